Background: an optimization exercise with open tools, aiming at small area. Do not read the settings as production practice.
RTL that was checked went through simulation tests only; none was proved equivalent to the original.
Order is by start time. A run may have started before the one above it ended, and the first run may already hold edits.
The series may have gaps, and a smaller design here may also do less where the tests do not look.
No functional check of the RTL was part of runs 4 to 7.
The flow treats the clock pin as an ideal source, which a real chip does not have.

==> design/flow/design.v <==
package fma_pkg;
    localparam int FP_W     = 64;
    localparam int EXP_W    = 11;
    localparam int FRAC_W   = 52;
    localparam int EXP_BIAS = 1023;
    localparam int EXP_MAX  = 2047;
    localparam int PP_W    = 17;
    localparam int PROD_W  = 89;
    localparam int ALIGN_W = 56;
    localparam int MAG_W   = 55;
    localparam int LZC_W   = 6;
    typedef struct packed {
        logic              sign;
        logic [EXP_W-1:0]  exp;
        logic [FRAC_W-1:0] frac;
    } fp64_t;
    typedef struct packed {
        logic              valid;
        logic              error;
        logic              sign;
        logic [EXP_W-1:0]  exp;
        logic [PROD_W-1:0] psum0;
        logic [PROD_W-1:0] psum1;
    } mult_out_t;
    typedef struct packed {
        logic                      valid;
        logic                      error;
        logic [EXP_W-1:0]          exp;
        logic signed [ALIGN_W-1:0] term_p;
        logic signed [ALIGN_W-1:0] term_c;
    } align_out_t;
    typedef struct packed {
        logic             valid;
        logic             error;
        logic             sign;
        logic [EXP_W-1:0] exp;
        logic [MAG_W-1:0] mag;
    } norm_out_t;
endpackage
`timescale 1ns/100ps
module fma_lzc (
    input  logic [fma_pkg::MAG_W-1:0] mag,
    output logic [fma_pkg::LZC_W-1:0] count
);
    always_comb begin
        count = fma_pkg::LZC_W'(fma_pkg::MAG_W);
        for (int i = 0; i < fma_pkg::MAG_W; i++) begin
            if (mag[i]) begin
                count = fma_pkg::LZC_W'(fma_pkg::MAG_W - 1 - i);
            end
        end
    end
endmodule
`timescale 1ns/100ps
module fma_mant_mult (
    input  logic               clk,
    input  logic               rst,
    input  logic               in_valid,
    input  fma_pkg::fp64_t     a,
    input  fma_pkg::fp64_t     b,
    output fma_pkg::mult_out_t mult
);
    logic [fma_pkg::EXP_W:0]      exp_sum;
    logic                exp_bad;
    logic [3:0]          vld_q;
    logic [3:0]          err_q;
    logic                sign_q [4];
    logic [fma_pkg::EXP_W-1:0]    exp_q [4];
    logic [2*fma_pkg::PP_W-1:0]   pp_q [9];
    logic [fma_pkg::FRAC_W+2:0]   glue_q [2];
    logic [fma_pkg::PROD_W-1:0]   row_q [8];
    logic [fma_pkg::PROD_W-1:0]   lvl0_q [4];
    logic [fma_pkg::PROD_W-1:0]   lvl1_q [2];
    assign exp_sum = {1'b0, a.exp} + {1'b0, b.exp};
    assign exp_bad = (exp_sum < (fma_pkg::EXP_W+1)'(fma_pkg::EXP_BIAS)) ||
                     (exp_sum > (fma_pkg::EXP_W+1)'(fma_pkg::EXP_MAX + fma_pkg::EXP_BIAS));
    always_ff @(posedge clk or posedge rst) begin
        if (rst) begin
            vld_q <= '0;
            err_q <= '0;
        end else begin
            vld_q <= {vld_q[2:0], in_valid};
            err_q <= {err_q[2:0], in_valid & exp_bad};
        end
    end
    always_ff @(posedge clk) begin
        exp_q[0]  <= a.exp + b.exp - fma_pkg::EXP_W'(fma_pkg::EXP_BIAS);
        sign_q[0] <= a.sign ^ b.sign;
        for (int i = 0; i < 3; i++) begin
            for (int j = 0; j < 3; j++) begin
                pp_q[3*i+j] <= a.frac[fma_pkg::PP_W*i +: fma_pkg::PP_W] * b.frac[fma_pkg::PP_W*j +: fma_pkg::PP_W];
            end
        end
        glue_q[0] <= {1'b1, a.frac} * {1'b1, b.frac[fma_pkg::FRAC_W-1]};
        glue_q[1] <= b.frac[fma_pkg::FRAC_W-2:0] * {1'b1, a.frac[fma_pkg::FRAC_W-1]};
    end
    always_ff @(posedge clk) begin
        for (int s = 1; s < 4; s++) begin
            exp_q[s]  <= exp_q[s-1];
            sign_q[s] <= sign_q[s-1];
        end
        row_q[0] <= fma_pkg::PROD_W'(glue_q[0]) << (2*fma_pkg::PP_W);
        row_q[1] <= fma_pkg::PROD_W'(glue_q[1]) << (2*fma_pkg::PP_W);
        row_q[2] <= fma_pkg::PROD_W'(pp_q[0] >> fma_pkg::PP_W) | (fma_pkg::PROD_W'(pp_q[8]) << (3*fma_pkg::PP_W));
        row_q[3] <= fma_pkg::PROD_W'(pp_q[1]) | (fma_pkg::PROD_W'(pp_q[7]) << (2*fma_pkg::PP_W));
        row_q[4] <= fma_pkg::PROD_W'(pp_q[3]) | (fma_pkg::PROD_W'(pp_q[5]) << (2*fma_pkg::PP_W));
        row_q[5] <= fma_pkg::PROD_W'(pp_q[2]) << fma_pkg::PP_W;
        row_q[6] <= fma_pkg::PROD_W'(pp_q[4]) << fma_pkg::PP_W;
        row_q[7] <= fma_pkg::PROD_W'(pp_q[6]) << fma_pkg::PP_W;
        for (int k = 0; k < 4; k++) begin
            lvl0_q[k] <= row_q[2*k] + row_q[2*k+1];
        end
        lvl1_q[0] <= lvl0_q[0] + lvl0_q[1];
        lvl1_q[1] <= lvl0_q[2] + lvl0_q[3];
    end
    assign mult.valid = vld_q[3];
    assign mult.error = err_q[3];
    assign mult.sign  = sign_q[3];
    assign mult.exp   = exp_q[3];
    assign mult.psum0 = lvl1_q[0];
    assign mult.psum1 = lvl1_q[1];
endmodule
`timescale 1ns/100ps
module fma_align (
    input  logic                clk,
    input  logic                rst,
    input  fma_pkg::mult_out_t  mult,
    input  fma_pkg::fp64_t      c,
    output fma_pkg::align_out_t aligned
);
    logic [fma_pkg::PROD_W-1:0]         prod_sum;
    logic [fma_pkg::ALIGN_W-1:0]        p_mag;
    logic [fma_pkg::ALIGN_W-1:0]        c_mag;
    logic [1:0]                vld_q;
    logic [1:0]                err_q;
    logic signed [fma_pkg::ALIGN_W-1:0] term_p5_q;
    logic signed [fma_pkg::ALIGN_W-1:0] term_c5_q;
    logic [fma_pkg::EXP_W-1:0]          exp5_q;
    logic [fma_pkg::EXP_W-1:0]          diff_q;
    logic                      shift_c_q;
    logic signed [fma_pkg::ALIGN_W-1:0] term_p6_q;
    logic signed [fma_pkg::ALIGN_W-1:0] term_c6_q;
    logic [fma_pkg::EXP_W-1:0]          exp6_q;
    assign prod_sum = mult.psum0 + mult.psum1;
    assign p_mag    = {2'b00, prod_sum[fma_pkg::PROD_W-1 -: fma_pkg::ALIGN_W-2]};
    assign c_mag    = {4'b0001, c.frac};
    always_ff @(posedge clk or posedge rst) begin
        if (rst) begin
            vld_q <= '0;
            err_q <= '0;
        end else begin
            vld_q <= {vld_q[0], mult.valid};
            err_q <= {err_q[0], mult.error};
        end
    end
    always_ff @(posedge clk) begin
        term_p5_q <= mult.sign ? -p_mag : p_mag;
        term_c5_q <= c.sign ? -c_mag : c_mag;
        if (mult.exp < c.exp) begin
            shift_c_q <= 1'b0;
            diff_q    <= c.exp - mult.exp;
            exp5_q    <= c.exp;
        end else begin
            shift_c_q <= 1'b1;
            diff_q    <= mult.exp - c.exp;
            exp5_q    <= mult.exp;
        end
    end
    always_ff @(posedge clk) begin
        term_p6_q <= shift_c_q ? term_p5_q : term_p5_q >>> diff_q;
        term_c6_q <= shift_c_q ? term_c5_q >>> diff_q : term_c5_q;
        exp6_q    <= exp5_q;
    end
    assign aligned.valid  = vld_q[1];
    assign aligned.error  = err_q[1];
    assign aligned.exp    = exp6_q;
    assign aligned.term_p = term_p6_q;
    assign aligned.term_c = term_c6_q;
endmodule
`timescale 1ns/100ps
module fma_add_norm (
    input  logic                clk,
    input  logic                rst,
    input  fma_pkg::align_out_t aligned,
    output fma_pkg::norm_out_t  norm
);
    logic [3:0]                vld_q;
    logic [3:0]                err_q;
    logic [fma_pkg::EXP_W-1:0]          exp_q [3];
    logic signed [fma_pkg::ALIGN_W-1:0] sum_q;
    logic                      sign8_q;
    logic [fma_pkg::MAG_W-1:0]          mag8_q;
    logic [fma_pkg::LZC_W-1:0]          lz_count;
    logic                      sign9_q;
    logic [fma_pkg::MAG_W-1:0]          mag9_q;
    logic [fma_pkg::LZC_W-1:0]          cnt_q;
    logic                      sign10_q;
    logic [fma_pkg::MAG_W-1:0]          mag10_q;
    logic [fma_pkg::EXP_W-1:0]          exp10_q;
    logic [fma_pkg::EXP_W:0]            exp_room;
    logic                      uflow;
    fma_lzc i_lzc (
        .mag   (mag8_q),
        .count (lz_count)
    );
    assign exp_room = {1'b0, exp_q[2]} + (fma_pkg::EXP_W+1)'(2);
    assign uflow    = ((fma_pkg::EXP_W+1)'(cnt_q) > exp_room) || (cnt_q == fma_pkg::LZC_W'(fma_pkg::MAG_W));
    always_ff @(posedge clk or posedge rst) begin
        if (rst) begin
            vld_q <= '0;
            err_q <= '0;
        end else begin
            vld_q    <= {vld_q[2:0], aligned.valid};
            err_q[0] <= aligned.error;
            err_q[1] <= err_q[0];
            err_q[2] <= err_q[1];
            err_q[3] <= err_q[2] | (vld_q[2] & uflow);
        end
    end
    always_ff @(posedge clk) begin
        exp_q[0] <= aligned.exp;
        exp_q[1] <= exp_q[0];
        exp_q[2] <= exp_q[1];
        sum_q <= aligned.term_p + aligned.term_c;
        sign8_q <= sum_q[fma_pkg::ALIGN_W-1];
        mag8_q  <= sum_q[fma_pkg::ALIGN_W-1] ? -sum_q[fma_pkg::MAG_W-1:0] : sum_q[fma_pkg::MAG_W-1:0];
        cnt_q   <= lz_count;
        mag9_q  <= mag8_q;
        sign9_q <= sign8_q;
        mag10_q  <= mag9_q << cnt_q;
        exp10_q  <= fma_pkg::EXP_W'(exp_room - (fma_pkg::EXP_W+1)'(cnt_q));
        sign10_q <= sign9_q;
    end
    assign norm.valid = vld_q[3];
    assign norm.error = err_q[3];
    assign norm.sign  = sign10_q;
    assign norm.exp   = exp10_q;
    assign norm.mag   = mag10_q;
endmodule
`timescale 1ns/100ps
module fma_round (
    input  logic               clk,
    input  logic               rst,
    input  fma_pkg::norm_out_t norm,
    output fma_pkg::fp64_t     result,
    output logic               out_valid,
    output logic               error
);
    logic [fma_pkg::FRAC_W-1:0] frac_trunc;
    logic              guard;
    logic              sticky;
    logic              round_up;
    logic [fma_pkg::FRAC_W:0]   frac_rnd;
    logic [fma_pkg::FP_W-1:0]   res_d;
    assign frac_trunc = norm.mag[fma_pkg::MAG_W-2 -: fma_pkg::FRAC_W];
    assign guard      = norm.mag[1];
    assign sticky     = norm.mag[0];
    assign round_up   = guard & (sticky | frac_trunc[0]);
    assign frac_rnd   = {1'b0, frac_trunc} + (fma_pkg::FRAC_W+1)'(round_up);
    assign res_d = {norm.sign,
                    norm.exp + fma_pkg::EXP_W'(frac_rnd[fma_pkg::FRAC_W]),
                    frac_rnd[fma_pkg::FRAC_W-1:0]};
    always_ff @(posedge clk or posedge rst) begin
        if (rst) begin
            out_valid <= 1'b0;
            error     <= 1'b0;
        end else begin
            out_valid <= norm.valid;
            error     <= norm.valid & norm.error;
        end
    end
    always_ff @(posedge clk) begin
        result <= res_d;
    end
endmodule
`timescale 1ns/100ps
module fma_top (
    input  logic           clk,
    input  logic           rst,
    input  logic           in_valid,
    input  fma_pkg::fp64_t a,
    input  fma_pkg::fp64_t b,
    input  fma_pkg::fp64_t c,
    output logic           c_req,
    output fma_pkg::fp64_t result,
    output logic           out_valid,
    output logic           error
);
    fma_pkg::mult_out_t  mult_w;
    fma_pkg::align_out_t align_w;
    fma_pkg::norm_out_t  norm_w;
    fma_mant_mult i_mant_mult (
        .clk      (clk),
        .rst      (rst),
        .in_valid (in_valid),
        .a        (a),
        .b        (b),
        .mult     (mult_w)
    );
    assign c_req = mult_w.valid;
    fma_align i_align (
        .clk     (clk),
        .rst     (rst),
        .mult    (mult_w),
        .c       (c),
        .aligned (align_w)
    );
    fma_add_norm i_add_norm (
        .clk     (clk),
        .rst     (rst),
        .aligned (align_w),
        .norm    (norm_w)
    );
    fma_round i_round (
        .clk       (clk),
        .rst       (rst),
        .norm      (norm_w),
        .result    (result),
        .out_valid (out_valid),
        .error     (error)
    );
endmodule
==> design/flow/run.sh <==
#!/bin/bash
# synth_recipe.tcl (not shown) runs the flow's synth.tcl, then flattens the netlist and writes it again
# the make line also repeats each setting of config.mk as NAME=value (left out here)
make -C /OpenROAD-flow-scripts/flow DESIGN_CONFIG=/design/flow/config.mk WORK_HOME=/design/flow/orfs CLKGATE_MAP_FILE= SYNTH_SCRIPT=/design/flow/synth_recipe.tcl finish
==> design/flow/config.mk <==
export PLATFORM = sky130hd
export DESIGN_NAME = fma_top
export DESIGN_NICKNAME = fma_top
export VERILOG_FILES = /design/flow/design.v
export SDC_FILE = /design/flow/constraint.sdc
export NUM_CORES = 4
export LEC_CHECK = 0
export CAP_MARGIN = 20
export CORE_MARGIN = 2
export CORE_UTILIZATION = 40
export SETUP_SLACK_MARGIN = 0.2
export SLEW_MARGIN = 20
==> design/flow/constraint.sdc <==
create_clock -name core_clock -period 7.5 [get_ports {clk}]
set_input_delay 1.5000 -clock core_clock [delete_from_list [all_inputs] [get_ports {clk}]]
set_output_delay 1.5000 -clock core_clock [all_outputs]
set_load 0.01 [all_outputs]
==> results of run 1 <==
routing by layer:
metal | global-route usage | vias up | share of wire
met4 | 0.09829 | 20 | 0.048
met5 | 0 | - | 0.00026
met1 | 0.2880 | 61080 | 0.42
met2 | 0.4048 | 3263 | 0.48
li1 | - | 58770 | -
met3 | 0.03145 | 874 | 0.054
state kept, by name (all words and copies together) (netlist names), 55 cells and up:
signal and flops:
i_mant_mult.row_q 397, i_add_norm.mag8_q 55, i_align.term_p5_q 56, i_mant_mult.lvl0_q 245, i_mant_mult.pp_q 289, i_mant_mult.glue_q 108, i_round.result 64, i_mant_mult.lvl1_q 159
i_add_norm.sum_q 56, i_align.term_p6_q 56
cells in the final DEF, fill, tap and decap left out, drive strengths merged, types with 27 or more instances in the layout:
master	Yosys	layout
dfxtp	1836	1836
nor4	34	34
o22ai	45	45
bufinv	0	29
nand3	194	194
inv	2625	2650
xnor2	687	687
o41ai	27	27
o31ai	69	69
diode	0	28
ha	1500	1500
a31oi	90	90
fa	2037	2037
nand2	2363	2363
or4	46	46
and3	114	114
a21o	235	235
a21boi	40	40
a21oi	761	761
nand4	71	71
mux4	49	49
clkinv	1	36
nor2b	102	102
o21a	147	147
or3	72	72
clkdlybuf4s50	0	157
and2	1039	1039
o211ai	63	63
a211oi	114	114
buf	47	1219
o21bai	86	86
xor2	258	258
nand2b	122	122
mux2	117	117
nor3	163	163
or2	37	37
mux2i	251	251
clkbuf	829	270
o21ai	619	619
nor2	765	765
final cells by class:
type / count / share of cell area
clock buffer: 256 / 0.02941
clock inverter: 108 / 0.008473
antenna: 28 / 0.0003742
multi-input combinational: 12620 / 0.6077
sequential: 1858 / 0.1993
timing repair buffer: 1390 / 0.06581
inverter: 2626 / 0.05267
tap: 5428 / 0.03627
worst min path at each step:
stage                     slack [ns]                       from  depth (start not counted)                        to
after global routing            0.27    i_mant_mult.pp_q[7][16]                          0  i_mant_mult.row_q[3][50]
after CTS                       0.27    i_mant_mult.pp_q[7][16]                          0  i_mant_mult.row_q[3][50]
after floorplan                 0.31          i_align.exp6_q[0]                          0    i_add_norm.exp_q[0][0]
final                           0.27    i_mant_mult.pp_q[7][16]                          0  i_mant_mult.row_q[3][50]
after detailed placement        0.31          i_align.exp5_q[1]                          0         i_align.exp6_q[1]
after global placement          0.31  i_mant_mult.glue_q[1][31]                          0  i_mant_mult.row_q[1][65]
kinds of logic after synthesis:
group,share of synthesized area
simple gates,0.1494
fa+ha+maj,0.3642
buf+inv,0.08048
compound gates,0.09690
flops,0.2282
xor+xnor,0.05063
mux,0.03018
what timing repair did:
item | in CTS | in global routing
gates resized for setup | 3 | 129
pin swaps | 0 | 49
setup buffers | 0 | 14
hold buffers | 0 | 0
cloned | 0 | 5
hold endpoints to repair | 0 | 0
endpoints found under the setup margin | 3 | 40
stage by stage:
stage	worst slack [ns]	TNS (ns)	hold slack (ns)	cell area, sq um
2_1_floorplan	-0.1661	-0.4062	0.3096	165100
3_3_place_gp	-0.7441	-30.00	0.3095	179300
3_5_place_dp	-0.7684	-31.35	0.3121	179300
4_1_cts	0.2093	0	0.2656	186400
5_1_grt	0.1102	0	0.2744	187200
6_report	0.3473	0	0.2662	187300
==> results.ini, run 1 <==
[status]
status=no timing/DRC/antenna violations

[timing]
report.final.slew_viol_count=0
grt_setup_unrepaired=yes
setup_viol=0
relSlewSlack=0.2026
hold_violations=0
finalCritPeriodShare=0.9537
fmax_mhz=139.8
fin_skew_ns=0.1250
fin_crit_ns=7.153
worstMarginPinSlew_ns=1.188

[cts]
ctsLongestPathBuffers=4
cts_tree=done
clock-root-buffer=clkbuf_16
cts_made_buffers=199
clock_sinks=1858
clk_latency_ns=0.93
clk_pin_slew_ns=0.06
htreeDepth=4

[synthesis]
synth_area_leaders=fa_1 25%, dfxtp_1 22%, ha_1 11%
postSynthAreaPerCell_sq_um=9.091
synthFlopType=dfxtp_1
yosys_warnings=13
synth_seq_cells=1858
synth_commonest_cells=2622 x inv_1, 2363 x nand2_1, 2037 x fa_1
async_reset_ff_frac=0.01184
synthCells=17980
yosysTopAreaCell=fa_1
yosysUniqueCellTypes=89
synth_top_area_share=0.2494
syn_area_sq_um=163500
synth_edf_count=0
synth_most_common_cell=inv_1
yosysSeqAreaShare=0.2282

[global_routing]
grt_max_degree=93
groute.usage.overall=0.2325
globalRouteOverflowTotal=0
grt_pass1_wl_um=747300
antenna_found_initial=52
grt_pass1_vias=127900

[placed_design]
gp_congestion=0.9630
place_inst=23910
dpl.hpwl_um=403700
io_buffers=261

[die]
core-area_sq_um=406700
io_pins=262
dieWidth_um=643.3
start_util=0.4020
fp-row-count=234
die_area_sq_um=413800
die_h_um=643.3

[drt]
drt_iter0_markers=7529
first_pass_iters=8
wirelength_um=485200
viasPerCell=5.100
antenna_left=0
num_vias=124000
wl_per_cell_um=19.95
drc=0

[setup_path]
startpoint_type=input port
worst-path-max-fanout=4
cp-end-kind=flip-flop
r2r_setup_slack_ns=1.30
r2r-end=i_align.term_p5_q[48]
worst_path_max_delay_cell=fa_1
cpPeakStageDelay_ns=0.59
r2r-start=i_mant_mult.lvl1_q[1][24]
worst-path-stages=29
crit_arrival_ns=7.89
crit_path_end=i_mant_mult.pp_q[0][33]
critical_path_required_ns=8.24
crit_buf_inv=7
path_class=input port to flip-flop
crit_top_cell=fa_1
cp-startpoint=b[3]
path_delay_family=adder cells
r2r_cells=17

[cells_and_area]
areaGrowthSynthToFinish_pct=14.54
seqCellArea_sq_um=37330
post_layout_nonfiller_instances=24320
post-route-util=0.4604
nets=22430
multi_input_area_sq_um=113800
layout-drive-gt1-share=0.1035
n_fill_cell=39160

[hold_path]
hold_path_class=flip-flop to flip-flop

[flow_run]
max_cap_viol_count=0

Power of run 1 is not shown: the default activity estimate is doubtful for this run.
## Run 2: large edit since run 1, in outline
design/flow/design.v: 322 -> 7606 lines; modules unchanged: 1
  fma_fa: new, 10 lines
  fma_ha: new, 9 lines
  fma_mul_lo: new, 2887 lines, not shown
  fma_mul_hi: new, 4431 lines, shown in part
  fma_align_ctl: new, 19 lines
  fma_align: edited, 56 -> 36 lines
  fma_add_norm: edited, 59 -> 13 lines
  fma_round: edited, 35 -> 23 lines
  fma_top: edited, 46 -> 148 lines
  removed: fma_mant_mult
  code outside the modules changed too, not shown
==> module fma_fa as of run 2 <==
module fma_fa (
    input  logic a,
    input  logic b,
    input  logic c,
    output logic s,
    output logic co
);
    assign s  = a ^ b ^ c;
    assign co = (a & b) | (a & c) | (b & c);
endmodule
==> module fma_ha as of run 2 <==
module fma_ha (
    input  logic a,
    input  logic b,
    output logic s,
    output logic co
);
    assign s  = a ^ b;
    assign co = a & b;
endmodule
==> module fma_mul_hi as of run 2, first 109 of 4431 lines <==
module fma_mul_hi (
    input  logic [51:0] fa,
    input  logic [51:21] b,
    input  logic [52:0] plo,
    output logic [53:0] pm
);
    logic [52:0] a;
    assign a = {1'b1, fa};
    logic pp1;
    logic pp2;
    logic pp3;
    logic pp4;
    logic pp5;
    logic pp6;
    logic pp7;
    logic pp8;
    logic pp9;
    logic pp10;
    logic pp11;
    logic pp12;
    logic pp13;
    logic pp14;
    logic pp15;
    logic pp16;
    logic pp17;
    logic pp18;
    logic pp19;
    logic pp20;
    logic pp21;
    logic pp22;
    logic pp23;
    logic pp24;
    logic pp25;
    logic pp26;
    logic pp27;
    logic pp28;
    logic pp29;
    logic pp30;
    logic pp31;
    logic pp32;
    logic pp33;
    logic pp34;
    logic pp35;
    logic pp36;
    logic pp37;
    logic pp38;
    logic pp39;
    logic pp40;
    logic pp41;
    logic pp42;
    logic pp43;
    logic pp44;
    logic pp45;
    logic pp46;
    logic pp47;
    logic pp48;
    logic pp49;
    logic pp50;
    logic pp51;
    logic pp52;
    logic pp53;
    logic pp54;
    logic nn55;
    logic pp56;
    logic pp57;
    logic pp58;
    logic pp59;
    logic pp60;
    logic pp61;
    logic pp62;
    logic pp63;
    logic pp64;
    logic pp65;
    logic pp66;
    logic pp67;
    logic pp68;
    logic pp69;
    logic pp70;
    logic pp71;
    logic pp72;
    logic pp73;
    logic pp74;
    logic pp75;
    logic pp76;
    logic pp77;
    logic pp78;
    logic pp79;
    logic pp80;
    logic pp81;
    logic pp82;
    logic pp83;
    logic pp84;
    logic pp85;
    logic pp86;
    logic pp87;
    logic pp88;
    logic pp89;
    logic pp90;
    logic pp91;
    logic pp92;
    logic pp93;
    logic pp94;
    logic pp95;
    logic pp96;
    logic pp97;
    logic pp98;
    logic pp99;
    logic pp100;
    logic pp101;
==> module fma_align_ctl as of run 2 <==
module fma_align_ctl (
    input  logic [fma_pkg::EXP_W-1:0] pe,
    input  logic [fma_pkg::EXP_W-1:0] ec,
    output logic                      pe_lt,
    output logic [5:0]                d,
    output logic                      big,
    output logic [fma_pkg::EXP_W-1:0] ex
);
    logic [fma_pkg::EXP_W:0]   d_pc;
    logic [fma_pkg::EXP_W-1:0] d_cp;
    logic [fma_pkg::EXP_W-1:0] dd;
    assign d_pc  = {1'b0, pe} - {1'b0, ec};
    assign d_cp  = ec - pe;
    assign pe_lt = d_pc[fma_pkg::EXP_W];
    assign dd    = pe_lt ? d_cp : d_pc[fma_pkg::EXP_W-1:0];
    assign d     = dd[5:0];
    assign big   = |dd[fma_pkg::EXP_W-1:6];
    assign ex    = pe_lt ? ec : pe;
endmodule
==> module fma_align as of run 2 <==
module fma_align (
    input  logic [fma_pkg::PM_W-1:0]     pm,
    input  logic                         ps,
    input  logic [fma_pkg::FRAC_W-1:0]   cf,
    input  logic                         sc,
    input  logic                         pe_lt,
    input  logic [5:0]                   d,
    input  logic                         big,
    output logic [fma_pkg::ALIGN_W-1:0]  s1,
    output logic                         sx
);
    logic [fma_pkg::PM_W-1:0]  cm;
    logic [fma_pkg::PM_W-1:0]  x;
    logic [fma_pkg::PM_W-1:0]  y;
    logic                      sy;
    logic [fma_pkg::PM_W-1:0]  sh [7];
    logic [6:0]                st;
    logic                      sub;
    logic [fma_pkg::ALIGN_W-1:0] b_op;
    logic                      cin;
    assign cm = {2'b01, cf};
    assign x  = pe_lt ? cm : pm;
    assign y  = pe_lt ? pm : cm;
    assign sx = pe_lt ? sc : ps;
    assign sy = pe_lt ? ps : sc;
    assign sh[0] = y;
    assign st[0] = 1'b0;
    for (genvar k = 0; k < 6; k++) begin : g_sh
        assign sh[k+1] = d[k] ? (sh[k] >> (1 << k)) : sh[k];
        assign st[k+1] = st[k] | (d[k] & (|sh[k][(1 << k)-1:0]));
    end
    assign sub  = sx ^ sy;
    assign b_op = {2'b00, (big ? '0 : sh[6])} ^ {fma_pkg::ALIGN_W{sub}};
    assign cin  = sub ^ ((big | st[6]) & sy);
    assign s1   = {2'b00, x} + b_op + fma_pkg::ALIGN_W'(cin);
endmodule
==> module fma_add_norm as of run 2 <==
module fma_add_norm (
    input  logic [fma_pkg::ALIGN_W-1:0] s1,
    output logic                        neg,
    output logic [fma_pkg::MAG_W-1:0]   mag,
    output logic [fma_pkg::LZC_W-1:0]   cnt
);
    assign neg = s1[fma_pkg::ALIGN_W-1];
    assign mag = (s1[fma_pkg::MAG_W-1:0] ^ {fma_pkg::MAG_W{neg}}) + fma_pkg::MAG_W'(neg);
    fma_lzc i_lzc (
        .mag   (mag),
        .count (cnt)
    );
endmodule
==> module fma_round as of run 2 <==
module fma_round (
    input  logic                      sg,
    input  logic [fma_pkg::EXP_W-1:0] ex,
    input  logic [fma_pkg::MAG_W-1:0] mag,
    input  logic [fma_pkg::LZC_W-1:0] cnt,
    output logic [fma_pkg::FP_W-1:0]  res,
    output logic                      uf
);
    logic [fma_pkg::MAG_W-1:0]   mn;
    logic [fma_pkg::EXP_W:0]     room;
    logic [fma_pkg::EXP_W-1:0]   en;
    logic [fma_pkg::FRAC_W-1:0]  ft;
    logic                        up;
    logic [fma_pkg::FRAC_W:0]    fr;
    assign mn   = mag << cnt;
    assign room = {1'b0, ex} + (fma_pkg::EXP_W+1)'(2);
    assign uf   = ((fma_pkg::EXP_W+1)'(cnt) > room) || (cnt == fma_pkg::LZC_W'(fma_pkg::MAG_W));
    assign en   = fma_pkg::EXP_W'(room - (fma_pkg::EXP_W+1)'(cnt));
    assign ft   = mn[fma_pkg::MAG_W-2:2];
    assign up   = mn[1] & (mn[0] | ft[0]);
    assign fr   = {1'b0, ft} + (fma_pkg::FRAC_W+1)'(up);
    assign res  = {sg, en + fma_pkg::EXP_W'(fr[fma_pkg::FRAC_W]), fr[fma_pkg::FRAC_W-1:0]};
endmodule
==> module fma_top as of run 2 <==
module fma_top (
    input  logic        clk,
    input  logic        rst,
    input  logic        in_valid,
    input  logic [63:0] a,
    input  logic [63:0] b,
    input  logic [63:0] c,
    output logic        c_req,
    output logic [63:0] result,
    output logic        out_valid,
    output logic        error
);
    localparam int M2 = 22;    
    logic                           v1_q;
    logic [fma_pkg::FRAC_W-1:0]     fa_q;
    logic [fma_pkg::FRAC_W-1:M2-1]  fb_q;
    logic [52:0]                    plo_q;
    logic                           ps1_q;
    logic [fma_pkg::EXP_W-1:0]      pe1_q;
    logic                           bad1_q;
    logic                           v2_q;
    logic [fma_pkg::PM_W-1:0]       pm_q;
    logic                           ps2_q;
    logic [fma_pkg::FRAC_W-1:0]     cf_q;
    logic                           sc_q;
    logic                           pe_lt_q;
    logic [5:0]                     d_q;
    logic                           big_q;
    logic [fma_pkg::EXP_W-1:0]      ex2_q;
    logic                           bad2_q;
    logic                           v3_q;
    logic [fma_pkg::ALIGN_W-1:0]    s1_q;
    logic                           sx_q;
    logic [fma_pkg::EXP_W-1:0]      ex3_q;
    logic                           bad3_q;
    logic                           v4_q;
    logic [fma_pkg::MAG_W-1:0]      mag_q;
    logic [fma_pkg::LZC_W-1:0]      cnt_q;
    logic                           sg_q;
    logic [fma_pkg::EXP_W-1:0]      ex4_q;
    logic                           bad4_q;
    logic [fma_pkg::EXP_W:0]        esum;
    logic                           bad;
    logic [52:0]                    plo;
    logic [fma_pkg::PM_W-1:0]       pm;
    logic                           pe_lt;
    logic [5:0]                     d;
    logic                           big;
    logic [fma_pkg::EXP_W-1:0]      ex;
    logic [fma_pkg::ALIGN_W-1:0]    s1;
    logic                           sx;
    logic                           neg;
    logic [fma_pkg::MAG_W-1:0]      mag;
    logic [fma_pkg::LZC_W-1:0]      cnt;
    logic [fma_pkg::FP_W-1:0]       res;
    logic                           uf;
    assign esum = {1'b0, a[62:52]} + {1'b0, b[62:52]};
    assign bad  = (esum < 12'd1023) || (esum > 12'd3070);
    fma_mul_lo i_mul_lo (
        .fa  (a[51:0]),
        .b   (b[M2-1:0]),
        .plo (plo)
    );
    fma_mul_hi i_mul_hi (
        .fa  (fa_q),
        .b   (fb_q),
        .plo (plo_q),
        .pm  (pm)
    );
    assign c_req = v1_q;
    fma_align_ctl i_align_ctl (
        .pe    (pe1_q),
        .ec    (c[62:52]),
        .pe_lt (pe_lt),
        .d     (d),
        .big   (big),
        .ex    (ex)
    );
    fma_align i_align (
        .pm    (pm_q),
        .ps    (ps2_q),
        .cf    (cf_q),
        .sc    (sc_q),
        .pe_lt (pe_lt_q),
        .d     (d_q),
        .big   (big_q),
        .s1    (s1),
        .sx    (sx)
    );
    fma_add_norm i_norm (
        .s1  (s1_q),
        .neg (neg),
        .mag (mag),
        .cnt (cnt)
    );
    fma_round i_round (
        .sg  (sg_q),
        .ex  (ex4_q),
        .mag (mag_q),
        .cnt (cnt_q),
        .res (res),
        .uf  (uf)
    );
    always_ff @(posedge clk or posedge rst) begin
        if (rst) begin
            v1_q      <= 1'b0;
            v2_q      <= 1'b0;
            v3_q      <= 1'b0;
            v4_q      <= 1'b0;
            out_valid <= 1'b0;
            error     <= 1'b0;
        end else begin
            v1_q      <= in_valid;
            v2_q      <= v1_q;
            v3_q      <= v2_q;
            v4_q      <= v3_q;
            out_valid <= v4_q;
            error     <= v4_q & (bad4_q | uf);
        end
    end
    always_ff @(posedge clk) begin
        fa_q    <= a[51:0];
        fb_q    <= b[51:M2-1];
        plo_q   <= plo;
        ps1_q   <= a[63] ^ b[63];
        pe1_q   <= a[62:52] + b[62:52] - 11'd1023;
        bad1_q  <= bad;
        pm_q    <= pm;
        ps2_q   <= ps1_q;
        cf_q    <= c[51:0];
        sc_q    <= c[63];
        pe_lt_q <= pe_lt;
        d_q     <= d;
        big_q   <= big;
        ex2_q   <= ex;
        bad2_q  <= bad1_q;
        s1_q    <= s1;
        sx_q    <= sx;
        ex3_q   <= ex2_q;
        bad3_q  <= bad2_q;
        mag_q   <= mag;
        cnt_q   <= cnt;
        sg_q    <= sx_q ^ neg;
        ex4_q   <= ex3_q;
        bad4_q  <= bad3_q;
        result  <= res;
    end
endmodule
--- a/design/flow/config.mk
+++ b/design/flow/config.mk
@@ -9,4 +9,7 @@
 export CORE_MARGIN = 2
 export CORE_UTILIZATION = 40
+export GPL_TIMING_DRIVEN = 0
 export SETUP_SLACK_MARGIN = 0.2
 export SLEW_MARGIN = 20
+export SYNTH_HIERARCHICAL = 1
+export SYNTH_MINIMUM_KEEP_SIZE = 0
==> results.ini, run 2 <==
[die]
start_util=0.4021
die_h_um=490
fp-row-count=178
dieWidth_um=490
die_area_sq_um=240100
io_pins=262
core-area_sq_um=235000

[cells_and_area]
seqCellArea_sq_um=9856
reg.largest.list=result: 64 flops, s1_q: 56 flops
n_fill_cell=22090
largest_register_ffs=64
areaGrowthSynthToFinish_pct=18.96
final_common_cell=xnor2_1
nets=12260
multi_input_area_sq_um=83400
final_cell_mix=1492 x xnor2_1, 1204 x a22oi_1, 1204 x fa_1
top_register=result
final_area_sq_um=112400
layout-drive-gt1-share=0.1974

[setup_path]
cpPeakStageDelay_ns=0.61
worst-path-max-fanout=10
path_delay_family=adder cells
crit_chain=clkdlybuf4s15_2 > clkbuf_4 > a22oi_2 > xnor2_4 > fa_1 > fa_1 > fa_2 > fa_1 > fa_1 > ha_1 > buf_6 > nand4_1 > nor4_4 > buf_6 > nand4_1 > a2111oi_4 > a221oi_4 > buf_6 > o211ai_4 > o41ai_4 > o31a_1 > o31ai_4 > xor2_1
cp-end-kind=flip-flop
critical_path_required_ns=8.13
crit_arrival_ns=8.40
crit_top_cell=fa_1
path_class=input port to flip-flop
crit_buf_inv=5
worst_path_max_delay_cell=fa_1
startpoint_type=input port

[drt]
first_pass_iters=7
num_vias=87310
antenna_left=0
drc=0
wirelength_um=464600
viasPerCell=6.437
drt_iter0_markers=10800
wl_per_cell_um=34.26

[cts]
clock_sinks=489
htreeDepth=2
cts_tree=done
clk_pin_slew_ns=0.07
clock-root-buffer=clkbuf_16
clk_latency_ns=0.77
cts_made_buffers=59
holdBufCountCts=0
ctsLongestPathBuffers=3

[global_routing]
groute.usage.overall=0.3738
grt_max_degree=20
grt_pass1_wl_um=656000
globalRouteOverflowTotal=0
antenna_found_initial=29
grt_pass1_vias=88490

[timing]
finalCritPeriodShare=1.037
report.final.slew_viol_count=0
hold_ws_ns=0.3249
worstMarginPinSlew_ns=1.146
relSlewSlack=0.2304
setup_viol=11
grt_setup_unrepaired=yes
finalSetupTns_ns=-0.8442
hold_violations=0
fmax_mhz=128.6
fin_crit_ns=7.774
fin_ws_ns=-0.2744
fin_skew_ns=0.07058

[synthesis]
yosys_warnings=10
postSynthAreaPerCell_sq_um=9.617
synthCells=9824
syn_area_sq_um=94480

[placed_design]
gp_congestion=1.111
io_buffers=260
dpl.hpwl_um=379600
place_area_sq_um=101900

[status]
status=finished with violations
so_faults=setup timing

[hold_path]
hold_path_class=flip-flop to flip-flop

[flow_run]
max_cap_viol_count=0

run 2: path summary, 6_finish.rpt:
kind	start	to	slack [ns]	cells past startpoint
max in group asynchronous	rst	out_valid	6.33	2
min reg2reg	ex2_q[4]	ex3_q[4]	0.32	0
max	a[28]	plo_q[45]	-0.27	23
max reg2reg	fa_q[51]	pm_q[53]	-0.04	17
min in group asynchronous	rst	v1_q	0.99	2
min	ex2_q[4]	ex3_q[4]	0.32	0
run 2: layout make-up:
class | count | share of cell area
buffer | 941 | 0.06352
clock inverter | 40 | 0.003841
antenna | 11 | 0.0002449
tap | 3150 | 0.03507
sequential | 489 | 0.08769
clock buffer | 71 | 0.01425
inverter | 281 | 0.01161
multi-input combinational | 8109 | 0.7421
timing repair buffer | 472 | 0.04170
run 2: through the flow:
| stage | instances | worst slack [ns] | util |
|---|---|---|---|
| after detailed placement | 13250 | -3.173 | 0.4336 |
| final | 13560 | -0.2744 | 0.4783 |
| after floorplan | 9824 | 0.2041 | - |
| after CTS | 13490 | -0.1820 | 0.4691 |
| after global placement | 13230 | -4.218 | 0.4324 |
| after global routing | 13550 | -0.3888 | 0.4782 |
run 2: worst register-to-register path: stages, from the launching register on:
cell and delay, ns:
dfxtp_1 0.49, clkbuf_1 0.57, a21oi_1 0.29, xnor2_2 0.47, fa_1 0.53, fa_1 0.57, fa_1 0.47, fa_1 0.50
fa_1 0.44, fa_1 0.67, ha_1 0.61, nand4_1 0.17, or3_1 0.45, or4_1 0.55, o211ai_1 0.18, a311oi_2 0.18
o31ai_4 0.11, xnor2_2 0.14
run 2: what timing repair did:
item / 4_1_cts / 5_1_grt
gates resized for setup: 1655 / 536
setup endpoints to repair: 146 / 89
setup buffers: 131 / 60
pin swaps: 265 / 222
cloned: 4 / 2
run 2: routing by layer:
| layer | part of all wire | vias up | wire, um | track usage |
|---|---|---|---|---|
| li1 | - | 36130 | - | - |
| met4 | 0.075 | 16 | 34850 | 0.2305 |
| met1 | 0.38 | 44050 | 177600 | 0.4703 |
| met5 | 0.00031 | - | 145 | 0.002183 |
| met3 | 0.11 | 1390 | 52350 | 0.1063 |
| met2 | 0.43 | 5722 | 199700 | 0.5649 |
Power of run 2 is not shown: default switching activity piles up to over one toggle a cycle in this logic, so the estimate is an artifact.
==> run 3, diff against run 2 <==
--- a/design/flow/config.mk
+++ b/design/flow/config.mk
@@ -9,5 +9,4 @@
 export CORE_MARGIN = 2
 export CORE_UTILIZATION = 40
-export GPL_TIMING_DRIVEN = 0
 export SETUP_SLACK_MARGIN = 0.2
 export SLEW_MARGIN = 20
==> results.ini, run 3 <==
[timing]
fin_crit_ns=7.277
grt_setup_unrepaired=yes
report.final.slew_viol_count=0
fin_skew_ns=0.06524
worstMarginPinSlew_ns=0.9244
hold_violations=0
finalCritPeriodShare=0.9702
hold_ws_ns=0.2955
relSlewSlack=0.3790
fmax_mhz=137.4
setup_viol=0

[cells_and_area]
seqCellArea_sq_um=9867
largest_register_ffs=64
n_fill_cell=21690
areaGrowthSynthToFinish_pct=22.34
final_area_sq_um=115600
final_common_cell=xnor2_1
reg.largest.list=result: 64 flops, s1_q: 56 flops
top_register=result
nets=12590
final_cell_mix=1533 x xnor2_1, 1233 x buf_4, 1218 x a22oi_1
multi_input_area_sq_um=82320
layout-drive-gt1-share=0.2282

[cts]
clock_sinks=489
cts_tree=done
cts_made_buffers=54
ctsLongestPathBuffers=3
clock-root-buffer=clkbuf_16
clk_latency_ns=0.72
clk_pin_slew_ns=0.06
htreeDepth=2

[setup_path]
r2r_cells=25
critical_path_required_ns=8.10
path_class=flip-flop to flip-flop
r2r-end=pm_q[50]
r2r_setup_slack_ns=0.22
cp-startpoint=fb_q[37]
cp-end-kind=flip-flop
worst_path_max_delay_cell=fa_1
cpPeakStageDelay_ns=0.59
worst-path-max-fanout=7
r2r-start=fb_q[37]
crit_top_cell=fa_1
startpoint_type=flip-flop
crit_arrival_ns=7.88

[drt]
drc=0
num_vias=85660
wl_per_cell_um=27.90
drt_iter0_markers=10120
antenna_left=0
viasPerCell=6.172
wirelength_um=387300
first_pass_iters=9

[die]
fp-row-count=178
start_util=0.4021
io_pins=262
die_area_sq_um=240100
core-area_sq_um=235000
die_h_um=490
dieWidth_um=490

[hold_path]
holdPathEnd=ex4_q[9]
whs_path_depth=0
min_from=ex3_q[9]
hold_path_class=flip-flop to flip-flop

[global_routing]
globalRouteOverflowTotal=0
groute.usage.overall=0.3097
antenna_found_initial=5
grt_pass1_wl_um=570700
grt_max_degree=60
grt_pass1_vias=86720

[synthesis]
postSynthAreaPerCell_sq_um=9.617
syn_area_sq_um=94480
yosys_warnings=10
synthCells=9824

[placed_design]
io_buffers=261
gp_congestion=1.006
place_area_sq_um=109700
dpl.hpwl_um=306000

[flow_run]
max_cap_viol_count=0

[status]
status=no timing/DRC/antenna violations

run 3: repair_timing:
item                                    CTS  global route
gates cloned                              6             4
hold buffers                              0             0
endpoints found under the setup margin   87            56
gates resized for setup                 268           322
setup buffers                            69            46
pin swaps                               199           294
run 3: how the worst max path moves through the flow:
stage | end | slack, ns
final | pm_q[50] | 0.22
after global placement | plo_q[50] | -1.18
after global routing | plo_q[45] | 0.06
after detailed placement | plo_q[41] | -1.20
after floorplan | plo_q[50] | 0.20
after CTS | pm_q[51] | 0.17
run 3: layout make-up:
cell class	count	area share
antenna	1	0.00002165
clock buffer	72	0.01341
clock inverter	30	0.003854
inverter	281	0.009385
multi-input combinational	8109	0.7122
sequential	489	0.08537
tap	3150	0.03410
timing repair buffer	1746	0.1416
timing repair inverter	1	0.00005413
run 3: routing by layer:
layer	routed length, um	track usage	vias up	part of all wire
met5	69	0.002183	-	0.00018
met4	22060	0.1422	2	0.057
met3	37460	0.05837	894	0.097
met2	174100	0.4889	5036	0.45
met1	153500	0.4097	43030	0.40
li1	-	-	36700	-
run 3: worst max-delay path, delay by kind of cell (launching register included):
kind            cells  cell delay, ns
xor+xnor            2            0.48
simple gates        2            0.55
buf+inv             6            0.84
fa+ha+maj           7            3.39
flops               1            0.36
compound gates      8            1.59
run 3: stage by stage:
step | utilization | setup WS [ns] | setup TNS [ns] | std cells
floorplan | - | 0.2041 | 0 | 9824
global placement | 0.4667 | -1.182 | -39.23 | 13650
detailed placement | 0.4667 | -1.204 | -44.87 | 13650
CTS | 0.4836 | 0.1741 | 0 | 13830
global route | 0.4919 | 0.05612 | 0 | 13880
finish | 0.4919 | 0.2233 | 0 | 13880
Power of run 3 is left out for the same reason.
==> run 4, diff against run 3 <==
--- a/design/flow/design.v
+++ b/design/flow/design.v
@@ -42,4 +42,93 @@
     end
 endmodule
+module fma_tzc (
+    input  logic [fma_pkg::PM_W-1:0] y,
+    output logic [5:0]               count
+);
+    always_comb begin
+        count = 6'(fma_pkg::PM_W);
+        for (int i = fma_pkg::PM_W - 1; i >= 0; i--) begin
+            if (y[i]) begin
+                count = 6'(i);
+            end
+        end
+    end
+endmodule
+module fma_add56 (
+    input  logic [55:0] x,
+    input  logic [55:0] y,
+    input  logic         ci,
+    output logic [55:0] s
+);
+    localparam int W = 56;
+    localparam int L = $clog2(W);
+    logic [W-1:0] g [L+1];
+    logic [W-1:0] p [L+1];
+    logic [W-1:0] hp;
+    assign hp      = x ^ y;
+    assign g[0][0] = (x[0] & y[0]) | (hp[0] & ci);
+    assign p[0][0] = 1'b0;
+    assign g[0][W-1:1] = x[W-1:1] & y[W-1:1];
+    assign p[0][W-1:1] = hp[W-1:1];
+    for (genvar l = 0; l < L; l++) begin : g_lvl
+        for (genvar i = 0; i < W; i++) begin : g_bit
+            if (((i >> l) & 1) == 1) begin : g_node
+                localparam int J = ((i >> l) << l) - 1;
+                assign g[l+1][i] = g[l][i] | (p[l][i] & g[l][J]);
+                assign p[l+1][i] = p[l][i] & p[l][J];
+            end else begin : g_pass
+                assign g[l+1][i] = g[l][i];
+                assign p[l+1][i] = p[l][i];
+            end
+        end
+    end
+    assign s = hp ^ {g[L][W-2:0], ci};
+endmodule
+module fma_inc55 (
+    input  logic [54:0] x,
+    input  logic         ci,
+    output logic [54:0] s,
+    output logic         co
+);
+    localparam int W = 55;
+    localparam int L = $clog2(W);
+    logic [W-1:0] p [L+1];
+    assign p[0] = x;
+    for (genvar l = 0; l < L; l++) begin : g_lvl
+        for (genvar i = 0; i < W; i++) begin : g_bit
+            if (((i >> l) & 1) == 1) begin : g_node
+                localparam int J = ((i >> l) << l) - 1;
+                assign p[l+1][i] = p[l][i] & p[l][J];
+            end else begin : g_pass
+                assign p[l+1][i] = p[l][i];
+            end
+        end
+    end
+    assign s  = x ^ ({p[L][W-2:0], 1'b1} & {W{ci}});
+    assign co = ci & p[L][W-1];
+endmodule
+module fma_inc52 (
+    input  logic [51:0] x,
+    input  logic         ci,
+    output logic [51:0] s,
+    output logic         co
+);
+    localparam int W = 52;
+    localparam int L = $clog2(W);
+    logic [W-1:0] p [L+1];
+    assign p[0] = x;
+    for (genvar l = 0; l < L; l++) begin : g_lvl
+        for (genvar i = 0; i < W; i++) begin : g_bit
+            if (((i >> l) & 1) == 1) begin : g_node
+                localparam int J = ((i >> l) << l) - 1;
+                assign p[l+1][i] = p[l][i] & p[l][J];
+            end else begin : g_pass
+                assign p[l+1][i] = p[l][i];
+            end
+        end
+    end
+    assign s  = x ^ ({p[L][W-2:0], 1'b1} & {W{ci}});
+    assign co = ci & p[L][W-1];
+endmodule
 `timescale 1ns/100ps
 module fma_mul_lo (
@@ -2924,8 +3013,724 @@
     assign s1684 = ~pp604;
     assign c1685 = pp604;
-    logic [74:0] r0, r1, sum;
+    logic [74:0] r0, r1;
+    logic [74:22] sum;
     assign r0 = {nn605, s1684, s1682, s1680, s1678, s1676, s1674, s1672, s1670, s1668, s1666, s1664, s1662, s1660, s1658, s1656, s1654, s1652, s1650, s1648, s1646, s1644, s1642, s1640, s1638, s1636, s1634, s1632, s1630, s1628, s1626, s1624, s1622, s1620, s1618, s1616, s1614, s1612, s1610, s1608, s1606, s1604, s1602, s1600, s1598, s1596, s1594, s1592, s1590, s1588, s1586, s1584, s1582, s1580, s1578, s1576, s1574, s1572, s1570, s1568, s1566, s1564, s1562, s1560, s1558, s1556, s1554, s1552, s1550, s1548, s1546, s1544, neg_1, pp2, pp1};
     assign r1 = {c1685, c1683, c1681, c1679, c1677, c1675, c1673, c1671, c1669, c1667, c1665, c1663, c1661, c1659, c1657, c1655, c1653, c1651, c1649, c1647, c1645, c1643, c1641, c1639, c1637, c1635, c1633, c1631, c1629, c1627, c1625, c1623, c1621, c1619, c1617, c1615, c1613, c1611, c1609, c1607, c1605, c1603, c1601, c1599, c1597, c1595, c1593, c1591, c1589, c1587, c1585, c1583, c1581, c1579, c1577, c1575, c1573, c1571, c1569, c1567, c1565, c1563, c1561, c1559, c1557, c1555, c1553, c1551, c1549, c1547, c1545, c1543, s1542, 1'b0, neg_0};
-    assign sum = r0 + r1;
+    logic [74:0] pg, gg;
+    assign pg = r0 ^ r1;
+    assign gg = r0 & r1;
+    logic cg1, cp1;
+    assign cg1 = gg[1] | (pg[1] & gg[0]);
+    assign cp1 = 1'b0;
+    logic cg2, cp2;
+    assign cg2 = gg[3] | (pg[3] & gg[2]);
+    assign cp2 = pg[3] & pg[2];
+    logic cg3, cp3;
+    assign cg3 = gg[5] | (pg[5] & gg[4]);
+    assign cp3 = pg[5] & pg[4];
+    logic cg4, cp4;
+    assign cg4 = gg[7] | (pg[7] & gg[6]);
+    assign cp4 = pg[7] & pg[6];
+    logic cg5, cp5;
+    assign cg5 = gg[9] | (pg[9] & gg[8]);
+    assign cp5 = pg[9] & pg[8];
+    logic cg6, cp6;
+    assign cg6 = gg[11] | (pg[11] & gg[10]);
+    assign cp6 = pg[11] & pg[10];
+    logic cg7, cp7;
+    assign cg7 = gg[13] | (pg[13] & gg[12]);
+    assign cp7 = pg[13] & pg[12];
+    logic cg8, cp8;
+    assign cg8 = gg[15] | (pg[15] & gg[14]);
+    assign cp8 = pg[15] & pg[14];
+    logic cg9, cp9;
+    assign cg9 = gg[17] | (pg[17] & gg[16]);
+    assign cp9 = pg[17] & pg[16];
+    logic cg10, cp10;
+    assign cg10 = gg[19] | (pg[19] & gg[18]);
+    assign cp10 = pg[19] & pg[18];
+    logic cg11, cp11;
+    assign cg11 = gg[21] | (pg[21] & gg[20]);
+    assign cp11 = pg[21] & pg[20];
+    logic cg12, cp12;
+    assign cg12 = gg[23] | (pg[23] & gg[22]);
+    assign cp12 = pg[23] & pg[22];
+    logic cg13, cp13;
+    assign cg13 = gg[25] | (pg[25] & gg[24]);
+    assign cp13 = pg[25] & pg[24];
+    logic cg14, cp14;
+    assign cg14 = gg[27] | (pg[27] & gg[26]);
+    assign cp14 = pg[27] & pg[26];
+    logic cg15, cp15;
+    assign cg15 = gg[29] | (pg[29] & gg[28]);
+    assign cp15 = pg[29] & pg[28];
+    logic cg16, cp16;
+    assign cg16 = gg[31] | (pg[31] & gg[30]);
+    assign cp16 = pg[31] & pg[30];
+    logic cg17, cp17;
+    assign cg17 = gg[33] | (pg[33] & gg[32]);
+    assign cp17 = pg[33] & pg[32];
+    logic cg18, cp18;
+    assign cg18 = gg[35] | (pg[35] & gg[34]);
+    assign cp18 = pg[35] & pg[34];
+    logic cg19, cp19;
+    assign cg19 = gg[37] | (pg[37] & gg[36]);
+    assign cp19 = pg[37] & pg[36];
+    logic cg20, cp20;
+    assign cg20 = gg[39] | (pg[39] & gg[38]);
+    assign cp20 = pg[39] & pg[38];
+    logic cg21, cp21;
+    assign cg21 = gg[41] | (pg[41] & gg[40]);
+    assign cp21 = pg[41] & pg[40];
+    logic cg22, cp22;
+    assign cg22 = gg[43] | (pg[43] & gg[42]);
+    assign cp22 = pg[43] & pg[42];
+    logic cg23, cp23;
+    assign cg23 = gg[45] | (pg[45] & gg[44]);
+    assign cp23 = pg[45] & pg[44];
+    logic cg24, cp24;
+    assign cg24 = gg[47] | (pg[47] & gg[46]);
+    assign cp24 = pg[47] & pg[46];
+    logic cg25, cp25;
+    assign cg25 = gg[49] | (pg[49] & gg[48]);
+    assign cp25 = pg[49] & pg[48];
+    logic cg26, cp26;
+    assign cg26 = gg[51] | (pg[51] & gg[50]);
+    assign cp26 = pg[51] & pg[50];
+    logic cg27, cp27;
+    assign cg27 = gg[53] | (pg[53] & gg[52]);
+    assign cp27 = pg[53] & pg[52];
+    logic cg28, cp28;
+    assign cg28 = gg[55] | (pg[55] & gg[54]);
+    assign cp28 = pg[55] & pg[54];
+    logic cg29, cp29;
+    assign cg29 = gg[57] | (pg[57] & gg[56]);
+    assign cp29 = pg[57] & pg[56];
+    logic cg30, cp30;
+    assign cg30 = gg[59] | (pg[59] & gg[58]);
+    assign cp30 = pg[59] & pg[58];
+    logic cg31, cp31;
+    assign cg31 = gg[61] | (pg[61] & gg[60]);
+    assign cp31 = pg[61] & pg[60];
+    logic cg32, cp32;
+    assign cg32 = gg[63] | (pg[63] & gg[62]);
+    assign cp32 = pg[63] & pg[62];
+    logic cg33, cp33;
+    assign cg33 = gg[65] | (pg[65] & gg[64]);
+    assign cp33 = pg[65] & pg[64];
+    logic cg34, cp34;
+    assign cg34 = gg[67] | (pg[67] & gg[66]);
+    assign cp34 = pg[67] & pg[66];
+    logic cg35, cp35;
+    assign cg35 = gg[69] | (pg[69] & gg[68]);
+    assign cp35 = pg[69] & pg[68];
+    logic cg36, cp36;
+    assign cg36 = gg[71] | (pg[71] & gg[70]);
+    assign cp36 = pg[71] & pg[70];
+    logic cg37, cp37;
+    assign cg37 = gg[73] | (pg[73] & gg[72]);
+    assign cp37 = pg[73] & pg[72];
+    logic cg38, cp38;
+    assign cg38 = gg[2] | (pg[2] & cg1);
+    assign cp38 = 1'b0;
+    logic cg39, cp39;
+    assign cg39 = cg2 | (cp2 & cg1);
+    assign cp39 = 1'b0;
+    logic cg40, cp40;
+    assign cg40 = gg[6] | (pg[6] & cg3);
+    assign cp40 = pg[6] & cp3;
+    logic cg41, cp41;
+    assign cg41 = cg4 | (cp4 & cg3);
+    assign cp41 = cp4 & cp3;
+    logic cg42, cp42;
+    assign cg42 = gg[10] | (pg[10] & cg5);
+    assign cp42 = pg[10] & cp5;
+    logic cg43, cp43;
+    assign cg43 = cg6 | (cp6 & cg5);
+    assign cp43 = cp6 & cp5;
+    logic cg44, cp44;
+    assign cg44 = gg[14] | (pg[14] & cg7);
+    assign cp44 = pg[14] & cp7;
+    logic cg45, cp45;
+    assign cg45 = cg8 | (cp8 & cg7);
+    assign cp45 = cp8 & cp7;
+    logic cg46, cp46;
+    assign cg46 = gg[18] | (pg[18] & cg9);
+    assign cp46 = pg[18] & cp9;
+    logic cg47, cp47;
+    assign cg47 = cg10 | (cp10 & cg9);
+    assign cp47 = cp10 & cp9;
+    logic cg48, cp48;
+    assign cg48 = gg[22] | (pg[22] & cg11);
+    assign cp48 = pg[22] & cp11;
+    logic cg49, cp49;
+    assign cg49 = cg12 | (cp12 & cg11);
+    assign cp49 = cp12 & cp11;
+    logic cg50, cp50;
+    assign cg50 = gg[26] | (pg[26] & cg13);
+    assign cp50 = pg[26] & cp13;
+    logic cg51, cp51;
+    assign cg51 = cg14 | (cp14 & cg13);
+    assign cp51 = cp14 & cp13;
+    logic cg52, cp52;
+    assign cg52 = gg[30] | (pg[30] & cg15);
+    assign cp52 = pg[30] & cp15;
+    logic cg53, cp53;
+    assign cg53 = cg16 | (cp16 & cg15);
+    assign cp53 = cp16 & cp15;
+    logic cg54, cp54;
+    assign cg54 = gg[34] | (pg[34] & cg17);
+    assign cp54 = pg[34] & cp17;
+    logic cg55, cp55;
+    assign cg55 = cg18 | (cp18 & cg17);
+    assign cp55 = cp18 & cp17;
+    logic cg56, cp56;
+    assign cg56 = gg[38] | (pg[38] & cg19);
+    assign cp56 = pg[38] & cp19;
+    logic cg57, cp57;
+    assign cg57 = cg20 | (cp20 & cg19);
+    assign cp57 = cp20 & cp19;
+    logic cg58, cp58;
+    assign cg58 = gg[42] | (pg[42] & cg21);
+    assign cp58 = pg[42] & cp21;
+    logic cg59, cp59;
+    assign cg59 = cg22 | (cp22 & cg21);
+    assign cp59 = cp22 & cp21;
+    logic cg60, cp60;
+    assign cg60 = gg[46] | (pg[46] & cg23);
+    assign cp60 = pg[46] & cp23;
+    logic cg61, cp61;
+    assign cg61 = cg24 | (cp24 & cg23);
+    assign cp61 = cp24 & cp23;
+    logic cg62, cp62;
+    assign cg62 = gg[50] | (pg[50] & cg25);
+    assign cp62 = pg[50] & cp25;
+    logic cg63, cp63;
+    assign cg63 = cg26 | (cp26 & cg25);
+    assign cp63 = cp26 & cp25;
+    logic cg64, cp64;
+    assign cg64 = gg[54] | (pg[54] & cg27);
+    assign cp64 = pg[54] & cp27;
+    logic cg65, cp65;
+    assign cg65 = cg28 | (cp28 & cg27);
+    assign cp65 = cp28 & cp27;
+    logic cg66, cp66;
+    assign cg66 = gg[58] | (pg[58] & cg29);
+    assign cp66 = pg[58] & cp29;
+    logic cg67, cp67;
+    assign cg67 = cg30 | (cp30 & cg29);
+    assign cp67 = cp30 & cp29;
+    logic cg68, cp68;
+    assign cg68 = gg[62] | (pg[62] & cg31);
+    assign cp68 = pg[62] & cp31;
+    logic cg69, cp69;
+    assign cg69 = cg32 | (cp32 & cg31);
+    assign cp69 = cp32 & cp31;
+    logic cg70, cp70;
+    assign cg70 = gg[66] | (pg[66] & cg33);
+    assign cp70 = pg[66] & cp33;
+    logic cg71, cp71;
+    assign cg71 = cg34 | (cp34 & cg33);
+    assign cp71 = cp34 & cp33;
+    logic cg72, cp72;
+    assign cg72 = gg[70] | (pg[70] & cg35);
+    assign cp72 = pg[70] & cp35;
+    logic cg73, cp73;
+    assign cg73 = cg36 | (cp36 & cg35);
+    assign cp73 = cp36 & cp35;
+    logic cg74, cp74;
+    assign cg74 = gg[74] | (pg[74] & cg37);
+    assign cp74 = pg[74] & cp37;
+    logic cg75, cp75;
+    assign cg75 = gg[4] | (pg[4] & cg39);
+    assign cp75 = 1'b0;
+    logic cg76, cp76;
+    assign cg76 = cg3 | (cp3 & cg39);
+    assign cp76 = 1'b0;
+    logic cg77, cp77;
+    assign cg77 = cg40 | (cp40 & cg39);
+    assign cp77 = 1'b0;
+    logic cg78, cp78;
+    assign cg78 = cg41 | (cp41 & cg39);
+    assign cp78 = 1'b0;
+    logic cg79, cp79;
+    assign cg79 = gg[12] | (pg[12] & cg43);
+    assign cp79 = pg[12] & cp43;
+    logic cg80, cp80;
+    assign cg80 = cg7 | (cp7 & cg43);
+    assign cp80 = cp7 & cp43;
+    logic cg81, cp81;
+    assign cg81 = cg44 | (cp44 & cg43);
+    assign cp81 = cp44 & cp43;
+    logic cg82, cp82;
+    assign cg82 = cg45 | (cp45 & cg43);
+    assign cp82 = cp45 & cp43;
+    logic cg83, cp83;
+    assign cg83 = gg[20] | (pg[20] & cg47);
+    assign cp83 = pg[20] & cp47;
+    logic cg84, cp84;
+    assign cg84 = cg11 | (cp11 & cg47);
+    assign cp84 = cp11 & cp47;
+    logic cg85, cp85;
+    assign cg85 = cg48 | (cp48 & cg47);
+    assign cp85 = cp48 & cp47;
+    logic cg86, cp86;
+    assign cg86 = cg49 | (cp49 & cg47);
+    assign cp86 = cp49 & cp47;
+    logic cg87, cp87;
+    assign cg87 = gg[28] | (pg[28] & cg51);
+    assign cp87 = pg[28] & cp51;
+    logic cg88, cp88;
+    assign cg88 = cg15 | (cp15 & cg51);
+    assign cp88 = cp15 & cp51;
+    logic cg89, cp89;
+    assign cg89 = cg52 | (cp52 & cg51);
+    assign cp89 = cp52 & cp51;
+    logic cg90, cp90;
+    assign cg90 = cg53 | (cp53 & cg51);
+    assign cp90 = cp53 & cp51;
+    logic cg91, cp91;
+    assign cg91 = gg[36] | (pg[36] & cg55);
+    assign cp91 = pg[36] & cp55;
+    logic cg92, cp92;
+    assign cg92 = cg19 | (cp19 & cg55);
+    assign cp92 = cp19 & cp55;
+    logic cg93, cp93;
+    assign cg93 = cg56 | (cp56 & cg55);
+    assign cp93 = cp56 & cp55;
+    logic cg94, cp94;
+    assign cg94 = cg57 | (cp57 & cg55);
+    assign cp94 = cp57 & cp55;
+    logic cg95, cp95;
+    assign cg95 = gg[44] | (pg[44] & cg59);
+    assign cp95 = pg[44] & cp59;
+    logic cg96, cp96;
+    assign cg96 = cg23 | (cp23 & cg59);
+    assign cp96 = cp23 & cp59;
+    logic cg97, cp97;
+    assign cg97 = cg60 | (cp60 & cg59);
+    assign cp97 = cp60 & cp59;
+    logic cg98, cp98;
+    assign cg98 = cg61 | (cp61 & cg59);
+    assign cp98 = cp61 & cp59;
+    logic cg99, cp99;
+    assign cg99 = gg[52] | (pg[52] & cg63);
+    assign cp99 = pg[52] & cp63;
+    logic cg100, cp100;
+    assign cg100 = cg27 | (cp27 & cg63);
+    assign cp100 = cp27 & cp63;
+    logic cg101, cp101;
+    assign cg101 = cg64 | (cp64 & cg63);
+    assign cp101 = cp64 & cp63;
+    logic cg102, cp102;
+    assign cg102 = cg65 | (cp65 & cg63);
+    assign cp102 = cp65 & cp63;
+    logic cg103, cp103;
+    assign cg103 = gg[60] | (pg[60] & cg67);
+    assign cp103 = pg[60] & cp67;
+    logic cg104, cp104;
+    assign cg104 = cg31 | (cp31 & cg67);
+    assign cp104 = cp31 & cp67;
+    logic cg105, cp105;
+    assign cg105 = cg68 | (cp68 & cg67);
+    assign cp105 = cp68 & cp67;
+    logic cg106, cp106;
+    assign cg106 = cg69 | (cp69 & cg67);
+    assign cp106 = cp69 & cp67;
+    logic cg107, cp107;
+    assign cg107 = gg[68] | (pg[68] & cg71);
+    assign cp107 = pg[68] & cp71;
+    logic cg108, cp108;
+    assign cg108 = cg35 | (cp35 & cg71);
+    assign cp108 = cp35 & cp71;
+    logic cg109, cp109;
+    assign cg109 = cg72 | (cp72 & cg71);
+    assign cp109 = cp72 & cp71;
+    logic cg110, cp110;
+    assign cg110 = cg73 | (cp73 & cg71);
+    assign cp110 = cp73 & cp71;
+    logic cg111, cp111;
+    assign cg111 = gg[8] | (pg[8] & cg78);
+    assign cp111 = 1'b0;
+    logic cg112, cp112;
+    assign cg112 = cg5 | (cp5 & cg78);
+    assign cp112 = 1'b0;
+    logic cg113, cp113;
+    assign cg113 = cg42 | (cp42 & cg78);
+    assign cp113 = 1'b0;
+    logic cg114, cp114;
+    assign cg114 = cg43 | (cp43 & cg78);
+    assign cp114 = 1'b0;
+    logic cg115, cp115;
+    assign cg115 = cg79 | (cp79 & cg78);
+    assign cp115 = 1'b0;
+    logic cg116, cp116;
+    assign cg116 = cg80 | (cp80 & cg78);
+    assign cp116 = 1'b0;
+    logic cg117, cp117;
+    assign cg117 = cg81 | (cp81 & cg78);
+    assign cp117 = 1'b0;
+    logic cg118, cp118;
+    assign cg118 = cg82 | (cp82 & cg78);
+    assign cp118 = 1'b0;
+    logic cg119, cp119;
+    assign cg119 = gg[24] | (pg[24] & cg86);
+    assign cp119 = pg[24] & cp86;
+    logic cg120, cp120;
+    assign cg120 = cg13 | (cp13 & cg86);
+    assign cp120 = cp13 & cp86;
+    logic cg121, cp121;
+    assign cg121 = cg50 | (cp50 & cg86);
+    assign cp121 = cp50 & cp86;
+    logic cg122, cp122;
+    assign cg122 = cg51 | (cp51 & cg86);
+    assign cp122 = cp51 & cp86;
+    logic cg123, cp123;
+    assign cg123 = cg87 | (cp87 & cg86);
+    assign cp123 = cp87 & cp86;
+    logic cg124, cp124;
+    assign cg124 = cg88 | (cp88 & cg86);
+    assign cp124 = cp88 & cp86;
+    logic cg125, cp125;
+    assign cg125 = cg89 | (cp89 & cg86);
+    assign cp125 = cp89 & cp86;
+    logic cg126, cp126;
+    assign cg126 = cg90 | (cp90 & cg86);
+    assign cp126 = cp90 & cp86;
+    logic cg127, cp127;
+    assign cg127 = gg[40] | (pg[40] & cg94);
+    assign cp127 = pg[40] & cp94;
+    logic cg128, cp128;
+    assign cg128 = cg21 | (cp21 & cg94);
+    assign cp128 = cp21 & cp94;
+    logic cg129, cp129;
+    assign cg129 = cg58 | (cp58 & cg94);
+    assign cp129 = cp58 & cp94;
+    logic cg130, cp130;
+    assign cg130 = cg59 | (cp59 & cg94);
+    assign cp130 = cp59 & cp94;
+    logic cg131, cp131;
+    assign cg131 = cg95 | (cp95 & cg94);
+    assign cp131 = cp95 & cp94;
+    logic cg132, cp132;
+    assign cg132 = cg96 | (cp96 & cg94);
+    assign cp132 = cp96 & cp94;
+    logic cg133, cp133;
+    assign cg133 = cg97 | (cp97 & cg94);
+    assign cp133 = cp97 & cp94;
+    logic cg134, cp134;
+    assign cg134 = cg98 | (cp98 & cg94);
+    assign cp134 = cp98 & cp94;
+    logic cg135, cp135;
+    assign cg135 = gg[56] | (pg[56] & cg102);
+    assign cp135 = pg[56] & cp102;
+    logic cg136, cp136;
+    assign cg136 = cg29 | (cp29 & cg102);
+    assign cp136 = cp29 & cp102;
+    logic cg137, cp137;
+    assign cg137 = cg66 | (cp66 & cg102);
+    assign cp137 = cp66 & cp102;
+    logic cg138, cp138;
+    assign cg138 = cg67 | (cp67 & cg102);
+    assign cp138 = cp67 & cp102;
+    logic cg139, cp139;
+    assign cg139 = cg103 | (cp103 & cg102);
+    assign cp139 = cp103 & cp102;
+    logic cg140, cp140;
+    assign cg140 = cg104 | (cp104 & cg102);
+    assign cp140 = cp104 & cp102;
+    logic cg141, cp141;
+    assign cg141 = cg105 | (cp105 & cg102);
+    assign cp141 = cp105 & cp102;
+    logic cg142, cp142;
+    assign cg142 = cg106 | (cp106 & cg102);
+    assign cp142 = cp106 & cp102;
+    logic cg143, cp143;
+    assign cg143 = gg[72] | (pg[72] & cg110);
+    assign cp143 = pg[72] & cp110;
+    logic cg144, cp144;
+    assign cg144 = cg37 | (cp37 & cg110);
+    assign cp144 = cp37 & cp110;
+    logic cg145, cp145;
+    assign cg145 = cg74 | (cp74 & cg110);
+    assign cp145 = cp74 & cp110;
+    logic cg146, cp146;
+    assign cg146 = gg[16] | (pg[16] & cg118);
+    assign cp146 = 1'b0;
+    logic cg147, cp147;
+    assign cg147 = cg9 | (cp9 & cg118);
+    assign cp147 = 1'b0;
+    logic cg148, cp148;
+    assign cg148 = cg46 | (cp46 & cg118);
+    assign cp148 = 1'b0;
+    logic cg149, cp149;
+    assign cg149 = cg47 | (cp47 & cg118);
+    assign cp149 = 1'b0;
+    logic cg150, cp150;
+    assign cg150 = cg83 | (cp83 & cg118);
+    assign cp150 = 1'b0;
+    logic cg151, cp151;
+    assign cg151 = cg84 | (cp84 & cg118);
+    assign cp151 = 1'b0;
+    logic cg152, cp152;
+    assign cg152 = cg85 | (cp85 & cg118);
+    assign cp152 = 1'b0;
+    logic cg153, cp153;
+    assign cg153 = cg86 | (cp86 & cg118);
+    assign cp153 = 1'b0;
+    logic cg154, cp154;
+    assign cg154 = cg119 | (cp119 & cg118);
+    assign cp154 = 1'b0;
+    logic cg155, cp155;
+    assign cg155 = cg120 | (cp120 & cg118);
+    assign cp155 = 1'b0;
+    logic cg156, cp156;
+    assign cg156 = cg121 | (cp121 & cg118);
+    assign cp156 = 1'b0;
+    logic cg157, cp157;
+    assign cg157 = cg122 | (cp122 & cg118);
+    assign cp157 = 1'b0;
+    logic cg158, cp158;
+    assign cg158 = cg123 | (cp123 & cg118);
+    assign cp158 = 1'b0;
+    logic cg159, cp159;
+    assign cg159 = cg124 | (cp124 & cg118);
+    assign cp159 = 1'b0;
+    logic cg160, cp160;
+    assign cg160 = cg125 | (cp125 & cg118);
+    assign cp160 = 1'b0;
+    logic cg161, cp161;
+    assign cg161 = cg126 | (cp126 & cg118);
+    assign cp161 = 1'b0;
+    logic cg162, cp162;
+    assign cg162 = gg[48] | (pg[48] & cg134);
+    assign cp162 = pg[48] & cp134;
+    logic cg163, cp163;
+    assign cg163 = cg25 | (cp25 & cg134);
+    assign cp163 = cp25 & cp134;
+    logic cg164, cp164;
+    assign cg164 = cg62 | (cp62 & cg134);
+    assign cp164 = cp62 & cp134;
+    logic cg165, cp165;
+    assign cg165 = cg63 | (cp63 & cg134);
+    assign cp165 = cp63 & cp134;
+    logic cg166, cp166;
+    assign cg166 = cg99 | (cp99 & cg134);
+    assign cp166 = cp99 & cp134;
+    logic cg167, cp167;
+    assign cg167 = cg100 | (cp100 & cg134);
+    assign cp167 = cp100 & cp134;
+    logic cg168, cp168;
+    assign cg168 = cg101 | (cp101 & cg134);
+    assign cp168 = cp101 & cp134;
+    logic cg169, cp169;
+    assign cg169 = cg102 | (cp102 & cg134);
+    assign cp169 = cp102 & cp134;
+    logic cg170, cp170;
+    assign cg170 = cg135 | (cp135 & cg134);
+    assign cp170 = cp135 & cp134;
+    logic cg171, cp171;
+    assign cg171 = cg136 | (cp136 & cg134);
+    assign cp171 = cp136 & cp134;
+    logic cg172, cp172;
+    assign cg172 = cg137 | (cp137 & cg134);
+    assign cp172 = cp137 & cp134;
+    logic cg173, cp173;
+    assign cg173 = cg138 | (cp138 & cg134);
+    assign cp173 = cp138 & cp134;
+    logic cg174, cp174;
+    assign cg174 = cg139 | (cp139 & cg134);
+    assign cp174 = cp139 & cp134;
+    logic cg175, cp175;
+    assign cg175 = cg140 | (cp140 & cg134);
+    assign cp175 = cp140 & cp134;
+    logic cg176, cp176;
+    assign cg176 = cg141 | (cp141 & cg134);
+    assign cp176 = cp141 & cp134;
+    logic cg177, cp177;
+    assign cg177 = cg142 | (cp142 & cg134);
+    assign cp177 = cp142 & cp134;
+    logic cg178, cp178;
+    assign cg178 = gg[32] | (pg[32] & cg161);
+    assign cp178 = 1'b0;
+    logic cg179, cp179;
+    assign cg179 = cg17 | (cp17 & cg161);
+    assign cp179 = 1'b0;
+    logic cg180, cp180;
+    assign cg180 = cg54 | (cp54 & cg161);
+    assign cp180 = 1'b0;
+    logic cg181, cp181;
+    assign cg181 = cg55 | (cp55 & cg161);
+    assign cp181 = 1'b0;
+    logic cg182, cp182;
+    assign cg182 = cg91 | (cp91 & cg161);
+    assign cp182 = 1'b0;
+    logic cg183, cp183;
+    assign cg183 = cg92 | (cp92 & cg161);
+    assign cp183 = 1'b0;
+    logic cg184, cp184;
+    assign cg184 = cg93 | (cp93 & cg161);
+    assign cp184 = 1'b0;
+    logic cg185, cp185;
+    assign cg185 = cg94 | (cp94 & cg161);
+    assign cp185 = 1'b0;
+    logic cg186, cp186;
+    assign cg186 = cg127 | (cp127 & cg161);
+    assign cp186 = 1'b0;
+    logic cg187, cp187;
+    assign cg187 = cg128 | (cp128 & cg161);
+    assign cp187 = 1'b0;
+    logic cg188, cp188;
+    assign cg188 = cg129 | (cp129 & cg161);
+    assign cp188 = 1'b0;
+    logic cg189, cp189;
+    assign cg189 = cg130 | (cp130 & cg161);
+    assign cp189 = 1'b0;
+    logic cg190, cp190;
+    assign cg190 = cg131 | (cp131 & cg161);
+    assign cp190 = 1'b0;
+    logic cg191, cp191;
+    assign cg191 = cg132 | (cp132 & cg161);
+    assign cp191 = 1'b0;
+    logic cg192, cp192;
+    assign cg192 = cg133 | (cp133 & cg161);
+    assign cp192 = 1'b0;
+    logic cg193, cp193;
+    assign cg193 = cg134 | (cp134 & cg161);
+    assign cp193 = 1'b0;
+    logic cg194, cp194;
+    assign cg194 = cg162 | (cp162 & cg161);
+    assign cp194 = 1'b0;
+    logic cg195, cp195;
+    assign cg195 = cg163 | (cp163 & cg161);
+    assign cp195 = 1'b0;
+    logic cg196, cp196;
+    assign cg196 = cg164 | (cp164 & cg161);
+    assign cp196 = 1'b0;
+    logic cg197, cp197;
+    assign cg197 = cg165 | (cp165 & cg161);
+    assign cp197 = 1'b0;
+    logic cg198, cp198;
+    assign cg198 = cg166 | (cp166 & cg161);
+    assign cp198 = 1'b0;
+    logic cg199, cp199;
+    assign cg199 = cg167 | (cp167 & cg161);
+    assign cp199 = 1'b0;
+    logic cg200, cp200;
+    assign cg200 = cg168 | (cp168 & cg161);
+    assign cp200 = 1'b0;
+    logic cg201, cp201;
+    assign cg201 = cg169 | (cp169 & cg161);
+    assign cp201 = 1'b0;
+    logic cg202, cp202;
+    assign cg202 = cg170 | (cp170 & cg161);
+    assign cp202 = 1'b0;
+    logic cg203, cp203;
+    assign cg203 = cg171 | (cp171 & cg161);
+    assign cp203 = 1'b0;
+    logic cg204, cp204;
+    assign cg204 = cg172 | (cp172 & cg161);
+    assign cp204 = 1'b0;
+    logic cg205, cp205;
+    assign cg205 = cg173 | (cp173 & cg161);
+    assign cp205 = 1'b0;
+    logic cg206, cp206;
+    assign cg206 = cg174 | (cp174 & cg161);
+    assign cp206 = 1'b0;
+    logic cg207, cp207;
+    assign cg207 = cg175 | (cp175 & cg161);
+    assign cp207 = 1'b0;
+    logic cg208, cp208;
+    assign cg208 = cg176 | (cp176 & cg161);
+    assign cp208 = 1'b0;
+    logic cg209, cp209;
+    assign cg209 = cg177 | (cp177 & cg161);
+    assign cp209 = 1'b0;
+    logic cg210, cp210;
+    assign cg210 = gg[64] | (pg[64] & cg209);
+    assign cp210 = 1'b0;
+    logic cg211, cp211;
+    assign cg211 = cg33 | (cp33 & cg209);
+    assign cp211 = 1'b0;
+    logic cg212, cp212;
+    assign cg212 = cg70 | (cp70 & cg209);
+    assign cp212 = 1'b0;
+    logic cg213, cp213;
+    assign cg213 = cg71 | (cp71 & cg209);
+    assign cp213 = 1'b0;
+    logic cg214, cp214;
+    assign cg214 = cg107 | (cp107 & cg209);
+    assign cp214 = 1'b0;
+    logic cg215, cp215;
+    assign cg215 = cg108 | (cp108 & cg209);
+    assign cp215 = 1'b0;
+    logic cg216, cp216;
+    assign cg216 = cg109 | (cp109 & cg209);
+    assign cp216 = 1'b0;
+    logic cg217, cp217;
+    assign cg217 = cg110 | (cp110 & cg209);
+    assign cp217 = 1'b0;
+    logic cg218, cp218;
+    assign cg218 = cg143 | (cp143 & cg209);
+    assign cp218 = 1'b0;
+    logic cg219, cp219;
+    assign cg219 = cg144 | (cp144 & cg209);
+    assign cp219 = 1'b0;
+    logic cg220, cp220;
+    assign cg220 = cg145 | (cp145 & cg209);
+    assign cp220 = 1'b0;
+    assign sum[22] = pg[22] ^ cg151;
+    assign sum[23] = pg[23] ^ cg152;
+    assign sum[24] = pg[24] ^ cg153;
+    assign sum[25] = pg[25] ^ cg154;
+    assign sum[26] = pg[26] ^ cg155;
+    assign sum[27] = pg[27] ^ cg156;
+    assign sum[28] = pg[28] ^ cg157;
+    assign sum[29] = pg[29] ^ cg158;
+    assign sum[30] = pg[30] ^ cg159;
+    assign sum[31] = pg[31] ^ cg160;
+    assign sum[32] = pg[32] ^ cg161;
+    assign sum[33] = pg[33] ^ cg178;
+    assign sum[34] = pg[34] ^ cg179;
+    assign sum[35] = pg[35] ^ cg180;
+    assign sum[36] = pg[36] ^ cg181;
+    assign sum[37] = pg[37] ^ cg182;
+    assign sum[38] = pg[38] ^ cg183;
+    assign sum[39] = pg[39] ^ cg184;
+    assign sum[40] = pg[40] ^ cg185;
+    assign sum[41] = pg[41] ^ cg186;
+    assign sum[42] = pg[42] ^ cg187;
+    assign sum[43] = pg[43] ^ cg188;
+    assign sum[44] = pg[44] ^ cg189;
+    assign sum[45] = pg[45] ^ cg190;
+    assign sum[46] = pg[46] ^ cg191;
+    assign sum[47] = pg[47] ^ cg192;
+    assign sum[48] = pg[48] ^ cg193;
+    assign sum[49] = pg[49] ^ cg194;
+    assign sum[50] = pg[50] ^ cg195;
+    assign sum[51] = pg[51] ^ cg196;
+    assign sum[52] = pg[52] ^ cg197;
+    assign sum[53] = pg[53] ^ cg198;
+    assign sum[54] = pg[54] ^ cg199;
+    assign sum[55] = pg[55] ^ cg200;
+    assign sum[56] = pg[56] ^ cg201;
+    assign sum[57] = pg[57] ^ cg202;
+    assign sum[58] = pg[58] ^ cg203;
+    assign sum[59] = pg[59] ^ cg204;
+    assign sum[60] = pg[60] ^ cg205;
+    assign sum[61] = pg[61] ^ cg206;
+    assign sum[62] = pg[62] ^ cg207;
+    assign sum[63] = pg[63] ^ cg208;
+    assign sum[64] = pg[64] ^ cg209;
+    assign sum[65] = pg[65] ^ cg210;
+    assign sum[66] = pg[66] ^ cg211;
+    assign sum[67] = pg[67] ^ cg212;
+    assign sum[68] = pg[68] ^ cg213;
+    assign sum[69] = pg[69] ^ cg214;
+    assign sum[70] = pg[70] ^ cg215;
+    assign sum[71] = pg[71] ^ cg216;
+    assign sum[72] = pg[72] ^ cg217;
+    assign sum[73] = pg[73] ^ cg218;
+    assign sum[74] = pg[74] ^ cg219;
     assign plo = sum[74:22];
 endmodule
@@ -7356,8 +8161,821 @@
     assign s2607 = ~pp879;
     assign c2608 = pp879;
-    logic [83:0] r0, r1, sum;
+    logic [83:0] r0, r1;
+    logic [83:30] sum;
     assign r0 = {s2607, s2605, s2603, s2601, s2599, s2597, s2595, s2593, s2591, s2589, s2587, s2585, s2583, s2581, s2579, s2577, s2575, s2573, s2571, s2569, s2567, s2565, s2563, s2561, s2559, s2557, s2555, s2553, s2551, s2549, s2547, s2545, s2543, s2541, s2539, s2537, s2535, s2533, s2531, s2529, s2527, s2525, s2523, s2521, s2519, s2517, s2515, s2513, s2511, s2509, s2507, s2505, s2503, s2501, s2499, s2497, s2495, s2493, s2491, s2489, s2487, s2485, s2483, s2481, s2479, s2477, s2475, s2473, s2471, s2469, s2467, s2465, s2463, s2461, s2459, s2457, s2455, s2453, s2451, s2449, s2447, s2445, s2443, plo[0]};
     assign r1 = {c2606, c2604, c2602, c2600, c2598, c2596, c2594, c2592, c2590, c2588, c2586, c2584, c2582, c2580, c2578, c2576, c2574, c2572, c2570, c2568, c2566, c2564, c2562, c2560, c2558, c2556, c2554, c2552, c2550, c2548, c2546, c2544, c2542, c2540, c2538, c2536, c2534, c2532, c2530, c2528, c2526, c2524, c2522, c2520, c2518, c2516, c2514, c2512, c2510, c2508, c2506, c2504, c2502, c2500, c2498, c2496, c2494, c2492, c2490, c2488, c2486, c2484, c2482, c2480, c2478, c2476, c2474, c2472, c2470, c2468, c2466, c2464, c2462, c2460, c2458, c2456, c2454, c2452, c2450, c2448, c2446, c2444, c2442, s2441};
-    assign sum = r0 + r1;
+    logic [83:0] pg, gg;
+    assign pg = r0 ^ r1;
+    assign gg = r0 & r1;
+    logic cg1, cp1;
+    assign cg1 = gg[1] | (pg[1] & gg[0]);
+    assign cp1 = 1'b0;
+    logic cg2, cp2;
+    assign cg2 = gg[3] | (pg[3] & gg[2]);
+    assign cp2 = pg[3] & pg[2];
+    logic cg3, cp3;
+    assign cg3 = gg[5] | (pg[5] & gg[4]);
+    assign cp3 = pg[5] & pg[4];
+    logic cg4, cp4;
+    assign cg4 = gg[7] | (pg[7] & gg[6]);
+    assign cp4 = pg[7] & pg[6];
+    logic cg5, cp5;
+    assign cg5 = gg[9] | (pg[9] & gg[8]);
+    assign cp5 = pg[9] & pg[8];
+    logic cg6, cp6;
+    assign cg6 = gg[11] | (pg[11] & gg[10]);
+    assign cp6 = pg[11] & pg[10];
+    logic cg7, cp7;
+    assign cg7 = gg[13] | (pg[13] & gg[12]);
+    assign cp7 = pg[13] & pg[12];
+    logic cg8, cp8;
+    assign cg8 = gg[15] | (pg[15] & gg[14]);
+    assign cp8 = pg[15] & pg[14];
+    logic cg9, cp9;
+    assign cg9 = gg[17] | (pg[17] & gg[16]);
+    assign cp9 = pg[17] & pg[16];
+    logic cg10, cp10;
+    assign cg10 = gg[19] | (pg[19] & gg[18]);
+    assign cp10 = pg[19] & pg[18];
+    logic cg11, cp11;
+    assign cg11 = gg[21] | (pg[21] & gg[20]);
+    assign cp11 = pg[21] & pg[20];
+    logic cg12, cp12;
+    assign cg12 = gg[23] | (pg[23] & gg[22]);
+    assign cp12 = pg[23] & pg[22];
+    logic cg13, cp13;
+    assign cg13 = gg[25] | (pg[25] & gg[24]);
+    assign cp13 = pg[25] & pg[24];
+    logic cg14, cp14;
+    assign cg14 = gg[27] | (pg[27] & gg[26]);
+    assign cp14 = pg[27] & pg[26];
+    logic cg15, cp15;
+    assign cg15 = gg[29] | (pg[29] & gg[28]);
+    assign cp15 = pg[29] & pg[28];
+    logic cg16, cp16;
+    assign cg16 = gg[31] | (pg[31] & gg[30]);
+    assign cp16 = pg[31] & pg[30];
+    logic cg17, cp17;
+    assign cg17 = gg[33] | (pg[33] & gg[32]);
+    assign cp17 = pg[33] & pg[32];
+    logic cg18, cp18;
+    assign cg18 = gg[35] | (pg[35] & gg[34]);
+    assign cp18 = pg[35] & pg[34];
+    logic cg19, cp19;
+    assign cg19 = gg[37] | (pg[37] & gg[36]);
+    assign cp19 = pg[37] & pg[36];
+    logic cg20, cp20;
+    assign cg20 = gg[39] | (pg[39] & gg[38]);
+    assign cp20 = pg[39] & pg[38];
+    logic cg21, cp21;
+    assign cg21 = gg[41] | (pg[41] & gg[40]);
+    assign cp21 = pg[41] & pg[40];
+    logic cg22, cp22;
+    assign cg22 = gg[43] | (pg[43] & gg[42]);
+    assign cp22 = pg[43] & pg[42];
+    logic cg23, cp23;
+    assign cg23 = gg[45] | (pg[45] & gg[44]);
+    assign cp23 = pg[45] & pg[44];
+    logic cg24, cp24;
+    assign cg24 = gg[47] | (pg[47] & gg[46]);
+    assign cp24 = pg[47] & pg[46];
+    logic cg25, cp25;
+    assign cg25 = gg[49] | (pg[49] & gg[48]);
+    assign cp25 = pg[49] & pg[48];
+    logic cg26, cp26;
+    assign cg26 = gg[51] | (pg[51] & gg[50]);
+    assign cp26 = pg[51] & pg[50];
+    logic cg27, cp27;
+    assign cg27 = gg[53] | (pg[53] & gg[52]);
+    assign cp27 = pg[53] & pg[52];
+    logic cg28, cp28;
+    assign cg28 = gg[55] | (pg[55] & gg[54]);
+    assign cp28 = pg[55] & pg[54];
+    logic cg29, cp29;
+    assign cg29 = gg[57] | (pg[57] & gg[56]);
+    assign cp29 = pg[57] & pg[56];
+    logic cg30, cp30;
+    assign cg30 = gg[59] | (pg[59] & gg[58]);
+    assign cp30 = pg[59] & pg[58];
+    logic cg31, cp31;
+    assign cg31 = gg[61] | (pg[61] & gg[60]);
+    assign cp31 = pg[61] & pg[60];
+    logic cg32, cp32;
+    assign cg32 = gg[63] | (pg[63] & gg[62]);
+    assign cp32 = pg[63] & pg[62];
+    logic cg33, cp33;
+    assign cg33 = gg[65] | (pg[65] & gg[64]);
+    assign cp33 = pg[65] & pg[64];
+    logic cg34, cp34;
+    assign cg34 = gg[67] | (pg[67] & gg[66]);
+    assign cp34 = pg[67] & pg[66];
+    logic cg35, cp35;
+    assign cg35 = gg[69] | (pg[69] & gg[68]);
+    assign cp35 = pg[69] & pg[68];
+    logic cg36, cp36;
+    assign cg36 = gg[71] | (pg[71] & gg[70]);
+    assign cp36 = pg[71] & pg[70];
+    logic cg37, cp37;
+    assign cg37 = gg[73] | (pg[73] & gg[72]);
+    assign cp37 = pg[73] & pg[72];
+    logic cg38, cp38;
+    assign cg38 = gg[75] | (pg[75] & gg[74]);
+    assign cp38 = pg[75] & pg[74];
+    logic cg39, cp39;
+    assign cg39 = gg[77] | (pg[77] & gg[76]);
+    assign cp39 = pg[77] & pg[76];
+    logic cg40, cp40;
+    assign cg40 = gg[79] | (pg[79] & gg[78]);
+    assign cp40 = pg[79] & pg[78];
+    logic cg41, cp41;
+    assign cg41 = gg[81] | (pg[81] & gg[80]);
+    assign cp41 = pg[81] & pg[80];
+    logic cg42, cp42;
+    assign cg42 = gg[83] | (pg[83] & gg[82]);
+    assign cp42 = pg[83] & pg[82];
+    logic cg43, cp43;
+    assign cg43 = gg[2] | (pg[2] & cg1);
+    assign cp43 = 1'b0;
+    logic cg44, cp44;
+    assign cg44 = cg2 | (cp2 & cg1);
+    assign cp44 = 1'b0;
+    logic cg45, cp45;
+    assign cg45 = gg[6] | (pg[6] & cg3);
+    assign cp45 = pg[6] & cp3;
+    logic cg46, cp46;
+    assign cg46 = cg4 | (cp4 & cg3);
+    assign cp46 = cp4 & cp3;
+    logic cg47, cp47;
+    assign cg47 = gg[10] | (pg[10] & cg5);
+    assign cp47 = pg[10] & cp5;
+    logic cg48, cp48;
+    assign cg48 = cg6 | (cp6 & cg5);
+    assign cp48 = cp6 & cp5;
+    logic cg49, cp49;
+    assign cg49 = gg[14] | (pg[14] & cg7);
+    assign cp49 = pg[14] & cp7;
+    logic cg50, cp50;
+    assign cg50 = cg8 | (cp8 & cg7);
+    assign cp50 = cp8 & cp7;
+    logic cg51, cp51;
+    assign cg51 = gg[18] | (pg[18] & cg9);
+    assign cp51 = pg[18] & cp9;
+    logic cg52, cp52;
+    assign cg52 = cg10 | (cp10 & cg9);
+    assign cp52 = cp10 & cp9;
+    logic cg53, cp53;
+    assign cg53 = gg[22] | (pg[22] & cg11);
+    assign cp53 = pg[22] & cp11;
+    logic cg54, cp54;
+    assign cg54 = cg12 | (cp12 & cg11);
+    assign cp54 = cp12 & cp11;
+    logic cg55, cp55;
+    assign cg55 = gg[26] | (pg[26] & cg13);
+    assign cp55 = pg[26] & cp13;
+    logic cg56, cp56;
+    assign cg56 = cg14 | (cp14 & cg13);
+    assign cp56 = cp14 & cp13;
+    logic cg57, cp57;
+    assign cg57 = gg[30] | (pg[30] & cg15);
+    assign cp57 = pg[30] & cp15;
+    logic cg58, cp58;
+    assign cg58 = cg16 | (cp16 & cg15);
+    assign cp58 = cp16 & cp15;
+    logic cg59, cp59;
+    assign cg59 = gg[34] | (pg[34] & cg17);
+    assign cp59 = pg[34] & cp17;
+    logic cg60, cp60;
+    assign cg60 = cg18 | (cp18 & cg17);
+    assign cp60 = cp18 & cp17;
+    logic cg61, cp61;
+    assign cg61 = gg[38] | (pg[38] & cg19);
+    assign cp61 = pg[38] & cp19;
+    logic cg62, cp62;
+    assign cg62 = cg20 | (cp20 & cg19);
+    assign cp62 = cp20 & cp19;
+    logic cg63, cp63;
+    assign cg63 = gg[42] | (pg[42] & cg21);
+    assign cp63 = pg[42] & cp21;
+    logic cg64, cp64;
+    assign cg64 = cg22 | (cp22 & cg21);
+    assign cp64 = cp22 & cp21;
+    logic cg65, cp65;
+    assign cg65 = gg[46] | (pg[46] & cg23);
+    assign cp65 = pg[46] & cp23;
+    logic cg66, cp66;
+    assign cg66 = cg24 | (cp24 & cg23);
+    assign cp66 = cp24 & cp23;
+    logic cg67, cp67;
+    assign cg67 = gg[50] | (pg[50] & cg25);
+    assign cp67 = pg[50] & cp25;
+    logic cg68, cp68;
+    assign cg68 = cg26 | (cp26 & cg25);
+    assign cp68 = cp26 & cp25;
+    logic cg69, cp69;
+    assign cg69 = gg[54] | (pg[54] & cg27);
+    assign cp69 = pg[54] & cp27;
+    logic cg70, cp70;
+    assign cg70 = cg28 | (cp28 & cg27);
+    assign cp70 = cp28 & cp27;
+    logic cg71, cp71;
+    assign cg71 = gg[58] | (pg[58] & cg29);
+    assign cp71 = pg[58] & cp29;
+    logic cg72, cp72;
+    assign cg72 = cg30 | (cp30 & cg29);
+    assign cp72 = cp30 & cp29;
+    logic cg73, cp73;
+    assign cg73 = gg[62] | (pg[62] & cg31);
+    assign cp73 = pg[62] & cp31;
+    logic cg74, cp74;
+    assign cg74 = cg32 | (cp32 & cg31);
+    assign cp74 = cp32 & cp31;
+    logic cg75, cp75;
+    assign cg75 = gg[66] | (pg[66] & cg33);
+    assign cp75 = pg[66] & cp33;
+    logic cg76, cp76;
+    assign cg76 = cg34 | (cp34 & cg33);
+    assign cp76 = cp34 & cp33;
+    logic cg77, cp77;
+    assign cg77 = gg[70] | (pg[70] & cg35);
+    assign cp77 = pg[70] & cp35;
+    logic cg78, cp78;
+    assign cg78 = cg36 | (cp36 & cg35);
+    assign cp78 = cp36 & cp35;
+    logic cg79, cp79;
+    assign cg79 = gg[74] | (pg[74] & cg37);
+    assign cp79 = pg[74] & cp37;
+    logic cg80, cp80;
+    assign cg80 = cg38 | (cp38 & cg37);
+    assign cp80 = cp38 & cp37;
+    logic cg81, cp81;
+    assign cg81 = gg[78] | (pg[78] & cg39);
+    assign cp81 = pg[78] & cp39;
+    logic cg82, cp82;
+    assign cg82 = cg40 | (cp40 & cg39);
+    assign cp82 = cp40 & cp39;
+    logic cg83, cp83;
+    assign cg83 = gg[82] | (pg[82] & cg41);
+    assign cp83 = pg[82] & cp41;
+    logic cg84, cp84;
+    assign cg84 = cg42 | (cp42 & cg41);
+    assign cp84 = cp42 & cp41;
+    logic cg85, cp85;
+    assign cg85 = gg[4] | (pg[4] & cg44);
+    assign cp85 = 1'b0;
+    logic cg86, cp86;
+    assign cg86 = cg3 | (cp3 & cg44);
+    assign cp86 = 1'b0;
+    logic cg87, cp87;
+    assign cg87 = cg45 | (cp45 & cg44);
+    assign cp87 = 1'b0;
+    logic cg88, cp88;
+    assign cg88 = cg46 | (cp46 & cg44);
+    assign cp88 = 1'b0;
+    logic cg89, cp89;
+    assign cg89 = gg[12] | (pg[12] & cg48);
+    assign cp89 = pg[12] & cp48;
+    logic cg90, cp90;
+    assign cg90 = cg7 | (cp7 & cg48);
+    assign cp90 = cp7 & cp48;
+    logic cg91, cp91;
+    assign cg91 = cg49 | (cp49 & cg48);
+    assign cp91 = cp49 & cp48;
+    logic cg92, cp92;
+    assign cg92 = cg50 | (cp50 & cg48);
+    assign cp92 = cp50 & cp48;
+    logic cg93, cp93;
+    assign cg93 = gg[20] | (pg[20] & cg52);
+    assign cp93 = pg[20] & cp52;
+    logic cg94, cp94;
+    assign cg94 = cg11 | (cp11 & cg52);
+    assign cp94 = cp11 & cp52;
+    logic cg95, cp95;
+    assign cg95 = cg53 | (cp53 & cg52);
+    assign cp95 = cp53 & cp52;
+    logic cg96, cp96;
+    assign cg96 = cg54 | (cp54 & cg52);
+    assign cp96 = cp54 & cp52;
+    logic cg97, cp97;
+    assign cg97 = gg[28] | (pg[28] & cg56);
+    assign cp97 = pg[28] & cp56;
+    logic cg98, cp98;
+    assign cg98 = cg15 | (cp15 & cg56);
+    assign cp98 = cp15 & cp56;
+    logic cg99, cp99;
+    assign cg99 = cg57 | (cp57 & cg56);
+    assign cp99 = cp57 & cp56;
+    logic cg100, cp100;
+    assign cg100 = cg58 | (cp58 & cg56);
+    assign cp100 = cp58 & cp56;
+    logic cg101, cp101;
+    assign cg101 = gg[36] | (pg[36] & cg60);
+    assign cp101 = pg[36] & cp60;
+    logic cg102, cp102;
+    assign cg102 = cg19 | (cp19 & cg60);
+    assign cp102 = cp19 & cp60;
+    logic cg103, cp103;
+    assign cg103 = cg61 | (cp61 & cg60);
+    assign cp103 = cp61 & cp60;
+    logic cg104, cp104;
+    assign cg104 = cg62 | (cp62 & cg60);
+    assign cp104 = cp62 & cp60;
+    logic cg105, cp105;
+    assign cg105 = gg[44] | (pg[44] & cg64);
+    assign cp105 = pg[44] & cp64;
+    logic cg106, cp106;
+    assign cg106 = cg23 | (cp23 & cg64);
+    assign cp106 = cp23 & cp64;
+    logic cg107, cp107;
+    assign cg107 = cg65 | (cp65 & cg64);
+    assign cp107 = cp65 & cp64;
+    logic cg108, cp108;
+    assign cg108 = cg66 | (cp66 & cg64);
+    assign cp108 = cp66 & cp64;
+    logic cg109, cp109;
+    assign cg109 = gg[52] | (pg[52] & cg68);
+    assign cp109 = pg[52] & cp68;
+    logic cg110, cp110;
+    assign cg110 = cg27 | (cp27 & cg68);
+    assign cp110 = cp27 & cp68;
+    logic cg111, cp111;
+    assign cg111 = cg69 | (cp69 & cg68);
+    assign cp111 = cp69 & cp68;
+    logic cg112, cp112;
+    assign cg112 = cg70 | (cp70 & cg68);
+    assign cp112 = cp70 & cp68;
+    logic cg113, cp113;
+    assign cg113 = gg[60] | (pg[60] & cg72);
+    assign cp113 = pg[60] & cp72;
+    logic cg114, cp114;
+    assign cg114 = cg31 | (cp31 & cg72);
+    assign cp114 = cp31 & cp72;
+    logic cg115, cp115;
+    assign cg115 = cg73 | (cp73 & cg72);
+    assign cp115 = cp73 & cp72;
+    logic cg116, cp116;
+    assign cg116 = cg74 | (cp74 & cg72);
+    assign cp116 = cp74 & cp72;
+    logic cg117, cp117;
+    assign cg117 = gg[68] | (pg[68] & cg76);
+    assign cp117 = pg[68] & cp76;
+    logic cg118, cp118;
+    assign cg118 = cg35 | (cp35 & cg76);
+    assign cp118 = cp35 & cp76;
+    logic cg119, cp119;
+    assign cg119 = cg77 | (cp77 & cg76);
+    assign cp119 = cp77 & cp76;
+    logic cg120, cp120;
+    assign cg120 = cg78 | (cp78 & cg76);
+    assign cp120 = cp78 & cp76;
+    logic cg121, cp121;
+    assign cg121 = gg[76] | (pg[76] & cg80);
+    assign cp121 = pg[76] & cp80;
+    logic cg122, cp122;
+    assign cg122 = cg39 | (cp39 & cg80);
+    assign cp122 = cp39 & cp80;
+    logic cg123, cp123;
+    assign cg123 = cg81 | (cp81 & cg80);
+    assign cp123 = cp81 & cp80;
+    logic cg124, cp124;
+    assign cg124 = cg82 | (cp82 & cg80);
+    assign cp124 = cp82 & cp80;
+    logic cg125, cp125;
+    assign cg125 = gg[8] | (pg[8] & cg88);
+    assign cp125 = 1'b0;
+    logic cg126, cp126;
+    assign cg126 = cg5 | (cp5 & cg88);
+    assign cp126 = 1'b0;
+    logic cg127, cp127;
+    assign cg127 = cg47 | (cp47 & cg88);
+    assign cp127 = 1'b0;
+    logic cg128, cp128;
+    assign cg128 = cg48 | (cp48 & cg88);
+    assign cp128 = 1'b0;
+    logic cg129, cp129;
+    assign cg129 = cg89 | (cp89 & cg88);
+    assign cp129 = 1'b0;
+    logic cg130, cp130;
+    assign cg130 = cg90 | (cp90 & cg88);
+    assign cp130 = 1'b0;
+    logic cg131, cp131;
+    assign cg131 = cg91 | (cp91 & cg88);
+    assign cp131 = 1'b0;
+    logic cg132, cp132;
+    assign cg132 = cg92 | (cp92 & cg88);
+    assign cp132 = 1'b0;
+    logic cg133, cp133;
+    assign cg133 = gg[24] | (pg[24] & cg96);
+    assign cp133 = pg[24] & cp96;
+    logic cg134, cp134;
+    assign cg134 = cg13 | (cp13 & cg96);
+    assign cp134 = cp13 & cp96;
+    logic cg135, cp135;
+    assign cg135 = cg55 | (cp55 & cg96);
+    assign cp135 = cp55 & cp96;
+    logic cg136, cp136;
+    assign cg136 = cg56 | (cp56 & cg96);
+    assign cp136 = cp56 & cp96;
+    logic cg137, cp137;
+    assign cg137 = cg97 | (cp97 & cg96);
+    assign cp137 = cp97 & cp96;
+    logic cg138, cp138;
+    assign cg138 = cg98 | (cp98 & cg96);
+    assign cp138 = cp98 & cp96;
+    logic cg139, cp139;
+    assign cg139 = cg99 | (cp99 & cg96);
+    assign cp139 = cp99 & cp96;
+    logic cg140, cp140;
+    assign cg140 = cg100 | (cp100 & cg96);
+    assign cp140 = cp100 & cp96;
+    logic cg141, cp141;
+    assign cg141 = gg[40] | (pg[40] & cg104);
+    assign cp141 = pg[40] & cp104;
+    logic cg142, cp142;
+    assign cg142 = cg21 | (cp21 & cg104);
+    assign cp142 = cp21 & cp104;
+    logic cg143, cp143;
+    assign cg143 = cg63 | (cp63 & cg104);
+    assign cp143 = cp63 & cp104;
+    logic cg144, cp144;
+    assign cg144 = cg64 | (cp64 & cg104);
+    assign cp144 = cp64 & cp104;
+    logic cg145, cp145;
+    assign cg145 = cg105 | (cp105 & cg104);
+    assign cp145 = cp105 & cp104;
+    logic cg146, cp146;
+    assign cg146 = cg106 | (cp106 & cg104);
+    assign cp146 = cp106 & cp104;
+    logic cg147, cp147;
+    assign cg147 = cg107 | (cp107 & cg104);
+    assign cp147 = cp107 & cp104;
+    logic cg148, cp148;
+    assign cg148 = cg108 | (cp108 & cg104);
+    assign cp148 = cp108 & cp104;
+    logic cg149, cp149;
+    assign cg149 = gg[56] | (pg[56] & cg112);
+    assign cp149 = pg[56] & cp112;
+    logic cg150, cp150;
+    assign cg150 = cg29 | (cp29 & cg112);
+    assign cp150 = cp29 & cp112;
+    logic cg151, cp151;
+    assign cg151 = cg71 | (cp71 & cg112);
+    assign cp151 = cp71 & cp112;
+    logic cg152, cp152;
+    assign cg152 = cg72 | (cp72 & cg112);
+    assign cp152 = cp72 & cp112;
+    logic cg153, cp153;
+    assign cg153 = cg113 | (cp113 & cg112);
+    assign cp153 = cp113 & cp112;
+    logic cg154, cp154;
+    assign cg154 = cg114 | (cp114 & cg112);
+    assign cp154 = cp114 & cp112;
+    logic cg155, cp155;
+    assign cg155 = cg115 | (cp115 & cg112);
+    assign cp155 = cp115 & cp112;
+    logic cg156, cp156;
+    assign cg156 = cg116 | (cp116 & cg112);
+    assign cp156 = cp116 & cp112;
+    logic cg157, cp157;
+    assign cg157 = gg[72] | (pg[72] & cg120);
+    assign cp157 = pg[72] & cp120;
+    logic cg158, cp158;
+    assign cg158 = cg37 | (cp37 & cg120);
+    assign cp158 = cp37 & cp120;
+    logic cg159, cp159;
+    assign cg159 = cg79 | (cp79 & cg120);
+    assign cp159 = cp79 & cp120;
+    logic cg160, cp160;
+    assign cg160 = cg80 | (cp80 & cg120);
+    assign cp160 = cp80 & cp120;
+    logic cg161, cp161;
+    assign cg161 = cg121 | (cp121 & cg120);
+    assign cp161 = cp121 & cp120;
+    logic cg162, cp162;
+    assign cg162 = cg122 | (cp122 & cg120);
+    assign cp162 = cp122 & cp120;
+    logic cg163, cp163;
+    assign cg163 = cg123 | (cp123 & cg120);
+    assign cp163 = cp123 & cp120;
+    logic cg164, cp164;
+    assign cg164 = cg124 | (cp124 & cg120);
+    assign cp164 = cp124 & cp120;
+    logic cg165, cp165;
+    assign cg165 = gg[16] | (pg[16] & cg132);
+    assign cp165 = 1'b0;
+    logic cg166, cp166;
+    assign cg166 = cg9 | (cp9 & cg132);
+    assign cp166 = 1'b0;
+    logic cg167, cp167;
+    assign cg167 = cg51 | (cp51 & cg132);
+    assign cp167 = 1'b0;
+    logic cg168, cp168;
+    assign cg168 = cg52 | (cp52 & cg132);
+    assign cp168 = 1'b0;
+    logic cg169, cp169;
+    assign cg169 = cg93 | (cp93 & cg132);
+    assign cp169 = 1'b0;
+    logic cg170, cp170;
+    assign cg170 = cg94 | (cp94 & cg132);
+    assign cp170 = 1'b0;
+    logic cg171, cp171;
+    assign cg171 = cg95 | (cp95 & cg132);
+    assign cp171 = 1'b0;
+    logic cg172, cp172;
+    assign cg172 = cg96 | (cp96 & cg132);
+    assign cp172 = 1'b0;
+    logic cg173, cp173;
+    assign cg173 = cg133 | (cp133 & cg132);
+    assign cp173 = 1'b0;
+    logic cg174, cp174;
+    assign cg174 = cg134 | (cp134 & cg132);
+    assign cp174 = 1'b0;
+    logic cg175, cp175;
+    assign cg175 = cg135 | (cp135 & cg132);
+    assign cp175 = 1'b0;
+    logic cg176, cp176;
+    assign cg176 = cg136 | (cp136 & cg132);
+    assign cp176 = 1'b0;
+    logic cg177, cp177;
+    assign cg177 = cg137 | (cp137 & cg132);
+    assign cp177 = 1'b0;
+    logic cg178, cp178;
+    assign cg178 = cg138 | (cp138 & cg132);
+    assign cp178 = 1'b0;
+    logic cg179, cp179;
+    assign cg179 = cg139 | (cp139 & cg132);
+    assign cp179 = 1'b0;
+    logic cg180, cp180;
+    assign cg180 = cg140 | (cp140 & cg132);
+    assign cp180 = 1'b0;
+    logic cg181, cp181;
+    assign cg181 = gg[48] | (pg[48] & cg148);
+    assign cp181 = pg[48] & cp148;
+    logic cg182, cp182;
+    assign cg182 = cg25 | (cp25 & cg148);
+    assign cp182 = cp25 & cp148;
+    logic cg183, cp183;
+    assign cg183 = cg67 | (cp67 & cg148);
+    assign cp183 = cp67 & cp148;
+    logic cg184, cp184;
+    assign cg184 = cg68 | (cp68 & cg148);
+    assign cp184 = cp68 & cp148;
+    logic cg185, cp185;
+    assign cg185 = cg109 | (cp109 & cg148);
+    assign cp185 = cp109 & cp148;
+    logic cg186, cp186;
+    assign cg186 = cg110 | (cp110 & cg148);
+    assign cp186 = cp110 & cp148;
+    logic cg187, cp187;
+    assign cg187 = cg111 | (cp111 & cg148);
+    assign cp187 = cp111 & cp148;
+    logic cg188, cp188;
+    assign cg188 = cg112 | (cp112 & cg148);
+    assign cp188 = cp112 & cp148;
+    logic cg189, cp189;
+    assign cg189 = cg149 | (cp149 & cg148);
+    assign cp189 = cp149 & cp148;
+    logic cg190, cp190;
+    assign cg190 = cg150 | (cp150 & cg148);
+    assign cp190 = cp150 & cp148;
+    logic cg191, cp191;
+    assign cg191 = cg151 | (cp151 & cg148);
+    assign cp191 = cp151 & cp148;
+    logic cg192, cp192;
+    assign cg192 = cg152 | (cp152 & cg148);
+    assign cp192 = cp152 & cp148;
+    logic cg193, cp193;
+    assign cg193 = cg153 | (cp153 & cg148);
+    assign cp193 = cp153 & cp148;
+    logic cg194, cp194;
+    assign cg194 = cg154 | (cp154 & cg148);
+    assign cp194 = cp154 & cp148;
+    logic cg195, cp195;
+    assign cg195 = cg155 | (cp155 & cg148);
+    assign cp195 = cp155 & cp148;
+    logic cg196, cp196;
+    assign cg196 = cg156 | (cp156 & cg148);
+    assign cp196 = cp156 & cp148;
+    logic cg197, cp197;
+    assign cg197 = gg[80] | (pg[80] & cg164);
+    assign cp197 = pg[80] & cp164;
+    logic cg198, cp198;
+    assign cg198 = cg41 | (cp41 & cg164);
+    assign cp198 = cp41 & cp164;
+    logic cg199, cp199;
+    assign cg199 = cg83 | (cp83 & cg164);
+    assign cp199 = cp83 & cp164;
+    logic cg200, cp200;
+    assign cg200 = cg84 | (cp84 & cg164);
+    assign cp200 = cp84 & cp164;
+    logic cg201, cp201;
+    assign cg201 = gg[32] | (pg[32] & cg180);
+    assign cp201 = 1'b0;
+    logic cg202, cp202;
+    assign cg202 = cg17 | (cp17 & cg180);
+    assign cp202 = 1'b0;
+    logic cg203, cp203;
+    assign cg203 = cg59 | (cp59 & cg180);
+    assign cp203 = 1'b0;
+    logic cg204, cp204;
+    assign cg204 = cg60 | (cp60 & cg180);
+    assign cp204 = 1'b0;
+    logic cg205, cp205;
+    assign cg205 = cg101 | (cp101 & cg180);
+    assign cp205 = 1'b0;
+    logic cg206, cp206;
+    assign cg206 = cg102 | (cp102 & cg180);
+    assign cp206 = 1'b0;
+    logic cg207, cp207;
+    assign cg207 = cg103 | (cp103 & cg180);
+    assign cp207 = 1'b0;
+    logic cg208, cp208;
+    assign cg208 = cg104 | (cp104 & cg180);
+    assign cp208 = 1'b0;
+    logic cg209, cp209;
+    assign cg209 = cg141 | (cp141 & cg180);
+    assign cp209 = 1'b0;
+    logic cg210, cp210;
+    assign cg210 = cg142 | (cp142 & cg180);
+    assign cp210 = 1'b0;
+    logic cg211, cp211;
+    assign cg211 = cg143 | (cp143 & cg180);
+    assign cp211 = 1'b0;
+    logic cg212, cp212;
+    assign cg212 = cg144 | (cp144 & cg180);
+    assign cp212 = 1'b0;
+    logic cg213, cp213;
+    assign cg213 = cg145 | (cp145 & cg180);
+    assign cp213 = 1'b0;
+    logic cg214, cp214;
+    assign cg214 = cg146 | (cp146 & cg180);
+    assign cp214 = 1'b0;
+    logic cg215, cp215;
+    assign cg215 = cg147 | (cp147 & cg180);
+    assign cp215 = 1'b0;
+    logic cg216, cp216;
+    assign cg216 = cg148 | (cp148 & cg180);
+    assign cp216 = 1'b0;
+    logic cg217, cp217;
+    assign cg217 = cg181 | (cp181 & cg180);
+    assign cp217 = 1'b0;
+    logic cg218, cp218;
+    assign cg218 = cg182 | (cp182 & cg180);
+    assign cp218 = 1'b0;
+    logic cg219, cp219;
+    assign cg219 = cg183 | (cp183 & cg180);
+    assign cp219 = 1'b0;
+    logic cg220, cp220;
+    assign cg220 = cg184 | (cp184 & cg180);
+    assign cp220 = 1'b0;
+    logic cg221, cp221;
+    assign cg221 = cg185 | (cp185 & cg180);
+    assign cp221 = 1'b0;
+    logic cg222, cp222;
+    assign cg222 = cg186 | (cp186 & cg180);
+    assign cp222 = 1'b0;
+    logic cg223, cp223;
+    assign cg223 = cg187 | (cp187 & cg180);
+    assign cp223 = 1'b0;
+    logic cg224, cp224;
+    assign cg224 = cg188 | (cp188 & cg180);
+    assign cp224 = 1'b0;
+    logic cg225, cp225;
+    assign cg225 = cg189 | (cp189 & cg180);
+    assign cp225 = 1'b0;
+    logic cg226, cp226;
+    assign cg226 = cg190 | (cp190 & cg180);
+    assign cp226 = 1'b0;
+    logic cg227, cp227;
+    assign cg227 = cg191 | (cp191 & cg180);
+    assign cp227 = 1'b0;
+    logic cg228, cp228;
+    assign cg228 = cg192 | (cp192 & cg180);
+    assign cp228 = 1'b0;
+    logic cg229, cp229;
+    assign cg229 = cg193 | (cp193 & cg180);
+    assign cp229 = 1'b0;
+    logic cg230, cp230;
+    assign cg230 = cg194 | (cp194 & cg180);
+    assign cp230 = 1'b0;
+    logic cg231, cp231;
+    assign cg231 = cg195 | (cp195 & cg180);
+    assign cp231 = 1'b0;
+    logic cg232, cp232;
+    assign cg232 = cg196 | (cp196 & cg180);
+    assign cp232 = 1'b0;
+    logic cg233, cp233;
+    assign cg233 = gg[64] | (pg[64] & cg232);
+    assign cp233 = 1'b0;
+    logic cg234, cp234;
+    assign cg234 = cg33 | (cp33 & cg232);
+    assign cp234 = 1'b0;
+    logic cg235, cp235;
+    assign cg235 = cg75 | (cp75 & cg232);
+    assign cp235 = 1'b0;
+    logic cg236, cp236;
+    assign cg236 = cg76 | (cp76 & cg232);
+    assign cp236 = 1'b0;
+    logic cg237, cp237;
+    assign cg237 = cg117 | (cp117 & cg232);
+    assign cp237 = 1'b0;
+    logic cg238, cp238;
+    assign cg238 = cg118 | (cp118 & cg232);
+    assign cp238 = 1'b0;
+    logic cg239, cp239;
+    assign cg239 = cg119 | (cp119 & cg232);
+    assign cp239 = 1'b0;
+    logic cg240, cp240;
+    assign cg240 = cg120 | (cp120 & cg232);
+    assign cp240 = 1'b0;
+    logic cg241, cp241;
+    assign cg241 = cg157 | (cp157 & cg232);
+    assign cp241 = 1'b0;
+    logic cg242, cp242;
+    assign cg242 = cg158 | (cp158 & cg232);
+    assign cp242 = 1'b0;
+    logic cg243, cp243;
+    assign cg243 = cg159 | (cp159 & cg232);
+    assign cp243 = 1'b0;
+    logic cg244, cp244;
+    assign cg244 = cg160 | (cp160 & cg232);
+    assign cp244 = 1'b0;
+    logic cg245, cp245;
+    assign cg245 = cg161 | (cp161 & cg232);
+    assign cp245 = 1'b0;
+    logic cg246, cp246;
+    assign cg246 = cg162 | (cp162 & cg232);
+    assign cp246 = 1'b0;
+    logic cg247, cp247;
+    assign cg247 = cg163 | (cp163 & cg232);
+    assign cp247 = 1'b0;
+    logic cg248, cp248;
+    assign cg248 = cg164 | (cp164 & cg232);
+    assign cp248 = 1'b0;
+    logic cg249, cp249;
+    assign cg249 = cg197 | (cp197 & cg232);
+    assign cp249 = 1'b0;
+    logic cg250, cp250;
+    assign cg250 = cg198 | (cp198 & cg232);
+    assign cp250 = 1'b0;
+    logic cg251, cp251;
+    assign cg251 = cg199 | (cp199 & cg232);
+    assign cp251 = 1'b0;
+    logic cg252, cp252;
+    assign cg252 = cg200 | (cp200 & cg232);
+    assign cp252 = 1'b0;
+    assign sum[30] = pg[30] ^ cg178;
+    assign sum[31] = pg[31] ^ cg179;
+    assign sum[32] = pg[32] ^ cg180;
+    assign sum[33] = pg[33] ^ cg201;
+    assign sum[34] = pg[34] ^ cg202;
+    assign sum[35] = pg[35] ^ cg203;
+    assign sum[36] = pg[36] ^ cg204;
+    assign sum[37] = pg[37] ^ cg205;
+    assign sum[38] = pg[38] ^ cg206;
+    assign sum[39] = pg[39] ^ cg207;
+    assign sum[40] = pg[40] ^ cg208;
+    assign sum[41] = pg[41] ^ cg209;
+    assign sum[42] = pg[42] ^ cg210;
+    assign sum[43] = pg[43] ^ cg211;
+    assign sum[44] = pg[44] ^ cg212;
+    assign sum[45] = pg[45] ^ cg213;
+    assign sum[46] = pg[46] ^ cg214;
+    assign sum[47] = pg[47] ^ cg215;
+    assign sum[48] = pg[48] ^ cg216;
+    assign sum[49] = pg[49] ^ cg217;
+    assign sum[50] = pg[50] ^ cg218;
+    assign sum[51] = pg[51] ^ cg219;
+    assign sum[52] = pg[52] ^ cg220;
+    assign sum[53] = pg[53] ^ cg221;
+    assign sum[54] = pg[54] ^ cg222;
+    assign sum[55] = pg[55] ^ cg223;
+    assign sum[56] = pg[56] ^ cg224;
+    assign sum[57] = pg[57] ^ cg225;
+    assign sum[58] = pg[58] ^ cg226;
+    assign sum[59] = pg[59] ^ cg227;
+    assign sum[60] = pg[60] ^ cg228;
+    assign sum[61] = pg[61] ^ cg229;
+    assign sum[62] = pg[62] ^ cg230;
+    assign sum[63] = pg[63] ^ cg231;
+    assign sum[64] = pg[64] ^ cg232;
+    assign sum[65] = pg[65] ^ cg233;
+    assign sum[66] = pg[66] ^ cg234;
+    assign sum[67] = pg[67] ^ cg235;
+    assign sum[68] = pg[68] ^ cg236;
+    assign sum[69] = pg[69] ^ cg237;
+    assign sum[70] = pg[70] ^ cg238;
+    assign sum[71] = pg[71] ^ cg239;
+    assign sum[72] = pg[72] ^ cg240;
+    assign sum[73] = pg[73] ^ cg241;
+    assign sum[74] = pg[74] ^ cg242;
+    assign sum[75] = pg[75] ^ cg243;
+    assign sum[76] = pg[76] ^ cg244;
+    assign sum[77] = pg[77] ^ cg245;
+    assign sum[78] = pg[78] ^ cg246;
+    assign sum[79] = pg[79] ^ cg247;
+    assign sum[80] = pg[80] ^ cg248;
+    assign sum[81] = pg[81] ^ cg249;
+    assign sum[82] = pg[82] ^ cg250;
+    assign sum[83] = pg[83] ^ cg251;
     assign pm = sum[83:30];
 endmodule
@@ -7398,5 +9016,6 @@
     logic                      sy;
     logic [fma_pkg::PM_W-1:0]  sh [7];
-    logic [6:0]                st;
+    logic [5:0]                tz;
+    logic                      st;
     logic                      sub;
     logic [fma_pkg::ALIGN_W-1:0] b_op;
@@ -7408,13 +9027,21 @@
     assign sy = pe_lt ? ps : sc;
     assign sh[0] = y;
-    assign st[0] = 1'b0;
     for (genvar k = 0; k < 6; k++) begin : g_sh
         assign sh[k+1] = d[k] ? (sh[k] >> (1 << k)) : sh[k];
-        assign st[k+1] = st[k] | (d[k] & (|sh[k][(1 << k)-1:0]));
     end
+    fma_tzc i_tzc (
+        .y     (y),
+        .count (tz)
+    );
+    assign st = big | (tz < d);
     assign sub  = sx ^ sy;
     assign b_op = {2'b00, (big ? '0 : sh[6])} ^ {fma_pkg::ALIGN_W{sub}};
-    assign cin  = sub ^ ((big | st[6]) & sy);
-    assign s1   = {2'b00, x} + b_op + fma_pkg::ALIGN_W'(cin);
+    assign cin  = sub ^ (st & sy);
+    fma_add56 i_add (
+        .x  ({2'b00, x}),
+        .y  (b_op),
+        .ci (cin),
+        .s  (s1)
+    );
 endmodule
 `timescale 1ns/100ps
@@ -7426,5 +9053,11 @@
 );
     assign neg = s1[fma_pkg::ALIGN_W-1];
-    assign mag = (s1[fma_pkg::MAG_W-1:0] ^ {fma_pkg::MAG_W{neg}}) + fma_pkg::MAG_W'(neg);
+    logic mag_co;
+    fma_inc55 i_abs (
+        .x  (s1[fma_pkg::MAG_W-1:0] ^ {fma_pkg::MAG_W{neg}}),
+        .ci (neg),
+        .s  (mag),
+        .co (mag_co)
+    );
     fma_lzc i_lzc (
         .mag   (mag),
@@ -7453,5 +9086,10 @@
     assign ft   = mn[fma_pkg::MAG_W-2:2];
     assign up   = mn[1] & (mn[0] | ft[0]);
-    assign fr   = {1'b0, ft} + (fma_pkg::FRAC_W+1)'(up);
+    fma_inc52 i_rnd (
+        .x  (ft),
+        .ci (up),
+        .s  (fr[fma_pkg::FRAC_W-1:0]),
+        .co (fr[fma_pkg::FRAC_W])
+    );
     assign res  = {sg, en + fma_pkg::EXP_W'(fr[fma_pkg::FRAC_W]), fr[fma_pkg::FRAC_W-1:0]};
 endmodule
--- a/design/flow/config.mk
+++ b/design/flow/config.mk
@@ -6,9 +6,10 @@
 export NUM_CORES = 4
 export LEC_CHECK = 0
-export CAP_MARGIN = 20
+export CAP_MARGIN = 10
 export CORE_MARGIN = 2
-export CORE_UTILIZATION = 40
+export CORE_UTILIZATION = 55
+export PLACE_DENSITY = 0.7
 export SETUP_SLACK_MARGIN = 0.2
-export SLEW_MARGIN = 20
+export SLEW_MARGIN = 10
 export SYNTH_HIERARCHICAL = 1
 export SYNTH_MINIMUM_KEEP_SIZE = 0
==> results.ini, run 4 <==
[cts]
htreeDepth=2
clock_sinks=489
cts_made_buffers=59
ctsLongestPathBuffers=3
cts_tree=done
holdBufCountCts=0
clock-root-buffer=clkbuf_16
clk_latency_ns=0.76
clk_pin_slew_ns=0.07

[placed_design]
gp_congestion=1.084
io_buffers=261
place_inst=11890
dpl.hpwl_um=281400

[synthesis]
yosys_warnings=18
syn_area_sq_um=91420
postSynthAreaPerCell_sq_um=9.922
synthCells=9214

[cells_and_area]
final_cell_mix=1494 x xnor2_1, 1238 x fa_1, 1229 x a22oi_1
reg.largest.list=result: 64 flops, s1_q: 56 flops
largest_register_ffs=64
n_fill_cell=13090
layout-drive-gt1-share=0.2120
seqCellArea_sq_um=9867
nets=11760
areaGrowthSynthToFinish_pct=18.45
top_register=result
final_common_cell=xnor2_1
multi_input_area_sq_um=78460
post_layout_nonfiller_instances=12090
post-route-util=0.6564

[setup_path]
cp-end-kind=flip-flop
startpoint_type=flip-flop
path_delay_family=adder cells
critical_path_required_ns=8.14
crit_buf_inv=7
worst_path_max_delay_cell=dfxtp_1
crit_arrival_ns=8.02
cpPeakStageDelay_ns=0.64
r2r_setup_slack_ns=0.12
path_class=flip-flop to flip-flop
worst-path-max-fanout=10

[global_routing]
groute.usage.overall=0.4122
grt_max_degree=70
grt_pass1_wl_um=526200
grt_pass1_vias=81650
globalRouteOverflowTotal=0
antenna_found_initial=9

[die]
die_h_um=411.7
die_area_sq_um=169500
core-area_sq_um=165000
start_util=0.5541
io_pins=262
fp-row-count=149
dieWidth_um=411.7

[status]
status=no timing/DRC/antenna violations

[drt]
antenna_left=0
first_pass_iters=25
num_vias=80580
drt_iter0_markers=10350
wirelength_um=356200
wl_per_cell_um=29.47
drc=0
viasPerCell=6.666

[timing]
fmax_mhz=135.5
hold_violations=0
worstMarginPinSlew_ns=1.193
setup_viol=0
report.final.slew_viol_count=0
finalCritPeriodShare=0.9837
hold_ws_ns=0.3250
relSlewSlack=0.2041
grt_setup_unrepaired=yes
fin_crit_ns=7.377
finalSetupTns_ns=0
fin_skew_ns=0.05904

[hold_path]
hold_path_class=flip-flop to flip-flop

[flow_run]
max_cap_viol_count=0

## run 4: cell types whose count changed in the layout (fill, tap and decap cells not counted), moves of 28 or more
cell      delta
buf_4      -276
nand4_1     -28
mux2_2      +44
fa_1        +29
xnor2_1     -39
a21oi_1    -144
nor3_1      -28
inv_1       +36
a21o_1      -49
o31ai_1     -54
mux2i_1     -62
nand3_1     +29
nand2b_1    +35
nand2_1     -64
## run 4: stage by stage
stage / instance area, sq um / setup slack [ns]
finish: 108300 / 0.1225
global placement: 103300 / -1.160
CTS: 106700 / 0.1295
global route: 108300 / -0.03838
floorplan: 91460 / 0.1961
detailed placement: 103300 / -1.172
## run 4: final cells by class
cell class | instances | share of cell area
antenna | 5 | 0.0001155
clock buffer | 73 | 0.01496
sequential | 489 | 0.09111
timing repair buffer | 1452 | 0.1283
inverter | 311 | 0.01096
tap | 2189 | 0.02529
multi-input combinational | 7532 | 0.7245
clock inverter | 38 | 0.004760
## run 4: path summary, 6_finish.rpt
path | start | endpoint | cells past startpoint
max reg2reg | fa_q[13] | pm_q[47] | 26
max in group asynchronous | rst | v1_q | 2
min | bad3_q | bad4_q | 0
min reg2reg | bad3_q | bad4_q | 0
max | fa_q[13] | pm_q[47] | 26
min in group asynchronous | rst | v2_q | 2
## run 4: worst reg2reg max path: stages, from the launching register on
cell	delay, ns
dfxtp_1	0.64
buf_4	0.26
buf_4	0.20
a22oi_1	0.11
xnor2_1	0.17
fa_1	0.47
fa_1	0.63
fa_1	0.47
fa_2	0.59
fa_1	0.44
fa_1	0.51
ha_4	0.31
nand4_1	0.23
nor4_4	0.26
buf_4	0.16
o211ai_1	0.14
o22ai_2	0.24
buf_6	0.15
o2111ai_4	0.17
a21oi_2	0.17
buf_4	0.13
nor2_4	0.05
o21ai_4	0.18
buf_4	0.14
buf_6	0.09
a21oi_2	0.07
xnor2_2	0.30
## run 4: routing by layer
metal	vias up	track usage	wire, um
met4	6	0.2408	27210
met3	1306	0.1123	42970
met2	5552	0.6249	153700
met1	39890	0.5286	132300
met5	-	0	45
li1	33830	-	-
## run 4: repair_timing
action / in CTS / in global routing
setup buffers: 48 / 39
setup endpoints to repair: 77 / 101
pin swaps: 138 / 210
resized for setup: 195 / 250
gates cloned: 0 / 1
Power of run 4 is left out for the same reason.
==> run 5, diff against run 4 <==
--- a/design/flow/design.v
+++ b/design/flow/design.v
@@ -3738,5 +3738,7 @@
 module fma_mul_hi (
     input  logic [51:0] fa,
-    input  logic [51:21] b,
+    input  logic [26:11] one,
+    input  logic [26:11] two,
+    input  logic [25:11] neg,
     input  logic [52:0] plo,
     output logic [53:0] pm
@@ -6352,7 +6354,7 @@
     logic s2607;
     logic c2608;
-    wire neg_11 = b[23] & ~(b[22] & b[21]);
-    wire one_11 = b[22] ^ b[21];
-    wire two_11 = (b[23] & ~b[22] & ~b[21]) | (~b[23] & b[22] & b[21]);
+    wire one_11 = one[11];
+    wire two_11 = two[11];
+    wire neg_11 = neg[11];
     assign pp1 = ((a[0] & one_11) | (1'b0 & two_11)) ^ neg_11;
     assign pp2 = ((a[1] & one_11) | (a[0] & two_11)) ^ neg_11;
@@ -6410,7 +6412,7 @@
     assign pp54 = ((1'b0 & one_11) | (a[52] & two_11)) ^ neg_11;
     assign nn55 = ~neg_11;
-    wire neg_12 = b[25] & ~(b[24] & b[23]);
-    wire one_12 = b[24] ^ b[23];
-    wire two_12 = (b[25] & ~b[24] & ~b[23]) | (~b[25] & b[24] & b[23]);
+    wire one_12 = one[12];
+    wire two_12 = two[12];
+    wire neg_12 = neg[12];
     assign pp56 = ((a[0] & one_12) | (1'b0 & two_12)) ^ neg_12;
     assign pp57 = ((a[1] & one_12) | (a[0] & two_12)) ^ neg_12;
@@ -6468,7 +6470,7 @@
     assign pp109 = ((1'b0 & one_12) | (a[52] & two_12)) ^ neg_12;
     assign nn110 = ~neg_12;
-    wire neg_13 = b[27] & ~(b[26] & b[25]);
-    wire one_13 = b[26] ^ b[25];
-    wire two_13 = (b[27] & ~b[26] & ~b[25]) | (~b[27] & b[26] & b[25]);
+    wire one_13 = one[13];
+    wire two_13 = two[13];
+    wire neg_13 = neg[13];
     assign pp111 = ((a[0] & one_13) | (1'b0 & two_13)) ^ neg_13;
     assign pp112 = ((a[1] & one_13) | (a[0] & two_13)) ^ neg_13;
@@ -6526,7 +6528,7 @@
     assign pp164 = ((1'b0 & one_13) | (a[52] & two_13)) ^ neg_13;
     assign nn165 = ~neg_13;
-    wire neg_14 = b[29] & ~(b[28] & b[27]);
-    wire one_14 = b[28] ^ b[27];
-    wire two_14 = (b[29] & ~b[28] & ~b[27]) | (~b[29] & b[28] & b[27]);
+    wire one_14 = one[14];
+    wire two_14 = two[14];
+    wire neg_14 = neg[14];
     assign pp166 = ((a[0] & one_14) | (1'b0 & two_14)) ^ neg_14;
     assign pp167 = ((a[1] & one_14) | (a[0] & two_14)) ^ neg_14;
@@ -6584,7 +6586,7 @@
     assign pp219 = ((1'b0 & one_14) | (a[52] & two_14)) ^ neg_14;
     assign nn220 = ~neg_14;
-    wire neg_15 = b[31] & ~(b[30] & b[29]);
-    wire one_15 = b[30] ^ b[29];
-    wire two_15 = (b[31] & ~b[30] & ~b[29]) | (~b[31] & b[30] & b[29]);
+    wire one_15 = one[15];
+    wire two_15 = two[15];
+    wire neg_15 = neg[15];
     assign pp221 = ((a[0] & one_15) | (1'b0 & two_15)) ^ neg_15;
     assign pp222 = ((a[1] & one_15) | (a[0] & two_15)) ^ neg_15;
@@ -6642,7 +6644,7 @@
     assign pp274 = ((1'b0 & one_15) | (a[52] & two_15)) ^ neg_15;
     assign nn275 = ~neg_15;
-    wire neg_16 = b[33] & ~(b[32] & b[31]);
-    wire one_16 = b[32] ^ b[31];
-    wire two_16 = (b[33] & ~b[32] & ~b[31]) | (~b[33] & b[32] & b[31]);
+    wire one_16 = one[16];
+    wire two_16 = two[16];
+    wire neg_16 = neg[16];
     assign pp276 = ((a[0] & one_16) | (1'b0 & two_16)) ^ neg_16;
     assign pp277 = ((a[1] & one_16) | (a[0] & two_16)) ^ neg_16;
@@ -6700,7 +6702,7 @@
     assign pp329 = ((1'b0 & one_16) | (a[52] & two_16)) ^ neg_16;
     assign nn330 = ~neg_16;
-    wire neg_17 = b[35] & ~(b[34] & b[33]);
-    wire one_17 = b[34] ^ b[33];
-    wire two_17 = (b[35] & ~b[34] & ~b[33]) | (~b[35] & b[34] & b[33]);
+    wire one_17 = one[17];
+    wire two_17 = two[17];
+    wire neg_17 = neg[17];
     assign pp331 = ((a[0] & one_17) | (1'b0 & two_17)) ^ neg_17;
     assign pp332 = ((a[1] & one_17) | (a[0] & two_17)) ^ neg_17;
@@ -6758,7 +6760,7 @@
     assign pp384 = ((1'b0 & one_17) | (a[52] & two_17)) ^ neg_17;
     assign nn385 = ~neg_17;
-    wire neg_18 = b[37] & ~(b[36] & b[35]);
-    wire one_18 = b[36] ^ b[35];
-    wire two_18 = (b[37] & ~b[36] & ~b[35]) | (~b[37] & b[36] & b[35]);
+    wire one_18 = one[18];
+    wire two_18 = two[18];
+    wire neg_18 = neg[18];
     assign pp386 = ((a[0] & one_18) | (1'b0 & two_18)) ^ neg_18;
     assign pp387 = ((a[1] & one_18) | (a[0] & two_18)) ^ neg_18;
@@ -6816,7 +6818,7 @@
     assign pp439 = ((1'b0 & one_18) | (a[52] & two_18)) ^ neg_18;
     assign nn440 = ~neg_18;
-    wire neg_19 = b[39] & ~(b[38] & b[37]);
-    wire one_19 = b[38] ^ b[37];
-    wire two_19 = (b[39] & ~b[38] & ~b[37]) | (~b[39] & b[38] & b[37]);
+    wire one_19 = one[19];
+    wire two_19 = two[19];
+    wire neg_19 = neg[19];
     assign pp441 = ((a[0] & one_19) | (1'b0 & two_19)) ^ neg_19;
     assign pp442 = ((a[1] & one_19) | (a[0] & two_19)) ^ neg_19;
@@ -6874,7 +6876,7 @@
     assign pp494 = ((1'b0 & one_19) | (a[52] & two_19)) ^ neg_19;
     assign nn495 = ~neg_19;
-    wire neg_20 = b[41] & ~(b[40] & b[39]);
-    wire one_20 = b[40] ^ b[39];
-    wire two_20 = (b[41] & ~b[40] & ~b[39]) | (~b[41] & b[40] & b[39]);
+    wire one_20 = one[20];
+    wire two_20 = two[20];
+    wire neg_20 = neg[20];
     assign pp496 = ((a[0] & one_20) | (1'b0 & two_20)) ^ neg_20;
     assign pp497 = ((a[1] & one_20) | (a[0] & two_20)) ^ neg_20;
@@ -6932,7 +6934,7 @@
     assign pp549 = ((1'b0 & one_20) | (a[52] & two_20)) ^ neg_20;
     assign nn550 = ~neg_20;
-    wire neg_21 = b[43] & ~(b[42] & b[41]);
-    wire one_21 = b[42] ^ b[41];
-    wire two_21 = (b[43] & ~b[42] & ~b[41]) | (~b[43] & b[42] & b[41]);
+    wire one_21 = one[21];
+    wire two_21 = two[21];
+    wire neg_21 = neg[21];
     assign pp551 = ((a[0] & one_21) | (1'b0 & two_21)) ^ neg_21;
     assign pp552 = ((a[1] & one_21) | (a[0] & two_21)) ^ neg_21;
@@ -6990,7 +6992,7 @@
     assign pp604 = ((1'b0 & one_21) | (a[52] & two_21)) ^ neg_21;
     assign nn605 = ~neg_21;
-    wire neg_22 = b[45] & ~(b[44] & b[43]);
-    wire one_22 = b[44] ^ b[43];
-    wire two_22 = (b[45] & ~b[44] & ~b[43]) | (~b[45] & b[44] & b[43]);
+    wire one_22 = one[22];
+    wire two_22 = two[22];
+    wire neg_22 = neg[22];
     assign pp606 = ((a[0] & one_22) | (1'b0 & two_22)) ^ neg_22;
     assign pp607 = ((a[1] & one_22) | (a[0] & two_22)) ^ neg_22;
@@ -7048,7 +7050,7 @@
     assign pp659 = ((1'b0 & one_22) | (a[52] & two_22)) ^ neg_22;
     assign nn660 = ~neg_22;
-    wire neg_23 = b[47] & ~(b[46] & b[45]);
-    wire one_23 = b[46] ^ b[45];
-    wire two_23 = (b[47] & ~b[46] & ~b[45]) | (~b[47] & b[46] & b[45]);
+    wire one_23 = one[23];
+    wire two_23 = two[23];
+    wire neg_23 = neg[23];
     assign pp661 = ((a[0] & one_23) | (1'b0 & two_23)) ^ neg_23;
     assign pp662 = ((a[1] & one_23) | (a[0] & two_23)) ^ neg_23;
@@ -7106,7 +7108,7 @@
     assign pp714 = ((1'b0 & one_23) | (a[52] & two_23)) ^ neg_23;
     assign nn715 = ~neg_23;
-    wire neg_24 = b[49] & ~(b[48] & b[47]);
-    wire one_24 = b[48] ^ b[47];
-    wire two_24 = (b[49] & ~b[48] & ~b[47]) | (~b[49] & b[48] & b[47]);
+    wire one_24 = one[24];
+    wire two_24 = two[24];
+    wire neg_24 = neg[24];
     assign pp716 = ((a[0] & one_24) | (1'b0 & two_24)) ^ neg_24;
     assign pp717 = ((a[1] & one_24) | (a[0] & two_24)) ^ neg_24;
@@ -7164,7 +7166,7 @@
     assign pp769 = ((1'b0 & one_24) | (a[52] & two_24)) ^ neg_24;
     assign nn770 = ~neg_24;
-    wire neg_25 = b[51] & ~(b[50] & b[49]);
-    wire one_25 = b[50] ^ b[49];
-    wire two_25 = (b[51] & ~b[50] & ~b[49]) | (~b[51] & b[50] & b[49]);
+    wire one_25 = one[25];
+    wire two_25 = two[25];
+    wire neg_25 = neg[25];
     assign pp771 = ((a[0] & one_25) | (1'b0 & two_25)) ^ neg_25;
     assign pp772 = ((a[1] & one_25) | (a[0] & two_25)) ^ neg_25;
@@ -7222,7 +7224,7 @@
     assign pp824 = ((1'b0 & one_25) | (a[52] & two_25)) ^ neg_25;
     assign nn825 = ~neg_25;
-    wire neg_26 = 1'b0 & ~(1'b1 & b[51]);
-    wire one_26 = 1'b1 ^ b[51];
-    wire two_26 = (1'b0 & ~1'b1 & ~b[51]) | (~1'b0 & 1'b1 & b[51]);
+    wire one_26 = one[26];
+    wire two_26 = two[26];
+    wire neg_26 = 1'b0;
     assign pp826 = ((a[0] & one_26) | (1'b0 & two_26)) ^ neg_26;
     assign pp827 = ((a[1] & one_26) | (a[0] & two_26)) ^ neg_26;
@@ -8980,4 +8982,58 @@
     assign pm = sum[83:30];
 endmodule
+module fma_booth_hi (
+    input  logic [51:21] b,
+    output logic [26:11] one,
+    output logic [26:11] two,
+    output logic [25:11] neg
+);
+    assign neg[11] = b[23] & ~(b[22] & b[21]);
+    assign one[11] = b[22] ^ b[21];
+    assign two[11] = (b[23] & ~b[22] & ~b[21]) | (~b[23] & b[22] & b[21]);
+    assign neg[12] = b[25] & ~(b[24] & b[23]);
+    assign one[12] = b[24] ^ b[23];
+    assign two[12] = (b[25] & ~b[24] & ~b[23]) | (~b[25] & b[24] & b[23]);
+    assign neg[13] = b[27] & ~(b[26] & b[25]);
+    assign one[13] = b[26] ^ b[25];
+    assign two[13] = (b[27] & ~b[26] & ~b[25]) | (~b[27] & b[26] & b[25]);
+    assign neg[14] = b[29] & ~(b[28] & b[27]);
+    assign one[14] = b[28] ^ b[27];
+    assign two[14] = (b[29] & ~b[28] & ~b[27]) | (~b[29] & b[28] & b[27]);
+    assign neg[15] = b[31] & ~(b[30] & b[29]);
+    assign one[15] = b[30] ^ b[29];
+    assign two[15] = (b[31] & ~b[30] & ~b[29]) | (~b[31] & b[30] & b[29]);
+    assign neg[16] = b[33] & ~(b[32] & b[31]);
+    assign one[16] = b[32] ^ b[31];
+    assign two[16] = (b[33] & ~b[32] & ~b[31]) | (~b[33] & b[32] & b[31]);
+    assign neg[17] = b[35] & ~(b[34] & b[33]);
+    assign one[17] = b[34] ^ b[33];
+    assign two[17] = (b[35] & ~b[34] & ~b[33]) | (~b[35] & b[34] & b[33]);
+    assign neg[18] = b[37] & ~(b[36] & b[35]);
+    assign one[18] = b[36] ^ b[35];
+    assign two[18] = (b[37] & ~b[36] & ~b[35]) | (~b[37] & b[36] & b[35]);
+    assign neg[19] = b[39] & ~(b[38] & b[37]);
+    assign one[19] = b[38] ^ b[37];
+    assign two[19] = (b[39] & ~b[38] & ~b[37]) | (~b[39] & b[38] & b[37]);
+    assign neg[20] = b[41] & ~(b[40] & b[39]);
+    assign one[20] = b[40] ^ b[39];
+    assign two[20] = (b[41] & ~b[40] & ~b[39]) | (~b[41] & b[40] & b[39]);
+    assign neg[21] = b[43] & ~(b[42] & b[41]);
+    assign one[21] = b[42] ^ b[41];
+    assign two[21] = (b[43] & ~b[42] & ~b[41]) | (~b[43] & b[42] & b[41]);
+    assign neg[22] = b[45] & ~(b[44] & b[43]);
+    assign one[22] = b[44] ^ b[43];
+    assign two[22] = (b[45] & ~b[44] & ~b[43]) | (~b[45] & b[44] & b[43]);
+    assign neg[23] = b[47] & ~(b[46] & b[45]);
+    assign one[23] = b[46] ^ b[45];
+    assign two[23] = (b[47] & ~b[46] & ~b[45]) | (~b[47] & b[46] & b[45]);
+    assign neg[24] = b[49] & ~(b[48] & b[47]);
+    assign one[24] = b[48] ^ b[47];
+    assign two[24] = (b[49] & ~b[48] & ~b[47]) | (~b[49] & b[48] & b[47]);
+    assign neg[25] = b[51] & ~(b[50] & b[49]);
+    assign one[25] = b[50] ^ b[49];
+    assign two[25] = (b[51] & ~b[50] & ~b[49]) | (~b[51] & b[50] & b[49]);
+    assign one[26] = 1'b1 ^ b[51];
+    assign two[26] = (1'b0 & ~1'b1 & ~b[51]) | (~1'b0 & 1'b1 & b[51]);
+endmodule
 `timescale 1ns/100ps
 module fma_align_ctl (
@@ -9110,5 +9166,7 @@
     logic                           v1_q;
     logic [fma_pkg::FRAC_W-1:0]     fa_q;
-    logic [fma_pkg::FRAC_W-1:M2-1]  fb_q;
+    logic [26:M2/2]                 one_q;
+    logic [26:M2/2]                 two_q;
+    logic [25:M2/2]                 neg_q;
     logic [52:0]                    plo_q;
     logic                           ps1_q;
@@ -9139,4 +9197,7 @@
     logic                           bad;
     logic [52:0]                    plo;
+    logic [26:M2/2]                 one;
+    logic [26:M2/2]                 two;
+    logic [25:M2/2]                 neg_d;
     logic [fma_pkg::PM_W-1:0]       pm;
     logic                           pe_lt;
@@ -9158,7 +9219,15 @@
         .plo (plo)
     );
+    fma_booth_hi i_booth_hi (
+        .b   (b[fma_pkg::FRAC_W-1:M2-1]),
+        .one (one),
+        .two (two),
+        .neg (neg_d)
+    );
     fma_mul_hi i_mul_hi (
         .fa  (fa_q),
-        .b   (fb_q),
+        .one (one_q),
+        .two (two_q),
+        .neg (neg_q),
         .plo (plo_q),
         .pm  (pm)
@@ -9217,5 +9286,7 @@
     always_ff @(posedge clk) begin
         fa_q    <= a[51:0];
-        fb_q    <= b[51:M2-1];
+        one_q   <= one;
+        two_q   <= two;
+        neg_q   <= neg_d;
         plo_q   <= plo;
         ps1_q   <= a[63] ^ b[63];
==> design/flow/config.mk (replaced) <==
export PLATFORM = sky130hd
export DESIGN_NAME = fma_top
export DESIGN_NICKNAME = fma_top
export VERILOG_FILES = /design/flow/design.v
export SDC_FILE = /design/flow/constraint.sdc
export NUM_CORES = 4
export LEC_CHECK = 0
export CAP_MARGIN = 20
export CORE_MARGIN = 2
export CORE_UTILIZATION = 40
export SETUP_SLACK_MARGIN = 0.2
export SLEW_MARGIN = 20
export SYNTH_HIERARCHICAL = 1
export SYNTH_MINIMUM_KEEP_SIZE = 0
==> results.ini, run 5 <==
[synthesis]
syn_area_sq_um=91710
postSynthAreaPerCell_sq_um=9.926
synthCells=9239
yosys_warnings=18

[cells_and_area]
areaGrowthSynthToFinish_pct=16.71
final_cell_mix=1531 x xnor2_1, 1282 x a22oi_1, 1270 x fa_1
layout-drive-gt1-share=0.1725
final_common_cell=xnor2_1
top_register=result
nets=11560
final_area_sq_um=107000
largest_register_ffs=64
reg.largest.list=result: 64 flops, s1_q: 56 flops

[drt]
wirelength_um=356500
antenna_left=0
wl_per_cell_um=28.06
viasPerCell=6.255
num_vias=79480
drt_iter0_markers=9579
first_pass_iters=7
drc=0

[cts]
clock-root-buffer=clkbuf_16
ctsLongestPathBuffers=3
clock_sinks=505
htreeDepth=2
clk_latency_ns=0.76
cts_tree=done
cts_made_buffers=60
clk_pin_slew_ns=0.07

[global_routing]
globalRouteOverflowTotal=0
grt_pass1_vias=81270
grt_max_degree=85
antenna_found_initial=9
grt_pass1_wl_um=527300
groute.usage.overall=0.2983

[die]
io_pins=262
core-area_sq_um=227700
die_h_um=482.8
fp-row-count=175
die_area_sq_um=233100
start_util=0.4027
dieWidth_um=482.8

[setup_path]
critical_path_required_ns=8.11
path_class=flip-flop to flip-flop
worst-path-max-fanout=32
r2r_setup_slack_ns=0.35
crit_top_cell=fa_1
crit_arrival_ns=7.76
crit_chain=buf_12 > a22oi_1 > xnor2_1 > fa_1 > fa_2 > fa_1 > fa_1 > fa_1 > fa_1 > ha_1 > buf_4 > and3_1 > and3_1 > and3_1 > a211oi_1 > buf_4 > nand3_4 > a221oi_4 > buf_4 > buf_4 > o21bai_2 > a2111oi_2 > nand4b_1
worst_path_max_delay_cell=fa_2
startpoint_type=flip-flop
cpPeakStageDelay_ns=0.65
cp-end-kind=flip-flop

[hold_path]
hold_path_class=flip-flop to flip-flop

[placed_design]
place_area_sq_um=103800
dpl.hpwl_um=271400
gp_congestion=1.014
io_buffers=261

[timing]
fin_skew_ns=0.09520
hold_violations=0
relSlewSlack=0.2625
fin_crit_ns=7.154
report.final.slew_viol_count=0
setup_viol=0
finalCritPeriodShare=0.9538
fmax_mhz=139.8
grt_setup_unrepaired=yes
worstMarginPinSlew_ns=1.105

[status]
status=no timing/DRC/antenna violations

[flow_run]
max_cap_viol_count=0

==> run 5: critical path, delay by kind of cell, from the launching register on <==
kind,cells,cell delay (ns)
adders and majority gates,7,3.52
AOI/OAI and AO/OA,5,1.04
and+or+nand+nor,5,0.86
buffers and inverters,5,0.85
DFF,1,0.36
xor gates and xnor gates,1,0.26
==> run 5: routing by layer <==
metal  vias up  part of all wire  track usage
met2      5158              0.45       0.4753
met4         2             0.061       0.1463
met1     39810              0.38       0.3835
met5         -          0.000036            0
met3      1101              0.11      0.06437
li1      33410                 -            -
==> run 5: worst paths after layout <==
path	start	end	cells after the start
worst max-delay path	fa_q[43]	pm_q[45]	23
worst min-delay path	ex3_q[6]	ex4_q[6]	0
worst max register to register	fa_q[43]	pm_q[45]	23
worst min register to register	ex3_q[6]	ex4_q[6]	0
max in group asynchronous	rst	v4_q	2
min in group asynchronous	rst	out_valid	2
==> run 5: repair_timing <==
action	4_1_cts	5_1_grt
gates resized for setup	16	105
pin swaps	11	45
hold buffers	0	0
endpoints found under the setup margin	27	75
setup buffers	0	31
cloned	0	7
==> run 5: through the flow <==
step	cells	util	TNS [ns]	hold WS [ns]	setup slack, ns
floorplan	9240	-	0	0.3096	0.1961
global placement	12550	0.4559	-27.49	0.3106	-0.8662
detailed placement	12550	0.4559	-29.48	0.3121	-0.7985
CTS	12670	0.4660	0	0.3166	0.2054
global route	12710	0.4700	0	0.3215	0.1727
finish	12710	0.4700	0	0.3184	0.3461
==> run 5: layout make-up <==
type	instances	area, sq um
Sequential cell	505	10280
Clock buffer	73	1652
Inverter	312	1176
Antenna cell	3	7.507
Tap cell	3009	3765
Timing Repair Buffer	1246	12560
Fill cell	21040	120700
Clock inverter	41	584.3
Multi-Input combinational cell	7518	77010
Power of run 5 is left out for the same reason.
==> run 6, diff against run 5 <==
==> design/flow/flow/run.sh (new file) <==
#!/bin/bash
# Standard layout, with the port buffers made from the smallest buffer cell
# instead of the default choice. Everything else is the standard flow.
set -e
cp standard.sh standard_sh.log
export BUFFER_PORTS_ARGS="-buffer_cell sky130_fd_sc_hd__buf_1"
bash standard.sh > standard.log 2>&1
==> design/flow/standard.sh (new file) <==
#!/bin/bash
# synth_recipe.tcl (not shown) runs the flow's synth.tcl, then flattens the netlist and writes it again
# the make line also repeats each setting of config.mk as NAME=value (left out here)
make -C /OpenROAD-flow-scripts/flow DESIGN_CONFIG=/design/flow/config.mk WORK_HOME=/design/flow/orfs CLKGATE_MAP_FILE= SYNTH_SCRIPT=/design/flow/synth_recipe.tcl "${@:-finish}"
removed: design/flow/run.sh
==> results.ini, run 6 <==
[die]
dieWidth_um=482.8
fp-row-count=175
io_pins=262
start_util=0.4027
die_h_um=482.8
core-area_sq_um=227700
die_area_sq_um=233100

[cts]
cts_made_buffers=59
htreeDepth=2
clk_latency_ns=0.76
clk_pin_slew_ns=0.07
ctsLongestPathBuffers=3
cts_tree=done
clock-root-buffer=clkbuf_16
holdBufCountCts=0
clock_sinks=505

[setup_path]
cp-end-kind=flip-flop
path_class=flip-flop to flip-flop
cpPeakStageDelay_ns=0.64
crit_top_cell=fa_1
worst-path-max-fanout=15
crit_chain=buf_4 > clkbuf_16 > a22oi_2 > xnor2_2 > fa_1 > fa_2 > fa_1 > fa_1 > fa_1 > fa_1 > ha_1 > a21o_1 > a31o_1 > a21oi_2 > a21boi_0 > a211oi_1 > buf_4 > nand3_4 > a221oi_4 > o41ai_2 > buf_4 > o41ai_4 > xnor2_1 > buf_4
startpoint_type=flip-flop
critical_path_required_ns=8.05
worst_path_max_delay_cell=fa_2
crit_arrival_ns=7.72
crit_buf_inv=5
path_delay_family=adder cells

[cells_and_area]
seqCellArea_sq_um=10340
reg.largest.list=result: 64 flops, s1_q: 56 flops
n_fill_cell=21420
layout-drive-gt1-share=0.1677
areaGrowthSynthToFinish_pct=14.72
final_common_cell=xnor2_1
final_cell_mix=1527 x xnor2_1, 1277 x a22oi_1, 1271 x fa_1
post-route-util=0.4620
top_register=result
largest_register_ffs=64
nets=11500
multi_input_area_sq_um=76950

[timing]
fin_crit_ns=7.173
setup_viol=0
worstMarginPinSlew_ns=0.9870
finalCritPeriodShare=0.9564
fin_skew_ns=0.1133
report.final.slew_viol_count=0
relSlewSlack=0.3396
fmax_mhz=139.4
grt_setup_unrepaired=yes
hold_violations=0

[synthesis]
synthCells=9239
postSynthAreaPerCell_sq_um=9.926
syn_area_sq_um=91710
yosys_warnings=18

[drt]
viasPerCell=6.260
first_pass_iters=7
wirelength_um=362400
antenna_left=0
wl_per_cell_um=28.66
drt_iter0_markers=9193
num_vias=79160
drc=0

[global_routing]
globalRouteOverflowTotal=0
grt_pass1_wl_um=522400
met3_usage=0.06514
groute.usage.overall=0.2960
busiest_layer=met2
met1_usage=0.3806
grt_max_degree=65
grt_pass1_vias=80530
antenna_found_initial=15
grtUsageMet2=0.4729

[flow_run]
max_cap_viol_count=0

[hold_path]
hold_path_class=flip-flop to flip-flop

[placed_design]
io_buffers=261
gp_congestion=1.010
dpl.hpwl_um=270500

[status]
status=no timing/DRC/antenna violations

## run 6: metal layers
layer,up-vias,part of all wire
met5,-,0.00029
met3,1194,0.11
met4,12,0.067
met1,39480,0.38
li1,33300,-
met2,5180,0.45
## run 6: final timing paths
kind                            cells past startpoint      start  slack [ns]        end
worst min register to register                      0     bad3_q        0.30     bad4_q
max in group asynchronous                           2        rst        6.42       v3_q
min in group asynchronous                           2        rst        0.72  out_valid
worst max register to register                     24  one_q[13]        0.33   pm_q[53]
worst max-delay path                               24  one_q[13]        0.33   pm_q[53]
worst min-delay path                                0     bad3_q        0.30     bad4_q
## run 6: repair_timing
action | in CTS | in global routing
pin swaps | 0 | 71
cloned | 0 | 28
setup buffers | 0 | 38
setup endpoints to repair | 6 | 66
gates resized for setup | 5 | 124
## run 6: worst register-to-register path: stages, from the launching register on
cell	delay [ns]
dfxtp_4	0.46
buf_4	0.16
clkbuf_16	0.21
a22oi_2	0.12
xnor2_2	0.16
fa_1	0.53
fa_2	0.64
fa_1	0.44
fa_1	0.50
fa_1	0.59
fa_1	0.48
ha_1	0.32
a21o_1	0.24
a31o_1	0.25
a21oi_2	0.17
a21boi_0	0.10
a211oi_1	0.21
buf_4	0.15
nand3_4	0.11
a221oi_4	0.38
o41ai_2	0.13
buf_4	0.16
o41ai_4	0.21
xnor2_1	0.10
buf_4	0.14
## run 6: area by class of cell
type | instances | share of cell area
Antenna cell | 5 | 0.0001189
Clock buffer | 70 | 0.01559
Clock inverter | 39 | 0.004555
Inverter | 312 | 0.01113
Multi-Input combinational cell | 7518 | 0.7314
Sequential cell | 505 | 0.09833
Tap cell | 3009 | 0.03579
Timing Repair Buffer | 1188 | 0.1031
## run 6: through the flow
| stage | setup slack [ns] | instances | setup TNS, ns | hold WS, ns | instance area, sq um |
|---|---|---|---|---|---|
| finish | 0.3267 | 12650 | 0 | 0.3040 | 105200 |
| global route | 0.09518 | 12640 | 0 | 0.3248 | 105200 |
| CTS | 0.2200 | 12580 | 0 | 0.3129 | 103600 |
| detailed placement | -0.5053 | 12470 | -16.08 | 0.3121 | 101500 |
| global placement | -0.4664 | 12470 | -13.47 | 0.3163 | 101500 |
| floorplan | 0.1961 | 9240 | 0 | 0.3096 | 91750 |
Power of run 6 is left out for the same reason.
==> run 7, diff against run 6 <==
--- a/design/flow/design.v
+++ b/design/flow/design.v
@@ -42,17 +42,4 @@
     end
 endmodule
-module fma_tzc (
-    input  logic [fma_pkg::PM_W-1:0] y,
-    output logic [5:0]               count
-);
-    always_comb begin
-        count = 6'(fma_pkg::PM_W);
-        for (int i = fma_pkg::PM_W - 1; i >= 0; i--) begin
-            if (y[i]) begin
-                count = 6'(i);
-            end
-        end
-    end
-endmodule
 module fma_add56 (
     input  logic [55:0] x,
@@ -9072,6 +9059,5 @@
     logic                      sy;
     logic [fma_pkg::PM_W-1:0]  sh [7];
-    logic [5:0]                tz;
-    logic                      st;
+    logic [6:0]                st;
     logic                      sub;
     logic [fma_pkg::ALIGN_W-1:0] b_op;
@@ -9083,15 +9069,12 @@
     assign sy = pe_lt ? ps : sc;
     assign sh[0] = y;
+    assign st[0] = 1'b0;
     for (genvar k = 0; k < 6; k++) begin : g_sh
         assign sh[k+1] = d[k] ? (sh[k] >> (1 << k)) : sh[k];
+        assign st[k+1] = st[k] | (d[k] & (|sh[k][(1 << k)-1:0]));
     end
-    fma_tzc i_tzc (
-        .y     (y),
-        .count (tz)
-    );
-    assign st = big | (tz < d);
     assign sub  = sx ^ sy;
     assign b_op = {2'b00, (big ? '0 : sh[6])} ^ {fma_pkg::ALIGN_W{sub}};
-    assign cin  = sub ^ (st & sy);
+    assign cin  = sub ^ ((big | st[6]) & sy);
     fma_add56 i_add (
         .x  ({2'b00, x}),
==> design/flow/run.sh (new file) <==
#!/bin/bash
# synth_recipe.tcl (not shown) runs the flow's synth.tcl, then flattens the netlist and writes it again
# the make line also repeats each setting of config.mk as NAME=value (left out here)
make -C /OpenROAD-flow-scripts/flow DESIGN_CONFIG=/design/flow/config.mk WORK_HOME=/design/flow/orfs CLKGATE_MAP_FILE= SYNTH_SCRIPT=/design/flow/synth_recipe.tcl finish
removed: design/flow/flow/run.sh
removed: design/flow/standard.sh
==> results.ini, run 7 <==
[cells_and_area]
layout-drive-gt1-share=0.1817
areaGrowthSynthToFinish_pct=19.13
final_common_cell=xnor2_1
top_register=result
final_area_sq_um=107200
largest_register_ffs=64
post_layout_nonfiller_instances=12700
final_cell_mix=1493 x xnor2_1, 1266 x a22oi_1, 1261 x fa_1
nets=11560
reg.largest.list=result: 64 flops, s1_q: 56 flops
post-route-util=0.4782

[die]
dieWidth_um=478.4
fp-row-count=174
core-area_sq_um=224200
start_util=0.4014
die_h_um=478.4
io_pins=262
die_area_sq_um=228900

[timing]
fin_skew_ns=0.04045
fin_crit_ns=7.183
relSlewSlack=0.2833
fmax_mhz=139.2
worstMarginPinSlew_ns=1.074
finalCritPeriodShare=0.9578
hold_violations=0
hold_ws_ns=0.3205
grt_setup_unrepaired=yes
setup_viol=0
report.final.slew_viol_count=0

[drt]
drc=0
drt_iter0_markers=9424
viasPerCell=6.241
num_vias=79270
wl_per_cell_um=29.13
antenna_left=0
wirelength_um=370000
first_pass_iters=12

[cts]
cts_made_buffers=59
clk_latency_ns=0.73
htreeDepth=2
clock-root-buffer=clkbuf_16
holdBufCountCts=0
ctsLongestPathBuffers=3
clock_sinks=505
clk_pin_slew_ns=0.07
cts_tree=done

[global_routing]
antenna_found_initial=14
grt_pass1_vias=80230
grt_max_degree=85
grt_pass1_wl_um=538800
globalRouteOverflowTotal=0
groute.usage.overall=0.3111

[flow_run]
max_cap_viol_count=0

[setup_path]
worst-path-max-fanout=27
startpoint_type=flip-flop
cp-end-kind=flip-flop
crit_arrival_ns=7.78
r2r-start=two_q[15]
critical_path_required_ns=8.10
cp-startpoint=two_q[15]
path_class=flip-flop to flip-flop

[synthesis]
syn_area_sq_um=90020
synthCells=9102
postSynthAreaPerCell_sq_um=9.890
yosys_warnings=17

[placed_design]
gp_congestion=1.017
dpl.hpwl_um=279800
place_area_sq_um=102800
place_inst=12480
io_buffers=261

[status]
status=no timing/DRC/antenna violations

[hold_path]
hold_path_class=flip-flop to flip-flop
min_from=ex3_q[5]

-- run 7: final timing paths --
check | cells past startpoint | slack [ns] | end
max | 22 | 0.32 | pm_q[45]
min | 0 | 0.32 | ex4_q[5]
max reg2reg | 22 | 0.32 | pm_q[45]
min reg2reg | 0 | 0.32 | ex4_q[5]
max in group asynchronous | 2 | 6.32 | error
min in group asynchronous | 2 | 0.99 | out_valid
-- run 7: layer usage --
layer / global-route usage / wire length (um) / share of wire / vias to the layer above
met5: 0.002731 / 34 / 0.000092 / -
met1: 0.4070 / 143600 / 0.39 / 39890
met2: 0.4804 / 162400 / 0.44 / 5086
met3: 0.07091 / 39810 / 0.11 / 1165
li1: - / - / - / 33120
met4: 0.1587 / 24120 / 0.065 / 6
-- run 7: timing repair --
item,CTS,global route
gates resized for setup,69,196
endpoints found under the hold margin,0,0
endpoints found under the setup margin,69,79
pin swaps,39,133
setup buffers,16,73
gates cloned,1,12
-- run 7: area by class of cell --
class / instances / area [sq um]
antenna: 12 / 30.03
clock buffer: 70 / 1579
clock inverter: 41 / 521.8
fill: 20630 / 117000
inverter: 303 / 1137
multi-input combinational: 7404 / 75950
sequential: 505 / 10300
tap: 2992 / 3744
timing repair buffer: 1373 / 13970
-- run 7: critical path: stages, from the launching register on --
cell and delay, ns:
dfxtp_2 0.34, buf_12 0.24, buf_6 0.25, a22oi_1 0.10, xnor2_1 0.20, fa_1 0.51, fa_1 0.58, fa_1 0.46
fa_1 0.54, fa_1 0.59, fa_1 0.45, ha_1 0.33, a21o_1 0.19, a21o_1 0.18, a21oi_1 0.22, nor2_1 0.09
o211ai_1 0.34, nand3_4 0.18, a221oi_4 0.40, buf_4 0.18, o21bai_2 0.07, a2111oi_2 0.34, nand4b_1 0.25
-- run 7: metrics by stage --
step,TNS (ns),setup slack [ns]
after global routing,0,0.09584
after detailed placement,-42.00,-1.096
after CTS,0,0.2008
final,0,0.3168
after global placement,-38.64,-1.051
after floorplan,0,0.1961
Power of run 7 is left out for the same reason.
==> run 8, diff against run 7 <==
--- a/design/flow/design.v
+++ b/design/flow/design.v
@@ -42,4 +42,17 @@
     end
 endmodule
+module fma_tzc (
+    input  logic [fma_pkg::PM_W-1:0] y,
+    output logic [5:0]               count
+);
+    always_comb begin
+        count = 6'(fma_pkg::PM_W);
+        for (int i = fma_pkg::PM_W - 1; i >= 0; i--) begin
+            if (y[i]) begin
+                count = 6'(i);
+            end
+        end
+    end
+endmodule
 module fma_add56 (
     input  logic [55:0] x,
@@ -49,5 +62,5 @@
 );
     localparam int W = 56;
-    localparam int L = $clog2(W);
+    localparam int L = 6;
     logic [W-1:0] g [L+1];
     logic [W-1:0] p [L+1];
@@ -79,5 +92,5 @@
 );
     localparam int W = 55;
-    localparam int L = $clog2(W);
+    localparam int L = 6;
     logic [W-1:0] p [L+1];
     assign p[0] = x;
@@ -102,5 +115,5 @@
 );
     localparam int W = 52;
-    localparam int L = $clog2(W);
+    localparam int L = 6;
     logic [W-1:0] p [L+1];
     assign p[0] = x;
@@ -9059,5 +9072,6 @@
     logic                      sy;
     logic [fma_pkg::PM_W-1:0]  sh [7];
-    logic [6:0]                st;
+    logic [5:0]                tz;
+    logic                      st;
     logic                      sub;
     logic [fma_pkg::ALIGN_W-1:0] b_op;
@@ -9069,12 +9083,15 @@
     assign sy = pe_lt ? ps : sc;
     assign sh[0] = y;
-    assign st[0] = 1'b0;
     for (genvar k = 0; k < 6; k++) begin : g_sh
         assign sh[k+1] = d[k] ? (sh[k] >> (1 << k)) : sh[k];
-        assign st[k+1] = st[k] | (d[k] & (|sh[k][(1 << k)-1:0]));
     end
+    fma_tzc i_tzc (
+        .y     (y),
+        .count (tz)
+    );
+    assign st = big | (tz < d);
     assign sub  = sx ^ sy;
     assign b_op = {2'b00, (big ? '0 : sh[6])} ^ {fma_pkg::ALIGN_W{sub}};
-    assign cin  = sub ^ ((big | st[6]) & sy);
+    assign cin  = sub ^ (st & sy);
     fma_add56 i_add (
         .x  ({2'b00, x}),
==> results.ini, run 8 <==
[timing]
grt_setup_unrepaired=yes
hold_violations=0
fin_skew_ns=0.09520
fin_crit_ns=7.154
relSlewSlack=0.2625
fin_ws_ns=0.3461
setup_viol=0
fmax_mhz=139.8
report.final.slew_viol_count=0
finalCritPeriodShare=0.9538
worstMarginPinSlew_ns=1.105

[synthesis]
postSynthAreaPerCell_sq_um=9.926
yosys_warnings=18
synthCells=9239
syn_area_sq_um=91710

[cells_and_area]
n_fill_cell=21040
final_area_sq_um=107000
final_common_cell=xnor2_1
reg.largest.list=result: 64 flops, s1_q: 56 flops
nets=11560
final_cell_mix=1531 x xnor2_1, 1282 x a22oi_1, 1270 x fa_1
largest_register_ffs=64
areaGrowthSynthToFinish_pct=16.71
top_register=result
layout-drive-gt1-share=0.1725

[cts]
clk_pin_slew_ns=0.07
clk_latency_ns=0.76
clock_sinks=505
ctsLongestPathBuffers=3
cts_made_buffers=60
clock-root-buffer=clkbuf_16
cts_tree=done
holdBufCountCts=0
htreeDepth=2

[global_routing]
grt_max_degree=85
grt_pass1_vias=81270
antenna_found_initial=9
groute.usage.overall=0.2983
grt_pass1_wl_um=527300
globalRouteOverflowTotal=0

[setup_path]
worst-path-max-fanout=32
path_class=flip-flop to flip-flop
cpPeakStageDelay_ns=0.65
r2r_cells=23
crit_arrival_ns=7.76
worst_path_max_delay_cell=fa_2
startpoint_type=flip-flop
crit_buf_inv=5
path_delay_family=adder cells
critical_path_required_ns=8.11
worst-path-stages=23
r2r_setup_slack_ns=0.35
cp-end-kind=flip-flop
crit_top_cell=fa_1
r2r-start=fa_q[43]
crit_chain=buf_12 > a22oi_1 > xnor2_1 > fa_1 > fa_2 > fa_1 > fa_1 > fa_1 > fa_1 > ha_1 > buf_4 > and3_1 > and3_1 > and3_1 > a211oi_1 > buf_4 > nand3_4 > a221oi_4 > buf_4 > buf_4 > o21bai_2 > a2111oi_2 > nand4b_1
r2r-end=pm_q[45]

[hold_path]
holdPathEnd=ex4_q[6]
min_from=ex3_q[6]
whs_path_depth=0
hold_path_class=flip-flop to flip-flop

[die]
die_h_um=482.8
dieWidth_um=482.8
die_area_sq_um=233100
fp-row-count=175
io_pins=262
start_util=0.4027
core-area_sq_um=227700

[placed_design]
dpl.hpwl_um=271400
place_area_sq_um=103800
io_buffers=261
gp_congestion=1.014
dp_slack_ns=-0.7985

[drt]
num_vias=79480
first_pass_iters=7
drt_iter0_markers=9579
antenna_left=0
wirelength_um=356500
wl_per_cell_um=28.06
viasPerCell=6.255
drc=0

[flow_run]
max_cap_viol_count=0

[status]
status=no timing/DRC/antenna violations

run 8: layer usage:
layer | vias up | share of wire | GRT usage
met1 | 39810 | 0.38 | 0.3835
li1 | 33410 | - | -
met5 | - | 0.000036 | 0
met2 | 5158 | 0.45 | 0.4753
met4 | 2 | 0.061 | 0.1463
met3 | 1101 | 0.11 | 0.06437
run 8: per-stage QoR:
stage               hold slack (ns)  instances  TNS (ns)  utilization
floorplan                    0.3096       9240         0            -
finish                       0.3184      12710         0       0.4700
global route                 0.3215      12710         0       0.4700
global placement             0.3106      12550    -27.49       0.4559
detailed placement           0.3121      12550    -29.48       0.4559
CTS                          0.3166      12670         0       0.4660
run 8: worst reg2reg max path, cell delays in order (launching register included):
cell	delay, ns
dfxtp_1	0.36
buf_12	0.22
a22oi_1	0.28
xnor2_1	0.26
fa_1	0.47
fa_2	0.65
fa_1	0.46
fa_1	0.52
fa_1	0.59
fa_1	0.45
ha_1	0.38
buf_4	0.18
and3_1	0.20
and3_1	0.22
and3_1	0.18
a211oi_1	0.22
buf_4	0.15
nand3_4	0.11
a221oi_4	0.24
buf_4	0.19
buf_4	0.11
o21bai_2	0.06
a2111oi_2	0.34
nand4b_1	0.15
run 8: repair_timing:
action                     in CTS  in global routing
setup buffers                   0                 31
setup endpoints to repair      27                 75
gates cloned                    0                  7
hold endpoints to repair        0                  0
pin swaps                      11                 45
resized for setup              16                105
run 8: area by class of cell:
| type | instances | area (sq um) | area share |
|---|---|---|---|
| Sequential cell | 505 | 10280 | 0.09604 |
| Inverter | 312 | 1176 | 0.01099 |
| Tap cell | 3009 | 3765 | 0.03517 |
| Clock inverter | 41 | 584.3 | 0.005459 |
| Antenna cell | 3 | 7.507 | 0.00007014 |
| Multi-Input combinational cell | 7518 | 77010 | 0.7195 |
| Clock buffer | 73 | 1652 | 0.01543 |
| Timing Repair Buffer | 1246 | 12560 | 0.1174 |
run 8: how the worst max path moves through the flow:
stage / from / endpoint
2_1_floorplan: b[5] / plo_q[51]
3_3_place_gp: b[3] / plo_q[8]
3_5_place_dp: b[9] / plo_q[38]
4_1_cts: b[10] / plo_q[51]
5_1_grt: fa_q[43] / pm_q[45]
6_report: fa_q[43] / pm_q[45]
Power of run 8 is left out for the same reason.
==> run 9, diff against run 8 <==
--- a/design/flow/design.v
+++ b/design/flow/design.v
@@ -42,17 +42,4 @@
     end
 endmodule
-module fma_tzc (
-    input  logic [fma_pkg::PM_W-1:0] y,
-    output logic [5:0]               count
-);
-    always_comb begin
-        count = 6'(fma_pkg::PM_W);
-        for (int i = fma_pkg::PM_W - 1; i >= 0; i--) begin
-            if (y[i]) begin
-                count = 6'(i);
-            end
-        end
-    end
-endmodule
 module fma_add56 (
     input  logic [55:0] x,
@@ -9072,6 +9059,5 @@
     logic                      sy;
     logic [fma_pkg::PM_W-1:0]  sh [7];
-    logic [5:0]                tz;
-    logic                      st;
+    logic [6:0]                st;
     logic                      sub;
     logic [fma_pkg::ALIGN_W-1:0] b_op;
@@ -9083,15 +9069,12 @@
     assign sy = pe_lt ? ps : sc;
     assign sh[0] = y;
+    assign st[0] = 1'b0;
     for (genvar k = 0; k < 6; k++) begin : g_sh
         assign sh[k+1] = d[k] ? (sh[k] >> (1 << k)) : sh[k];
+        assign st[k+1] = st[k] | (d[k] & (|sh[k][(1 << k)-1:0]));
     end
-    fma_tzc i_tzc (
-        .y     (y),
-        .count (tz)
-    );
-    assign st = big | (tz < d);
     assign sub  = sx ^ sy;
     assign b_op = {2'b00, (big ? '0 : sh[6])} ^ {fma_pkg::ALIGN_W{sub}};
-    assign cin  = sub ^ (st & sy);
+    assign cin  = sub ^ ((big | st[6]) & sy);
     fma_add56 i_add (
         .x  ({2'b00, x}),
==> design/flow/flow/run.sh (new file) <==
#!/bin/bash
# The standard layout, with two changes: the port buffers are made from
# the smallest buffer cell, and after global routing gates on paths with
# positive slack are sized down (ORFS RECOVER_POWER).
set -e
cp standard.sh standard_sh.log
export BUFFER_PORTS_ARGS="-buffer_cell sky130_fd_sc_hd__buf_1"
export RECOVER_POWER=100
bash standard.sh > standard.log 2>&1
==> design/flow/standard.sh (new file) <==
#!/bin/bash
# synth_recipe.tcl (not shown) runs the flow's synth.tcl, then flattens the netlist and writes it again
# the make line also repeats each setting of config.mk as NAME=value (left out here)
make -C /OpenROAD-flow-scripts/flow DESIGN_CONFIG=/design/flow/config.mk WORK_HOME=/design/flow/orfs CLKGATE_MAP_FILE= SYNTH_SCRIPT=/design/flow/synth_recipe.tcl "${@:-finish}"
removed: design/flow/run.sh
==> results.ini, run 9 <==
[drt]
antenna_left=0
first_pass_iters=8
drt_iter0_markers=8955
drc=0
num_vias=77520
viasPerCell=6.217
wl_per_cell_um=28.21
wirelength_um=351700

[placed_design]
gp_congestion=1.027
dpl.hpwl_um=271800
place_area_sq_um=99970
io_buffers=261

[timing]
grt_setup_unrepaired=yes
report.final.slew_viol_count=67
worstMarginPinSlew_ns=1.903
relSlewSlack=-0.2689
finalCritPeriodShare=0.9728
hold_violations=0
setup_viol=0
fmax_mhz=137.1
fin_crit_ns=7.296
fin_skew_ns=0.05829

[cells_and_area]
reg.largest.list=result: 64 flops, s1_q: 56 flops
largest_register_ffs=64
layout-drive-gt1-share=0.1424
top_register=result
final_cell_mix=1509 x xnor2_1, 1292 x a22oi_1, 1274 x fa_1
final_common_cell=xnor2_1
areaGrowthSynthToFinish_pct=13.62
n_fill_cell=21250
final_area_sq_um=102300
nets=11330

[setup_path]
path_class=flip-flop to flip-flop
cpPeakStageDelay_ns=0.62
critical_path_required_ns=8.04
worst_path_max_delay_cell=fa_1
crit_top_cell=fa_1
cp-end-kind=flip-flop
worst-path-max-fanout=9
startpoint_type=flip-flop
crit_chain=buf_4 > a22oi_1 > xnor2_1 > ha_1 > fa_1 > fa_1 > fa_1 > fa_1 > fa_1 > ha_1 > nand3_1 > nor4_1 > buf_4 > o2111ai_1 > a31oi_1 > buf_4 > nor2_1 > o2111ai_2 > a21boi_0 > buf_4 > nor3_2 > nor3_1 > xnor2_2
crit_arrival_ns=7.84

[cts]
cts_tree=done
cts_made_buffers=58
clk_pin_slew_ns=0.08
htreeDepth=2
clock-root-buffer=clkbuf_16
ctsLongestPathBuffers=3
holdBufCountCts=0
clk_latency_ns=0.73
clock_sinks=505

[global_routing]
grt_max_degree=58
groute.usage.overall=0.2993
antenna_found_initial=11
grt_pass1_vias=80030
globalRouteOverflowTotal=0
grt_pass1_wl_um=521800

[synthesis]
postSynthAreaPerCell_sq_um=9.890
syn_area_sq_um=90020
synthCells=9102
yosys_warnings=17

[die]
fp-row-count=174
core-area_sq_um=224200
dieWidth_um=478.4
die_area_sq_um=228900
die_h_um=478.4
io_pins=262
start_util=0.4014

[status]
so_faults=capacitance limit, slew limit
status=finished with violations

[hold_path]
hold_path_class=flip-flop to flip-flop

[flow_run]
max_cap_viol_count=2

## run 9: changes by cell type in the layout (fill, tap and decap cells not counted), moves of 37 or more
cell             delta
buf_1             +241
buf_4             -172
clkbuf_1           +52
clkdlybuf4s50_1   -246
mux2_2             -64
mux4_2             -37
## run 9: cell type report
cell class,instances,area [sq um],area share
antenna,16,40.04,0.0003915
clock buffer,74,1643,0.01606
clock inverter,32,406.6,0.003976
inverter,303,1137,0.01112
multi-input combinational,7404,75000,0.7332
sequential,505,10290,0.1006
tap,2992,3744,0.03660
timing repair buffer,1143,10020,0.09799
## run 9: worst paths after layout
| path | start | end | slack [ns] | cells after the start |
|---|---|---|---|---|
| hold reg to reg | ps1_q | ps2_q | 0.32 | 0 |
| setup reg to reg | two_q[11] | pm_q[33] | 0.20 | 23 |
| setup / recovery | two_q[11] | pm_q[33] | 0.20 | 23 |
| max in group asynchronous | rst | v1_q | 6.67 | 2 |
| min in group asynchronous | rst | v4_q | 0.65 | 2 |
| hold / removal | ps1_q | ps2_q | 0.32 | 0 |
## run 9: per-layer routing
layer / track usage / wire [um] / up-vias
met5: 0 / 74 / -
li1: - / - / 32650
met4: 0.1807 / 25910 / 10
met3: 0.06252 / 36420 / 1197
met2: 0.4700 / 156700 / 4938
met1: 0.3780 / 132600 / 38720
## run 9: stage by stage
step	TNS, ns	instances	hold WS (ns)	util	setup WS, ns
2_1_floorplan	0	9103	0.3096	-	0.1961
3_3_place_gp	-9.639	12320	0.3129	0.4458	-0.4514
3_5_place_dp	-12.73	12320	0.3121	0.4458	-0.4939
4_1_cts	0	12430	0.3240	0.4555	0.1482
5_1_grt	0	12470	0.3326	0.4561	0.07055
6_report	0	12470	0.3213	0.4561	0.2042
## run 9: critical path: cells and delay by family (launching register included)
kind	cells	cell delay, ns
fa+ha+maj	7	3.29
compound gates	5	1.16
simple gates	5	0.88
buf+inv	4	0.84
xor+xnor	2	0.50
flops	1	0.45
## run 9: timing repair
item / 4_1_cts / 5_1_grt
endpoints found under the setup margin: 17 / 64
gates resized for setup: 12 / 85
pin swaps: 1 / 28
setup buffers: 6 / 25
Power of run 9 is left out for the same reason.
==> run 10, diff against run 9 <==
--- a/design/flow/design.v
+++ b/design/flow/design.v
@@ -42,4 +42,17 @@
     end
 endmodule
+module fma_tzc (
+    input  logic [fma_pkg::PM_W-1:0] y,
+    output logic [5:0]               count
+);
+    always_comb begin
+        count = 6'(fma_pkg::PM_W);
+        for (int i = fma_pkg::PM_W - 1; i >= 0; i--) begin
+            if (y[i]) begin
+                count = 6'(i);
+            end
+        end
+    end
+endmodule
 module fma_add56 (
     input  logic [55:0] x,
@@ -9059,5 +9072,6 @@
     logic                      sy;
     logic [fma_pkg::PM_W-1:0]  sh [7];
-    logic [6:0]                st;
+    logic [5:0]                tz;
+    logic                      st;
     logic                      sub;
     logic [fma_pkg::ALIGN_W-1:0] b_op;
@@ -9069,12 +9083,15 @@
     assign sy = pe_lt ? ps : sc;
     assign sh[0] = y;
-    assign st[0] = 1'b0;
     for (genvar k = 0; k < 6; k++) begin : g_sh
         assign sh[k+1] = d[k] ? (sh[k] >> (1 << k)) : sh[k];
-        assign st[k+1] = st[k] | (d[k] & (|sh[k][(1 << k)-1:0]));
     end
+    fma_tzc i_tzc (
+        .y     (y),
+        .count (tz)
+    );
+    assign st = big | (tz < d);
     assign sub  = sx ^ sy;
     assign b_op = {2'b00, (big ? '0 : sh[6])} ^ {fma_pkg::ALIGN_W{sub}};
-    assign cin  = sub ^ ((big | st[6]) & sy);
+    assign cin  = sub ^ (st & sy);
     fma_add56 i_add (
         .x  ({2'b00, x}),
==> design/flow/flow/run.sh (replaced) <==
#!/bin/bash
# The standard layout (standard.sh) with three changes:
#  - the port buffers are made from the smallest buffer cell;
#  - clock tree synthesis adds no dummy loads;
#  - after clock tree synthesis, gates on paths with positive slack are
#    sized down (post_cts.tcl); global routing then repairs slew,
#    capacitance and timing as usual.
set -e
here=$(pwd)
cp standard.sh standard_sh.log
export BUFFER_PORTS_ARGS="-buffer_cell sky130_fd_sc_hd__buf_1"
export CTS_ARGS="-sink_clustering_enable -repair_clock_nets -dont_use_dummy_load"
export POST_CTS_TCL="$here/flow/post_cts.tcl"
bash standard.sh > standard.log 2>&1
==> design/flow/flow/post_cts.tcl (new file) <==
# Runs at the end of the CTS step: size down gates on paths with positive
# slack. The global route step that follows repairs slew, capacitance and
# timing again with its own margins.
log_cmd estimate_parasitics -placement
log_cmd repair_timing -recover_power 100 -verbose
set result [catch { detailed_placement } msg]
if { $result != 0 } {
  error "Detailed placement failed after power recovery: $msg"
}
check_placement -verbose
==> results.ini, run 10 <==
[global_routing]
grt_max_degree=65
antenna_found_initial=18
grt_pass1_vias=80470
globalRouteOverflowTotal=0
groute.usage.overall=0.2956
grt_pass1_wl_um=521700

[synthesis]
syn_area_sq_um=91710
postSynthAreaPerCell_sq_um=9.926
yosys_warnings=18
synthCells=9239

[cts]
clock_sinks=505
cts_tree=done
clk_latency_ns=0.74
clk_pin_slew_ns=0.06

[timing]
relSlewSlack=0.2681
fin_skew_ns=0.1438
fmax_mhz=139.0
finalSetupTns_ns=0
hold_violations=0
grt_setup_unrepaired=yes
fin_crit_ns=7.196
worstMarginPinSlew_ns=1.098
finalCritPeriodShare=0.9594
report.final.slew_viol_count=0
setup_viol=0

[drt]
drt_iter0_markers=9383
antenna_left=0
viasPerCell=6.271
wl_per_cell_um=29.00
first_pass_iters=9
wirelength_um=366000
num_vias=79140
drc=0

[cells_and_area]
nets=11530
layout-drive-gt1-share=0.1616
post_layout_nonfiller_instances=12620
largest_register_ffs=64
top_register=result
final_common_cell=xnor2_1
reg.largest.list=result: 64 flops, s1_q: 56 flops
areaGrowthSynthToFinish_pct=14.17
final_cell_mix=1524 x xnor2_1, 1263 x fa_1, 1263 x a22oi_1
n_fill_cell=21490
seqCellArea_sq_um=10360
multi_input_area_sq_um=76840

[placed_design]
place_inst=12470
gp_congestion=1.010
io_buffers=261
dpl.hpwl_um=270500

[die]
die_area_sq_um=233100
core-area_sq_um=227700
die_h_um=482.8
dieWidth_um=482.8
start_util=0.4027
io_pins=262
fp-row-count=175

[setup_path]
critical_path_required_ns=8.12
r2r-start=fa_q[28]
worst-path-max-fanout=19
path_class=input port to flip-flop
cp-end-kind=flip-flop
startpoint_type=input port
crit_arrival_ns=7.82
cp-startpoint=b[9]
r2r_setup_slack_ns=0.35

[hold_path]
hold_path_class=flip-flop to flip-flop
min_from=bad3_q

[status]
status=no timing/DRC/antenna violations

[flow_run]
max_cap_viol_count=0

[run 10: per-layer routing]
metal,up-vias,share of wire,global-route usage
li1,33310,-,-
met1,39440,0.38,0.3789
met2,5188,0.44,0.4715
met3,1187,0.11,0.06703
met4,12,0.070,0.1407
met5,-,0.00024,0
[run 10: area by class of cell]
class	instances	area share
antenna	7	0.0001673
clock buffer	59	0.01410
inverter	312	0.01119
multi-input combinational	7518	0.7338
sequential	505	0.09899
tap	3009	0.03596
timing repair buffer	1210	0.1057
[run 10: stage by stage]
step	cell area (sq um)	util	hold slack, ns	setup WS [ns]
after floorplan	91750	-	0.3096	0.1961
after global placement	101500	0.4456	0.3163	-0.4664
after detailed placement	101500	0.4456	0.3121	-0.5053
after global routing	104700	0.4597	0.2917	0.1468
final	104700	0.4598	0.2753	0.3041
[run 10: worst max-delay path, stage by stage]
cell and delay, ns:
clkbuf_2 0.15, ha_2 0.41, buf_4 0.27, a22oi_1 0.15, xnor2_1 0.37, fa_1 0.51
fa_1 0.55, fa_1 0.45, fa_1 0.52, fa_1 0.43, ha_1 0.33, a21o_1 0.19
a21o_1 0.22, a2111oi_4 0.35, o31ai_1 0.16, a21oi_1 0.16, and3_1 0.29, nand2_1 0.15
a211o_1 0.31, a21oi_1 0.20, xnor2_1 0.14
[run 10: final timing paths]
path,end,cells past startpoint
worst min-delay path,bad4_q,0
worst max register to register,pm_q[50],22
worst min register to register,bad4_q,0
min in group asynchronous,out_valid,2
max in group asynchronous,v1_q,2
worst max-delay path,plo_q[46],21
Power of run 10 is left out for the same reason.
==> run 11, diff against run 10 <==
--- a/design/flow/design.v
+++ b/design/flow/design.v
@@ -42,17 +42,4 @@
     end
 endmodule
-module fma_tzc (
-    input  logic [fma_pkg::PM_W-1:0] y,
-    output logic [5:0]               count
-);
-    always_comb begin
-        count = 6'(fma_pkg::PM_W);
-        for (int i = fma_pkg::PM_W - 1; i >= 0; i--) begin
-            if (y[i]) begin
-                count = 6'(i);
-            end
-        end
-    end
-endmodule
 module fma_add56 (
     input  logic [55:0] x,
@@ -9072,6 +9059,5 @@
     logic                      sy;
     logic [fma_pkg::PM_W-1:0]  sh [7];
-    logic [5:0]                tz;
-    logic                      st;
+    logic [6:0]                st;
     logic                      sub;
     logic [fma_pkg::ALIGN_W-1:0] b_op;
@@ -9083,15 +9069,12 @@
     assign sy = pe_lt ? ps : sc;
     assign sh[0] = y;
+    assign st[0] = 1'b0;
     for (genvar k = 0; k < 6; k++) begin : g_sh
         assign sh[k+1] = d[k] ? (sh[k] >> (1 << k)) : sh[k];
+        assign st[k+1] = st[k] | (d[k] & (|sh[k][(1 << k)-1:0]));
     end
-    fma_tzc i_tzc (
-        .y     (y),
-        .count (tz)
-    );
-    assign st = big | (tz < d);
     assign sub  = sx ^ sy;
     assign b_op = {2'b00, (big ? '0 : sh[6])} ^ {fma_pkg::ALIGN_W{sub}};
-    assign cin  = sub ^ (st & sy);
+    assign cin  = sub ^ ((big | st[6]) & sy);
     fma_add56 i_add (
         .x  ({2'b00, x}),
==> design/flow/flow/run.sh (replaced) <==
#!/bin/bash
# The standard layout, with two changes: the port buffers are made from
# the smallest buffer cell, and the buffers abc put in the synthesized
# netlist are removed at floorplan (ORFS REMOVE_ABC_BUFFERS), as timing-driven
# global placement would otherwise do.
set -e
cp standard.sh standard_sh.log
export BUFFER_PORTS_ARGS="-buffer_cell sky130_fd_sc_hd__buf_1"
export REMOVE_ABC_BUFFERS=1
bash standard.sh > standard.log 2>&1
--- a/design/flow/config.mk
+++ b/design/flow/config.mk
@@ -9,4 +9,5 @@
 export CORE_MARGIN = 2
 export CORE_UTILIZATION = 40
+export GPL_TIMING_DRIVEN = 0
 export SETUP_SLACK_MARGIN = 0.2
 export SLEW_MARGIN = 20
removed: design/flow/flow/post_cts.tcl
==> results.ini, run 11 <==
[cts]
clk_latency_ns=0.71
cts_made_buffers=57
clk_pin_slew_ns=0.07
cts_tree=done
ctsLongestPathBuffers=3
clock-root-buffer=clkbuf_16
holdBufCountCts=0
clock_sinks=505
htreeDepth=2

[setup_path]
worst-path-max-fanout=22
r2r_setup_slack_ns=0.26
cpPeakStageDelay_ns=0.61
worst_path_max_delay_cell=fa_1
path_delay_family=adder cells
r2r_cells=22
critical_path_required_ns=8.06
crit_path_end=pm_q[52]
cp-end-kind=flip-flop
crit_top_cell=fa_1
crit_arrival_ns=7.79
r2r-start=one_q[13]
crit_chain=buf_12 > bufbuf_16 > a22oi_1 > xnor2_1 > fa_1 > fa_1 > fa_1 > fa_1 > fa_1 > ha_1 > nand3_1 > nor4_4 > o2111ai_4 > a31oi_4 > buf_4 > o211ai_2 > nand3_4 > a221oi_4 > buf_4 > o41ai_4 > o22ai_1 > xnor2_1
r2r-end=pm_q[52]
cp-startpoint=one_q[13]
worst-path-stages=22
path_class=flip-flop to flip-flop
startpoint_type=flip-flop
crit_buf_inv=4

[drt]
drc=0
wl_per_cell_um=31.09
num_vias=79540
viasPerCell=6.611
first_pass_iters=9
drt_iter0_markers=10520
wirelength_um=374100
antenna_left=0

[status]
status=no timing/DRC/antenna violations

[global_routing]
met3_usage=0.1078
busiest_layer=met2
grt_max_degree=65
globalRouteOverflowTotal=0
met1_usage=0.3765
antenna_found_initial=14
grt_pass1_wl_um=543300
grtUsageMet2=0.4820
groute.usage.overall=0.3137
grt_pass1_vias=83260

[timing]
fin_crit_ns=7.236
fmax_mhz=138.2
fin_skew_ns=0.05586
hold_ws_ns=0.3223
setup_viol=0
finalCritPeriodShare=0.9648
fin_ws_ns=0.2637
worstMarginPinSlew_ns=1.323
relSlewSlack=0.09505
hold_violations=0
report.final.slew_viol_count=0
grt_setup_unrepaired=yes

[placed_design]
dp_slack_ns=-1.768
gp_congestion=0.9346
io_buffers=261
place_area_sq_um=95950
dpl.hpwl_um=243700

[cells_and_area]
top_register=result
largest_register_ffs=64
areaGrowthSynthToFinish_pct=14.17
reg.largest.list=result: 64 flops, s1_q: 56 flops
final_area_sq_um=102800
post-route-util=0.4583
final_cell_mix=1500 x xnor2_1, 1280 x a22oi_1, 1271 x fa_1
final_common_cell=xnor2_1
layout-drive-gt1-share=0.1333
nets=10900

[die]
core-area_sq_um=224200
dieWidth_um=478.4
die_h_um=478.4
fp-row-count=174
io_pins=262
start_util=0.4014
die_area_sq_um=228900

[synthesis]
synthCells=9102
syn_area_sq_um=90020
yosys_warnings=17
postSynthAreaPerCell_sq_um=9.890

[flow_run]
max_cap_viol_count=0

[hold_path]
hold_path_class=flip-flop to flip-flop

==> run 11: worst min path at each step <==
stage,to,start,slack (ns),depth (start not counted)
after global routing,ex3_q[6],ex2_q[6],0.33,0
after detailed placement,ex3_q[1],ex2_q[1],0.31,0
after CTS,ex4_q[3],ex3_q[3],0.32,0
final,ex4_q[3],ex3_q[3],0.32,0
after floorplan,bad2_q,bad1_q,0.31,0
after global placement,ex4_q[3],ex3_q[3],0.31,0
==> run 11: cell type report <==
| type | instances | area [sq um] |
|---|---|---|
| diodes | 9 | 22.52 |
| clock buffers | 75 | 1615 |
| clock inverters | 31 | 471.7 |
| fillers | 20490 | 121500 |
| inverters | 303 | 1242 |
| multi-input cells | 7406 | 76060 |
| flip-flops and latches | 505 | 10530 |
| well taps | 2992 | 3744 |
| repair buffers | 705 | 9041 |
| repair inverters | 5 | 43.79 |
==> run 11: what timing repair did <==
| item | 4_1_cts | 5_1_grt |
|---|---|---|
| pin swaps | 29 | 110 |
| resized for setup | 140 | 130 |
| cloned | 22 | 11 |
| setup buffers | 91 | 151 |
| endpoints found under the setup margin | 103 | 93 |
==> run 11: worst reg2reg max path, cell delays in order (launching register included) <==
cell and delay, ns:
dfxtp_4 0.38, buf_12 0.19, bufbuf_16 0.41, a22oi_1 0.14
xnor2_1 0.25, fa_1 0.46, fa_1 0.53, fa_1 0.53
fa_1 0.61, fa_1 0.44, ha_1 0.31, nand3_1 0.21
nor4_4 0.49, o2111ai_4 0.27, a31oi_4 0.39, buf_4 0.19
o211ai_2 0.13, nand3_4 0.16, a221oi_4 0.09, buf_4 0.17
o41ai_4 0.45, o22ai_1 0.18, xnor2_1 0.15
==> run 11: layer usage <==
| metal | share of wire | vias to the layer above | wire length, um |
|---|---|---|---|
| li1 | - | 31810 | - |
| met1 | 0.35 | 39400 | 131400 |
| met2 | 0.43 | 6400 | 161000 |
| met3 | 0.14 | 1922 | 50680 |
| met4 | 0.082 | 10 | 30860 |
| met5 | 0.00023 | - | 86 |
==> run 11: stage by stage <==
stage               instances  TNS [ns]
floorplan                8212   -101.64
global placement        11470   -793.03
detailed placement      11640    -85.41
CTS                     11860         0
global route            12020         0
finish                  12030         0
Power of run 11 is left out for the same reason.
==> run 12, diff against run 11 <==
--- a/design/flow/design.v
+++ b/design/flow/design.v
@@ -42,4 +42,17 @@
     end
 endmodule
+module fma_tzc (
+    input  logic [fma_pkg::PM_W-1:0] y,
+    output logic [5:0]               count
+);
+    always_comb begin
+        count = 6'(fma_pkg::PM_W);
+        for (int i = fma_pkg::PM_W - 1; i >= 0; i--) begin
+            if (y[i]) begin
+                count = 6'(i);
+            end
+        end
+    end
+endmodule
 module fma_add56 (
     input  logic [55:0] x,
@@ -9059,5 +9072,6 @@
     logic                      sy;
     logic [fma_pkg::PM_W-1:0]  sh [7];
-    logic [6:0]                st;
+    logic [5:0]                tz;
+    logic                      st;
     logic                      sub;
     logic [fma_pkg::ALIGN_W-1:0] b_op;
@@ -9069,12 +9083,15 @@
     assign sy = pe_lt ? ps : sc;
     assign sh[0] = y;
-    assign st[0] = 1'b0;
     for (genvar k = 0; k < 6; k++) begin : g_sh
         assign sh[k+1] = d[k] ? (sh[k] >> (1 << k)) : sh[k];
-        assign st[k+1] = st[k] | (d[k] & (|sh[k][(1 << k)-1:0]));
     end
+    fma_tzc i_tzc (
+        .y     (y),
+        .count (tz)
+    );
+    assign st = big | (tz < d);
     assign sub  = sx ^ sy;
     assign b_op = {2'b00, (big ? '0 : sh[6])} ^ {fma_pkg::ALIGN_W{sub}};
-    assign cin  = sub ^ ((big | st[6]) & sy);
+    assign cin  = sub ^ (st & sy);
     fma_add56 i_add (
         .x  ({2'b00, x}),
==> design/flow/flow/run.sh (replaced) <==
#!/bin/bash
set -e
here=$(pwd)
cp standard.sh standard_sh.log
export REMOVE_ABC_BUFFERS=1
export BUFFER_PORTS_ARGS="-buffer_cell sky130_fd_sc_hd__buf_1"
export CTS_ARGS="-sink_clustering_enable -repair_clock_nets -dont_use_dummy_load"
export POST_CTS_TCL="$here/flow/post_cts.tcl"
bash standard.sh > standard.log 2>&1
==> design/flow/flow/post_cts.tcl (new file) <==
# Runs at the end of the CTS step: size down gates on paths with positive
# slack. The global route step that follows repairs slew, capacitance and
# timing again with its own margins.
log_cmd estimate_parasitics -placement
log_cmd repair_timing -recover_power 100 -verbose
set result [catch { detailed_placement } msg]
if { $result != 0 } {
  error "Detailed placement failed after power recovery: $msg"
}
check_placement -verbose
==> results.ini, run 12 <==
[status]
status=no timing/DRC/antenna violations

[cells_and_area]
final_common_cell=xnor2_1
reg.largest.list=result: 64 flops, s1_q: 56 flops
final_cell_mix=1527 x xnor2_1, 1287 x a22oi_1, 1262 x fa_1
layout-drive-gt1-share=0.1300
multi_input_area_sq_um=77450
final_area_sq_um=102700
n_fill_cell=21170
largest_register_ffs=64
seqCellArea_sq_um=10510
nets=10980
areaGrowthSynthToFinish_pct=11.96
top_register=result

[global_routing]
grt_pass1_wl_um=539200
groute.usage.overall=0.3060
antenna_found_initial=33
grt_max_degree=60
grt_pass1_vias=83480
globalRouteOverflowTotal=0

[die]
die_area_sq_um=233100
io_pins=262
dieWidth_um=482.8
fp-row-count=175
start_util=0.4027
die_h_um=482.8
core-area_sq_um=227700

[timing]
relSlewSlack=0.2949
finalCritPeriodShare=0.9796
setup_viol=0
finalSetupTns_ns=0
fin_skew_ns=0.06771
fin_crit_ns=7.347
grt_setup_unrepaired=yes
fmax_mhz=136.1
report.final.slew_viol_count=0
worstMarginPinSlew_ns=1.054
hold_violations=0

[drt]
num_vias=80380
antenna_left=0
viasPerCell=6.650
first_pass_iters=14
drc=0
wl_per_cell_um=30.70
drt_iter0_markers=10510
wirelength_um=371100

[setup_path]
crit_arrival_ns=7.90
cp-end-kind=flip-flop
critical_path_required_ns=8.06
worst-path-max-fanout=9
path_class=input port to flip-flop
startpoint_type=input port

[placed_design]
gp_congestion=0.9399
io_buffers=261
place_area_sq_um=97300
dpl.hpwl_um=248300

[synthesis]
syn_area_sq_um=91710
postSynthAreaPerCell_sq_um=9.926
synthCells=9239
yosys_warnings=18

[cts]
cts_tree=done
clk_pin_slew_ns=0.06
clock_sinks=505
clk_latency_ns=0.72

[hold_path]
hold_path_class=flip-flop to flip-flop

[flow_run]
max_cap_viol_count=0

[run 12: worst paths after layout]
check | from | to | slack (ns) | cells past startpoint
worst max-delay path | b[15] | plo_q[33] | 0.15 | 24
worst min-delay path | ex3_q[8] | ex4_q[8] | 0.32 | 0
worst max register to register | one_q[11] | pm_q[52] | 0.26 | 22
worst min register to register | ex3_q[8] | ex4_q[8] | 0.32 | 0
max in group asynchronous | rst | out_valid | 6.64 | 2
min in group asynchronous | rst | v1_q | 0.67 | 2
[run 12: through the flow]
stage / setup WS (ns) / hold slack [ns] / cells / utilization
after detailed placement: -2.252 / 0.3121 / 11770 / 0.4273
final: 0.1533 / 0.3227 / 12090 / 0.4509
after global routing: 0.06007 / 0.3266 / 12080 / 0.4508
after floorplan: -1.967 / 0.3096 / 8335 / -
after global placement: -8.522 / 0.3120 / 11610 / 0.4065
[run 12: final cells by class]
class	instances	share of cell area
antenna	17	0.0004143
clock buffer	61	0.01487
inverter	312	0.01247
multi-input combinational	7519	0.7543
sequential	505	0.1024
tap	3009	0.03667
timing repair buffer	661	0.07864
timing repair inverter	4	0.0002925
[run 12: critical path, cell delays in order]
cell and delay, ns:
buf_2 0.21, nand2b_1 0.14, o21ai_4 0.27, buf_4 0.24, buf_4 0.27, a22oi_1 0.13
xnor2_1 0.17, ha_1 0.30, fa_1 0.46, fa_1 0.53, fa_1 0.52, fa_1 0.52
ha_2 0.30, a21o_1 0.24, a221oi_4 0.32, o31ai_4 0.13, a21oi_2 0.22, nor2b_2 0.08
nor3_4 0.22, buf_12 0.15, a21o_1 0.17, a21oi_1 0.11, or2_1 0.27, o211ai_1 0.42
[run 12: metal layers]
layer  track usage  vias up  part of all wire
li1              -    32220                 -
met2        0.4635     6198              0.43
met3        0.1046     1814              0.14
met5      0.007761        -            0.0015
met4        0.1918       38             0.078
met1        0.3720    40110              0.36
Power of run 12 is left out for the same reason.
==> run 13, diff against run 12 <==
--- a/design/flow/config.mk
+++ b/design/flow/config.mk
@@ -6,10 +6,10 @@
 export NUM_CORES = 4
 export LEC_CHECK = 0
-export CAP_MARGIN = 20
+export CAP_MARGIN = 5
 export CORE_MARGIN = 2
 export CORE_UTILIZATION = 40
 export GPL_TIMING_DRIVEN = 0
 export SETUP_SLACK_MARGIN = 0.2
-export SLEW_MARGIN = 20
+export SLEW_MARGIN = 5
 export SYNTH_HIERARCHICAL = 1
 export SYNTH_MINIMUM_KEEP_SIZE = 0
==> results.ini, run 13 <==
[global_routing]
grt_pass1_vias=83520
grt_pass1_wl_um=541800
antenna_found_initial=33
groute.usage.overall=0.3085
globalRouteOverflowTotal=0
grt_max_degree=62

[flow_run]
max_cap_viol_count=0

[timing]
grt_setup_unrepaired=yes
fin_skew_ns=0.07468
hold_violations=0
worstMarginPinSlew_ns=1.130
relSlewSlack=0.2457
fin_crit_ns=7.360
fin_ws_ns=0.1395
setup_viol=0
report.final.slew_viol_count=0
fmax_mhz=135.9
finalCritPeriodShare=0.9814

[drt]
wl_per_cell_um=31.44
antenna_left=0
viasPerCell=6.692
wirelength_um=380600
first_pass_iters=9
drc=0
drt_iter0_markers=11140
num_vias=81010

[hold_path]
min_from=ex2_q[5]
hold_path_class=flip-flop to flip-flop
holdPathEnd=ex3_q[5]
whs_path_depth=0

[die]
start_util=0.4027
dieWidth_um=482.8
core-area_sq_um=227700
fp-row-count=175
io_pins=262
die_area_sq_um=233100
die_h_um=482.8

[setup_path]
r2r-start=fa_q[23]
path_class=flip-flop to flip-flop
crit_chain=buf_12 > a22oi_1 > xnor2_1 > ha_1 > fa_1 > fa_1 > fa_1 > fa_1 > fa_1 > ha_1 > nand3_1 > nor4_4 > o2111ai_4 > a31oi_4 > buf_12 > nor2_4 > o2111ai_4 > and3b_1 > nor2_1 > o21ba_2 > xnor2_1
critical_path_required_ns=8.00
crit_top_cell=fa_1
r2r_cells=21
r2r-end=pm_q[31]
worst_path_max_delay_cell=fa_1
r2r_setup_slack_ns=0.14
cpPeakStageDelay_ns=0.63
startpoint_type=flip-flop
cp-end-kind=flip-flop
worst-path-max-fanout=26
crit_arrival_ns=7.86

[placed_design]
place_area_sq_um=96200
dp_slack_ns=-2.230
io_buffers=261
gp_congestion=0.9399
dpl.hpwl_um=237800

[synthesis]
yosys_warnings=18
syn_area_sq_um=91710
synthCells=9239
postSynthAreaPerCell_sq_um=9.926

[cells_and_area]
top_register=result
areaGrowthSynthToFinish_pct=12.09
multi_input_area_sq_um=77570
layout-drive-gt1-share=0.1339
n_fill_cell=21080
final_area_sq_um=102800
seqCellArea_sq_um=10480
largest_register_ffs=64
final_common_cell=xnor2_1
nets=11000
final_cell_mix=1525 x xnor2_1, 1285 x a22oi_1, 1249 x fa_1
reg.largest.list=result: 64 flops, s1_q: 56 flops

[status]
status=no timing/DRC/antenna violations

[cts]
cts_tree=done
clock_sinks=505
clk_latency_ns=0.72
clk_pin_slew_ns=0.06

## run 13: worst max path at each step
stage | from | end | slack (ns)
floorplan | pe_lt_q | s1_q[55] | -1.97
global placement | b[1] | plo_q[51] | -8.52
detailed placement | b[5] | plo_q[51] | -2.23
global route | b[2] | plo_q[52] | 0.08
finish | fa_q[23] | pm_q[31] | 0.14
## run 13: worst max-delay path: cells and delay by family (launching register included)
| kind | cells | cell delay (ns) |
|---|---|---|
| flops | 1 | 0.48 |
| compound gates | 5 | 1.35 |
| simple gates | 5 | 0.97 |
| xor+xnor | 2 | 0.59 |
| fa+ha+maj | 7 | 3.30 |
| buf+inv | 2 | 0.42 |
## run 13: per-layer routing
layer  routed length [um]  track usage  vias up
li1                     -            -    32270
met1               134100       0.3733    40260
met2               160800       0.4640     6509
met3                54560       0.1109     1942
met4                30930       0.1970       30
met5                  304     0.003881        -
## run 13: metrics by stage
stage               instances  setup TNS (ns)    util  hold WS, ns
floorplan                8335         -138.44       -       0.3096
global placement        11610         -871.21  0.4065       0.3120
detailed placement      11730         -106.87  0.4225       0.3121
global route            12090               0  0.4513       0.3179
finish                  12110               0  0.4514       0.3229
## run 13: final cells by class
class	instances	area share
tap	3009	0.03662
inverter	312	0.01246
clock buffer	61	0.01485
timing repair buffer	675	0.07867
antenna	23	0.0005599
multi-input combinational	7519	0.7546
timing repair inverter	3	0.0002556
sequential	505	0.1020
Power of run 13 is left out for the same reason.

## what the ideal ports hide
Ports are ideal in the flow. The routed layouts listed here were re-timed in OpenROAD.
Step 1 assumes that a clkbuf_16 drives the clock port and a buf_2 every other input.
Step 2, shift: input delay + t, output delay - t, t = (earliest + latest rising clock arrival at the registers) / 2. This alone moves slack from input paths to output paths.
a / b / c = no drivers / after step 1 / after step 2; a / b = the first two.
| run | t (ns) | slack for setup (ns) | worst setup path at the end |
|---|---|---|---|
| run 1 | 0.988 | 0.347 / 0.376 / -0.612 | input to register |
| run 2 | 0.836 | -0.274 / -0.205 / -1.041 | input to register |
| run 3 | 0.795 | 0.223 / 0.223 / -0.462 | input to register |
| run 4 | 0.827 | 0.123 / 0.123 / -0.427 | input to register |
| run 5 | 0.812 | 0.346 / 0.346 / -0.361 | input to register |
| run 6 | 0.802 | 0.327 / 0.327 / -0.406 | input to register |
| run 7 | 0.801 | 0.317 / 0.317 / -0.409 | input to register |
| run 8 | 0.812 | 0.346 / 0.346 / -0.361 | input to register |
| run 9 | 0.796 | 0.204 / 0.204 / -0.482 | input to register |
| run 10 | 0.765 | 0.304 / 0.353 / -0.396 | input to register |
| run 11 | 0.766 | 0.264 / 0.251 / -0.515 | input to register |
| run 12 | 0.776 | 0.153 / 0.215 / -0.561 | input to register |
| run 13 | 0.768 | 0.140 / 0.140 / -0.611 | input to register |
The setup slack of run 1, which loses most, moves by +0.029 ns with the drivers and by -0.959 ns with both steps.
